Context: an optimization exercise on an open-source flow, tuned for small area. The choices shown serve that exercise and are no tape-out recipe. At most, simulation tests tie the RTL to the original design; equivalence was not proved. Runs are listed by start time; runs that overlapped did not see each other's results, and the first one shown may already differ from the original design. The series may have gaps, and a smaller design here may also do less where the tests do not look. The RTL of run 15 was laid out without a check of its function. The clock port is modelled as an ideal driver; clocking choices that lean on that would not hold on a real chip. Power figures rest on the tool's default switching activity, not on a simulated workload.

### design.v
module apb_modport #(
    parameter int ADDR_WIDTH     = 32,
    parameter int DATA_WIDTH     = 32,
    parameter int NO_OF_SLAVES   = 7,
    parameter int REGS_PER_SLAVE = 8
) (
    input  logic                    pclock,
    input  logic                    presetn,    
    input  logic [ADDR_WIDTH-1:0]   paddr,
    input  logic [DATA_WIDTH-1:0]   pwdata,
    input  logic                    pwrite,
    input  logic [NO_OF_SLAVES-1:0] psel_x,
    input  logic                    penable,
    output logic [DATA_WIDTH-1:0]   prdata,
    output logic                    pready,
    output logic                    pslverr
);
    localparam int DATA_REGS = REGS_PER_SLAVE - 1;
    localparam int IDX_W     = $clog2(REGS_PER_SLAVE);
    localparam int BANK_W    = (NO_OF_SLAVES > 1) ? $clog2(NO_OF_SLAVES) : 1;
    localparam int CNT_W     = $clog2(NO_OF_SLAVES + 1);
    localparam int WIN_LSB   = IDX_W + 2;
    localparam logic [15:0] ID_TAG = 16'hA9B0;
    logic [DATA_WIDTH-1:0] regs_q [NO_OF_SLAVES][DATA_REGS];
    logic [DATA_WIDTH-1:0] regs_d [NO_OF_SLAVES][DATA_REGS];
    logic [CNT_W-1:0]      sel_count;
    logic [BANK_W-1:0]     bank;
    logic [IDX_W-1:0]      reg_idx;
    logic                  sel_any;
    logic                  sel_onehot;
    logic                  access;
    logic                  misaligned;
    logic                  out_of_window;
    logic                  ro_write;
    logic                  xfer_err;
    logic                  wr_en;
    logic                  rd_en;
    logic [DATA_WIDTH-1:0] rd_word;
    always_comb begin
        sel_count = '0;
        bank      = '0;
        for (int k = 0; k < NO_OF_SLAVES; k++) begin
            if (psel_x[k]) begin
                sel_count = sel_count + CNT_W'(1);
                bank      = BANK_W'(k);
            end
        end
    end
    assign sel_any       = (sel_count != '0);
    assign sel_onehot    = (sel_count == CNT_W'(1));
    assign reg_idx       = paddr[WIN_LSB-1:2];
    assign misaligned    = |paddr[1:0];
    assign out_of_window = |paddr[ADDR_WIDTH-1:WIN_LSB];
    assign ro_write      = pwrite && (reg_idx == IDX_W'(DATA_REGS));
    assign access   = sel_any && penable;
    assign xfer_err = !sel_onehot || misaligned || out_of_window || ro_write;
    assign wr_en    = access && pwrite && !xfer_err;
    assign rd_en    = access && !pwrite && !xfer_err;
    always_comb begin
        rd_word = '0;
        for (int k = 0; k < NO_OF_SLAVES; k++) begin
            if (bank == BANK_W'(k)) begin
                if (reg_idx == IDX_W'(DATA_REGS)) begin
                    rd_word = DATA_WIDTH'({ID_TAG, 8'h00, 8'(k)});
                end else begin
                    for (int r = 0; r < DATA_REGS; r++) begin
                        if (reg_idx == IDX_W'(r)) begin
                            rd_word = regs_q[k][r];
                        end
                    end
                end
            end
        end
    end
    always_comb begin
        for (int k = 0; k < NO_OF_SLAVES; k++) begin
            for (int r = 0; r < DATA_REGS; r++) begin
                regs_d[k][r] = regs_q[k][r];
            end
        end
        if (wr_en) begin
            for (int k = 0; k < NO_OF_SLAVES; k++) begin
                for (int r = 0; r < DATA_REGS; r++) begin
                    if ((bank == BANK_W'(k)) && (reg_idx == IDX_W'(r))) begin
                        regs_d[k][r] = pwdata;
                    end
                end
            end
        end
    end
    always_ff @(posedge pclock or posedge presetn) begin
        if (presetn) begin
            for (int k = 0; k < NO_OF_SLAVES; k++) begin
                for (int r = 0; r < DATA_REGS; r++) begin
                    regs_q[k][r] <= '0;
                end
            end
        end else begin
            for (int k = 0; k < NO_OF_SLAVES; k++) begin
                for (int r = 0; r < DATA_REGS; r++) begin
                    regs_q[k][r] <= regs_d[k][r];
                end
            end
        end
    end
    assign pready  = access && !presetn;
    assign pslverr = access && xfer_err && !presetn;
    assign prdata  = (rd_en && !presetn) ? rd_word : '0;
endmodule
### run.sh
#!/bin/bash
# synth_recipe.tcl (not shown) runs the flow's synth.tcl, then flattens the netlist and writes it again
# the make line also repeats each setting of config.mk as NAME=value (left out here)
make -C /OpenROAD-flow-scripts/flow DESIGN_CONFIG=/design/flow/config.mk WORK_HOME=/design/flow/orfs CLKGATE_MAP_FILE= SYNTH_SCRIPT=/design/flow/synth_recipe.tcl finish
### config.mk
export PLATFORM = sky130hd
export DESIGN_NAME = apb_modport
export DESIGN_NICKNAME = apb_modport
export VERILOG_FILES = /design/flow/design.v
export SDC_FILE = /design/flow/constraint.sdc
export NUM_CORES = 4
export LEC_CHECK = 0
export CAP_MARGIN = 30
export CORE_MARGIN = 2
export CORE_UTILIZATION = 40
export SLEW_MARGIN = 30
### constraint.sdc
create_clock -name core_clock -period 12.0 [get_ports {pclock}]
set_input_delay 2.4000 -clock core_clock [delete_from_list [all_inputs] [get_ports {pclock}]]
set_output_delay 2.4000 -clock core_clock [all_outputs]
set_load 0.01 [all_outputs]
==> out/metrics.cfg, run 1 <==
[route]
drc=0
routedWlPerCell_um=32.13
finalWirelength_um=265800
first_pass_iters=6
drt_iter0_drc=6354
final_antenna_net_count=0
vias=52010
drt-vias-per-instance=6.287

[sta]
period_needed_ns=11.31
clock.fmax_mhz=88.44
slew_headroom=0.1703
tns_ns=0
hold_viol=0
fin_crit_sh=0.9422
finalSetupViolations=0
finalMaxSlewViolations=0
grt_setup_unrepaired=no
worst_slew_pin_slew_ns=1.245
finalClockSkew_ns=0

[clocking]
cts_root_buf=clkbuf_16
clk_latency_ns=0.80
cts.sinks=1568
cts_tree=done
htree_levels=4
clkTransAtPathRegs_ns=0.06
cts_setup_buffers=0
hold_buffers=0
clk_path_buf_depth=3
cts_buffers=170
post_cts_resized=0

[cells_and_area]
fin_area_um2=83040
area_growth_syn_to_layout_pct=12.90
drive_above_1_share=0.3946
top_regs=regs_q (1568)
finish.net_count=5743
largest_reg_flops=1568
top_register=regs_q

[synthesis]
yosysMostFrequentCell=mux2_2
post_synth_main_area_contributors=dfrtp_1 (53%), mux2_2 (25%), o21ai_0 (2.1%), mux4_2 (2.0%), mux2i_1 (1.9%)
yosysSeqAreaShare=0.5334
synth-warning-count=3
synth_top_area_frac=0.5334
synth_area_um2=73560
synth_edf_count=0
async_flop_share=1.000
ys_top_cells_by_count=mux2_2 (1655), dfrtp_1 (1568), clkbuf_1 (350), o21ai_0 (302), nand2_1 (245)
ys_types=74
synthFlopType=dfrtp_1
synthCells=5787
synth_top_cell_by_area=dfrtp_1
synth.avg_cell_area_um2=12.71
synth-seq-cells=1568

[place]
placed_cell_area_um2=77150
dpl.hpwl_um=150800
portBuffers=108
gp_congestion=0.8627

[power]
leakagePower_nw=40.23
fin_total_pwr_w=0.01136
p_per_area_nw_per_um2=136.8
irDropWorstVdd_mv=0.1584

[critical_path]
path_class=in -> out
reg2reg_from=regs_q[45][0]
crit_required_ns=9.60
startpoint_type=input port
crit_path_start=psel_x[1]
crit_arrival_ns=8.91
cp_max_fo=7
worstSetupEndpointType=output port

[die]
rows=157
ios=109
dieArea_um2=187300
core_area_um2=182900
die_x_um=432.8
fp.dieH_um=432.8
start_util=0.4022

[global_routing]
grt.overflow.total=0
grt_antenna_before_repair=15
grt_max_degree=187
grt_pass1_vias=51710
grt_usage=0.2813
grt_pass1_wl_um=381200

[job]
maxCapViolations=0

[hold_path]
holdCritPathClass=reg -> reg
worstHoldStart=regs_q[18][28]

[status]
status=finished clean

critical path, stage by stage:
cell and delay, ns:
clkdlybuf4s50_1 0.64, inv_1 0.08, ha_1 0.32, xor2_1 0.18, ha_1 0.29, nand2_1 0.08, o31ai_1 0.10, ha_1 0.31
mux2i_1 0.27, inv_1 0.10, ha_1 0.32, nand2_1 0.07, o21ai_0 0.11, ha_1 0.23, nand2_1 0.07, xnor3_1 0.24
xnor2_1 0.19, o211ai_1 0.30, nor4_4 0.98, buf_4 0.45, nand3_1 0.13, a311oi_1 0.39, clkdlybuf4s50_1 0.62
logic make-up (layout without fill, tap and decap cells):
family                     Yosys count  after routing  share of synthesized area
AOI/OAI and AO/OA                 1116           1116                    0.09949
xor gates and xnor gates             8              8                   0.001344
adders and majority gates            6              6                   0.001021
buffers and inverters              606            622                    0.03394
DFF                               1568           1568                     0.5334
muxes                             1873           1873                     0.2944
other                                0              5                          0
and+or+nand+nor                    610            610                    0.03637
through the flow:
| stage | hold WS [ns] | cells | setup slack (ns) | utilization |
|---|---|---|---|---|
| detailed placement | 0.4747 | 7947 | 0.7982 | 0.4218 |
| floorplan | 0.4524 | 5787 | -17.71 | - |
| CTS | 0.4829 | 8260 | 0.7833 | 0.4530 |
| finish | 0.4793 | 8272 | 0.6932 | 0.4541 |
| global route | 0.5041 | 8269 | 0.5724 | 0.4540 |
| global placement | 0.4626 | 7941 | 0.8281 | 0.4213 |
placed cells by master (no fill, tap or decap), types with 10 or more instances in the layout:
cell type,n
nand2_2,41
a32oi_1,11
a221oi_1,60
clkdlybuf4s50_1,89
a22o_1,17
o221ai_1,68
a31oi_1,37
buf_2,14
dfrtp_1,1568
o21ai_0,302
nor2_1,189
o22ai_1,98
clkbuf_8,57
o22a_1,13
clkbuf_1,39
a2111oi_0,13
nand2b_1,10
mux4_2,66
nor4_1,11
clkinv_2,25
o211ai_1,46
mux2i_1,143
mux2_2,1655
nand3_1,44
a221o_1,20
buf_4,156
clkbuf_16,174
nor3_1,33
nor2b_1,12
a22oi_1,109
buf_12,21
a211oi_1,34
a21oi_1,210
nand2_1,199
inv_1,10
a2bb2oi_1,10
a41oi_1,10
routing by layer:
| layer | share of wire | vias up | global-route usage |
|---|---|---|---|
| met1 | 0.42 | 27750 | 0.3869 |
| met2 | 0.45 | 2513 | 0.4253 |
| met5 | 0.00023 | - | 0 |
| li1 | - | 21100 | - |
| met3 | 0.081 | 639 | 0.05098 |
| met4 | 0.056 | 8 | 0.1427 |
power by group:
part	total (W)	internal (W)	switching [W]
clock	0.00535	0.00312	0.00223
combinational	0.000719	0.000161	0.000558
sequential	0.00529	0.00529	0.000000000000291
total	0.0114	0.00857	0.00279
final timing paths:
kind,endpoint,slack [ns],cells past startpoint
max,prdata[20],0.69,23
min,regs_q[18][28],0.48,1
max reg2reg,regs_q[45][0],11.18,1
min reg2reg,regs_q[18][28],0.48,1
max in group asynchronous,regs_q[25][6],5.52,9
min in group asynchronous,regs_q[1][29],2.33,3
final cells by class:
| class | count | area, µm² |
|---|---|---|
| multi-input cells | 3613 | 32120 |
| clock buffers | 270 | 5285 |
| flip-flops and latches | 1568 | 39240 |
| diodes | 5 | 12.51 |
| fillers | 16550 | 99840 |
| inverters | 15 | 72.57 |
| clock inverters | 43 | 406.6 |
| well taps | 2464 | 3083 |
| repair buffers | 294 | 2823 |
==> inputs of run 2 (changes only) <==
==> design.v (replaced) <==
module rm_aoi222 (
    input  logic a0, b0, a1, b1, a2, b2,
    output logic y
);
    assign y = ~((a0 & b0) | (a1 & b1) | (a2 & b2));
endmodule
module rm_aoi21 (
    input  logic a0, b0, c,
    output logic y
);
    assign y = ~((a0 & b0) | c);
endmodule
module rm_nand4 (
    input  logic a, b, c, d,
    output logic y
);
    assign y = ~(a & b & c & d);
endmodule
module rm_nor4 (
    input  logic a, b, c, d,
    output logic y
);
    assign y = ~(a | b | c | d);
endmodule
module rm_nand2 (
    input  logic a, b,
    output logic y
);
    assign y = ~(a & b);
endmodule
module rm_rdbit #(
    parameter int N = 49
) (
    input  logic [N-1:0] sel,
    input  logic [N-1:0] d,
    input  logic         extra,
    output logic         y
);
    logic [15:0] n;
    logic        n16;
    logic [3:0]  h;
    logic        g;
    for (genvar j = 0; j < 16; j++) begin : g_aoi
        rm_aoi222 u (.a0(sel[3*j]), .b0(d[3*j]), .a1(sel[3*j+1]), .b1(d[3*j+1]),
                     .a2(sel[3*j+2]), .b2(d[3*j+2]), .y(n[j]));
    end
    rm_aoi21 u_last (.a0(sel[48]), .b0(d[48]), .c(extra), .y(n16));
    for (genvar j = 0; j < 4; j++) begin : g_nand
        rm_nand4 u (.a(n[4*j]), .b(n[4*j+1]), .c(n[4*j+2]), .d(n[4*j+3]), .y(h[j]));
    end
    rm_nor4  u_nor (.a(h[0]), .b(h[1]), .c(h[2]), .d(h[3]), .y(g));
    rm_nand2 u_out (.a(g), .b(n16), .y(y));
endmodule
module apb_modport #(
    parameter int ADDR_WIDTH     = 32,
    parameter int DATA_WIDTH     = 32,
    parameter int NO_OF_SLAVES   = 7,
    parameter int REGS_PER_SLAVE = 8
) (
    input  logic                    pclock,
    input  logic                    presetn,    
    input  logic [ADDR_WIDTH-1:0]   paddr,
    input  logic [DATA_WIDTH-1:0]   pwdata,
    input  logic                    pwrite,
    input  logic [NO_OF_SLAVES-1:0] psel_x,
    input  logic                    penable,
    output logic [DATA_WIDTH-1:0]   prdata,
    output logic                    pready,
    output logic                    pslverr
);
    localparam int DATA_REGS = REGS_PER_SLAVE - 1;
    localparam int IDX_W     = $clog2(REGS_PER_SLAVE);
    localparam int WIN_LSB   = IDX_W + 2;
    localparam logic [15:0] ID_TAG = 16'hA9B0;
    localparam int NW        = NO_OF_SLAVES * DATA_REGS;
    logic [DATA_WIDTH-1:0] data_q [NW];
    logic [NW-1:0]         valid_q;
    logic [IDX_W-1:0]      reg_idx;
    logic                  sel_any;
    logic                  sel_multi;
    logic                  access;
    logic                  addr_ok;
    logic                  xfer_err;
    logic                  wr_en;
    logic                  rd_en;
    logic [REGS_PER_SLAVE-1:0] idx_dec;
    logic [NW-1:0]         wsel;
    logic [NW-1:0]         rsel;
    logic [DATA_WIDTH-1:0] rd_id;
    always_comb begin
        sel_multi = 1'b0;
        for (int a = 0; a < NO_OF_SLAVES; a++)
            for (int b = a + 1; b < NO_OF_SLAVES; b++)
                sel_multi = sel_multi | (psel_x[a] & psel_x[b]);
    end
    assign sel_any  = |psel_x;
    assign reg_idx  = paddr[WIN_LSB-1:2];
    assign addr_ok  = ~|paddr[1:0] & ~|paddr[ADDR_WIDTH-1:WIN_LSB];
    assign access   = sel_any & penable;
    assign xfer_err = sel_multi | ~addr_ok | (pwrite & (reg_idx == IDX_W'(DATA_REGS)));
    assign wr_en    = access & pwrite & ~sel_multi & addr_ok;
    assign rd_en    = access & ~pwrite & ~sel_multi & addr_ok & ~presetn;
    always_comb
        for (int r = 0; r < REGS_PER_SLAVE; r++)
            idx_dec[r] = (reg_idx == IDX_W'(r));
    always_comb
        for (int k = 0; k < NO_OF_SLAVES; k++)
            for (int r = 0; r < DATA_REGS; r++) begin
                wsel[k*DATA_REGS+r] = wr_en & psel_x[k] & idx_dec[r];
                rsel[k*DATA_REGS+r] = rd_en & psel_x[k] & idx_dec[r] & valid_q[k*DATA_REGS+r];
            end
    always_comb begin
        rd_id = '0;
        for (int k = 0; k < NO_OF_SLAVES; k++)
            rd_id = rd_id | ({DATA_WIDTH{psel_x[k]}} & DATA_WIDTH'({ID_TAG, 8'h00, 8'(k)}));
        rd_id = rd_id & {DATA_WIDTH{rd_en & idx_dec[DATA_REGS]}};
    end
    for (genvar b = 0; b < DATA_WIDTH; b++) begin : g_rd
        logic [NW-1:0] col;
        for (genvar w = 0; w < NW; w++) begin : g_col
            assign col[w] = data_q[w][b];
        end
        rm_rdbit #(.N(NW)) u_bit (.sel(rsel), .d(col), .extra(rd_id[b]), .y(prdata[b]));
    end
    always_ff @(posedge pclock or posedge presetn) begin
        if (presetn) valid_q <= '0;
        else         valid_q <= valid_q | wsel;
    end
    always_ff @(posedge pclock) begin
        for (int w = 0; w < NW; w++)
            if (wsel[w]) data_q[w] <= pwdata;
    end
    assign pready  = access & ~presetn;
    assign pslverr = access & xfer_err & ~presetn;
endmodule
--- a/config.mk
+++ b/config.mk
@@ -10,2 +10,4 @@
 export CORE_UTILIZATION = 40
 export SLEW_MARGIN = 30
+export SYNTH_HIERARCHICAL = 1
+export SYNTH_MINIMUM_KEEP_SIZE = 0
==> run 2 against run 1 <==
Against the previous run: worst setup slack improved by 0.83 ns; via count down 35%; core utilization is 1.7 points higher; still clean on timing, DRC and antenna; highest routed layer unchanged; synthesized area down 22%; first-iteration DRC count rose by 7.9%; synthesized cell count is 52% lower; non-clock buffer count shrank 36; register-to-register slack improved by 0.09 ns; sequential cell count rose by 49; count of clock-buffer cells in the layout fell by 56; die area is 22% lower; cell count down 38%.
==> out/metrics.cfg, run 2 <==
[place]
dpl.hpwl_um=98270  ; -35%
gp_congestion=0.8339  ; -3.3%
portBuffers=108  ; unchanged

[cells_and_area]
final_common_cell=edfxtp_1
top_regs=data_q (1568), valid_q (49)
drive_above_1_share=0.1813  ; -0.2133
fillerInstances=12010  ; -27%
largest_reg_flops=1568  ; unchanged
fin_util=0.4710  ; +0.01688
top_register=data_q
area_growth_syn_to_layout_pct=17.20
final_cell_mix=edfxtp_1 (1568), a222oi_1 (512), clkbuf_16 (159), buf_4 (159), nand4_1 (144)
finish.net_count=3209  ; -44%

[clocking]
clkTransAtPathRegs_ns=0.06  ; about the same
cts_root_buf=clkbuf_16
clk_latency_ns=0.77  ; -0.03 ns
clk_path_buf_depth=3  ; unchanged
cts_tree=done
hold_buffers=0  ; unchanged
htree_levels=4  ; unchanged
post_cts_resized=0  ; unchanged
cts_setup_buffers=0  ; unchanged
cts.sinks=1617  ; +3.1%
cts_buffers=156  ; -8.2%

[route]
drt_iter0_drc=6856  ; +7.9%
vias=33620  ; -35%
finalWirelength_um=173300  ; -35%
final_antenna_net_count=0  ; unchanged
drt-vias-per-instance=6.508  ; +3.5%
first_pass_iters=8  ; +2
drc=0  ; unchanged
routedWlPerCell_um=33.54  ; +4.4%

[critical_path]
path_class=in -> out
r2r_setup_slack_ns=11.27  ; +0.09 ns
cp_max_fo=49  ; +42
crit_required_ns=9.60  ; about the same
worstSetupEndpointType=output port
r2r-end=valid_q[11]
worstPathCellList=clkdlybuf4s50_1, o21ai_0, and3_1, nand4_1, buf_4, nor4_2, buf_4, a222oi_1, nand4_1, nor4_2, nand2_1, clkdlybuf4s50_1
startpoint_type=input port
slowest_stage=clkdlybuf4s50_1
slowest_delay_ns=1.04  ; +0.06 ns
crit_arrival_ns=8.08  ; -0.83 ns
reg2reg_from=valid_q[11]
reg2reg_depth=2  ; +1

[synthesis]
synth_edf_count=1568  ; +1568
async_flop_share=0.03030  ; -0.9697
synth-seq-cells=1617  ; +3.1%
yosysMostFrequentCell=edfxtp_1
synth-warning-count=8  ; +5
post_synth_main_area_contributors=edfxtp_1 (82%), a222oi_1 (8.9%), dfrtp_1 (2.1%), nand4_1 (1.6%), o41ai_2 (0.99%)
synthCells=2763  ; -52%
ys_types=42  ; -43%
synth_top_area_frac=0.8176  ; +0.2842
ys_top_cells_by_count=edfxtp_1 (1568), a222oi_1 (512), nand4_1 (144), nand3_1 (67), nor4_1 (63)
synthFlopType=edfxtp_1
synth.avg_cell_area_um2=20.84  ; +64%
synth_area_um2=57590  ; -22%
synth_top_cell_by_area=edfxtp_1
yosysSeqAreaShare=0.8389  ; +0.3055

[power]
power_frac_seq=0.556  ; +0.090
p_sw_w=0.002218  ; -20%
p_sw_frac=0.1994  ; -0.04595
p_clk_frac=0.427  ; -0.044
power_frac_comb=0.017  ; -0.046
p_per_area_nw_per_um2=164.8  ; +21%
internal_power_w=0.008905  ; +3.9%
irDropWorstVdd_mv=0.1244  ; -21%
leakagePower_nw=20.69  ; -49%

[die]
ios=109  ; unchanged
rows=139  ; -11%
die_x_um=383.4  ; -11%
fp.dieH_um=383.4  ; -11%
start_util=0.4018  ; about the same
dieArea_um2=147000  ; -22%
core_area_um2=143300  ; -22%

[hold_path]
worstHoldPathCells=2  ; +1
whs_endpoint=valid_q[16]
worstHoldStart=valid_q[16]
holdCritPathClass=reg -> reg

[sta]
tns_ns=0  ; unchanged
finalSetupViolations=0  ; unchanged
period_needed_ns=10.48  ; -0.8251 ns
grt_setup_unrepaired=no
fin_crit_sh=0.8735  ; -0.06876
finalClockSkew_ns=0  ; unchanged
clock.fmax_mhz=95.40  ; +7.9%
slew_headroom=0.3127  ; +0.1424
worst_slew_pin_slew_ns=1.031  ; -0.2136 ns
finalMaxSlewViolations=0  ; unchanged
hold_viol=0  ; unchanged

[status]
status=finished clean

[global_routing]
grt_usage=0.2318  ; -0.04950
grt_antenna_before_repair=15  ; unchanged
grt_max_degree=50  ; -73%
grt.overflow.total=0  ; unchanged
grt_pass1_vias=32050  ; -38%
grt_pass1_wl_um=242200  ; -36%

[job]
maxCapViolations=0  ; unchanged

run 2: cell types whose count changed in the layout (fill, tap and decap cells not counted), sizes merged, moves of 195 or more:
cell / before / now
a222oi: 5 / 512
o21ai: 302 / 2
mux2: 1664 / 0
nand2: 245 / 40
edfxtp: 0 / 1568
dfrtp: 1568 / 49
nor2: 202 / 7
run 2: worst max path at each step:
| stage | to | slack [ns] | startpoint |
|---|---|---|---|
| floorplan | prdata[0] | 2.43 | psel_x[1] |
| finish | prdata[24] | 1.52 | psel_x[4] |
| detailed placement | prdata[24] | 1.70 | psel_x[4] |
| global route | prdata[24] | 1.41 | psel_x[6] |
| global placement | prdata[24] | 1.69 | psel_x[4] |
| CTS | prdata[24] | 1.71 | psel_x[4] |
run 2: logic make-up after synthesis:
logic type,share of synthesized area
AO/OA/AOI/OAI,0.1071
buffers and inverters,0.008408
flip-flops,0.8389
other,0.00006512
AND/OR/NAND/NOR,0.04545
run 2: final cells by class:
| type | instances | area [µm²] | area share |
|---|---|---|---|
| Antenna cell | 4 | 10.01 | 0.0001483 |
| Clock buffer | 214 | 4235 | 0.06275 |
| Clock inverter | 69 | 666.9 | 0.009881 |
| Inverter | 51 | 191.4 | 0.002836 |
| Multi-Input combinational cell | 1050 | 9509 | 0.1409 |
| Sequential cell | 1617 | 48310 | 0.7158 |
| Tap cell | 1903 | 2381 | 0.03528 |
| Timing Repair Buffer | 258 | 2187 | 0.03241 |
run 2: worst max-delay path, delay by kind of cell:
family,cells,cell delay (ns)
AOI/OAI and AO/OA,2,1.16
and+or+nand+nor,6,1.82
buffers and inverters,4,2.63
run 2: per-layer routing:
metal  global-route usage  wire length [µm]  share of wire  vias up
met4              0.06747              4676          0.027       10
li1                     -                 -              -    13540
met1               0.3311             68470           0.40    17590
met5                    0                64        0.00037        -
met3              0.05912             21550           0.12      275
met2               0.3517             78530           0.45     2214
run 2: modules after synthesis (local to each module, per instance), a selection:
| module | flip-flops and latches | times used |
|---|---|---|
| rm_aoi222 | 0 | 512 |
| rm_nor4 | 0 | 32 |
| apb_modport | 1617 | 1 |
| rm_aoi21 | 0 | 32 |
| rm_nand4 | 0 | 128 |
| rm_nand2 | 0 | 32 |
run 2: stage by stage:
step / power (W) / cell area [µm²] / hold slack, ns / cells / setup slack, ns
2_1_floorplan: 0.006344 / 57670 / 0.4177 / 2784 / 2.433
3_3_place_gp: 0.006485 / 62470 / 0.4411 / 4878 / 1.692
3_5_place_dp: 0.006490 / 62550 / 0.4465 / 4879 / 1.705
4_1_cts: 0.01117 / 67450 / 0.4599 / 5162 / 1.712
5_1_grt: 0.01141 / 67490 / 0.4740 / 5165 / 1.410
6_report: 0.01112 / 67490 / 0.4599 / 5166 / 1.518
run 2: power by group through the flow:
| stage | Sequential [W] | Combinational [W] | Clock [W] |
|---|---|---|---|
| after floorplan | 0.00631 | 0.0000346 | 0 |
| after global placement | 0.00631 | 0.000176 | 0 |
| final | 0.00619 | 0.000185 | 0.00475 |
| after CTS | 0.00619 | 0.000181 | 0.00480 |
| after detailed placement | 0.00631 | 0.000180 | 0 |
| after global routing | 0.00619 | 0.000195 | 0.00502 |
==> inputs of run 3 (changes only) <==
--- a/design.v
+++ b/design.v
@@ -17,9 +17,15 @@
     assign y = ~(a & b & c & d);
 endmodule
-module rm_nor4 (
-    input  logic a, b, c, d,
+module rm_nand3 (
+    input  logic a, b, c,
     output logic y
 );
-    assign y = ~(a | b | c | d);
+    assign y = ~(a & b & c);
+endmodule
+module rm_nor2 (
+    input  logic a, b,
+    output logic y
+);
+    assign y = ~(a | b);
 endmodule
 module rm_nand2 (
@@ -29,6 +35,19 @@
     assign y = ~(a & b);
 endmodule
+module rm_and3 (
+    input  logic a, b, c,
+    output logic y
+);
+    assign y = a & b & c;
+endmodule
+module rm_or2 (
+    input  logic a, b,
+    output logic y
+);
+    assign y = a | b;
+endmodule
 module rm_rdbit #(
-    parameter int N = 49
+    parameter int N     = 49,
+    parameter bit EXTRA = 1'b0
 ) (
     input  logic [N-1:0] sel,
@@ -40,15 +59,20 @@
     logic        n16;
     logic [3:0]  h;
-    logic        g;
+    logic [1:0]  g;
     for (genvar j = 0; j < 16; j++) begin : g_aoi
         rm_aoi222 u (.a0(sel[3*j]), .b0(d[3*j]), .a1(sel[3*j+1]), .b1(d[3*j+1]),
                      .a2(sel[3*j+2]), .b2(d[3*j+2]), .y(n[j]));
     end
-    rm_aoi21 u_last (.a0(sel[48]), .b0(d[48]), .c(extra), .y(n16));
+    if (EXTRA) begin : g_x
+        rm_aoi21 u_last (.a0(sel[48]), .b0(d[48]), .c(extra), .y(n16));
+    end else begin : g_nx
+        rm_nand2 u_last (.a(sel[48]), .b(d[48]), .y(n16));
+    end
     for (genvar j = 0; j < 4; j++) begin : g_nand
         rm_nand4 u (.a(n[4*j]), .b(n[4*j+1]), .c(n[4*j+2]), .d(n[4*j+3]), .y(h[j]));
     end
-    rm_nor4  u_nor (.a(h[0]), .b(h[1]), .c(h[2]), .d(h[3]), .y(g));
-    rm_nand2 u_out (.a(g), .b(n16), .y(y));
+    rm_nor2  u_g0 (.a(h[0]), .b(h[1]), .y(g[0]));
+    rm_nor2  u_g1 (.a(h[2]), .b(h[3]), .y(g[1]));
+    rm_nand3 u_out (.a(g[0]), .b(g[1]), .c(n16), .y(y));
 endmodule
 module apb_modport #(
@@ -76,4 +100,5 @@
     logic [DATA_WIDTH-1:0] data_q [NW];
     logic [NW-1:0]         valid_q;
+    logic [NW-1:0]         valid_d;
     logic [IDX_W-1:0]      reg_idx;
     logic                  sel_any;
@@ -85,6 +110,10 @@
     logic                  rd_en;
     logic [REGS_PER_SLAVE-1:0] idx_dec;
+    logic [REGS_PER_SLAVE-1:0] idx_dec_n;
+    logic [NO_OF_SLAVES-1:0]   wk_n;
+    logic [NO_OF_SLAVES-1:0]   rk;
     logic [NW-1:0]         wsel;
     logic [NW-1:0]         rsel;
+    logic [DATA_WIDTH-1:0] id_word;
     logic [DATA_WIDTH-1:0] rd_id;
     always_comb begin
@@ -102,28 +131,38 @@
     assign rd_en    = access & ~pwrite & ~sel_multi & addr_ok & ~presetn;
     always_comb
-        for (int r = 0; r < REGS_PER_SLAVE; r++)
-            idx_dec[r] = (reg_idx == IDX_W'(r));
+        for (int r = 0; r < REGS_PER_SLAVE; r++) begin
+            idx_dec[r]   = (reg_idx == IDX_W'(r));
+            idx_dec_n[r] = ~idx_dec[r];
+        end
     always_comb
+        for (int k = 0; k < NO_OF_SLAVES; k++) begin
+            wk_n[k] = ~(wr_en & psel_x[k]);
+            rk[k]   = rd_en & psel_x[k];
+        end
+    for (genvar k = 0; k < NO_OF_SLAVES; k++) begin : g_bank
+        for (genvar r = 0; r < DATA_REGS; r++) begin : g_word
+            localparam int W = k * DATA_REGS + r;
+            rm_nor2 u_ws (.a(wk_n[k]), .b(idx_dec_n[r]), .y(wsel[W]));
+            rm_or2  u_vd (.a(valid_q[W]), .b(wsel[W]), .y(valid_d[W]));
+            rm_and3 u_rs (.a(rk[k]), .b(idx_dec[r]), .c(valid_q[W]), .y(rsel[W]));
+        end
+    end
+    always_comb begin
+        id_word = '0;
         for (int k = 0; k < NO_OF_SLAVES; k++)
-            for (int r = 0; r < DATA_REGS; r++) begin
-                wsel[k*DATA_REGS+r] = wr_en & psel_x[k] & idx_dec[r];
-                rsel[k*DATA_REGS+r] = rd_en & psel_x[k] & idx_dec[r] & valid_q[k*DATA_REGS+r];
-            end
-    always_comb begin
-        rd_id = '0;
-        for (int k = 0; k < NO_OF_SLAVES; k++)
-            rd_id = rd_id | ({DATA_WIDTH{psel_x[k]}} & DATA_WIDTH'({ID_TAG, 8'h00, 8'(k)}));
-        rd_id = rd_id & {DATA_WIDTH{rd_en & idx_dec[DATA_REGS]}};
+            id_word = id_word | ({DATA_WIDTH{psel_x[k]}} & DATA_WIDTH'({ID_TAG, 8'h00, 8'(k)}));
+        rd_id = id_word & {DATA_WIDTH{rd_en & idx_dec[DATA_REGS]}};
     end
     for (genvar b = 0; b < DATA_WIDTH; b++) begin : g_rd
+        localparam logic [DATA_WIDTH-1:0] ID_ONES = DATA_WIDTH'({ID_TAG, 16'h00FF});
         logic [NW-1:0] col;
         for (genvar w = 0; w < NW; w++) begin : g_col
             assign col[w] = data_q[w][b];
         end
-        rm_rdbit #(.N(NW)) u_bit (.sel(rsel), .d(col), .extra(rd_id[b]), .y(prdata[b]));
+        rm_rdbit #(.N(NW), .EXTRA(ID_ONES[b])) u_bit (.sel(rsel), .d(col), .extra(rd_id[b]), .y(prdata[b]));
     end
     always_ff @(posedge pclock or posedge presetn) begin
         if (presetn) valid_q <= '0;
-        else         valid_q <= valid_q | wsel;
+        else         valid_q <= valid_d;
     end
     always_ff @(posedge pclock) begin
--- a/config.mk
+++ b/config.mk
@@ -9,4 +9,7 @@
 export CORE_MARGIN = 2
 export CORE_UTILIZATION = 40
+export CTS_BUF_LIST = sky130_fd_sc_hd__clkbuf_8
+export CTS_CLUSTER_DIAMETER = 60
+export CTS_CLUSTER_SIZE = 18
 export SLEW_MARGIN = 30
 export SYNTH_HIERARCHICAL = 1
==> run 3 against run 2 <==
Against the previous run: non-clock buffer count down 28; total power down 17%; first-iteration DRC count down 11%; synthesized cell count down 5.6%; sequential share of layout area up 4.9 points; worst setup slack worse by 0.063 ns; highest routed layer unchanged.
==> out/metrics.cfg, run 3 <==
[critical_path]
worstSetupEndpointType=output port
slowest_delay_ns=0.94  ; -0.10 ns
cp_max_fo=12  ; -76%
crit_arrival_ns=8.15  ; +0.07 ns
r2r-end=valid_q[42]
slowest_stage=nor4b_2
crit_required_ns=9.60  ; about the same
path_class=in -> out
reg2reg_depth=1  ; -1
crit_path_start=paddr[7]
reg2reg_from=valid_q[42]
startpoint_type=input port
worstPathCellList=clkdlybuf4s50_1, nor4_1, nand4_1, a221o_1, nor4b_2, and3_1, buf_4, a222oi_1, nand4_1, nor2_1, nand3_1, clkdlybuf4s50_1
r2r_setup_slack_ns=11.27  ; about the same

[route]
dr.max_layer_used=met5
routedWlPerCell_um=33.10  ; -1.3%
first_pass_iters=10  ; +2
drt-vias-per-instance=6.387  ; -1.9%
drc=0  ; unchanged
drt_iter0_drc=6095  ; -11%
dr_wl_met3_um=20490  ; -4.9%
wirelength_met1_um=64170  ; -6.3%
finalWirelength_um=162500  ; -6.2%
final_antenna_net_count=0  ; unchanged
dr_wl_met2_um=74050  ; -5.7%
vias=31350  ; -6.7%

[synthesis]
synth.avg_cell_area_um2=21.54  ; +3.4%
synthCells=2608  ; -5.6%
ys_top_cells_by_count=edfxtp_1 (1568), a222oi_1 (512), nand4_1 (137), nor2_1 (119), or2_1 (50)
synth_edf_count=1568  ; unchanged
post_synth_main_area_contributors=edfxtp_1 (84%), a222oi_1 (9.1%), dfrtp_1 (2.2%), nand4_1 (1.5%), nor2_1 (0.80%)
yosysSeqAreaShare=0.8599  ; +0.02094
synth_area_um2=56180  ; -2.4%
synth-seq-cells=1617  ; unchanged
synthFlopType=edfxtp_1
ys_types=36  ; -14%
synth_top_cell_by_area=edfxtp_1
yosysMostFrequentCell=edfxtp_1
async_flop_share=0.03030  ; unchanged
synth_top_area_frac=0.8381  ; +0.02041
synth-warning-count=8  ; unchanged

[sta]
finalMaxSlewViolations=0  ; unchanged
hold_viol=0  ; unchanged
worst_slew_pin_slew_ns=1.071  ; +0.03999 ns
hold_ws_ns=0.4635  ; +0.003539 ns
clock.fmax_mhz=94.83  ; -0.60%
slew_headroom=0.2827  ; -0.02999
finalSetupViolations=0  ; unchanged
fin_crit_sh=0.8788  ; +0.005280
fin_ws_ns=1.455  ; -0.06336 ns
finalClockSkew_ns=0  ; unchanged
period_needed_ns=10.55  ; +0.06336 ns
tns_ns=0  ; unchanged
grt_setup_unrepaired=no

[cells_and_area]
final_common_cell=edfxtp_1
stdcell_count=4909  ; -5.0%
drive_above_1_share=0.1368  ; -0.04457
top_register=data_q
finish.net_count=3028  ; -5.6%
final_cell_mix=edfxtp_1 (1568), a222oi_1 (512), buf_4 (146)
top_regs=data_q (1568), valid_q (49)
largest_reg_flops=1568  ; unchanged
area_growth_syn_to_layout_pct=12.49

[die]
die_x_um=378.8  ; -1.2%
ios=109  ; unchanged
dieArea_um2=143500  ; -2.4%
rows=137  ; -1.4%
core_area_um2=139500  ; -2.6%
start_util=0.4027  ; +0.0008227
fp.dieH_um=378.8  ; -1.2%

[place]
dpl.hpwl_um=90300  ; -8.1%
place_ws_ns=1.676  ; -0.02890 ns
placedCellCount=4713  ; -3.4%
gp_congestion=0.8373  ; +0.41%
portBuffers=108  ; unchanged

[clocking]
clk_path_buf_depth=3  ; unchanged
clk_latency_ns=0.83  ; +0.06 ns
cts_tree=done
cts_buffers=113  ; -28%
clkTransAtPathRegs_ns=0.09  ; +0.03 ns
cts_root_buf=clkbuf_8
cts_setup_buffers=0  ; unchanged
htree_levels=3  ; -1
cts.sinks=1617  ; unchanged
post_cts_resized=0  ; unchanged
hold_buffers=0  ; unchanged

[power]
internal_power_w=0.007328  ; -18%
p_sw_w=0.001859  ; -16%
p_sw_frac=0.2024  ; +0.002942
leakagePower_nw=19.51  ; -5.7%
irDropWorstVdd_mv=0.09475  ; -24%
power_frac_comb=0.016  ; about the same
p_per_area_nw_per_um2=145.4  ; -12%
p_clk_frac=0.311  ; -0.116
power_frac_seq=0.673  ; +0.117
fin_total_pwr_w=0.009188  ; -17%

[global_routing]
grt_antenna_before_repair=19  ; +4
grt_pass1_vias=30080  ; -6.1%
grt.overflow.total=0  ; unchanged
grt_usage=0.2225  ; -0.009308
grt_pass1_wl_um=225400  ; -6.9%
grt_max_degree=50  ; unchanged

[hold_path]
worstHoldStart=valid_q[6]
holdCritPathClass=reg -> reg
whs_endpoint=valid_q[6]
worstHoldPathCells=1  ; -1

[job]
maxCapViolations=0  ; unchanged

[status]
status=finished clean

## run 3: logic make-up after synthesis
| family | Yosys count | synth area share |
|---|---|---|
| buffers and inverters | 15 | 0.001225 |
| AND/OR/NAND/NOR | 440 | 0.04398 |
| flip-flops | 1617 | 0.8599 |
| AO/OA/AOI/OAI | 535 | 0.09485 |
| other | 1 | 0.00006675 |
## run 3: how the worst max path moves through the flow
stage / slack, ns / end / depth (start not counted)
2_1_floorplan: 4.58 / prdata[10] / 7
3_3_place_gp: 1.67 / prdata[18] / 12
3_5_place_dp: 1.68 / prdata[21] / 12
4_1_cts: 1.66 / prdata[21] / 12
5_1_grt: 1.42 / prdata[1] / 12
6_report: 1.45 / prdata[6] / 12
## run 3: cell type report
type / count / area, µm²
inverter: 11 / 43.79
clock inverter: 69 / 610.6
timing repair buffer: 230 / 2016
sequential: 1617 / 48310
tap: 1876 / 2347
multi-input combinational: 980 / 8205
clock buffer: 120 / 1652
antenna: 6 / 15.01
fill: 11700 / 76330
## run 3: power groups by stage
stage | clock (W) | combinational [W] | sequential, W
4_1_cts | 0.00291 | 0.000147 | 0.00618
3_5_place_dp | 0 | 0.000147 | 0.00631
2_1_floorplan | 0 | 0.0000123 | 0.00631
6_report | 0.00286 | 0.000151 | 0.00618
5_1_grt | 0.00310 | 0.000159 | 0.00618
3_3_place_gp | 0 | 0.000138 | 0.00631
## run 3: critical path: cells and delay by family
family	cells	cell delay (ns)
buffers and inverters	3	1.31
AOI/OAI and AO/OA	2	0.90
and+or+nand+nor	7	3.51
## run 3: per-stage QoR
stage,instance area (µm²),utilization
finish,63200,0.4529
detailed placement,60830,0.4360
global placement,60740,0.4353
CTS,63100,0.4522
global route,63190,0.4529
floorplan,56200,-
## run 3: metal layers
metal / GRT usage / up-vias
met5: 0 / -
met4: 0.06012 / 6
met3: 0.04957 / 212
met2: 0.3449 / 2041
met1: 0.3179 / 16420
li1: - / 12680
## run 3: Yosys stat by module, one instance, submodules excluded, a selection
module,cells,area (µm²),flops+latches
apb_modport,1693,48870,1617
rm_nand3,1,5.005,0
rm_aoi222,1,10.01,0
rm_aoi21,1,8.758,0
rm_nor2,1,3.754,0
rm_or2,1,6.256,0
rm_nand4,1,6.256,0
==> inputs of run 4 (changes only) <==
--- a/config.mk
+++ b/config.mk
@@ -9,7 +9,7 @@
 export CORE_MARGIN = 2
 export CORE_UTILIZATION = 40
-export CTS_BUF_LIST = sky130_fd_sc_hd__clkbuf_8
-export CTS_CLUSTER_DIAMETER = 60
-export CTS_CLUSTER_SIZE = 18
+export CTS_BUF_LIST = sky130_fd_sc_hd__clkbuf_16
+export CTS_CLUSTER_DIAMETER = 100
+export CTS_CLUSTER_SIZE = 32
 export SLEW_MARGIN = 30
 export SYNTH_HIERARCHICAL = 1
==> run 4 against run 3 <==
Against the previous run: design area is 0.84% lower; worst hold slack improved by 0.0039 ns; core utilization decreased by 0.38 points; synthesized area unchanged.
==> out/metrics.cfg, run 4 <==
[synthesis]
synth-warning-count=8  ; unchanged
synth_area_um2=56180  ; unchanged
post_synth_main_area_contributors=edfxtp_1 (84%), a222oi_1 (9.1%), dfrtp_1 (2.2%), nand4_1 (1.5%), nor2_1 (0.80%)
ys_types=36  ; unchanged
synth_top_area_frac=0.8381  ; unchanged
synth_top_cell_by_area=edfxtp_1
async_flop_share=0.03030  ; unchanged
ys_top_cells_by_count=edfxtp_1 (1568), a222oi_1 (512), nand4_1 (137), nor2_1 (119), or2_1 (50)
synth-seq-cells=1617  ; unchanged
synthFlopType=edfxtp_1
yosysMostFrequentCell=edfxtp_1
synth.avg_cell_area_um2=21.54  ; unchanged
synth_edf_count=1568  ; unchanged
yosysSeqAreaShare=0.8599  ; unchanged
synthCells=2608  ; unchanged

[clocking]
post_cts_resized=0  ; unchanged
cts.sinks=1617  ; unchanged
clkTransAtPathRegs_ns=0.12  ; +0.03 ns
clk_latency_ns=0.72  ; -0.11 ns
cts_setup_buffers=0  ; unchanged
clk_path_buf_depth=3  ; unchanged
cts_buffers=57  ; -50%
cts_root_buf=clkbuf_16
htree_levels=2  ; -1
hold_buffers=0  ; unchanged
cts_tree=done

[route]
drc=0  ; unchanged
drt-vias-per-instance=6.424  ; +0.58%
final_antenna_net_count=0  ; unchanged
vias=31000  ; -1.1%
routedWlPerCell_um=33.36  ; +0.77%
first_pass_iters=10  ; unchanged
drt_iter0_drc=6281  ; +3.1%
finalWirelength_um=161000  ; -0.95%

[global_routing]
grt_pass1_vias=29540  ; -1.8%
grt.overflow.total=0  ; unchanged
grt_antenna_before_repair=19  ; unchanged
grt_pass1_wl_um=223200  ; -0.98%
grt_usage=0.2199  ; -0.002539
grt_max_degree=50  ; unchanged

[die]
die_x_um=378.8  ; unchanged
fp.dieH_um=378.8  ; unchanged
core_area_um2=139500  ; unchanged
rows=137  ; unchanged
ios=109  ; unchanged
start_util=0.4027  ; unchanged
dieArea_um2=143500  ; unchanged

[critical_path]
worstSetupEndpointType=output port
cp_max_fo=12  ; unchanged
critPathTopFamily=simple AND/OR/NAND/NOR gates
path_class=in -> out
slowest_delay_ns=0.89  ; -0.05 ns
crit_required_ns=9.60  ; about the same
path_buf_inv=3  ; unchanged
crit_arrival_ns=7.94  ; -0.21 ns
crit_path_start=paddr[7]
slowest_stage=nor4b_2
startpoint_type=input port
reg2reg_from=valid_q[42]
worstPathCellList=clkdlybuf4s50_1, nor4_1, nand4_1, a221o_1, nor4b_2, and3_1, buf_4, a222oi_1, nand4_1, nor2_1, nand3_1, clkdlybuf4s50_1

[status]
status=finished clean

[sta]
finalSetupViolations=0  ; unchanged
period_needed_ns=10.34  ; -0.2058 ns
hold_viol=0  ; unchanged
fin_crit_sh=0.8616  ; -0.01715
slew_headroom=0.2799  ; -0.002809
worst_slew_pin_slew_ns=1.075  ; +0.004194 ns
finalClockSkew_ns=0  ; unchanged
clock.fmax_mhz=96.72  ; +2.0%
finalMaxSlewViolations=0  ; unchanged
tns_ns=0  ; unchanged
grt_setup_unrepaired=no

[cells_and_area]
top_register=data_q
fin_util=0.4491  ; -0.003811
area_growth_syn_to_layout_pct=11.54
multi_input_area_um2=8204  ; about the same
finish.net_count=2973  ; -1.8%
seqCellArea_um2=48310  ; unchanged
top_regs=data_q (1568), valid_q (49)
final_cell_mix=edfxtp_1 (1568), a222oi_1 (512), buf_4 (147)
final_common_cell=edfxtp_1
drive_above_1_share=0.1073  ; -0.02950
largest_reg_flops=1568  ; unchanged
fillerInstances=11720  ; +0.11%

[place]
gp_congestion=0.8373  ; unchanged
dpl.hpwl_um=90300  ; unchanged
portBuffers=108  ; unchanged

[power]
p_sw_frac=0.1947  ; -0.007674
power_frac_seq=0.698  ; +0.025
leakagePower_nw=19.31  ; -1.0%
p_clk_frac=0.285  ; -0.026
power_frac_comb=0.017  ; about the same
internal_power_w=0.007132  ; -2.7%
p_per_area_nw_per_um2=141.3  ; -2.8%
p_sw_w=0.001724  ; -7.3%
irDropWorstVdd_mv=0.1168  ; +23%

[hold_path]
worstHoldStart=valid_q[48]
holdCritPathClass=reg -> reg

[job]
maxCapViolations=0  ; unchanged

-- run 4: cell counts after synthesis --
No cell type changed its count.
-- run 4: final cells by class --
class                           instances  share of cell area
Tap cell                             1876             0.03745
Inverter                               11           0.0006988
Clock inverter                         49            0.004213
Clock buffer                           58             0.02316
Multi-Input combinational cell        980              0.1309
Timing Repair Buffer                  231             0.03254
Antenna cell                            3           0.0001198
Sequential cell                      1617              0.7709
-- run 4: final timing paths --
| kind | endpoint | slack, ns | cells after the start |
|---|---|---|---|
| max in group asynchronous | valid_q[35] | 9.22 | 2 |
| worst min-delay path | valid_q[48] | 0.47 | 1 |
| min in group asynchronous | valid_q[18] | 2.33 | 2 |
| worst max register to register | valid_q[42] | 11.26 | 1 |
| worst min register to register | valid_q[48] | 0.47 | 1 |
| worst max-delay path | prdata[6] | 1.66 | 12 |
-- run 4: Yosys stat by module, one instance, submodules excluded, excerpt --
module | area (µm²) | flops+latches | cells
apb_modport | 48870 | 1617 | 1693
rm_aoi222 | 10.01 | 0 | 1
rm_aoi21 | 8.758 | 0 | 1
rm_and3 | 6.256 | 0 | 1
rm_nand4 | 6.256 | 0 | 1
rm_or2 | 6.256 | 0 | 1
rm_nand3 | 5.005 | 0 | 1
rm_nand2 | 3.754 | 0 | 1
rm_nor2 | 3.754 | 0 | 1
-- run 4: power by group through the flow --
stage / clock network [W] / logic [W] / registers (W)
global placement: 0 / 0.000138 / 0.00631
finish: 0.00252 / 0.000152 / 0.00618
detailed placement: 0 / 0.000147 / 0.00631
floorplan: 0 / 0.0000123 / 0.00631
CTS: 0.00256 / 0.000147 / 0.00618
global route: 0.00274 / 0.000160 / 0.00618
-- run 4: cells by family (layout without fill, tap and decap cells) --
family	after synthesis	count (layout)	synth area share
other	1	8	0.00006675
DFF	1617	1617	0.8599
AOI/OAI and AO/OA	535	535	0.09485
buffers and inverters	15	349	0.001225
and+or+nand+nor	440	440	0.04398
-- run 4: layer usage --
layer,global-route usage,vias up,share of wire,wire length (µm)
li1,-,12540,-,-
met1,0.3178,16270,0.39,63370
met2,0.3428,1984,0.46,73580
met3,0.04449,192,0.13,20400
met4,0.05451,8,0.022,3562
met5,0,-,0.00030,49
-- run 4: per-stage QoR --
stage | power, W | std cells | area (µm²) | hold WS [ns] | setup WS, ns
floorplan | 0.006322 | 2612 | 56200 | 0.4235 | 4.583
global placement | 0.006448 | 4710 | 60740 | 0.4388 | 1.672
detailed placement | 0.006458 | 4713 | 60830 | 0.4407 | 1.676
CTS | 0.008890 | 4820 | 62550 | 0.4703 | 1.661
global route | 0.009078 | 4823 | 62660 | 0.4829 | 1.423
finish | 0.008856 | 4825 | 62670 | 0.4674 | 1.661
==> inputs of run 5 (changes only) <==
--- a/config.mk
+++ b/config.mk
@@ -12,4 +12,5 @@
 export CTS_CLUSTER_DIAMETER = 100
 export CTS_CLUSTER_SIZE = 32
+export GPL_TIMING_DRIVEN = 0
 export SLEW_MARGIN = 30
 export SYNTH_HIERARCHICAL = 1
==> run 5 against run 4 <==
Against the previous run: count of clock-buffer cells in the layout decreased by 1; synthesized cell count is the same; via count up 0.77%; design area rose by 5.6%; cell count grew 1.2%; critical path type unchanged; critical endpoint is now prdata[29]; largest power group unchanged.
==> out/metrics.cfg, run 5 <==
[hold_path]
holdCritPathClass=reg -> reg

[synthesis]
synth_compound_area_frac=0.09485  ; unchanged
async_flop_share=0.03030  ; unchanged
ys_top_cells_by_count=edfxtp_1 (1568), a222oi_1 (512), nand4_1 (137), nor2_1 (119), or2_1 (50)
synth_top_area_frac=0.8381  ; unchanged
synth_area_um2=56180  ; unchanged
yosys.area_share.xor_xnor=0  ; unchanged
ys_types=36  ; unchanged
synth_comb_area_leader=compound AO/OA/AOI/OAI gates
synthMuxAreaShare=0  ; unchanged
yosysSeqAreaShare=0.8599  ; unchanged
synth-warning-count=8  ; unchanged
synthAdderAreaFrac=0  ; unchanged
synth-seq-cells=1617  ; unchanged
synth-simple-area-share=0.04398  ; unchanged
synth_top_cell_by_area=edfxtp_1
synthCells=2608  ; unchanged
yosysMostFrequentCell=edfxtp_1
synth.avg_cell_area_um2=21.54  ; unchanged
synth_edf_count=1568  ; unchanged
post_synth_main_area_contributors=edfxtp_1 (84%), a222oi_1 (9.1%), dfrtp_1 (2.2%), nand4_1 (1.5%), nor2_1 (0.80%)
synthFlopType=edfxtp_1

[global_routing]
grt.overflow.total=0  ; unchanged
grt_pass1_vias=29750  ; +0.71%
grt_pass1_wl_um=223800  ; +0.29%
grt_usage=0.2221  ; +0.002181
grt_antenna_before_repair=14  ; -5
grt_max_degree=38  ; -24%

[critical_path]
crit_arrival_ns=7.81  ; -0.13 ns
worstSetupEndpointType=output port
path_class=in -> out
cp_max_fo=19  ; +7
startpoint_type=input port
crit_required_ns=9.60  ; about the same

[cells_and_area]
final_cell_mix=edfxtp_1 (1568), a222oi_1 (512), buf_16 (150)
top_regs=data_q (1568), valid_q (49)
fillerInstances=11150  ; -4.9%
area_growth_syn_to_layout_pct=17.81
fin_util=0.4744  ; +0.02523
finish.net_count=3031  ; +2.0%
multi_input_area_um2=8269  ; +0.79%
final_common_cell=edfxtp_1
largest_reg_flops=1568  ; unchanged
drive_above_1_share=0.1352  ; +0.02798
seqCellArea_um2=48310  ; unchanged
top_register=data_q

[die]
start_util=0.4027  ; unchanged
fp.dieH_um=378.8  ; unchanged
dieArea_um2=143500  ; unchanged
ios=109  ; unchanged
core_area_um2=139500  ; unchanged
die_x_um=378.8  ; unchanged
rows=137  ; unchanged

[clocking]
clkTransAtPathRegs_ns=0.12  ; about the same
cts_buffers=56  ; -1.8%
cts_setup_buffers=0  ; unchanged
cts_root_buf=clkbuf_16
clk_latency_ns=0.69  ; -0.03 ns
clk_path_buf_depth=3  ; unchanged
cts_tree=done
cts.sinks=1617  ; unchanged
post_cts_resized=0  ; unchanged
htree_levels=2  ; unchanged
hold_buffers=0  ; unchanged

[job]
maxCapViolations=0  ; unchanged

[power]
irDropWorstVdd_mv=0.1282  ; +9.7%
leakagePower_nw=20.52  ; +6.3%
p_per_area_nw_per_um2=132.9  ; -6.0%

[sta]
tns_ns=0  ; unchanged
fin_crit_sh=0.8506  ; -0.01101
clock.fmax_mhz=97.97  ; +1.3%
grt_setup_unrepaired=no
finalClockSkew_ns=0  ; unchanged
slew_headroom=0.3582  ; +0.07826
hold_viol=0  ; unchanged
finalSetupViolations=0  ; unchanged
worst_slew_pin_slew_ns=0.9599  ; -0.1153 ns
finalMaxSlewViolations=0  ; unchanged
fin_ws_ns=1.793  ; +0.1322 ns
period_needed_ns=10.21  ; -0.1322 ns

[route]
drt_iter0_drc=6702  ; +6.7%
drt-vias-per-instance=6.399  ; -0.38%
final_antenna_net_count=0  ; unchanged
routedWlPerCell_um=33.50  ; +0.41%
finalWirelength_um=163500  ; +1.6%
vias=31240  ; +0.77%
first_pass_iters=8  ; -2
drc=0  ; unchanged

[place]
dpl.hpwl_um=110800  ; +23%
portBuffers=108  ; unchanged
gp_congestion=0.8390  ; +0.20%
place_ws_ns=1.869  ; +0.1932 ns

[status]
status=finished clean

-- run 5: cell count changes in the layout (fill, tap and decap cells not counted), moves of 2 or more --
| cell | before | now |
|---|---|---|
| and3_1 | 35 | 0 |
| buf_8 | 0 | 8 |
| inv_8 | 2 | 0 |
| inv_1 | 53 | 56 |
| buf_2 | 1 | 33 |
| buf_16 | 4 | 150 |
| buf_12 | 3 | 20 |
| and3_2 | 14 | 49 |
| buf_4 | 147 | 1 |
-- run 5: per-stage QoR --
stage                     cells  power [W]  hold WS (ns)  cell area (µm²)
after floorplan            2612   0.006322        0.4235            56200
after global placement     4596   0.006451        0.4386            59630
after detailed placement   4774   0.006483        0.4431            64550
after CTS                  4878   0.008829        0.4704            66170
after global routing       4878   0.009011        0.4770            66180
final                      4881   0.008794        0.4689            66190
-- run 5: where the power goes --
group          internal (W)        switching, W  leakage [nW]  total [W]
registers           0.00618  0.0000000000000382          14.8    0.00618
clock network      0.000880             0.00156         0.955    0.00244
logic             0.0000494            0.000129          4.80   0.000179
-- run 5: layer usage --
metal	GRT usage	wire length (µm)	share of wire
met1	0.3027	59730	0.37
met2	0.3628	77750	0.48
met3	0.04436	20810	0.13
met4	0.06387	5120	0.031
met5	0	87	0.00053
-- run 5: path summary, 6_finish.rpt --
check / from / to / slack, ns / depth (start not counted)
setup / recovery: psel_x[0] / prdata[29] / 1.79 / 13
min in group asynchronous: presetn / valid_q[18] / 2.34 / 2
max in group asynchronous: presetn / valid_q[24] / 9.11 / 3
setup reg to reg: valid_q[23] / valid_q[23] / 11.21 / 1
hold / removal: valid_q[40] / valid_q[40] / 0.47 / 1
hold reg to reg: valid_q[40] / valid_q[40] / 0.47 / 1
-- run 5: Yosys stat by module (local to each module, per instance), a selection --
module,area (µm²),cells inside,flip-flops and latches,copies in the design
rm_or2,6.256,1,0,49
rm_aoi21,8.758,1,0,15
rm_and3,6.256,1,0,49
rm_aoi222,10.01,1,0,512
rm_nand4,6.256,1,0,128
rm_nor2,3.754,1,0,113
rm_nand2,3.754,1,0,17
-- run 5: area by class of cell --
type / count / share of cell area
flip-flops and latches: 1617 / 0.7299
multi-input cells: 980 / 0.1249
repair buffers: 286 / 0.08416
well taps: 1876 / 0.03546
clock buffers: 57 / 0.02155
clock inverters: 47 / 0.002854
inverters: 11 / 0.0006238
plain buffers: 4 / 0.0004159
diodes: 3 / 0.0001134
-- run 5: cells by family after synthesis --
| kind of cell | count (synthesis) |
|---|---|
| other | 1 |
| buffers and inverters | 15 |
| AOI/OAI and AO/OA | 535 |
| and+or+nand+nor | 440 |
| DFF | 1617 |
-- run 5: critical path, stage by stage --
cell and delay, ns:
clkdlybuf4s50_1 0.81, nor3_1 0.19, a311oi_2 0.70, or3b_1 0.47
buf_6 0.19, nor4b_2 0.64, and3_2 0.65, buf_16 0.25
a222oi_1 0.13, nand4_1 0.32, nor2_1 0.18, nand3_1 0.17
clkdlybuf4s50_1 0.68
==> inputs of run 6 (changes only) <==
==> flow/run.sh (new file) <==
#!/bin/bash
# Own flow: the standard ORFS layout, with small port buffers and
# power/area recovery on non-critical gates after global routing.
set -euo pipefail
cp standard.sh standard_sh.txt
{
  echo 'export BUFFER_PORTS_ARGS = -buffer_cell sky130_fd_sc_hd__buf_2'
  echo 'export RECOVER_POWER = 100'
} >> config.mk
cp config.mk config_mk.txt
bash standard.sh finish > standard.log 2>&1
==> standard.sh (new file) <==
#!/bin/bash
# synth_recipe.tcl (not shown) runs the flow's synth.tcl, then flattens the netlist and writes it again
# the make line also repeats each setting of config.mk as NAME=value (left out here)
make -C /OpenROAD-flow-scripts/flow DESIGN_CONFIG=/design/flow/config.mk WORK_HOME=/design/flow/orfs CLKGATE_MAP_FILE= SYNTH_SCRIPT=/design/flow/synth_recipe.tcl "${@:-finish}"
--- a/config.mk
+++ b/config.mk
@@ -12,6 +12,7 @@
 export CTS_CLUSTER_DIAMETER = 100
 export CTS_CLUSTER_SIZE = 32
-export GPL_TIMING_DRIVEN = 0
 export SLEW_MARGIN = 30
 export SYNTH_HIERARCHICAL = 1
 export SYNTH_MINIMUM_KEEP_SIZE = 0
+export BUFFER_PORTS_ARGS = -buffer_cell sky130_fd_sc_hd__buf_2
+export RECOVER_POWER = 100
removed: run.sh
==> run 6 against run 5 <==
Against the previous run: now fails the layout checks on max-capacitance violations, max-slew violations; count of clock-buffer cells in the layout decreased by 1; sequential power about the same; via count decreased by 2.3%; core utilization decreased by 3.5 points; largest cell class unchanged.
==> out/metrics.cfg, run 6 <==
[clocking]
cts_tree=done
clkTransAtPathRegs_ns=0.12  ; about the same
clk_path_buf_depth=3  ; unchanged
cts.sinks=1617  ; unchanged
cts_buffers=56  ; unchanged
cts_setup_buffers=0  ; unchanged
htree_levels=2  ; unchanged
hold_buffers=0  ; unchanged
cts_root_buf=clkbuf_16
post_cts_resized=0  ; unchanged
clk_latency_ns=0.72  ; +0.03 ns

[global_routing]
grt_antenna_before_repair=11  ; -3
grt.overflow.total=0  ; unchanged
grt_pass1_wl_um=220200  ; -1.6%
grt_pass1_vias=28490  ; -4.2%
grt_usage=0.2159  ; -0.006191
grt_max_degree=50  ; +32%

[critical_path]
critical_path_depth=12  ; -1
r2r_setup_slack_ns=11.25  ; +0.04 ns
crit_arrival_ns=8.00  ; +0.19 ns
path_buf_inv=3  ; -1
reg2reg_depth=1  ; unchanged
endpoint=prdata[16]
startpoint_type=input port
slowest_stage=nor4_1
reg2reg_from=valid_q[41]
crit_required_ns=9.60  ; about the same
r2r-end=valid_q[41]
critPathTopFamily=simple AND/OR/NAND/NOR gates
worstSetupEndpointType=output port
cp_max_fo=20  ; +1
worstPathCellList=buf_2, nor4_1, nand4_1, a221o_1, nor4_1, and3_1, clkbuf_1, a222oi_1, nand4_1, nor2_1, nand3_1, clkbuf_1
slowest_delay_ns=1.03  ; +0.22 ns
path_class=in -> out
crit_path_start=paddr[10]

[synthesis]
ys_types=36  ; unchanged
synth_area_um2=56180  ; unchanged
synth_top_area_frac=0.8381  ; unchanged
synth.avg_cell_area_um2=21.54  ; unchanged
synthCells=2608  ; unchanged
synth_edf_count=1568  ; unchanged
synth_top_cell_by_area=edfxtp_1
synth-seq-cells=1617  ; unchanged
yosysMostFrequentCell=edfxtp_1
synthFlopType=edfxtp_1
post_synth_main_area_contributors=edfxtp_1 (84%), a222oi_1 (9.1%), dfrtp_1 (2.2%), nand4_1 (1.5%), nor2_1 (0.80%)
ys_top_cells_by_count=edfxtp_1 (1568), a222oi_1 (512), nand4_1 (137), nor2_1 (119), or2_1 (50)
yosysSeqAreaShare=0.8599  ; unchanged
async_flop_share=0.03030  ; unchanged
synth-warning-count=8  ; unchanged

[cells_and_area]
final_common_cell=edfxtp_1
top_regs=data_q (1568), valid_q (49)
largest_reg_flops=1568  ; unchanged
finish.net_count=2935  ; -3.2%
final_cell_mix=edfxtp_1 (1568), a222oi_1 (512), nand4_1 (137)
fillerInstances=12000  ; +7.6%
area_growth_syn_to_layout_pct=9.217
top_register=data_q
drive_above_1_share=0.07878  ; -0.05647
fin_util=0.4398  ; -0.03460

[power]
powerSeq_w=0.00619  ; about the same
internal_power_w=0.007074  ; -0.48%
powerClk_w=0.00248  ; +2%
fin_total_pwr_w=0.008801  ; about the same
p_sw_w=0.001727  ; +2.4%
maxPowerGroup=sequential cells
irDropWorstVdd_mv=0.1150  ; -10%
power_frac_comb=0.015  ; -0.005
comb-power_w=0.000134  ; -25%
leakagePower_nw=18.63  ; -9.2%
power_frac_seq=0.703  ; about the same
p_per_area_nw_per_um2=143.4  ; +7.9%
p_clk_frac=0.281  ; +0.004
p_sw_frac=0.1962  ; +0.004434

[sta]
grt_setup_unrepaired=no
period_needed_ns=10.40  ; +0.1915 ns
hold_viol=0  ; unchanged
clock.fmax_mhz=96.17  ; -1.8%
finalClockSkew_ns=0  ; unchanged
worst_slew_pin_slew_ns=3.018  ; +2.058 ns
finalSetupViolations=0  ; unchanged
fin_crit_sh=0.8665  ; +0.01596
slew_headroom=-1.012  ; -1.370
tns_ns=0  ; unchanged
finalMaxSlewViolations=3186  ; +3186

[place]
gp_congestion=0.8274  ; -1.4%
dpl.hpwl_um=87890  ; -21%
portBuffers=108  ; unchanged

[route]
drt-vias-per-instance=6.379  ; -0.31%
drc=0  ; unchanged
drt_iter0_drc=6218  ; -7.2%
vias=30530  ; -2.3%
final_antenna_net_count=0  ; unchanged
first_pass_iters=8  ; unchanged
routedWlPerCell_um=33.15  ; -1.0%
finalWirelength_um=158600  ; -3.0%

[hold_path]
whs_endpoint=valid_q[42]
holdCritPathClass=reg -> reg
worstHoldPathCells=1  ; unchanged
worstHoldStart=valid_q[42]

[die]
fp.dieH_um=378.8  ; unchanged
rows=137  ; unchanged
start_util=0.4027  ; unchanged
core_area_um2=139500  ; unchanged
die_x_um=378.8  ; unchanged
ios=109  ; unchanged
dieArea_um2=143500  ; unchanged

[job]
maxCapViolations=87  ; +87

[status]
status=finished with violations
failed_checks=max-capacitance violations, max-slew violations

[run 6: worst min path at each step]
stage | to | startpoint
floorplan | valid_q[0] | valid_q[0]
global placement | valid_q[30] | valid_q[30]
detailed placement | valid_q[35] | valid_q[35]
CTS | valid_q[42] | valid_q[42]
[run 6: cell families (layout without fill, tap and decap cells)]
kind of cell,count (synthesis),in the layout,synth area share
buf+inv,15,310,0.001225
compound gates,535,535,0.09485
other cells,1,8,0.00006675
flops,1617,1617,0.8599
simple gates,440,440,0.04398
[run 6: per-module statistics from Yosys (local to each module, per instance), excerpt]
module / copies in the design / cells inside
apb_modport: 1 / 1693
rm_and3: 49 / 1
rm_aoi21: 15 / 1
rm_aoi222: 512 / 1
rm_nand4: 128 / 1
rm_nor2: 113 / 1
rm_or2: 49 / 1
[run 6: power groups by stage]
stage	clock network (W)	registers (W)	logic (W)
floorplan	0	0.00631	0.0000123
global placement	0	0.00631	0.000131
detailed placement	0	0.00631	0.000138
CTS	0.00252	0.00618	0.000138
[run 6: layer usage]
metal / track usage / share of wire
met5: 0 / 0.00055
met4: 0.03549 / 0.017
met3: 0.04626 / 0.12
met2: 0.3297 / 0.45
met1: 0.3237 / 0.41
[run 6: cell type report]
cell class                      count  area, µm²  share of cell area
Antenna cell                        3      7.507           0.0001223
Tap cell                         1876       2347             0.03825
Multi-Input combinational cell    980       8120              0.1323
Timing Repair Buffer              194      920.9             0.01501
Inverter                           11      42.54           0.0006933
Clock inverter                     49      211.5            0.003446
Clock buffer                       56       1401             0.02284
Sequential cell                  1617      48310              0.7873
[run 6: through the flow]
| step | hold WS, ns | area (µm²) | instances | worst slack (ns) |
|---|---|---|---|---|
| after floorplan | 0.4235 | 56200 | 2612 | 4.583 |
| after global placement | 0.4382 | 60070 | 4674 | 2.679 |
| after detailed placement | 0.4402 | 60150 | 4677 | 2.688 |
| after CTS | 0.4689 | 61770 | 4782 | 2.687 |
| after global routing | 0.4819 | 61360 | 4783 | 1.304 |
| final | 0.4684 | 61360 | 4786 | 1.601 |
==> inputs of run 7 (changes only) <==
==> run.sh (new file) <==
#!/bin/bash
# synth_recipe.tcl (not shown) runs the flow's synth.tcl, then flattens the netlist and writes it again
# the make line also repeats each setting of config.mk as NAME=value (left out here)
make -C /OpenROAD-flow-scripts/flow DESIGN_CONFIG=/design/flow/config.mk WORK_HOME=/design/flow/orfs CLKGATE_MAP_FILE= SYNTH_SCRIPT=/design/flow/synth_recipe.tcl finish
--- a/config.mk
+++ b/config.mk
@@ -6,5 +6,5 @@
 export NUM_CORES = 4
 export LEC_CHECK = 0
-export CAP_MARGIN = 30
+export CAP_MARGIN = 10
 export CORE_MARGIN = 2
 export CORE_UTILIZATION = 40
@@ -12,7 +12,5 @@
 export CTS_CLUSTER_DIAMETER = 100
 export CTS_CLUSTER_SIZE = 32
-export SLEW_MARGIN = 30
+export SLEW_MARGIN = 10
 export SYNTH_HIERARCHICAL = 1
 export SYNTH_MINIMUM_KEEP_SIZE = 0
-export BUFFER_PORTS_ARGS = -buffer_cell sky130_fd_sc_hd__buf_2
-export RECOVER_POWER = 100
removed: flow/run.sh
removed: standard.sh
==> run 7 against run 6 <==
Against the previous run: the run now finishes clean; critical path depth unchanged; core utilization up 0.74 points; worst setup slack lost 0.42 ns; wire length up 1.2%; global-route usage is 0.35 points higher; synthesized cell count unchanged; register-to-register slack better by 0.02 ns; highest routed layer unchanged.
==> out/metrics.cfg, run 7 <==
[cells_and_area]
final_common_cell=edfxtp_1
fin_util=0.4471  ; +0.007353
fin_area_um2=62390  ; +1.7%
drive_above_1_share=0.1027  ; +0.02396
largest_reg_flops=1568  ; unchanged
area_growth_syn_to_layout_pct=11.04
final_cell_mix=edfxtp_1 (1568), a222oi_1 (512), nand4_1 (137)
finish.net_count=2968  ; +1.1%
top_regs=data_q (1568), valid_q (49)
top_register=data_q

[synthesis]
synth_compound_area_frac=0.09485  ; unchanged
synth_top_area_frac=0.8381  ; unchanged
post_synth_main_area_contributors=edfxtp_1 (84%), a222oi_1 (9.1%), dfrtp_1 (2.2%), nand4_1 (1.5%), nor2_1 (0.80%)
synth_comb_area_leader=compound AO/OA/AOI/OAI gates
yosysMostFrequentCell=edfxtp_1
synth-simple-area-share=0.04398  ; unchanged
synth_area_um2=56180  ; unchanged
ys_types=36  ; unchanged
yosysSeqAreaShare=0.8599  ; unchanged
synth-warning-count=8  ; unchanged
synthFlopType=edfxtp_1
synth.avg_cell_area_um2=21.54  ; unchanged
synth-seq-cells=1617  ; unchanged
synthMuxAreaShare=0  ; unchanged
synthAdderAreaFrac=0  ; unchanged
async_flop_share=0.03030  ; unchanged
yosys.area_share.xor_xnor=0  ; unchanged
ys_top_cells_by_count=edfxtp_1 (1568), a222oi_1 (512), nand4_1 (137), nor2_1 (119), or2_1 (50)
synthCells=2608  ; unchanged
synth_edf_count=1568  ; unchanged
synth_top_cell_by_area=edfxtp_1

[sta]
fin_crit_sh=0.9019  ; +0.03539
finalMaxSlewViolations=0  ; -100%
fin_ws_ns=1.177  ; -0.4247 ns
hold_viol=0  ; unchanged
worst_slew_pin_slew_ns=1.276  ; -1.743 ns
tns_ns=0  ; unchanged
finalClockSkew_ns=0  ; unchanged
period_needed_ns=10.82  ; +0.4247 ns
slew_headroom=0.1457  ; +1.158
finalSetupViolations=0  ; unchanged
clock.fmax_mhz=92.39  ; -3.9%
grt_setup_unrepaired=no

[route]
finalWirelength_um=160600  ; +1.2%
drt_iter0_drc=6297  ; +1.3%
vias=30930  ; +1.3%
drc=0  ; unchanged
routedWlPerCell_um=33.41  ; +0.80%
final_antenna_net_count=0  ; unchanged
first_pass_iters=10  ; +2
drt-vias-per-instance=6.435  ; +0.88%

[clocking]
htree_levels=2  ; unchanged
clkTransAtPathRegs_ns=0.12  ; about the same
post_cts_resized=0  ; unchanged
clk_path_buf_depth=3  ; unchanged
clk_latency_ns=0.72  ; about the same
hold_buffers=0  ; unchanged
cts.sinks=1617  ; unchanged
cts_root_buf=clkbuf_16
cts_tree=done
cts_buffers=57  ; +1.8%
cts_setup_buffers=0  ; unchanged

[place]
dpl.hpwl_um=89770  ; +2.1%
gp_congestion=0.8373  ; +1.2%
portBuffers=108  ; unchanged
place_ws_ns=1.498  ; -1.191 ns
placed_cell_area_um2=60740  ; +0.97%

[hold_path]
holdCritPathClass=reg -> reg

[die]
dieArea_um2=143500  ; unchanged
fp.dieH_um=378.8  ; unchanged
start_util=0.4027  ; unchanged
core_area_um2=139500  ; unchanged
die_x_um=378.8  ; unchanged
ios=109  ; unchanged
rows=137  ; unchanged

[critical_path]
cp_max_fo=19  ; -5.0%
path_class=in -> out
worstSetupEndpointType=output port
crit_arrival_ns=8.42  ; +0.42 ns
startpoint_type=input port
crit_required_ns=9.60  ; about the same
r2r_setup_slack_ns=11.27  ; +0.02 ns

[global_routing]
grt.overflow.total=0  ; unchanged
grt_usage=0.2195  ; +0.003550
grt_pass1_wl_um=222900  ; +1.2%
grt_pass1_vias=29510  ; +3.6%
grt_antenna_before_repair=18  ; +7
grt_max_degree=50  ; unchanged

[power]
irDropWorstVdd_mv=0.1141  ; -0.77%
p_per_area_nw_per_um2=141.5  ; -1.3%
leakagePower_nw=19.18  ; +2.9%
fin_total_pwr_w=0.008830  ; +0.33%

[job]
maxCapViolations=0  ; -100%

[status]
status=finished clean

-- run 7: cell counts after synthesis --
No cell type changed its count.
-- run 7: layer usage --
layer  global-route usage  share of wire  vias to the layer above  routed length, µm
met4              0.05204          0.021                       14               3310
met2               0.3433           0.46                     1978              73910
li1                     -              -                    12520                  -
met3              0.04196           0.12                      200              19670
met5                    0        0.00055                        -                 89
met1               0.3186           0.40                    16220              63640
-- run 7: worst max-delay path: stages --
cell and delay, ns:
clkdlybuf4s50_1 0.41, nor4_1 0.30, nand4_1 0.69, a221o_1 0.76, nor4b_2 0.83, and3_1 1.10, buf_4 0.29, a222oi_1 0.11
nand4_1 0.30, nor2_1 0.19, nand3_1 0.38, clkdlybuf4s50_1 0.63
-- run 7: Yosys stat by module (local to each module, per instance), a selection --
module       times used  flops+latches  cell area, µm²
apb_modport           1           1617           48870
rm_aoi222           512              0           10.01
rm_aoi21             15              0           8.758
rm_and3              49              0           6.256
rm_nand4            128              0           6.256
rm_or2               49              0           6.256
rm_nand3             32              0           5.005
rm_nand2             17              0           3.754
rm_nor2             113              0           3.754
-- run 7: layout make-up --
cell class / count / area [µm²]
diodes: 1 / 2.502
clock buffers: 57 / 1426
clock inverters: 39 / 224.0
fillers: 11760 / 77140
inverters: 11 / 41.29
multi-input cells: 980 / 8192
flip-flops and latches: 1617 / 48310
well taps: 1876 / 2347
repair buffers: 226 / 1844
-- run 7: power breakdown --
part | switching, W | internal, W | total [W]
combinational | 0.000126 | 0.0000218 | 0.000147
sequential | 0.0000000000000313 | 0.00618 | 0.00618
clock | 0.00159 | 0.000908 | 0.00250
total | 0.00172 | 0.00711 | 0.00883
-- run 7: cells by family after synthesis --
group                  count (synthesis)
buffers and inverters                 15
other                                  1
and+or+nand+nor                      440
AOI/OAI and AO/OA                    535
DFF                                 1617
-- run 7: metrics by stage --
| step | hold WS, ns | std cells |
|---|---|---|
| after floorplan | 0.4235 | 2612 |
| after global placement | 0.4388 | 4710 |
| after detailed placement | 0.4415 | 4710 |
| after CTS | 0.4716 | 4806 |
| after global routing | 0.4850 | 4807 |
| final | 0.4700 | 4807 |
-- run 7: path summary, 6_finish.rpt --
kind / start / cells after the start / endpoint
min in group asynchronous: presetn / 2 / valid_q[20]
min: valid_q[6] / 1 / valid_q[6]
max in group asynchronous: presetn / 2 / valid_q[32]
max reg2reg: valid_q[42] / 1 / valid_q[42]
min reg2reg: valid_q[6] / 1 / valid_q[6]
max: paddr[7] / 12 / prdata[18]
==> inputs of run 8 (changes only) <==
==> flow/run.sh (new file) <==
#!/bin/bash
# Own flow: the standard ORFS layout, with smaller port buffers.
set -euo pipefail
echo 'export BUFFER_PORTS_ARGS = -buffer_cell sky130_fd_sc_hd__buf_2' >> config.mk
cp config.mk config_mk.txt
bash standard.sh finish > standard.log 2>&1
==> standard.sh (new file) <==
#!/bin/bash
# synth_recipe.tcl (not shown) runs the flow's synth.tcl, then flattens the netlist and writes it again
# the make line also repeats each setting of config.mk as NAME=value (left out here)
make -C /OpenROAD-flow-scripts/flow DESIGN_CONFIG=/design/flow/config.mk WORK_HOME=/design/flow/orfs CLKGATE_MAP_FILE= SYNTH_SCRIPT=/design/flow/synth_recipe.tcl "${@:-finish}"
--- a/config.mk
+++ b/config.mk
@@ -15,2 +15,3 @@
 export SYNTH_HIERARCHICAL = 1
 export SYNTH_MINIMUM_KEEP_SIZE = 0
+export BUFFER_PORTS_ARGS = -buffer_cell sky130_fd_sc_hd__buf_2
removed: run.sh
==> run 8 against run 7 <==
Against the previous run: fmax is 15% higher; wire length is 1.3% lower; register-to-register slack hardly changed.
==> out/metrics.cfg, run 8 <==
[global_routing]
grt_max_degree=50  ; unchanged
grt_pass1_vias=28620  ; -3.0%
grt_antenna_before_repair=10  ; -8
grt_pass1_wl_um=219800  ; -1.4%
grt_usage=0.2157  ; -0.003751
grt.overflow.total=0  ; unchanged

[route]
drc=0  ; unchanged
finalWirelength_um=158600  ; -1.3%
vias=30610  ; -1.0%
first_pass_iters=10  ; unchanged
final_antenna_net_count=0  ; unchanged
routedWlPerCell_um=33.13  ; -0.84%
drt-vias-per-instance=6.396  ; -0.60%
drt_iter0_drc=6088  ; -3.3%

[place]
placedCellCount=4674  ; -0.76%
portBuffers=108  ; unchanged
gp_congestion=0.8274  ; -1.2%
dpl.hpwl_um=87530  ; -2.5%
place_ws_ns=2.676  ; +1.179 ns

[clocking]
clk_latency_ns=0.73  ; about the same
htree_levels=2  ; unchanged
cts_tree=done
cts_buffers=56  ; -1.8%
post_cts_resized=0  ; unchanged
cts_setup_buffers=0  ; unchanged
clkTransAtPathRegs_ns=0.12  ; about the same
hold_buffers=0  ; unchanged
cts.sinks=1617  ; unchanged
clk_path_buf_depth=3  ; unchanged
cts_root_buf=clkbuf_16

[sta]
fin_crit_sh=0.7814  ; -0.1206
period_needed_ns=9.376  ; -1.447 ns
hold_viol=0  ; unchanged
hold_ws_ns=0.4685  ; -0.001507 ns
grt_setup_unrepaired=no
clock.fmax_mhz=106.7  ; +15%
finalMaxSlewViolations=0  ; unchanged
tns_ns=0  ; unchanged
fin_ws_ns=2.624  ; +1.447 ns
finalClockSkew_ns=0  ; unchanged
worst_slew_pin_slew_ns=1.239  ; -0.03701 ns
slew_headroom=0.1743  ; +0.02864
finalSetupViolations=0  ; unchanged

[synthesis]
synth_area_um2=56180  ; unchanged
ys_types=36  ; unchanged
ys_top_cells_by_count=edfxtp_1 (1568), a222oi_1 (512), nand4_1 (137), nor2_1 (119), or2_1 (50)
synth.avg_cell_area_um2=21.54  ; unchanged
synthCells=2608  ; unchanged
yosysMostFrequentCell=edfxtp_1
synth-warning-count=8  ; unchanged
yosysSeqAreaShare=0.8599  ; unchanged
synthFlopType=edfxtp_1
synth_edf_count=1568  ; unchanged
synth-seq-cells=1617  ; unchanged
async_flop_share=0.03030  ; unchanged
post_synth_main_area_contributors=edfxtp_1 (84%), a222oi_1 (9.1%), dfrtp_1 (2.2%), nand4_1 (1.5%), nor2_1 (0.80%)
synth_top_cell_by_area=edfxtp_1
synth_top_area_frac=0.8381  ; unchanged

[power]
leakagePower_nw=19.07  ; -0.54%
irDropWorstVdd_mv=0.1182  ; +3.6%
p_per_area_nw_per_um2=143.0  ; +1.0%

[die]
core_area_um2=139500  ; unchanged
dieArea_um2=143500  ; unchanged
fp.dieH_um=378.8  ; unchanged
rows=137  ; unchanged
die_x_um=378.8  ; unchanged
ios=109  ; unchanged
start_util=0.4027  ; unchanged

[cells_and_area]
drive_above_1_share=0.1219  ; +0.01917
top_regs=data_q (1568), valid_q (49)
final_cell_mix=edfxtp_1 (1568), a222oi_1 (512), nand4_1 (137)
largest_reg_flops=1568  ; unchanged
final_common_cell=edfxtp_1
stdcell_count=4786  ; -0.44%
finish.net_count=2931  ; -1.2%
area_growth_syn_to_layout_pct=9.877
top_register=data_q
fin_util=0.4424  ; -0.004699

[critical_path]
crit_required_ns=9.60  ; about the same
path_class=in -> out
crit_arrival_ns=6.98  ; -1.44 ns
worstSetupEndpointType=output port
startpoint_type=input port
cp_max_fo=20  ; +1

[job]
maxCapViolations=0  ; unchanged

[hold_path]
holdCritPathClass=reg -> reg

[status]
status=finished clean

[run 8: cell types whose count changed in the layout (fill, tap and decap cells not counted), sizes merged]
cell / before / now
clkinv: 1 / 2
bufinv: 1 / 0
clkdlybuf4s50: 76 / 0
diode: 1 / 6
clkbuf: 57 / 58
inv: 48 / 57
buf: 150 / 190
[run 8: cells by family (layout without fill, tap and decap cells)]
group,after synthesis,in the layout,synth area share
flip-flops,1617,1617,0.8599
AO/OA/AOI/OAI,535,535,0.09485
AND/OR/NAND/NOR,440,440,0.04398
buffers and inverters,15,307,0.001225
other,1,11,0.00006675
[run 8: final timing paths]
check                       startpoint           to  slack [ns]  cells after the start
max                          paddr[10]   prdata[16]        2.62                     12
min                        valid_q[24]  valid_q[24]        0.47                      1
max reg2reg                valid_q[11]  valid_q[11]       11.26                      1
min reg2reg                valid_q[24]  valid_q[24]        0.47                      1
max in group asynchronous      presetn  valid_q[37]        9.27                      2
min in group asynchronous      presetn  valid_q[14]        2.03                      2
[run 8: report_power, final]
| group | internal (W) | switching, W |
|---|---|---|
| sequential | 0.00618 | 0.0000000000000301 |
| clock | 0.000897 | 0.00161 |
| combinational | 0.0000134 | 0.000123 |
| total | 0.00709 | 0.00173 |
[run 8: worst max-delay path, stage by stage]
cell,delay (ns)
buf_2,0.10
nor4_1,0.27
nand4_1,0.47
a221o_1,0.67
nor4b_2,0.64
and3_1,1.04
buf_4,0.39
a222oi_1,0.10
nand4_1,0.30
nor2_1,0.13
nand3_1,0.25
buf_2,0.19
[run 8: layout make-up]
type	instances	area (µm²)
Clock inverter	48	201.4
Inverter	11	41.29
Multi-Input combinational cell	980	8209
Sequential cell	1617	48310
Timing Repair Buffer	190	1156
Antenna cell	6	15.01
Fill cell	11930	77800
Tap cell	1876	2347
Clock buffer	58	1451
[run 8: metrics by stage]
stage	power [W]	area (µm²)
2_1_floorplan	0.006322	56200
3_3_place_gp	0.006441	60070
3_5_place_dp	0.006447	60070
4_1_cts	0.008859	61720
5_1_grt	0.009037	61720
6_report	0.008826	61730
[run 8: routing by layer]
layer  track usage  routed length (µm)  vias up
li1              -                   -    12480
met1        0.3218               65050    16140
met2        0.3309               71980     1850
met3       0.04155               18700      145
met4       0.04373                2795        6
met5             0                  39        -
[run 8: Yosys stat by module (local to each module, per instance), a selection]
| module | flops+latches | cell area [µm²] | copies in the design |
|---|---|---|---|
| rm_and3 | 0 | 6.256 | 49 |
| rm_aoi21 | 0 | 8.758 | 15 |
| rm_aoi222 | 0 | 10.01 | 512 |
| rm_nand2 | 0 | 3.754 | 17 |
| rm_nand3 | 0 | 5.005 | 32 |
| rm_nand4 | 0 | 6.256 | 128 |
| rm_nor2 | 0 | 3.754 | 113 |
| rm_or2 | 0 | 6.256 | 49 |
==> inputs of run 9 (changes only) <==
==> run.sh (new file) <==
#!/bin/bash
# synth_recipe.tcl (not shown) runs the flow's synth.tcl, then flattens the netlist and writes it again
# the make line also repeats each setting of config.mk as NAME=value (left out here)
make -C /OpenROAD-flow-scripts/flow DESIGN_CONFIG=/design/flow/config.mk WORK_HOME=/design/flow/orfs CLKGATE_MAP_FILE= SYNTH_SCRIPT=/design/flow/synth_recipe.tcl finish
--- a/config.mk
+++ b/config.mk
@@ -12,6 +12,6 @@
 export CTS_CLUSTER_DIAMETER = 100
 export CTS_CLUSTER_SIZE = 32
+export PLACE_DENSITY = 0.85
 export SLEW_MARGIN = 10
 export SYNTH_HIERARCHICAL = 1
 export SYNTH_MINIMUM_KEEP_SIZE = 0
-export BUFFER_PORTS_ARGS = -buffer_cell sky130_fd_sc_hd__buf_2
removed: flow/run.sh
removed: standard.sh
==> run 9 against run 8 <==
Against the previous run: sequential power about the same; sequential share of layout area down 0.69 points; fmax down 11%; worst hold slack worse by 0.00089 ns; first-iteration DRC count up 34%; critical endpoint is now prdata[21].
==> out/metrics.cfg, run 9 <==
[clocking]
cts.sinks=1617  ; unchanged
cts_buffers=56  ; unchanged
post_cts_resized=0  ; unchanged
hold_buffers=0  ; unchanged
cts_setup_buffers=0  ; unchanged
clkTransAtPathRegs_ns=0.12  ; about the same
htree_levels=2  ; unchanged
cts_root_buf=clkbuf_16
clk_latency_ns=0.69  ; -0.04 ns
cts_tree=done
clk_path_buf_depth=3  ; unchanged

[sta]
period_needed_ns=10.55  ; +1.178 ns
fin_crit_sh=0.8795  ; +0.09813
slew_headroom=0.09919  ; -0.07513
finalMaxSlewViolations=0  ; unchanged
grt_setup_unrepaired=no
tns_ns=0  ; unchanged
hold_ws_ns=0.4676  ; -0.0008900 ns
finalClockSkew_ns=0  ; unchanged
worst_slew_pin_slew_ns=1.348  ; +0.1095 ns
finalSetupViolations=0  ; unchanged
hold_viol=0  ; unchanged
clock.fmax_mhz=94.75  ; -11%

[synthesis]
async_flop_share=0.03030  ; unchanged
yosysMostFrequentCell=edfxtp_1
synth-seq-cells=1617  ; unchanged
synth.avg_cell_area_um2=21.54  ; unchanged
post_synth_main_area_contributors=edfxtp_1 (84%), a222oi_1 (9.1%), dfrtp_1 (2.2%), nand4_1 (1.5%), nor2_1 (0.80%)
synth_top_area_frac=0.8381  ; unchanged
synth_top_cell_by_area=edfxtp_1
synthCells=2608  ; unchanged
synth_edf_count=1568  ; unchanged
yosysSeqAreaShare=0.8599  ; unchanged
ys_top_cells_by_count=edfxtp_1 (1568), a222oi_1 (512), nand4_1 (137), nor2_1 (119), or2_1 (50)
synth-warning-count=8  ; unchanged
ys_types=36  ; unchanged
synthFlopType=edfxtp_1
synth_area_um2=56180  ; unchanged

[global_routing]
grt_antenna_before_repair=23  ; +13
grt.overflow.total=0  ; unchanged
grt_pass1_wl_um=217800  ; -0.90%
grt_usage=0.2099  ; -0.005796
grt_pass1_vias=30980  ; +8.2%
grt_max_degree=50  ; unchanged

[cells_and_area]
stdcell_count=4790  ; +0.084%
final_common_cell=edfxtp_1
finish.net_count=2961  ; +1.0%
final_cell_mix=edfxtp_1 (1568), a222oi_1 (512), nand4_1 (137)
top_register=data_q
fillerInstances=11250  ; -5.6%
area_growth_syn_to_layout_pct=10.86
top_regs=data_q (1568), valid_q (49)
largest_reg_flops=1568  ; unchanged
drive_above_1_share=0.09416  ; -0.02774

[hold_path]
worstHoldStart=valid_q[48]
holdCritPathClass=reg -> reg

[critical_path]
slowest_stage=and3_1
crit_required_ns=9.60  ; about the same
critPathTopFamily=simple AND/OR/NAND/NOR gates
crit_arrival_ns=8.15  ; +1.17 ns
path_buf_inv=3  ; unchanged
reg2reg_from=valid_q[4]
worstPathCellList=clkdlybuf4s50_1, nor4_1, nand4_1, a221o_1, nor4_2, and3_1, buf_4, a222oi_1, nand4_1, nor2_1, nand3_1, clkdlybuf4s50_1
cp_max_fo=20  ; unchanged
crit_path_start=paddr[8]
worstSetupEndpointType=output port
slowest_delay_ns=1.02  ; -0.02 ns
path_class=in -> out
startpoint_type=input port

[route]
finalWirelength_um=155100  ; -2.2%
first_pass_iters=13  ; +3
routedWlPerCell_um=32.37  ; -2.3%
final_antenna_net_count=0  ; unchanged
drt-vias-per-instance=6.690  ; +4.6%
vias=32050  ; +4.7%
drc=0  ; unchanged
drt_iter0_drc=8153  ; +34%

[die]
start_util=0.4027  ; unchanged
die_x_um=378.8  ; unchanged
core_area_um2=139500  ; unchanged
rows=137  ; unchanged
dieArea_um2=143500  ; unchanged
fp.dieH_um=378.8  ; unchanged
ios=109  ; unchanged

[power]
irDropWorstVdd_mv=0.1132  ; -4.2%
p_clk_frac=0.274  ; -0.010
power_frac_seq=0.710  ; +0.009
p_per_area_nw_per_um2=139.8  ; -2.2%
p_sw_frac=0.1871  ; -0.009200
fin_total_pwr_w=0.008707  ; -1.4%
internal_power_w=0.007077  ; -0.22%
leakagePower_nw=19.04  ; -0.16%
power_frac_comb=0.016  ; about the same
p_sw_w=0.001629  ; -6.0%

[place]
placedCellCount=4702  ; +0.60%
dpl.hpwl_um=90350  ; +3.2%
portBuffers=108  ; unchanged
gp_congestion=0.9003  ; +8.8%

[job]
maxCapViolations=0  ; unchanged

[status]
status=finished clean

[run 9: changes by cell type in the layout (fill, tap and decap cells not counted), sizes merged]
cell	delta
inv	-21
buf	-60
clkinv	-2
diode	-2
clkbuf	-1
clkdlybuf4s50	+90
[run 9: worst paths after layout]
path	to	slack (ns)	cells after the start
min reg2reg	valid_q[48]	0.47	1
min in group asynchronous	valid_q[16]	2.49	2
min	valid_q[48]	0.47	1
max reg2reg	valid_q[4]	11.24	1
max in group asynchronous	valid_q[37]	8.87	2
max	prdata[21]	1.45	12
[run 9: layout make-up]
class                      instances  area [µm²]  share of cell area
sequential                      1617       48310              0.7757
antenna                            4       10.01           0.0001607
clock buffer                      57        1426             0.02290
tap                             1876        2347             0.03769
clock inverter                    25       103.9            0.001667
multi-input combinational        980        8188              0.1315
inverter                          11       41.29           0.0006629
timing repair buffer             220        1857             0.02981
[run 9: kinds of logic after synthesis]
kind of cell	count (synthesis)	share of synthesized area
buffers and inverters	15	0.001225
flip-flops	1617	0.8599
AND/OR/NAND/NOR	440	0.04398
other	1	0.00006675
AO/OA/AOI/OAI	535	0.09485
[run 9: metal layers]
metal	up-vias	wire, µm	global-route usage	part of all wire
met5	-	195	0	0.0013
met4	32	8017	0.08902	0.052
met3	516	28280	0.08183	0.18
met1	15710	48070	0.2586	0.31
met2	3288	70490	0.3299	0.45
li1	12500	-	-	-
[run 9: per-stage QoR]
| step | util | area [µm²] | worst slack (ns) |
|---|---|---|---|
| 2_1_floorplan | - | 56200 | 4.583 |
| 3_3_place_gp | 0.4351 | 60700 | 1.971 |
| 3_5_place_dp | 0.4351 | 60700 | 1.862 |
| 4_1_cts | 0.4460 | 62230 | 1.788 |
| 5_1_grt | 0.4463 | 62280 | 1.343 |
| 6_report | 0.4464 | 62280 | 1.446 |
[run 9: Yosys stat by module (local to each module, per instance), excerpt]
module / cells / copies in the design
apb_modport: 1693 / 1
rm_aoi222: 1 / 512
rm_aoi21: 1 / 15
rm_and3: 1 / 49
rm_nand4: 1 / 128
rm_or2: 1 / 49
rm_nand3: 1 / 32
rm_nand2: 1 / 17
rm_nor2: 1 / 113
[run 9: power groups by stage]
stage          sequential (W)  clock (W)  combinational (W)
3_3_place_gp          0.00631          0           0.000125
4_1_cts               0.00618    0.00239           0.000133
2_1_floorplan         0.00631          0          0.0000123
5_1_grt               0.00618    0.00255           0.000145
6_report              0.00618    0.00239           0.000137
3_5_place_dp          0.00631          0           0.000133
==> inputs of run 10 (changes only) <==
==> flow/run.sh (new file) <==
#!/bin/bash
# Own flow: the standard ORFS layout, with smaller port buffers.
set -euo pipefail
echo 'export BUFFER_PORTS_ARGS = -buffer_cell sky130_fd_sc_hd__buf_2' >> config.mk
cp config.mk config_mk.txt
bash standard.sh finish > standard.log 2>&1
==> standard.sh (new file) <==
#!/bin/bash
# synth_recipe.tcl (not shown) runs the flow's synth.tcl, then flattens the netlist and writes it again
# the make line also repeats each setting of config.mk as NAME=value (left out here)
make -C /OpenROAD-flow-scripts/flow DESIGN_CONFIG=/design/flow/config.mk WORK_HOME=/design/flow/orfs CLKGATE_MAP_FILE= SYNTH_SCRIPT=/design/flow/synth_recipe.tcl "${@:-finish}"
--- a/config.mk
+++ b/config.mk
@@ -16,2 +16,3 @@
 export SYNTH_HIERARCHICAL = 1
 export SYNTH_MINIMUM_KEEP_SIZE = 0
+export BUFFER_PORTS_ARGS = -buffer_cell sky130_fd_sc_hd__buf_2
removed: run.sh
==> run 10 against run 9 <==
Against the previous run: count of clock-buffer cells in the layout stayed put; clock power is 2% higher; design area fell by 0.90%; sequential share of layout area increased by 0.70 points; register-to-register slack barely moved; synthesized area unchanged; worst hold slack improved by 0.0073 ns; worst setup slack gained 0.80 ns; wire length fell by 0.81%; largest cell class unchanged.
==> out/metrics.cfg, run 10 <==
[power]
p_per_area_nw_per_um2=141.5  ; +1.2%
irDropWorstVdd_mv=0.1314  ; +16%
leakagePower_nw=19.01  ; -0.15%

[sta]
hold_viol=0  ; unchanged
finalClockSkew_ns=0  ; unchanged
period_needed_ns=9.751  ; -0.8027 ns
finalMaxSlewViolations=0  ; unchanged
tns_ns=0  ; unchanged
worst_slew_pin_slew_ns=1.343  ; -0.004683 ns
slew_headroom=0.09699  ; -0.002200
finalSetupViolations=0  ; unchanged
grt_setup_unrepaired=no
clock.fmax_mhz=102.6  ; +8.2%
fin_crit_sh=0.8126  ; -0.06689
fin_ws_ns=2.249  ; +0.8027 ns

[global_routing]
grt_pass1_vias=30820  ; -0.51%
grt_max_degree=50  ; unchanged
grt_antenna_before_repair=21  ; -8.7%
grt.overflow.total=0  ; unchanged
grt_usage=0.2078  ; -0.002157
grt_pass1_wl_um=216400  ; -0.64%

[route]
routedWlPerCell_um=32.24  ; -0.39%
finalWirelength_um=153800  ; -0.81%
vias=32130  ; +0.27%
final_antenna_net_count=0  ; unchanged
first_pass_iters=10  ; -3
drc=0  ; unchanged
drt_iter0_drc=8108  ; -0.55%
drt-vias-per-instance=6.736  ; +0.69%

[clocking]
htree_levels=2  ; unchanged
cts.sinks=1617  ; unchanged
post_cts_resized=0  ; unchanged
cts_root_buf=clkbuf_16
hold_buffers=0  ; unchanged
cts_buffers=56  ; unchanged
cts_setup_buffers=0  ; unchanged
clk_latency_ns=0.69  ; about the same
cts_tree=done
clk_path_buf_depth=3  ; unchanged
clkTransAtPathRegs_ns=0.12  ; about the same

[synthesis]
yosysSeqAreaShare=0.8599  ; unchanged
synth-warning-count=8  ; unchanged
synth_area_um2=56180  ; unchanged
ys_types=36  ; unchanged
synth.avg_cell_area_um2=21.54  ; unchanged
synth-seq-cells=1617  ; unchanged
yosysMostFrequentCell=edfxtp_1
post_synth_main_area_contributors=edfxtp_1 (84%), a222oi_1 (9.1%), dfrtp_1 (2.2%), nand4_1 (1.5%), nor2_1 (0.80%)
async_flop_share=0.03030  ; unchanged
synth_top_cell_by_area=edfxtp_1
synthFlopType=edfxtp_1
synth_top_area_frac=0.8381  ; unchanged
synthCells=2608  ; unchanged
synth_edf_count=1568  ; unchanged
ys_top_cells_by_count=edfxtp_1 (1568), a222oi_1 (512), nand4_1 (137), nor2_1 (119), or2_1 (50)

[critical_path]
reg2reg_from=valid_q[14]
path_class=in -> out
crit_required_ns=9.60  ; about the same
worstSetupEndpointType=output port
cp_max_fo=21  ; +5.0%
crit_path_start=paddr[10]
startpoint_type=input port
reg2reg_depth=1  ; unchanged
crit_arrival_ns=7.35  ; -0.80 ns

[job]
maxCapViolations=0  ; unchanged

[cells_and_area]
area_growth_syn_to_layout_pct=9.863
fin_util=0.4424  ; -0.004008
top_register=data_q
top_regs=data_q (1568), valid_q (49)
fillerInstances=11370  ; +1.1%
final_common_cell=edfxtp_1
largest_reg_flops=1568  ; unchanged
drive_above_1_share=0.1197  ; +0.02557
final_cell_mix=edfxtp_1 (1568), a222oi_1 (512), nand4_1 (137)
finish.net_count=2942  ; -0.64%

[place]
gp_congestion=0.9295  ; +3.2%
dpl.hpwl_um=86920  ; -3.8%
portBuffers=108  ; unchanged
place_ws_ns=2.700  ; +0.8382 ns

[die]
start_util=0.4027  ; unchanged
core_area_um2=139500  ; unchanged
ios=109  ; unchanged
rows=137  ; unchanged
fp.dieH_um=378.8  ; unchanged
die_x_um=378.8  ; unchanged
dieArea_um2=143500  ; unchanged

[hold_path]
worstHoldStart=valid_q[21]
worstHoldPathCells=1  ; unchanged
holdCritPathClass=reg -> reg

[status]
status=finished clean

==> run 10: area by class of cell <==
type / count / area, µm² / share of cell area
sequential: 1617 / 48310 / 0.7827
timing repair buffer: 201 / 1289 / 0.02088
tap: 1876 / 2347 / 0.03803
multi-input combinational: 980 / 8188 / 0.1326
inverter: 11 / 41.29 / 0.0006689
antenna: 4 / 10.01 / 0.0001622
clock buffer: 57 / 1426 / 0.02311
clock inverter: 24 / 112.6 / 0.001824
==> run 10: cell families (layout without fill, tap and decap cells) <==
logic type / Yosys count / count (layout) / share of synthesized area
flip-flops: 1617 / 1617 / 0.8599
buffers and inverters: 15 / 293 / 0.001225
other: 1 / 9 / 0.00006675
AND/OR/NAND/NOR: 440 / 440 / 0.04398
AO/OA/AOI/OAI: 535 / 535 / 0.09485
==> run 10: worst max-delay path, cell delays in order <==
cell,delay (ns)
buf_2,0.10
nor4_1,0.28
nand4_1,0.68
a221o_1,0.76
nor4b_1,1.04
and3_1,0.75
buf_4,0.45
a222oi_1,0.19
nand4_1,0.12
nor2_1,0.07
nand3_1,0.29
buf_2,0.21
==> run 10: final timing paths <==
kind | to | slack [ns]
worst max-delay path | prdata[11] | 2.25
worst min-delay path | valid_q[21] | 0.47
worst max register to register | valid_q[14] | 11.25
worst min register to register | valid_q[21] | 0.47
max in group asynchronous | valid_q[11] | 9.30
min in group asynchronous | valid_q[37] | 2.06
==> run 10: power breakdown <==
part	switching [W]	total (W)	internal (W)
clock	0.00155	0.00243	0.000873
combinational	0.000114	0.000127	0.0000134
sequential	0.0000000000000351	0.00618	0.00618
total	0.00167	0.00873	0.00707
==> run 10: through the flow <==
step	power (W)	cells	cell area [µm²]	hold slack, ns
6_report	0.008735	4770	61730	0.4749
5_1_grt	0.008893	4768	61720	0.4860
4_1_cts	0.008721	4762	61640	0.4707
3_5_place_dp	0.006432	4681	60100	0.4407
3_3_place_gp	0.006421	4681	60100	0.4379
2_1_floorplan	0.006322	2612	56200	0.4235
==> run 10: Yosys stat by module (local to each module, per instance), a selection <==
module	cells	area (µm²)	copies in the design	flip-flops and latches
rm_aoi21	1	8.758	15	0
rm_nand4	1	6.256	128	0
rm_nor2	1	3.754	113	0
rm_nand2	1	3.754	17	0
rm_or2	1	6.256	49	0
rm_and3	1	6.256	49	0
rm_aoi222	1	10.01	512	0
apb_modport	1693	48870	1	1617
rm_nand3	1	5.005	32	0
==> run 10: per-layer routing <==
layer	GRT usage	wire length [µm]
met1	0.2728	49780
met2	0.3204	69490
met3	0.07376	28440
met4	0.07143	5810
met5	0.004460	279
==> inputs of run 11 (changes only) <==
==> flow/run.sh (replaced) <==
#!/bin/bash
# Own flow: the standard ORFS layout, with smaller port buffers.
set -euo pipefail
echo 'export BUFFER_PORTS_ARGS = -buffer_cell sky130_fd_sc_hd__buf_1' >> config.mk
cp config.mk config_mk.txt
bash standard.sh finish > standard.log 2>&1
--- a/config.mk
+++ b/config.mk
@@ -16,3 +16,3 @@
 export SYNTH_HIERARCHICAL = 1
 export SYNTH_MINIMUM_KEEP_SIZE = 0
-export BUFFER_PORTS_ARGS = -buffer_cell sky130_fd_sc_hd__buf_2
+export BUFFER_PORTS_ARGS = -buffer_cell sky130_fd_sc_hd__buf_1
==> run 11 against run 10 <==
Against the previous run: synthesized cell count did not move; critical path depth did not move; largest cell class unchanged; clock skew did not move; highest routed layer unchanged; via count fell by 0.97%; first-iteration DRC count rose by 3.4%; sequential power barely moved; synthesized area did not move; still clean; fmax rose by 3.3%; wire length fell by 2.1%; worst setup slack improved by 0.31 ns; largest power group unchanged.
==> out/metrics.cfg, run 11 <==
[critical_path]
cp_max_fo=23  ; +9.5%
worstPathCellList=buf_1, nor4_1, nand4_1, a221o_1, nor4b_1, and3_1, buf_4, a222oi_1, nand4_1, nor2_1, nand3_1, buf_1
critPathTopFamily=simple AND/OR/NAND/NOR gates
crit_arrival_ns=7.04  ; -0.31 ns
crit_path_start=paddr[10]
slowest_delay_ns=0.98  ; -0.06 ns
path_class=in -> out
path_buf_inv=3  ; unchanged
reg2reg_from=valid_q[6]
startpoint_type=input port
worstSetupEndpointType=output port
slowest_stage=nor4b_1
crit_required_ns=9.60  ; about the same

[sta]
period_needed_ns=9.438  ; -0.3137 ns
slew_headroom=0.1090  ; +0.01197
finalMaxSlewViolations=0  ; unchanged
worst_slew_pin_slew_ns=1.333  ; -0.009942 ns
finalSetupViolations=0  ; unchanged
grt_setup_unrepaired=no
finalClockSkew_ns=0  ; unchanged
fin_crit_sh=0.7865  ; -0.02615
clock.fmax_mhz=106.0  ; +3.3%
hold_viol=0  ; unchanged
tns_ns=0  ; unchanged

[clocking]
cts_buffers=56  ; unchanged
cts_setup_buffers=0  ; unchanged
cts_root_buf=clkbuf_16
hold_buffers=0  ; unchanged
clkTransAtPathRegs_ns=0.11  ; about the same
htree_levels=2  ; unchanged
clk_latency_ns=0.71  ; +0.02 ns
cts_tree=done
post_cts_resized=0  ; unchanged
cts.sinks=1617  ; unchanged
clk_path_buf_depth=3  ; unchanged

[synthesis]
synthFlopType=edfxtp_1
synth_edf_count=1568  ; unchanged
synth-simple-area-share=0.04398  ; unchanged
synthMuxAreaShare=0  ; unchanged
synth_area_um2=56180  ; unchanged
synth_compound_area_frac=0.09485  ; unchanged
synthCells=2608  ; unchanged
synth-seq-cells=1617  ; unchanged
yosysSeqAreaShare=0.8599  ; unchanged
yosys.area_share.xor_xnor=0  ; unchanged
synth.avg_cell_area_um2=21.54  ; unchanged
synth_top_area_frac=0.8381  ; unchanged
synth_top_cell_by_area=edfxtp_1
synthAdderAreaFrac=0  ; unchanged
synth_comb_area_leader=compound AO/OA/AOI/OAI gates
post_synth_main_area_contributors=edfxtp_1 (84%), a222oi_1 (9.1%), dfrtp_1 (2.2%), nand4_1 (1.5%), nor2_1 (0.80%)
async_flop_share=0.03030  ; unchanged
ys_top_cells_by_count=edfxtp_1 (1568), a222oi_1 (512), nand4_1 (137), nor2_1 (119), or2_1 (50)
yosysMostFrequentCell=edfxtp_1
synth-warning-count=8  ; unchanged
ys_types=36  ; unchanged

[route]
drc=0  ; unchanged
drt-vias-per-instance=6.668  ; -1.0%
finalWirelength_um=150500  ; -2.1%
final_antenna_net_count=0  ; unchanged
vias=31820  ; -0.97%
first_pass_iters=10  ; unchanged
drt_iter0_drc=8385  ; +3.4%
routedWlPerCell_um=31.54  ; -2.2%

[cells_and_area]
area_growth_syn_to_layout_pct=9.600
fillerInstances=11370  ; -0.044%
drive_above_1_share=0.09280  ; -0.02693
fin_util=0.4413  ; -0.001058
top_regs=data_q (1568), valid_q (49)
finish.net_count=2940  ; -0.068%
top_register=data_q
fin_area_um2=61580  ; -0.24%
final_cell_mix=edfxtp_1 (1568), a222oi_1 (512), nand4_1 (137)
stdcell_count=4772  ; +0.042%
final_common_cell=edfxtp_1
largest_reg_flops=1568  ; unchanged

[place]
gp_congestion=0.8499  ; -8.6%
placed_cell_area_um2=60020  ; -0.13%
dpl.hpwl_um=84670  ; -2.6%
placedCellCount=4683  ; +0.043%
portBuffers=108  ; unchanged

[die]
dieArea_um2=143500  ; unchanged
ios=109  ; unchanged
die_x_um=378.8  ; unchanged
core_area_um2=139500  ; unchanged
start_util=0.4027  ; unchanged
fp.dieH_um=378.8  ; unchanged
rows=137  ; unchanged

[hold_path]
worstHoldStart=valid_q[8]
holdCritPathClass=reg -> reg

[power]
irDropWorstVdd_mv=0.1274  ; -3.1%
leakagePower_nw=18.74  ; -1.4%
p_per_area_nw_per_um2=141.8  ; +0.17%

[status]
status=finished clean

[global_routing]
grt_antenna_before_repair=16  ; -24%
grt_usage=0.2036  ; -0.004189
grt_pass1_vias=30170  ; -2.1%
grt_max_degree=50  ; unchanged
grt_pass1_wl_um=212700  ; -1.7%
grt.overflow.total=0  ; unchanged

[job]
maxCapViolations=0  ; unchanged

run 11: cell counts after synthesis:
No cell type changed its count.
run 11: kinds of logic (layout without fill, tap and decap cells):
logic type	count (synthesis)	in the layout
AOI/OAI and AO/OA	535	535
buffers and inverters	15	291
other	1	13
DFF	1617	1617
and+or+nand+nor	440	440
run 11: final cells by class:
cell class	instances	area [µm²]	share of cell area
flip-flops and latches	1617	48310	0.7846
multi-input cells	980	8188	0.1330
well taps	1876	2347	0.03812
clock buffers	56	1401	0.02276
repair buffers	199	1129	0.01833
clock inverters	25	140.1	0.002276
inverters	11	41.29	0.0006705
diodes	8	20.02	0.0003251
run 11: worst paths after layout:
path,to,slack (ns),cells after the start
min,valid_q[8],0.47,1
max in group asynchronous,valid_q[33],9.38,2
max reg2reg,valid_q[6],11.23,1
max,prdata[26],2.56,12
min in group asynchronous,valid_q[37],1.97,2
min reg2reg,valid_q[8],0.47,1
run 11: per-stage QoR:
step	worst slack [ns]	hold WS [ns]	total power [W]
after global routing	2.266	0.4727	0.008892
after floorplan	4.583	0.4235	0.006322
after detailed placement	2.786	0.4417	0.006431
after CTS	2.780	0.4674	0.008711
final	2.562	0.4664	0.008729
after global placement	2.925	0.4381	0.006422
run 11: modules after synthesis, one instance, submodules excluded, excerpt:
| module | cell area (µm²) | cells inside | times used | flip-flops and latches |
|---|---|---|---|---|
| rm_nand2 | 3.754 | 1 | 17 | 0 |
| rm_or2 | 6.256 | 1 | 49 | 0 |
| rm_and3 | 6.256 | 1 | 49 | 0 |
| rm_nor2 | 3.754 | 1 | 113 | 0 |
| rm_aoi222 | 10.01 | 1 | 512 | 0 |
| rm_aoi21 | 8.758 | 1 | 15 | 0 |
| rm_nand4 | 6.256 | 1 | 128 | 0 |
| rm_nand3 | 5.005 | 1 | 32 | 0 |
| apb_modport | 48870 | 1693 | 1 | 1617 |
run 11: power by group:
group / switching [W] / internal, W / total [W] / leakage [nW]
registers: 0.0000000000000359 / 0.00618 / 0.00618 / 14.8
clock network: 0.00156 / 0.000863 / 0.00242 / 0.826
logic: 0.000112 / 0.0000108 / 0.000123 / 3.14
total: 0.00167 / 0.00706 / 0.00873 / 18.7
run 11: layer usage:
| layer | GRT usage | wire length (µm) | up-vias |
|---|---|---|---|
| li1 | - | - | 12460 |
| met2 | 0.3133 | 67200 | 3234 |
| met3 | 0.06688 | 27990 | 402 |
| met5 | 0 | 98 | - |
| met4 | 0.06065 | 5260 | 16 |
| met1 | 0.2758 | 49970 | 15710 |
==> inputs of run 12 (changes only) <==
--- a/design.v
+++ b/design.v
@@ -4,10 +4,4 @@
 );
     assign y = ~((a0 & b0) | (a1 & b1) | (a2 & b2));
-endmodule
-module rm_aoi21 (
-    input  logic a0, b0, c,
-    output logic y
-);
-    assign y = ~((a0 & b0) | c);
 endmodule
 module rm_nand4 (
@@ -53,5 +47,5 @@
     input  logic [N-1:0] sel,
     input  logic [N-1:0] d,
-    input  logic         extra,
+    input  logic         extra_n,
     output logic         y
 );
@@ -64,9 +58,5 @@
                      .a2(sel[3*j+2]), .b2(d[3*j+2]), .y(n[j]));
     end
-    if (EXTRA) begin : g_x
-        rm_aoi21 u_last (.a0(sel[48]), .b0(d[48]), .c(extra), .y(n16));
-    end else begin : g_nx
-        rm_nand2 u_last (.a(sel[48]), .b(d[48]), .y(n16));
-    end
+    rm_nand2 u_last (.a(sel[48]), .b(d[48]), .y(n16));
     for (genvar j = 0; j < 4; j++) begin : g_nand
         rm_nand4 u (.a(n[4*j]), .b(n[4*j+1]), .c(n[4*j+2]), .d(n[4*j+3]), .y(h[j]));
@@ -74,5 +64,9 @@
     rm_nor2  u_g0 (.a(h[0]), .b(h[1]), .y(g[0]));
     rm_nor2  u_g1 (.a(h[2]), .b(h[3]), .y(g[1]));
-    rm_nand3 u_out (.a(g[0]), .b(g[1]), .c(n16), .y(y));
+    if (EXTRA) begin : g_x
+        rm_nand4 u_out (.a(g[0]), .b(g[1]), .c(n16), .d(extra_n), .y(y));
+    end else begin : g_nx
+        rm_nand3 u_out (.a(g[0]), .b(g[1]), .c(n16), .y(y));
+    end
 endmodule
 module apb_modport #(
@@ -160,5 +154,5 @@
             assign col[w] = data_q[w][b];
         end
-        rm_rdbit #(.N(NW), .EXTRA(ID_ONES[b])) u_bit (.sel(rsel), .d(col), .extra(rd_id[b]), .y(prdata[b]));
+        rm_rdbit #(.N(NW), .EXTRA(ID_ONES[b])) u_bit (.sel(rsel), .d(col), .extra_n(~rd_id[b]), .y(prdata[b]));
     end
     always_ff @(posedge pclock or posedge presetn) begin
==> flow/run.sh (replaced) <==
#!/bin/bash
# Own flow: the standard ORFS layout, with smaller port buffers and a clock
# tree without dummy balancing loads.
set -euo pipefail
{
  echo 'export BUFFER_PORTS_ARGS = -buffer_cell sky130_fd_sc_hd__buf_1'
  echo 'export CTS_ARGS = -sink_clustering_enable -repair_clock_nets -sink_clustering_size 32 -sink_clustering_max_diameter 100 -buf_list sky130_fd_sc_hd__clkbuf_16 -dont_use_dummy_load'
} >> config.mk
cp config.mk config_mk.txt
bash standard.sh finish > standard.log 2>&1
--- a/config.mk
+++ b/config.mk
@@ -6,5 +6,5 @@
 export NUM_CORES = 4
 export LEC_CHECK = 0
-export CAP_MARGIN = 10
+export CAP_MARGIN = 0
 export CORE_MARGIN = 2
 export CORE_UTILIZATION = 40
@@ -13,6 +13,7 @@
 export CTS_CLUSTER_SIZE = 32
 export PLACE_DENSITY = 0.85
-export SLEW_MARGIN = 10
+export SLEW_MARGIN = 0
 export SYNTH_HIERARCHICAL = 1
 export SYNTH_MINIMUM_KEEP_SIZE = 0
 export BUFFER_PORTS_ARGS = -buffer_cell sky130_fd_sc_hd__buf_1
+export CTS_ARGS = -sink_clustering_enable -repair_clock_nets -sink_clustering_size 32 -sink_clustering_max_diameter 100 -buf_list sky130_fd_sc_hd__clkbuf_16 -dont_use_dummy_load
==> run 12 against run 11 <==
Against the previous run: register-to-register slack about the same; still clean on timing, DRC and antenna; clock skew stayed put; via count up 0.46%; worst hold slack gained 0.0027 ns; sequential power is essentially flat.
==> out/metrics.cfg, run 12 <==
[status]
status=finished clean

[route]
routedWlPerCell_um=31.88  ; +1.1%
drc=0  ; unchanged
dr_wl_met2_um=67620  ; +0.62%
first_pass_iters=14  ; +4
drt-vias-per-instance=6.722  ; +0.80%
dr.max_layer_used=met5
wirelength_met1_um=48470  ; -3.0%
finalWirelength_um=151600  ; +0.72%
vias=31970  ; +0.46%
drt_iter0_drc=8066  ; -3.8%
final_antenna_net_count=0  ; unchanged
dr_wl_met3_um=29400  ; +5.0%

[clocking]
cts_root_buf=clkbuf_16
post_cts_resized=0  ; unchanged
hold_buffers=0  ; unchanged
cts_tree=done
cts_buffers=56  ; unchanged
htree_levels=2  ; unchanged
clk_path_buf_depth=3  ; unchanged
cts_setup_buffers=0  ; unchanged
clk_latency_ns=0.67  ; -0.04 ns
cts.sinks=1617  ; unchanged
clkTransAtPathRegs_ns=0.11  ; about the same

[sta]
hold_viol=0  ; unchanged
worst_slew_pin_slew_ns=1.358  ; +0.02435 ns
finalSetupViolations=0  ; unchanged
grt_setup_unrepaired=no
tns_ns=0  ; unchanged
fin_crit_sh=0.8070  ; +0.02051
slew_headroom=0.09484  ; -0.01412
fin_ws_ns=2.316  ; -0.2461 ns
finalClockSkew_ns=0  ; unchanged
period_needed_ns=9.684  ; +0.2461 ns
finalMaxSlewViolations=0  ; unchanged
clock.fmax_mhz=103.3  ; -2.5%

[synthesis]
synth.avg_cell_area_um2=21.53  ; about the same
synth_top_area_frac=0.8393  ; +0.001290
yosysSeqAreaShare=0.8612  ; +0.001323
yosys.area_share.xor_xnor=0  ; unchanged
synthMuxAreaShare=0  ; unchanged
yosysMostFrequentCell=edfxtp_1
async_flop_share=0.03030  ; unchanged
synth_top_cell_by_area=edfxtp_1
synth-simple-area-share=0.04481  ; +0.0008260
ys_types=35  ; -2.8%
synthFlopType=edfxtp_1
synthCells=2605  ; -0.12%
synth-seq-cells=1617  ; unchanged
synth_area_um2=56100  ; -0.15%
synth_edf_count=1568  ; unchanged
synth-warning-count=8  ; unchanged
synth_comb_area_leader=compound AO/OA/AOI/OAI gates
post_synth_main_area_contributors=edfxtp_1 (84%), a222oi_1 (9.1%), dfrtp_1 (2.2%), nand4_1 (1.7%), nor2_1 (0.79%)
synthAdderAreaFrac=0  ; unchanged
ys_top_cells_by_count=edfxtp_1 (1568), a222oi_1 (512), nand4_1 (150), nor2_1 (118)
synth_compound_area_frac=0.09330  ; -0.001549

[power]
fin_total_pwr_w=0.008643  ; -0.99%
p_sw_frac=0.1856  ; -0.005853
p_per_area_nw_per_um2=140.6  ; -0.80%
leakagePower_nw=18.66  ; -0.43%
power_frac_comb=0.015  ; about the same
power_frac_seq=0.715  ; +0.007
irDropWorstVdd_mv=0.1137  ; -11%
internal_power_w=0.007039  ; -0.27%
p_sw_w=0.001604  ; -4.0%
p_clk_frac=0.270  ; -0.007

[global_routing]
grt.overflow.total=0  ; unchanged
grt_pass1_wl_um=215600  ; +1.4%
grt_antenna_before_repair=18  ; +2
grt_usage=0.2061  ; +0.002535
grt_pass1_vias=31350  ; +3.9%
grt_max_degree=50  ; unchanged

[place]
portBuffers=108  ; unchanged
place_ws_ns=1.673  ; -1.113 ns
dpl.hpwl_um=85400  ; +0.86%
gp_congestion=0.8633  ; +1.6%

[critical_path]
reg2reg_from=valid_q[6]
path_class=in -> out
crit_arrival_ns=7.28  ; +0.24 ns
reg2reg_depth=1  ; unchanged
slowest_stage=and3_1
r2r_setup_slack_ns=11.24  ; about the same
worstPathCellList=buf_1, o21ai_1, buf_4, nand4_1, nor3_4, and4_1, and3_1, a222oi_1, nand4_1, nor2_1, nand4_1, buf_1
crit_required_ns=9.60  ; about the same
endpoint=prdata[20]
slowest_delay_ns=1.06  ; +0.08 ns
cp_max_fo=20  ; -13%
crit_path_frequent_cell=nand4_1
startpoint_type=input port
r2r-end=valid_q[6]
worstSetupEndpointType=output port
crit_path_start=psel_x[6]

[cells_and_area]
drive_above_1_share=0.08844  ; -0.004358
top_regs=data_q (1568), valid_q (49)
finish.net_count=2949  ; +0.31%
final_common_cell=edfxtp_1
final_cell_mix=edfxtp_1 (1568), a222oi_1 (512), nand4_1 (150)
top_register=data_q
largest_reg_flops=1568  ; unchanged
area_growth_syn_to_layout_pct=9.555  ; about the same
fin_util=0.4410  ; about the same

[die]
core_area_um2=139400  ; -0.12%
start_util=0.4025  ; about the same
ios=109  ; unchanged
die_x_um=378.5  ; about the same
rows=137  ; unchanged
fp.dieH_um=378.5  ; about the same
dieArea_um2=143300  ; -0.15%

[hold_path]
holdCritPathClass=reg -> reg

[job]
maxCapViolations=0  ; unchanged

-- run 12: cell count changes after synthesis, sizes merged, moves of 2 or more --
cell	before	now
a21oi	16	1
and4	0	8
buf	3	1
inv	11	8
nand2	18	35
nand3	33	23
nand4	138	150
nor3	7	4
nor4	8	6
nor4b	6	0
-- run 12: Yosys stat by module (local to each module, per instance), a selection --
module / flops+latches / area [µm²] / copies in the design / cells
apb_modport: 1617 / 48840 / 1 / 1690
rm_and3: 0 / 6.256 / 49 / 1
rm_aoi222: 0 / 10.01 / 512 / 1
rm_nand2: 0 / 3.754 / 32 / 1
rm_nand3: 0 / 5.005 / 17 / 1
rm_nand4: 0 / 6.256 / 143 / 1
-- run 12: worst max-delay path: cells and delay by family --
family	cells	cell delay, ns
buffers and inverters	3	0.64
AO/OA/AOI/OAI	2	0.51
AND/OR/NAND/NOR	7	3.70
-- run 12: cells by family after synthesis --
family          count (synthesis)
flops                        1617
simple gates                  456
buf+inv                         9
compound gates                522
other cells                     1
-- run 12: how the worst min path moves through the flow --
stage	to	from	cells past startpoint	slack, ns
CTS	valid_q[29]	valid_q[29]	1	0.47
global placement	valid_q[16]	valid_q[16]	1	0.44
floorplan	valid_q[0]	valid_q[0]	1	0.42
detailed placement	valid_q[19]	valid_q[19]	1	0.44
global route	valid_q[32]	valid_q[32]	1	0.48
finish	valid_q[29]	valid_q[29]	1	0.47
-- run 12: final cells by class --
| class | count | area (µm²) |
|---|---|---|
| antenna | 8 | 20.02 |
| clock buffer | 56 | 1401 |
| fill | 11260 | 77900 |
| inverter | 8 | 30.03 |
| multi-input combinational | 983 | 8152 |
| sequential | 1617 | 48310 |
| tap | 1876 | 2347 |
| timing repair buffer | 208 | 1196 |
-- run 12: per-stage QoR --
step                hold WS, ns  instances  cell area, µm²
floorplan                0.4235       2609           56110
global placement         0.4384       4691           60030
detailed placement       0.4404       4691           60030
CTS                      0.4703       4747           61430
global route             0.4845       4753           61450
finish                   0.4691       4756           61460
-- run 12: metal layers --
metal  global-route usage  vias up
met3              0.07426      413
met2               0.3142     3434
met1               0.2714    15660
li1                     -    12450
met4              0.07570       20
met5                    0        -
-- run 12: power by group through the flow --
stage          clock [W]  sequential (W)  combinational, W
2_1_floorplan          0         0.00631         0.0000120
3_3_place_gp           0         0.00631          0.000112
3_5_place_dp           0         0.00631          0.000120
4_1_cts          0.00232         0.00618          0.000120
5_1_grt          0.00249         0.00618          0.000132
6_report         0.00233         0.00618          0.000125
==> inputs of run 13 (changes only) <==
--- a/config.mk
+++ b/config.mk
@@ -6,5 +6,5 @@
 export NUM_CORES = 4
 export LEC_CHECK = 0
-export CAP_MARGIN = 0
+export CAP_MARGIN = 10
 export CORE_MARGIN = 2
 export CORE_UTILIZATION = 40
@@ -13,5 +13,5 @@
 export CTS_CLUSTER_SIZE = 32
 export PLACE_DENSITY = 0.85
-export SLEW_MARGIN = 0
+export SLEW_MARGIN = 10
 export SYNTH_HIERARCHICAL = 1
 export SYNTH_MINIMUM_KEEP_SIZE = 0
==> run 13 against run 12 <==
Against the previous run: still clean on timing, DRC and antenna; sequential share of layout area about the same; wire length is 0.16% higher; sequential cell count is the same; non-clock buffer count did not move; largest cell class unchanged.
==> out/metrics.cfg, run 13 <==
[status]
status=finished clean

[sta]
worst_slew_pin_slew_ns=1.290  ; -0.06782 ns
period_needed_ns=10.38  ; +0.6984 ns
slew_headroom=0.1401  ; +0.04521
hold_viol=0  ; unchanged
tns_ns=0  ; unchanged
finalMaxSlewViolations=0  ; unchanged
clock.fmax_mhz=96.32  ; -6.7%
grt_setup_unrepaired=no
fin_crit_sh=0.8652  ; +0.05820
finalSetupViolations=0  ; unchanged
finalClockSkew_ns=0  ; unchanged

[cells_and_area]
top_register=data_q
final_common_cell=edfxtp_1
area_growth_syn_to_layout_pct=9.584  ; about the same
fin_util=0.4411  ; about the same
largest_reg_flops=1568  ; unchanged
finish.net_count=2949  ; unchanged
top_regs=data_q (1568), valid_q (49)
drive_above_1_share=0.08844  ; unchanged
multi_input_area_um2=8152  ; unchanged
fillerInstances=11250  ; -0.044%
final_cell_mix=edfxtp_1 (1568), a222oi_1 (512), nand4_1 (150)
seqCellArea_um2=48310  ; unchanged
fin_area_um2=61470  ; about the same

[critical_path]
endpoint=prdata[20]
crit_required_ns=9.60  ; about the same
startpoint_type=input port
worstPathCellList=buf_1, o21ai_1, nand4_1, nor3_4, and4_1, and3_1, a222oi_1, nand4_1, nor2_1, nand4_1, buf_1
path_class=in -> out
crit_path_frequent_cell=nand4_1
crit_path_start=psel_x[6]
crit_arrival_ns=7.98  ; +0.70 ns
slowest_stage=and3_1
reg2reg_from=valid_q[6]
cp_max_fo=20  ; unchanged
r2r-end=valid_q[6]
slowest_delay_ns=1.05  ; about the same
r2r_setup_slack_ns=11.24  ; about the same
worstSetupEndpointType=output port
reg2reg_depth=1  ; unchanged

[global_routing]
grt_pass1_wl_um=215600  ; unchanged
grt_max_degree=50  ; unchanged
grt_usage=0.2061  ; unchanged
grt.overflow.total=0  ; unchanged
grt_antenna_before_repair=18  ; unchanged
grt_pass1_vias=31350  ; unchanged

[clocking]
cts.sinks=1617  ; unchanged
cts_buffers=56  ; unchanged
post_cts_resized=0  ; unchanged
clk_latency_ns=0.67  ; about the same
hold_buffers=0  ; unchanged
cts_tree=done
cts_root_buf=clkbuf_16
clkTransAtPathRegs_ns=0.11  ; about the same
cts_setup_buffers=0  ; unchanged
htree_levels=2  ; unchanged
clk_path_buf_depth=3  ; unchanged

[hold_path]
holdCritPathClass=reg -> reg

[place]
dpl.hpwl_um=85400  ; about the same
placed_cell_area_um2=60030  ; unchanged
gp_congestion=0.8633  ; unchanged
portBuffers=108  ; unchanged

[route]
final_antenna_net_count=0  ; unchanged
drt-vias-per-instance=6.725  ; about the same
drc=0  ; unchanged
routedWlPerCell_um=31.92  ; +0.14%
finalWirelength_um=151800  ; +0.16%
drt_iter0_drc=8007  ; -0.73%
vias=31990  ; +0.075%
first_pass_iters=9  ; -5

[synthesis]
synth_top_area_frac=0.8393  ; unchanged
ys_types=35  ; unchanged
synth_area_um2=56100  ; unchanged
synth.avg_cell_area_um2=21.53  ; unchanged
post_synth_main_area_contributors=edfxtp_1 (84%), a222oi_1 (9.1%), dfrtp_1 (2.2%), nand4_1 (1.7%), nor2_1 (0.79%)
synth_top_cell_by_area=edfxtp_1
yosysMostFrequentCell=edfxtp_1
yosysSeqAreaShare=0.8612  ; unchanged
synthCells=2605  ; unchanged
synth-seq-cells=1617  ; unchanged
synth-warning-count=8  ; unchanged
synthFlopType=edfxtp_1
async_flop_share=0.03030  ; unchanged
ys_top_cells_by_count=edfxtp_1 (1568), a222oi_1 (512), nand4_1 (150), nor2_1 (118)
synth_edf_count=1568  ; unchanged

[job]
maxCapViolations=0  ; unchanged

[power]
irDropWorstVdd_mv=0.1154  ; +1.5%
leakagePower_nw=18.66  ; about the same
fin_total_pwr_w=0.008643  ; about the same
p_sw_frac=0.1857  ; about the same
internal_power_w=0.007038  ; about the same
p_per_area_nw_per_um2=140.6  ; about the same
power_frac_comb=0.014  ; about the same
power_frac_seq=0.715  ; about the same
p_clk_frac=0.270  ; about the same
p_sw_w=0.001605  ; about the same

[die]
start_util=0.4025  ; unchanged
fp.dieH_um=378.5  ; unchanged
dieArea_um2=143300  ; unchanged
die_x_um=378.5  ; unchanged
core_area_um2=139400  ; unchanged
rows=137  ; unchanged
ios=109  ; unchanged

-- run 13: cell counts after synthesis --
No cell type changed its count.
-- run 13: stage by stage --
stage          setup WS (ns)  instances  hold slack [ns]
2_1_floorplan          4.937       2609           0.4235
3_3_place_gp           1.742       4691           0.4384
3_5_place_dp           2.188       4691           0.4404
4_1_cts                2.148       4747           0.4703
5_1_grt                1.588       4753           0.4845
6_report               1.618       4757           0.4691
-- run 13: how the worst min path moves through the flow --
stage | start | end | cells past startpoint
floorplan | valid_q[0] | valid_q[0] | 1
global placement | valid_q[16] | valid_q[16] | 1
detailed placement | valid_q[19] | valid_q[19] | 1
CTS | valid_q[29] | valid_q[29] | 1
global route | valid_q[32] | valid_q[32] | 1
finish | valid_q[29] | valid_q[29] | 1
-- run 13: critical path: cells and delay by family --
| kind | cells | cell delay (ns) |
|---|---|---|
| AND/OR/NAND/NOR | 7 | 3.95 |
| AO/OA/AOI/OAI | 2 | 1.21 |
| buffers and inverters | 2 | 0.40 |
-- run 13: metal layers --
metal,wire length (µm),track usage,vias to the layer above
met3,29170,0.07426,440
met4,6120,0.07570,20
met1,49040,0.2714,15590
li1,-,-,12460
met2,67410,0.3142,3485
met5,102,0,-
-- run 13: Yosys stat by module (local to each module, per instance), excerpt --
| module | cell area, µm² | flops+latches | cells inside |
|---|---|---|---|
| rm_and3 | 6.256 | 0 | 1 |
| apb_modport | 48840 | 1617 | 1690 |
| rm_nand4 | 6.256 | 0 | 1 |
| rm_nand2 | 3.754 | 0 | 1 |
| rm_nand3 | 5.005 | 0 | 1 |
| rm_nor2 | 3.754 | 0 | 1 |
| rm_aoi222 | 10.01 | 0 | 1 |
| rm_or2 | 6.256 | 0 | 1 |
-- run 13: area by class of cell --
cell class | count | share of cell area
sequential | 1617 | 0.7859
multi-input combinational | 983 | 0.1326
tap | 1876 | 0.03818
clock buffer | 56 | 0.02280
timing repair buffer | 208 | 0.01966
inverter | 8 | 0.0005088
antenna | 9 | 0.0003664
-- run 13: kinds of logic (layout without fill, tap and decap cells) --
kind of cell | Yosys count | in the layout | synth area share
other | 1 | 14 | 0.00006685
buffers and inverters | 9 | 272 | 0.0006244
AOI/OAI and AO/OA | 522 | 522 | 0.09330
and+or+nand+nor | 456 | 456 | 0.04481
DFF | 1617 | 1617 | 0.8612
-- run 13: power by group through the flow --
stage	sequential, W	clock [W]	combinational, W
final	0.00618	0.00233	0.000125
after global routing	0.00618	0.00249	0.000132
after CTS	0.00618	0.00232	0.000120
after detailed placement	0.00631	0	0.000120
after global placement	0.00631	0	0.000112
after floorplan	0.00631	0	0.0000120
==> inputs of run 14 (changes only) <==
--- a/config.mk
+++ b/config.mk
@@ -8,5 +8,5 @@
 export CAP_MARGIN = 10
 export CORE_MARGIN = 2
-export CORE_UTILIZATION = 40
+export CORE_UTILIZATION = 65
 export CTS_BUF_LIST = sky130_fd_sc_hd__clkbuf_16
 export CTS_CLUSTER_DIAMETER = 100
==> run 14 against run 13 <==
Against the previous run: synthesized cell count is the same; wire length shrank 0.71%; count of clock-buffer cells in the layout stayed put; worst setup slack better by 1.6 ns; sequential cell count is the same; first-iteration DRC count increased by 0.21%; design area down 1.3%; sequential share of layout area up 1.0 points; clock skew unchanged; global-route usage grew 13 points; via count fell by 0.80%; total power about the same; critical path type unchanged; critical endpoint is now prdata[14]; highest routed layer unchanged.
==> out/metrics.cfg, run 14 <==
[status]
status=finished clean

[route]
final_antenna_net_count=0  ; unchanged
routedWlPerCell_um=37.54  ; +18%
finalWirelength_um=150800  ; -0.71%
drt-vias-per-instance=7.902  ; +17%
drc=0  ; unchanged
drt_iter0_drc=8024  ; +0.21%
first_pass_iters=14  ; +5
vias=31740  ; -0.80%

[cells_and_area]
drive_above_1_share=0.08583  ; -0.002606
fin_util=0.7117  ; +0.2706
fillerInstances=4733  ; -58%
largest_reg_flops=1568  ; unchanged
final_common_cell=edfxtp_1
area_growth_syn_to_layout_pct=8.197
top_regs=data_q (1568), valid_q (49)
top_register=data_q
final_cell_mix=edfxtp_1 (1568), a222oi_1 (512), nand4_1 (150)
finish.net_count=2943  ; -0.20%

[global_routing]
grt_pass1_vias=30480  ; -2.8%
grt.overflow.total=0  ; unchanged
grt_usage=0.3343  ; +0.1282
grt_pass1_wl_um=211400  ; -1.9%
grt_max_degree=50  ; unchanged
grt_antenna_before_repair=11  ; -7

[clocking]
htree_levels=2  ; unchanged
clk_path_buf_depth=3  ; unchanged
cts.sinks=1617  ; unchanged
cts_tree=done
cts_setup_buffers=0  ; unchanged
post_cts_resized=0  ; unchanged
clkTransAtPathRegs_ns=0.12  ; about the same
clk_latency_ns=0.68  ; about the same
hold_buffers=0  ; unchanged
cts_buffers=56  ; unchanged
cts_root_buf=clkbuf_16

[critical_path]
critical_path_depth=12  ; +1
startpoint_type=input port
worstPathCellList=buf_1, nor3_2, o211ai_1, nor3_4, and4_1, and3_1, buf_4, a222oi_1, nand4_1, nor2_1, nand3_1, buf_1
cp_max_fo=22  ; +10%
slowest_stage=nor3_4
crit_required_ns=9.60  ; about the same
path_class=in -> out
slowest_delay_ns=0.60  ; -0.45 ns
crit_arrival_ns=6.42  ; -1.56 ns
reg2reg_depth=1  ; unchanged
worstSetupEndpointType=output port
critPathTopFamily=simple AND/OR/NAND/NOR gates
crit_path_frequent_cell=buf_1
path_buf_inv=3  ; +1

[sta]
fin_ws_ns=3.185  ; +1.567 ns
clock.fmax_mhz=113.4  ; +18%
fin_crit_sh=0.7346  ; -0.1306
finalClockSkew_ns=0  ; unchanged
period_needed_ns=8.815  ; -1.567 ns
hold_viol=0  ; unchanged
tns_ns=0  ; unchanged
finalSetupViolations=0  ; unchanged
finalMaxSlewViolations=0  ; unchanged
slew_headroom=0.1292  ; -0.01084
grt_setup_unrepaired=no
worst_slew_pin_slew_ns=1.306  ; +0.01625 ns

[synthesis]
synth-warning-count=8  ; unchanged
synthFlopType=edfxtp_1
async_flop_share=0.03030  ; unchanged
synth_top_area_frac=0.8393  ; unchanged
synth_area_um2=56100  ; unchanged
yosysSeqAreaShare=0.8612  ; unchanged
yosysMostFrequentCell=edfxtp_1
synth_edf_count=1568  ; unchanged
synth_top_cell_by_area=edfxtp_1
synth-seq-cells=1617  ; unchanged
synthCells=2605  ; unchanged
ys_top_cells_by_count=edfxtp_1 (1568), a222oi_1 (512), nand4_1 (150), nor2_1 (118)
post_synth_main_area_contributors=edfxtp_1 (84%), a222oi_1 (9.1%), dfrtp_1 (2.2%), nand4_1 (1.7%), nor2_1 (0.79%)
ys_types=35  ; unchanged
synth.avg_cell_area_um2=21.53  ; unchanged

[die]
fp.dieH_um=297.8  ; -21%
ios=109  ; unchanged
die_x_um=297.8  ; -21%
rows=107  ; -22%
core_area_um2=85280  ; -39%
start_util=0.6578  ; +0.2553
dieArea_um2=88670  ; -38%

[place]
portBuffers=108  ; unchanged
gp_congestion=0.8798  ; +1.9%
place_ws_ns=3.506  ; +1.318 ns
dpl.hpwl_um=80580  ; -5.6%

[power]
leakagePower_nw=18.69  ; +0.13%
irDropWorstVdd_mv=0.1857  ; +61%
p_per_area_nw_per_um2=142.5  ; +1.4%

[job]
maxCapViolations=0  ; unchanged

[hold_path]
worstHoldPathCells=1  ; unchanged
holdCritPathClass=reg -> reg

## run 14: logic make-up after synthesis
family	share of synthesized area
AO/OA/AOI/OAI	0.09330
buffers and inverters	0.0006244
flip-flops	0.8612
other	0.00006685
AND/OR/NAND/NOR	0.04481
## run 14: Yosys stat by module (local to each module, per instance), a selection
module | times used | area, µm² | flip-flops and latches | cells inside
rm_nand4 | 143 | 6.256 | 0 | 1
rm_aoi222 | 512 | 10.01 | 0 | 1
rm_nand2 | 32 | 3.754 | 0 | 1
rm_nor2 | 113 | 3.754 | 0 | 1
apb_modport | 1 | 48840 | 1617 | 1690
rm_nand3 | 17 | 5.005 | 0 | 1
rm_and3 | 49 | 6.256 | 0 | 1
rm_or2 | 49 | 6.256 | 0 | 1
## run 14: power breakdown
part | internal, W | switching, W | leakage, nW | total [W]
Combinational | 0.0000116 | 0.000125 | 3.22 | 0.000137
Sequential | 0.00618 | 0.0000000000000144 | 14.8 | 0.00618
Clock | 0.000843 | 0.00149 | 0.690 | 0.00233
## run 14: per-layer routing
| layer | vias up | track usage | routed length, µm |
|---|---|---|---|
| met4 | 10 | 0.1162 | 6193 |
| met5 | - | 0 | 69 |
| li1 | 12450 | - | - |
| met2 | 3274 | 0.5140 | 68570 |
| met1 | 15590 | 0.4632 | 47820 |
| met3 | 411 | 0.1030 | 28110 |
## run 14: worst paths after layout
path                          endpoint         from  slack, ns
setup / recovery            prdata[14]    psel_x[6]       3.18
hold / removal             valid_q[28]  valid_q[28]       0.48
setup reg to reg           valid_q[38]  valid_q[38]      11.24
min in group asynchronous  valid_q[16]      presetn       2.18
hold reg to reg            valid_q[28]  valid_q[28]       0.48
max in group asynchronous  valid_q[18]      presetn       9.13
## run 14: area by class of cell
cell class	instances	area (µm²)	share of cell area
inverter	8	30.03	0.0004947
multi-input combinational	983	8140	0.1341
tap	1144	1431	0.02358
antenna	6	15.01	0.0002474
timing repair buffer	202	1366	0.02251
clock buffer	56	1401	0.02309
sequential	1617	48310	0.7960
## run 14: through the flow
stage	cells	hold WS (ns)	total power [W]	cell area [µm²]
CTS	4000	0.4722	0.008637	60440
floorplan	2609	0.4235	0.006322	56110
global route	4011	0.4859	0.008819	60680
detailed placement	3944	0.4405	0.006442	59040
global placement	3941	0.4381	0.006429	58960
finish	4016	0.4754	0.008652	60700
==> inputs of run 15 (changes only) <==
--- a/design.v
+++ b/design.v
@@ -107,6 +107,8 @@
     logic [NO_OF_SLAVES-1:0]   wk_n;
     logic [NO_OF_SLAVES-1:0]   rk;
-    logic [NW-1:0]         wsel;
-    logic [NW-1:0]         rsel;
+    logic [NW-1:0]         wsel;      
+    logic [NW-1:0]         wsel_h;    
+    logic [NW-1:0]         rsel;      
+    logic [NW-1:0]         rsel_h;    
     logic [DATA_WIDTH-1:0] id_word;
     logic [DATA_WIDTH-1:0] rd_id;
@@ -137,7 +139,9 @@
         for (genvar r = 0; r < DATA_REGS; r++) begin : g_word
             localparam int W = k * DATA_REGS + r;
-            rm_nor2 u_ws (.a(wk_n[k]), .b(idx_dec_n[r]), .y(wsel[W]));
-            rm_or2  u_vd (.a(valid_q[W]), .b(wsel[W]), .y(valid_d[W]));
-            rm_and3 u_rs (.a(rk[k]), .b(idx_dec[r]), .c(valid_q[W]), .y(rsel[W]));
+            rm_nor2 u_ws  (.a(wk_n[k]), .b(idx_dec_n[r]), .y(wsel[W]));
+            rm_nor2 u_wsh (.a(wk_n[k]), .b(idx_dec_n[r]), .y(wsel_h[W]));
+            rm_or2  u_vd  (.a(valid_q[W]), .b(wsel[W]), .y(valid_d[W]));
+            rm_and3 u_rs  (.a(rk[k]), .b(idx_dec[r]), .c(valid_q[W]), .y(rsel[W]));
+            rm_and3 u_rsh (.a(rk[k]), .b(idx_dec[r]), .c(valid_q[W]), .y(rsel_h[W]));
         end
     end
@@ -151,8 +155,10 @@
         localparam logic [DATA_WIDTH-1:0] ID_ONES = DATA_WIDTH'({ID_TAG, 16'h00FF});
         logic [NW-1:0] col;
+        logic [NW-1:0] sel_b;
+        assign sel_b = (b < DATA_WIDTH / 2) ? rsel : rsel_h;
         for (genvar w = 0; w < NW; w++) begin : g_col
             assign col[w] = data_q[w][b];
         end
-        rm_rdbit #(.N(NW), .EXTRA(ID_ONES[b])) u_bit (.sel(rsel), .d(col), .extra_n(~rd_id[b]), .y(prdata[b]));
+        rm_rdbit #(.N(NW), .EXTRA(ID_ONES[b])) u_bit (.sel(sel_b), .d(col), .extra_n(~rd_id[b]), .y(prdata[b]));
     end
     always_ff @(posedge pclock or posedge presetn) begin
@@ -161,6 +167,8 @@
     end
     always_ff @(posedge pclock) begin
-        for (int w = 0; w < NW; w++)
-            if (wsel[w]) data_q[w] <= pwdata;
+        for (int w = 0; w < NW; w++) begin
+            if (wsel[w])   data_q[w][DATA_WIDTH/2-1:0]          <= pwdata[DATA_WIDTH/2-1:0];
+            if (wsel_h[w]) data_q[w][DATA_WIDTH-1:DATA_WIDTH/2] <= pwdata[DATA_WIDTH-1:DATA_WIDTH/2];
+        end
     end
     assign pready  = access & ~presetn;
--- a/config.mk
+++ b/config.mk
@@ -8,5 +8,5 @@
 export CAP_MARGIN = 10
 export CORE_MARGIN = 2
-export CORE_UTILIZATION = 65
+export CORE_UTILIZATION = 40
 export CTS_BUF_LIST = sky130_fd_sc_hd__clkbuf_16
 export CTS_CLUSTER_DIAMETER = 100
==> run 15 against run 14 <==
Against the previous run: still clean; first-iteration DRC count rose by 12%; count of clock-buffer cells in the layout stayed put; worst setup slack lost 1.0 ns; global-route usage is 13 points lower; non-clock buffer count grew 15; clock power grew 2%; largest cell class unchanged.
==> out/metrics.cfg, run 15 <==
[power]
leakagePower_nw=19.02  ; +1.8%
irDropWorstVdd_mv=0.1520  ; -18%
p_per_area_nw_per_um2=141.1  ; -1.0%

[global_routing]
grt_usage=0.2011  ; -0.1332
grt_pass1_vias=30550  ; +0.23%
grt_antenna_before_repair=11  ; unchanged
grt_pass1_wl_um=215500  ; +1.9%
grt_max_degree=50  ; unchanged
grt.overflow.total=0  ; unchanged

[cells_and_area]
area_growth_syn_to_layout_pct=8.935
fin_util=0.4370  ; -0.2747
final_common_cell=edfxtp_1
top_register=data_q
final_cell_mix=edfxtp_1 (1568), a222oi_1 (512), nor2_1 (167)
finish.net_count=3056  ; +3.8%
top_regs=data_q (1568), valid_q (49)
fillerInstances=11570  ; +140%
largest_reg_flops=1568  ; unchanged
drive_above_1_share=0.07150  ; -0.01433

[route]
finalWirelength_um=151100  ; +0.24%
drt_iter0_drc=8971  ; +12%
first_pass_iters=10  ; -4
routedWlPerCell_um=31.03  ; -17%
drt-vias-per-instance=6.753  ; -15%
vias=32900  ; +3.7%
drc=0  ; unchanged
final_antenna_net_count=0  ; unchanged

[job]
maxCapViolations=0  ; unchanged

[synthesis]
synth-seq-cells=1617  ; unchanged
post_synth_main_area_contributors=edfxtp_1 (83%), a222oi_1 (9.1%), dfrtp_1 (2.2%), nand4_1 (1.7%), nor2_1 (1.1%)
synthFlopType=edfxtp_1
yosysSeqAreaShare=0.8537  ; -0.007464
async_flop_share=0.03030  ; unchanged
synth-warning-count=8  ; unchanged
synth.avg_cell_area_um2=20.94  ; -2.8%
synth_top_cell_by_area=edfxtp_1
ys_types=35  ; unchanged
ys_top_cells_by_count=edfxtp_1 (1568), a222oi_1 (512), nor2_1 (167), nand4_1 (150), and3_1 (98)
synth_area_um2=56590  ; +0.87%
synth_edf_count=1568  ; unchanged
synthCells=2703  ; +3.8%
synth_top_area_frac=0.8321  ; -0.007275
yosysMostFrequentCell=edfxtp_1

[sta]
tns_ns=0  ; unchanged
slew_headroom=0.04904  ; -0.08017
fin_crit_sh=0.8200  ; +0.08535
hold_viol=0  ; unchanged
grt_setup_unrepaired=no
clock.fmax_mhz=101.6  ; -10%
worst_slew_pin_slew_ns=1.413  ; +0.1072 ns
finalClockSkew_ns=0  ; unchanged
finalSetupViolations=0  ; unchanged
finalMaxSlewViolations=0  ; unchanged
period_needed_ns=9.840  ; +1.024 ns

[die]
fp.dieH_um=380.1  ; +28%
core_area_um2=141100  ; +65%
die_x_um=380.1  ; +28%
ios=109  ; unchanged
dieArea_um2=144500  ; +63%
rows=138  ; +29%
start_util=0.4011  ; -0.2567

[critical_path]
critPathTopFamily=simple AND/OR/NAND/NOR gates
cp_max_fo=19  ; -14%
worstPathCellList=buf_1, nor4_1, nand4_1, nor3_4, and4_1, and3_1, a222oi_1, nand4_1, nor2_1, nand4_1, buf_1
path_class=in -> out
crit_arrival_ns=7.44  ; +1.02 ns
crit_required_ns=9.60  ; about the same
path_buf_inv=2  ; -1
crit_path_frequent_cell=nand4_1
startpoint_type=input port
slowest_delay_ns=1.17  ; +0.57 ns
worstSetupEndpointType=output port
slowest_stage=nor4_1
r2r_setup_slack_ns=11.06  ; -0.18 ns

[clocking]
cts_buffers=56  ; unchanged
post_cts_resized=0  ; unchanged
htree_levels=2  ; unchanged
hold_buffers=0  ; unchanged
clkTransAtPathRegs_ns=0.12  ; about the same
cts.sinks=1617  ; unchanged
clk_latency_ns=0.70  ; +0.02 ns
clk_path_buf_depth=3  ; unchanged
cts_root_buf=clkbuf_16
cts_setup_buffers=0  ; unchanged
cts_tree=done

[hold_path]
holdCritPathClass=reg -> reg

[status]
status=finished clean

[place]
portBuffers=108  ; unchanged
dpl.hpwl_um=93390  ; +16%
gp_congestion=0.8948  ; +1.7%

-- run 15: cell count changes in the layout (fill, tap and decap cells not counted), moves of 4 or more --
cell,change
buf_4,+28
diode_2,-4
nor2_1,+98
and3_1,+49
buf_12,-6
nor2_4,-49
buf_16,-7
-- run 15: per-stage QoR --
step	hold WS [ns]	area (µm²)	total power, W	cells	setup WS, ns
final	0.4897	61640	0.008699	4871	2.160
after global routing	0.5137	61640	0.008868	4869	2.206
after floorplan	0.4394	56600	0.006324	2707	5.046
after CTS	0.4904	61630	0.008677	4869	2.478
after detailed placement	0.4609	60230	0.006451	4813	2.491
after global placement	0.4563	60230	0.006442	4813	2.480
-- run 15: modules after synthesis, one instance, submodules excluded, excerpt --
| module | cell area, µm² | flip-flops and latches | copies in the design | cells |
|---|---|---|---|---|
| apb_modport | 48840 | 1617 | 1 | 1690 |
| rm_and3 | 6.256 | 0 | 98 | 1 |
| rm_aoi222 | 10.01 | 0 | 512 | 1 |
| rm_nand2 | 3.754 | 0 | 32 | 1 |
| rm_nand3 | 5.005 | 0 | 17 | 1 |
| rm_nand4 | 6.256 | 0 | 143 | 1 |
| rm_nor2 | 3.754 | 0 | 162 | 1 |
| rm_or2 | 6.256 | 0 | 49 | 1 |
-- run 15: where the power goes --
part | total [W] | leakage, nW | internal (W) | switching [W]
Clock | 0.00237 | 0.690 | 0.000843 | 0.00152
Combinational | 0.000147 | 3.56 | 0.0000120 | 0.000135
Sequential | 0.00618 | 14.8 | 0.00618 | 0.0000000000000330
Total | 0.00870 | 19.0 | 0.00704 | 0.00166
-- run 15: area by class of cell --
type                       count  area (µm²)  area share
sequential                  1617       48310      0.7837
inverter                       8       30.03   0.0004871
multi-input combinational   1081        8268      0.1341
clock buffer                  56        1401     0.02273
tap                         1890        2365     0.03836
timing repair buffer         217        1264     0.02050
antenna                        2       5.005  0.00008119
-- run 15: kinds of logic after synthesis --
logic type             after synthesis  share of synthesized area
AND/OR/NAND/NOR                    554                    0.05309
buffers and inverters                9                  0.0006190
AO/OA/AOI/OAI                      522                    0.09249
other                                1                 0.00006627
flip-flops                        1617                     0.8537
-- run 15: per-layer routing --
metal	track usage	share of wire
met5	0	0.00059
met4	0.04835	0.031
met3	0.07256	0.19
met2	0.3078	0.45
met1	0.2746	0.33
-- run 15: path summary, 6_finish.rpt --
| check | from | end | depth (start not counted) |
|---|---|---|---|
| worst min register to register | valid_q[13] | valid_q[13] | 1 |
| max in group asynchronous | presetn | valid_q[32] | 3 |
| worst max-delay path | paddr[22] | prdata[20] | 11 |
| min in group asynchronous | presetn | valid_q[18] | 2 |
| worst min-delay path | valid_q[13] | valid_q[13] | 1 |
| worst max register to register | valid_q[42] | valid_q[42] | 1 |
==> inputs of run 16 (changes only) <==
--- a/design.v
+++ b/design.v
@@ -107,8 +107,6 @@
     logic [NO_OF_SLAVES-1:0]   wk_n;
     logic [NO_OF_SLAVES-1:0]   rk;
-    logic [NW-1:0]         wsel;      
-    logic [NW-1:0]         wsel_h;    
-    logic [NW-1:0]         rsel;      
-    logic [NW-1:0]         rsel_h;    
+    logic [NW-1:0]         wsel;
+    logic [NW-1:0]         rsel;
     logic [DATA_WIDTH-1:0] id_word;
     logic [DATA_WIDTH-1:0] rd_id;
@@ -139,9 +137,7 @@
         for (genvar r = 0; r < DATA_REGS; r++) begin : g_word
             localparam int W = k * DATA_REGS + r;
-            rm_nor2 u_ws  (.a(wk_n[k]), .b(idx_dec_n[r]), .y(wsel[W]));
-            rm_nor2 u_wsh (.a(wk_n[k]), .b(idx_dec_n[r]), .y(wsel_h[W]));
-            rm_or2  u_vd  (.a(valid_q[W]), .b(wsel[W]), .y(valid_d[W]));
-            rm_and3 u_rs  (.a(rk[k]), .b(idx_dec[r]), .c(valid_q[W]), .y(rsel[W]));
-            rm_and3 u_rsh (.a(rk[k]), .b(idx_dec[r]), .c(valid_q[W]), .y(rsel_h[W]));
+            rm_nor2 u_ws (.a(wk_n[k]), .b(idx_dec_n[r]), .y(wsel[W]));
+            rm_or2  u_vd (.a(valid_q[W]), .b(wsel[W]), .y(valid_d[W]));
+            rm_and3 u_rs (.a(rk[k]), .b(idx_dec[r]), .c(valid_q[W]), .y(rsel[W]));
         end
     end
@@ -155,10 +151,8 @@
         localparam logic [DATA_WIDTH-1:0] ID_ONES = DATA_WIDTH'({ID_TAG, 16'h00FF});
         logic [NW-1:0] col;
-        logic [NW-1:0] sel_b;
-        assign sel_b = (b < DATA_WIDTH / 2) ? rsel : rsel_h;
         for (genvar w = 0; w < NW; w++) begin : g_col
             assign col[w] = data_q[w][b];
         end
-        rm_rdbit #(.N(NW), .EXTRA(ID_ONES[b])) u_bit (.sel(sel_b), .d(col), .extra_n(~rd_id[b]), .y(prdata[b]));
+        rm_rdbit #(.N(NW), .EXTRA(ID_ONES[b])) u_bit (.sel(rsel), .d(col), .extra_n(~rd_id[b]), .y(prdata[b]));
     end
     always_ff @(posedge pclock or posedge presetn) begin
@@ -167,8 +161,6 @@
     end
     always_ff @(posedge pclock) begin
-        for (int w = 0; w < NW; w++) begin
-            if (wsel[w])   data_q[w][DATA_WIDTH/2-1:0]          <= pwdata[DATA_WIDTH/2-1:0];
-            if (wsel_h[w]) data_q[w][DATA_WIDTH-1:DATA_WIDTH/2] <= pwdata[DATA_WIDTH-1:DATA_WIDTH/2];
-        end
+        for (int w = 0; w < NW; w++)
+            if (wsel[w]) data_q[w] <= pwdata;
     end
     assign pready  = access & ~presetn;
==> flow/run.sh (replaced) <==
#!/bin/bash
# Own flow: the standard ORFS layout, with smaller port buffers, a clock
# tree without dummy balancing loads, and area recovery after CTS.
set -euo pipefail
{
  echo 'export BUFFER_PORTS_ARGS = -buffer_cell sky130_fd_sc_hd__buf_1'
  echo 'export CTS_ARGS = -sink_clustering_enable -repair_clock_nets -sink_clustering_size 32 -sink_clustering_max_diameter 100 -buf_list sky130_fd_sc_hd__clkbuf_16 -dont_use_dummy_load'
  echo "export POST_CTS_TCL = $PWD/flow/post_cts.tcl"
} >> config.mk
cp config.mk config_mk.txt
bash standard.sh finish > standard.log 2>&1
==> flow/post_cts.tcl (new file) <==
# Area recovery after clock tree synthesis: downsize gates and buffers on
# paths with spare setup slack, then fix any slew or capacitance limit the
# downsizing broke, and legalise the placement again.
estimate_parasitics -placement
repair_timing -recover_power 100 -verbose
repair_design -slew_margin 10 -cap_margin 10 -verbose
detailed_placement
check_placement -verbose
--- a/config.mk
+++ b/config.mk
@@ -18,2 +18,3 @@
 export BUFFER_PORTS_ARGS = -buffer_cell sky130_fd_sc_hd__buf_1
 export CTS_ARGS = -sink_clustering_enable -repair_clock_nets -sink_clustering_size 32 -sink_clustering_max_diameter 100 -buf_list sky130_fd_sc_hd__clkbuf_16 -dont_use_dummy_load
+export POST_CTS_TCL = /design/flow/flow/post_cts.tcl
==> run 16 against run 15 <==
Against the previous run: total power about the same; clock power about the same; critical path depth increased by 1; non-clock buffer count increased by 71; wire length increased by 3.8%; die area decreased by 0.86%; largest cell class unchanged; highest routed layer unchanged.
==> out/metrics.cfg, run 16 <==
[status]
status=finished clean

[synthesis]
synth-warning-count=8  ; unchanged
yosysSeqAreaShare=0.8612  ; +0.007464
ys_top_cells_by_count=edfxtp_1 (1568), a222oi_1 (512), nand4_1 (150), nor2_1 (118)
synth_top_cell_by_area=edfxtp_1
synthFlopType=edfxtp_1
synth_edf_count=1568  ; unchanged
async_flop_share=0.03030  ; unchanged
ys_types=35  ; unchanged
synth.avg_cell_area_um2=21.53  ; +2.9%
synth_area_um2=56100  ; -0.87%
synth-seq-cells=1617  ; unchanged
yosysMostFrequentCell=edfxtp_1
post_synth_main_area_contributors=edfxtp_1 (84%), a222oi_1 (9.1%), dfrtp_1 (2.2%), nand4_1 (1.7%), nor2_1 (0.79%)
synthCells=2605  ; -3.6%
synth_top_area_frac=0.8393  ; +0.007275

[cells_and_area]
finish.net_count=3029  ; -0.88%
area_growth_syn_to_layout_pct=12.35
fin_area_um2=63020  ; +2.2%
final_common_cell=edfxtp_1
fin_util=0.4522  ; +0.01526
largest_reg_flops=1568  ; unchanged
top_regs=data_q (1568), valid_q (49)
top_register=data_q
final_cell_mix=edfxtp_1 (1568), a222oi_1 (512), nand4_1 (150)
drive_above_1_share=0.1118  ; +0.04029

[sta]
finalSetupViolations=0  ; unchanged
period_needed_ns=10.85  ; +1.006 ns
fin_ws_ns=1.154  ; -1.006 ns
finalMaxSlewViolations=0  ; unchanged
grt_setup_unrepaired=no
finalClockSkew_ns=0  ; unchanged
fin_crit_sh=0.9038  ; +0.08384
clock.fmax_mhz=92.20  ; -9.3%
hold_viol=0  ; unchanged
worst_slew_pin_slew_ns=1.169  ; -0.2448 ns
slew_headroom=0.2210  ; +0.1719
tns_ns=0  ; unchanged

[place]
placed_cell_area_um2=60030  ; -0.33%
dpl.hpwl_um=85400  ; -8.6%
place_ws_ns=2.188  ; -0.3026 ns
portBuffers=108  ; unchanged
gp_congestion=0.8633  ; -3.5%

[critical_path]
crit_required_ns=9.60  ; about the same
crit_arrival_ns=8.45  ; +1.01 ns
path_class=in -> out
crit_path_start=psel_x[6]
startpoint_type=input port
reg2reg_from=valid_q[22]
cp_max_fo=19  ; unchanged
worstSetupEndpointType=output port

[hold_path]
holdCritPathClass=reg -> reg
worstHoldStart=valid_q[29]

[global_routing]
grt.overflow.total=0  ; unchanged
grt_usage=0.2137  ; +0.01266
grt_pass1_wl_um=223000  ; +3.5%
grt_pass1_vias=32060  ; +4.9%
grt_antenna_before_repair=20  ; +9
grt_max_degree=50  ; unchanged

[power]
leakagePower_nw=19.34  ; +1.7%
p_per_area_nw_per_um2=138.0  ; -2.2%
irDropWorstVdd_mv=0.1178  ; -23%
fin_total_pwr_w=0.008700  ; about the same

[route]
vias=32680  ; -0.64%
drc=0  ; unchanged
first_pass_iters=12  ; +2
drt_iter0_drc=8283  ; -7.7%
finalWirelength_um=156900  ; +3.8%
final_antenna_net_count=0  ; unchanged
drt-vias-per-instance=6.757  ; about the same
routedWlPerCell_um=32.43  ; +4.5%

[clocking]
clk_latency_ns=0.68  ; -0.02 ns
cts.sinks=1617  ; unchanged
cts_tree=done
clkTransAtPathRegs_ns=0.12  ; about the same

[die]
die_x_um=378.5  ; -0.43%
start_util=0.4025  ; +0.001397
core_area_um2=139400  ; -1.2%
fp.dieH_um=378.5  ; -0.43%
dieArea_um2=143300  ; -0.86%
rows=137  ; -0.72%
ios=109  ; unchanged

[job]
maxCapViolations=0  ; unchanged

## run 16: cell types whose count changed after synthesis, sizes merged
cell,change
nor2,-49
and3,-49
## run 16: per-module statistics from Yosys (local to each module, per instance), excerpt
module       flip-flops and latches  cells
apb_modport                    1617   1690
rm_aoi222                         0      1
rm_and3                           0      1
rm_nand4                          0      1
rm_or2                            0      1
rm_nand3                          0      1
rm_nand2                          0      1
rm_nor2                           0      1
## run 16: kinds of logic after synthesis
kind of cell           synth area share
and+or+nand+nor                 0.04481
buffers and inverters         0.0006244
other                        0.00006685
DFF                              0.8612
AOI/OAI and AO/OA               0.09330
## run 16: worst paths after layout
kind | end | slack [ns] | cells past startpoint
setup reg to reg | valid_q[22] | 11.17 | 1
hold / removal | valid_q[29] | 0.47 | 1
max in group asynchronous | valid_q[42] | 9.63 | 3
min in group asynchronous | valid_q[2] | 1.74 | 2
hold reg to reg | valid_q[29] | 0.47 | 1
setup / recovery | prdata[19] | 1.15 | 12
## run 16: metal layers
metal | vias to the layer above | GRT usage | part of all wire
met5 | - | 0 | 0.0015
li1 | 12620 | - | -
met1 | 16050 | 0.2756 | 0.32
met3 | 474 | 0.07921 | 0.19
met4 | 22 | 0.08697 | 0.044
met2 | 3519 | 0.3268 | 0.45
## run 16: critical path: stages
cell      delay (ns)
clkbuf_1        0.19
o21ai_1         0.84
nand4_1         0.86
nor3_4          0.81
and4_1          0.43
and3_1          0.85
clkbuf_1        0.93
a222oi_1        0.27
nand4_1         0.20
nor2_1          0.10
nand3_1         0.32
buf_1           0.19
## run 16: layout make-up
cell class                      count  area, µm²
Tap cell                         1876       2347
Timing Repair Buffer              288       2761
Antenna cell                        9      22.52
Inverter                            8      30.03
Fill cell                       11050      76340
Sequential cell                  1617      48310
Multi-Input combinational cell    983       8150
Clock buffer                       56       1401
## run 16: metrics by stage
stage	cells	hold WS, ns
2_1_floorplan	2609	0.4235
3_3_place_gp	4691	0.4384
3_5_place_dp	4691	0.4404
5_1_grt	4832	0.4901
6_report	4837	0.4726
## run 16: power breakdown
part	internal (W)	leakage [nW]	switching [W]
Clock	0.000844	0.690	0.00152
Combinational	0.0000342	3.88	0.000120
Sequential	0.00618	14.8	0.0000000000000139
Total	0.00706	19.3	0.00164
==> inputs of run 17 (changes only) <==
==> flow/run.sh (replaced) <==
#!/bin/bash
# Own flow: the standard ORFS layout, with smaller port buffers and a clock
# tree without dummy balancing loads.
set -euo pipefail
{
  echo 'export BUFFER_PORTS_ARGS = -buffer_cell sky130_fd_sc_hd__buf_1'
  echo 'export CTS_ARGS = -sink_clustering_enable -repair_clock_nets -sink_clustering_size 32 -sink_clustering_max_diameter 100 -buf_list sky130_fd_sc_hd__clkbuf_16 -dont_use_dummy_load'
} >> config.mk
cp config.mk config_mk.txt
bash standard.sh finish > standard.log 2>&1
--- a/config.mk
+++ b/config.mk
@@ -12,4 +12,5 @@
 export CTS_CLUSTER_DIAMETER = 100
 export CTS_CLUSTER_SIZE = 32
+export GPL_ROUTABILITY_DRIVEN = 0
 export PLACE_DENSITY = 0.85
 export SLEW_MARGIN = 10
@@ -18,3 +19,2 @@
 export BUFFER_PORTS_ARGS = -buffer_cell sky130_fd_sc_hd__buf_1
 export CTS_ARGS = -sink_clustering_enable -repair_clock_nets -sink_clustering_size 32 -sink_clustering_max_diameter 100 -buf_list sky130_fd_sc_hd__clkbuf_16 -dont_use_dummy_load
-export POST_CTS_TCL = /design/flow/flow/post_cts.tcl
removed: flow/post_cts.tcl
==> run 17 against run 16 <==
Against the previous run: synthesized area is the same; worst hold slack lost 0.0034 ns; via count shrank 2.1%; register-to-register slack gained 0.07 ns; sequential power is essentially flat; worst setup slack gained 0.46 ns; sequential share of layout area grew 1.9 points; sequential cell count is the same; synthesized cell count is the same; critical endpoint is now prdata[20]; combinational power shrank 19%.
==> out/metrics.cfg, run 17 <==
[status]
status=finished clean

[cells_and_area]
drive_above_1_share=0.08844  ; -0.02335
final_cell_mix=edfxtp_1 (1568), a222oi_1 (512), nand4_1 (150)
final_common_cell=edfxtp_1
finish.net_count=2949  ; -2.6%
fillerInstances=11250  ; +1.9%
top_regs=data_q (1568), valid_q (49)
seqCellArea_um2=48310  ; unchanged
fin_area_um2=61470  ; -2.5%
largest_reg_flops=1568  ; unchanged
stdcell_count=4757  ; -1.7%
area_growth_syn_to_layout_pct=9.584
top_register=data_q
multi_input_area_um2=8152  ; about the same

[power]
leakagePower_nw=18.66  ; -3.5%
p_per_area_nw_per_um2=140.6  ; +1.8%
irDropWorstVdd_mv=0.1154  ; -2.1%

[synthesis]
synthCells=2605  ; unchanged
ys_types=35  ; unchanged
synth_area_um2=56100  ; unchanged
synth_top_area_frac=0.8393  ; unchanged
synth-seq-cells=1617  ; unchanged
synth-warning-count=8  ; unchanged
synth_edf_count=1568  ; unchanged
synth_top_cell_by_area=edfxtp_1
synthFlopType=edfxtp_1
async_flop_share=0.03030  ; unchanged
yosysSeqAreaShare=0.8612  ; unchanged
ys_top_cells_by_count=edfxtp_1 (1568), a222oi_1 (512), nand4_1 (150), nor2_1 (118)
post_synth_main_area_contributors=edfxtp_1 (84%), a222oi_1 (9.1%), dfrtp_1 (2.2%), nand4_1 (1.7%), nor2_1 (0.79%)
yosysMostFrequentCell=edfxtp_1
synth.avg_cell_area_um2=21.53  ; unchanged

[critical_path]
cp_max_fo=20  ; +1
worstSetupEndpointType=output port
crit_required_ns=9.60  ; about the same
startpoint_type=input port
path_class=in -> out
crit_arrival_ns=7.98  ; -0.47 ns

[hold_path]
holdCritPathClass=reg -> reg

[die]
start_util=0.4025  ; unchanged
dieArea_um2=143300  ; unchanged
core_area_um2=139400  ; unchanged
die_x_um=378.5  ; unchanged
fp.dieH_um=378.5  ; unchanged
ios=109  ; unchanged
rows=137  ; unchanged

[global_routing]
grt.overflow.total=0  ; unchanged
grt_pass1_wl_um=215600  ; -3.3%
grt_max_degree=50  ; unchanged
grt_antenna_before_repair=18  ; -10%
grt_pass1_vias=31350  ; -2.2%
grt_usage=0.2061  ; -0.007633

[clocking]
cts_setup_buffers=0
cts_root_buf=clkbuf_16
cts_tree=done
cts_buffers=56
cts.sinks=1617  ; unchanged
hold_buffers=0
clk_path_buf_depth=3
post_cts_resized=0
htree_levels=2
clkTransAtPathRegs_ns=0.11  ; about the same
clk_latency_ns=0.67  ; about the same

[route]
routedWlPerCell_um=31.92  ; -1.6%
first_pass_iters=9  ; -3
drc=0  ; unchanged
final_antenna_net_count=0  ; unchanged
drt-vias-per-instance=6.725  ; -0.47%
finalWirelength_um=151800  ; -3.2%
vias=31990  ; -2.1%
drt_iter0_drc=8007  ; -3.3%

[job]
maxCapViolations=0  ; unchanged

[sta]
hold_viol=0  ; unchanged
clock.fmax_mhz=96.32  ; +4.5%
slew_headroom=0.1401  ; -0.08091
fin_crit_sh=0.8652  ; -0.03863
finalMaxSlewViolations=0  ; unchanged
grt_setup_unrepaired=no
period_needed_ns=10.38  ; -0.4635 ns
tns_ns=0  ; unchanged
hold_ws_ns=0.4691  ; -0.003436 ns
worst_slew_pin_slew_ns=1.290  ; +0.1214 ns
finalClockSkew_ns=0  ; unchanged
finalSetupViolations=0  ; unchanged

[place]
dpl.hpwl_um=85400  ; unchanged
placedCellCount=4691  ; unchanged
placed_cell_area_um2=60030  ; unchanged
portBuffers=108  ; unchanged

run 17: cell types whose count changed in the layout (fill, tap and decap cells not counted), sizes merged:
cell	previous run	this run
clkinv	0	1
clkbuf	141	88
inv	8	7
buf	203	176
run 17: kinds of logic after synthesis:
logic type	synth area share
other	0.00006685
AOI/OAI and AO/OA	0.09330
and+or+nand+nor	0.04481
DFF	0.8612
buffers and inverters	0.0006244
run 17: critical path: stages:
cell      delay (ns)
buf_1           0.19
o21ai_1         0.88
nand4_1         0.90
nor3_4          0.83
and4_1          0.44
and3_1          1.05
a222oi_1        0.33
nand4_1         0.27
nor2_1          0.11
nand4_1         0.35
buf_1           0.21
run 17: through the flow:
stage	setup WS [ns]	total power (W)	utilization
after floorplan	4.937	0.006322	-
after global placement	1.742	0.006423	0.4307
after detailed placement	2.188	0.006432	0.4307
after CTS	2.148	0.008623	0.4408
after global routing	1.588	0.008802	0.4410
final	1.618	0.008643	0.4411
run 17: worst paths after layout:
check	slack [ns]	cells past startpoint	from	to
max in group asynchronous	9.48	2	presetn	valid_q[44]
hold / removal	0.47	1	valid_q[29]	valid_q[29]
min in group asynchronous	1.87	2	presetn	valid_q[2]
setup / recovery	1.62	11	psel_x[6]	prdata[20]
hold reg to reg	0.47	1	valid_q[29]	valid_q[29]
setup reg to reg	11.24	1	valid_q[6]	valid_q[6]
run 17: power breakdown:
part	switching, W	internal, W
Sequential	0.0000000000000125	0.00618
Combinational	0.000114	0.0000113
Clock	0.00149	0.000843
run 17: per-module statistics from Yosys (local to each module, per instance), a selection:
module       times used  cells inside
rm_or2               49             1
apb_modport           1          1690
rm_nand3             17             1
rm_aoi222           512             1
rm_nand2             32             1
rm_nand4            143             1
rm_nor2             113             1
rm_and3              49             1
run 17: layer usage:
| layer | vias up | global-route usage | wire, µm |
|---|---|---|---|
| met5 | - | 0 | 102 |
| met3 | 440 | 0.07426 | 29170 |
| li1 | 12460 | - | - |
| met1 | 15590 | 0.2714 | 49040 |
| met4 | 20 | 0.07570 | 6120 |
| met2 | 3485 | 0.3142 | 67410 |
run 17: area by class of cell:
type	count	area share
timing repair buffer	208	0.01966
antenna	9	0.0003664
clock buffer	56	0.02280
tap	1876	0.03818
inverter	8	0.0005088
multi-input combinational	983	0.1326
sequential	1617	0.7859

## re-timing with driven ports
No port has a modelled driver above. Below, the same layouts with a new extraction and two added sets of constraints. Step 1 sets driving cells, clkbuf_16 on the clock port and buf_2 on the other inputs (assumed; they add their load-dependent delay and slew). Step 2 times the ports against the registers' clock, not the clock port: input delays grow and output delays shrink by t, the midpoint of the rising clock arrivals with the driver on. Three values: ideal ports, drivers, drivers and shift; two values: the first two.
run | t (ns) | setup slack, ns | worst setup path after step 2 | clock arrival spread, ns | worst register clock-pin slew, ns
run 1 | 0.893 | 0.693 / 0.647 / 0.647 | input to output | 0.042 / 0.042 | 0.07 / 0.07
run 2 | 0.851 | 1.518 / 1.481 / 1.481 | input to output | 0.028 / 0.029 | 0.07 / 0.07
run 3 | 0.877 | 1.455 / 1.434 / 1.434 | input to output | 0.051 / 0.052 | 0.12 / 0.12
run 4 | 0.780 | 1.661 / 1.640 / 1.640 | input to output | 0.035 / 0.034 | 0.12 / 0.12
run 5 | 0.774 | 1.793 / 1.761 / 1.761 | input to output | 0.027 / 0.027 | 0.12 / 0.12
run 6 | 0.780 | 1.601 / 1.581 / 1.581 | input to output | 0.042 / 0.043 | 0.12 / 0.12
run 7 | 0.777 | 1.177 / 1.155 / 1.155 | input to output | 0.034 / 0.034 | 0.12 / 0.12
run 8 | 0.789 | 2.624 / 2.602 / 2.602 | input to output | 0.040 / 0.040 | 0.12 / 0.12
run 9 | 0.758 | 1.446 / 1.416 / 1.416 | input to output | 0.019 / 0.019 | 0.12 / 0.12
run 10 | 0.766 | 2.249 / 2.230 / 2.230 | input to output | 0.042 / 0.042 | 0.12 / 0.12
run 11 | 0.787 | 2.562 / 2.475 / 2.475 | input to output | 0.039 / 0.040 | 0.12 / 0.12
run 12 | 0.725 | 2.316 / 2.253 / 2.253 | input to output | 0.062 / 0.062 | 0.12 / 0.12
run 13 | 0.726 | 1.618 / 1.560 / 1.560 | input to output | 0.066 / 0.066 | 0.12 / 0.12
run 14 | 0.722 | 3.185 / 3.160 / 3.160 | input to output | 0.055 / 0.055 | 0.12 / 0.12
run 15 | 0.753 | 2.160 / 2.139 / 2.139 | input to output | 0.038 / 0.038 | 0.12 / 0.12
run 16 | 0.738 | 1.154 / 1.084 / 1.084 | input to output | 0.058 / 0.057 | 0.12 / 0.12
run 17 | 0.726 | 1.618 / 1.560 / 1.560 | input to output | 0.066 / 0.066 | 0.12 / 0.12
For run 11, which loses most, drivers alone change the setup slack by -0.087 ns; drivers and shift together by -0.087 ns.
